This design comes from an exercise in tuning for small area on the open sky130 flow, not from production work. At most, simulation tests tie the RTL to the original design; equivalence was not proved. Runs are listed by start time; runs that overlapped did not see each other's results, and the first one shown may already differ from the original design. The series may have gaps, and a smaller design here may also do less where the tests do not look. The RTL of runs 3, 4, 12, 13 and 17 was laid out without a check of its function.

==> design.v <==
`timescale 1ns/1ps
package ex_pkg;
	typedef logic [32-1:0]     xlen_t;
	typedef logic [5-1:0] rob_idx_t;
	typedef logic [6-1:0]  pr_idx_t;
	typedef enum logic [1:0] {
		UNIT_ALU0 = 2'd0,
		UNIT_ALU1 = 2'd1,
		UNIT_MULT = 2'd2
	} fu_unit_t;
	typedef enum logic [2:0] {
		ALU_ADD  = 3'd0,
		ALU_SUB  = 3'd1,
		ALU_AND  = 3'd2,
		ALU_OR   = 3'd3,
		ALU_XOR  = 3'd4,
		ALU_SLTU = 3'd5
	} alu_op_t;
	typedef enum logic [1:0] {
		MULT_IDLE = 2'd0,
		MULT_RUN  = 2'd1,
		MULT_HOLD = 2'd2
	} mult_state_t;
endpackage
`timescale 1ns/1ps
module exec_alu (
	input  logic [2:0]          op,
	input  ex_pkg::xlen_t       a,
	input  ex_pkg::xlen_t       b,
	output ex_pkg::xlen_t       y
);
	localparam int N = 32;
	logic          inv;
	ex_pkg::xlen_t bi, p, g, sum;
	logic [N:0]    c;
	assign inv = op[0] && !op[1];
	assign bi  = b ^ {N{inv}};
	assign p   = a ^ bi;
	assign g   = a & bi;
	always_comb begin
		logic [N-1:0] gg, pp;
		gg = g;
		pp = p;
		gg[0] = g[0] | (p[0] & inv);
		for (int l = 1; (1 << l) <= N; l++)
			for (int i = (1 << l) - 1; i < N; i += (1 << l)) begin
				gg[i] = gg[i] | (pp[i] & gg[i - (1 << (l-1))]);
				pp[i] = pp[i] & pp[i - (1 << (l-1))];
			end
		for (int l = $clog2(N) - 1; l >= 1; l--)
			for (int i = (1 << l) - 1 + (1 << (l-1)); i < N; i += (1 << l))
				gg[i] = gg[i] | (pp[i] & gg[i - (1 << (l-1))]);
		c = {gg, inv};
	end
	assign sum = p ^ c[N-1:0];
	always_comb begin
		case (op)
			ex_pkg::ALU_ADD,
			ex_pkg::ALU_SUB:  y = sum;
			ex_pkg::ALU_AND:  y = g;
			ex_pkg::ALU_OR:   y = p | g;
			ex_pkg::ALU_XOR:  y = p;
			default:          y = ex_pkg::xlen_t'(!c[N]);
		endcase
	end
endmodule
`timescale 1ns/1ps
module exec_mult (
	input  logic                clock,
	input  logic                reset,
	input  logic                start,
	input  ex_pkg::xlen_t       sel_a,
	input  ex_pkg::xlen_t       sel_b,
	output logic                busy,
	output logic                res_valid,
	output ex_pkg::xlen_t       res_value
);
	ex_pkg::xlen_t mcand;       
	ex_pkg::xlen_t lo;          
	logic [23:0]   hi;          
	logic [2:0]    cy;          
	logic          bprev;       
	logic [2:0]    run;         
	logic          last;        
	logic [3:0]    neg, one, two;
	ex_pkg::xlen_t row [4];
	ex_pkg::xlen_t nvec;
	always_comb begin
		logic b2, b1, b0;
		for (int j = 0; j < 4; j++) begin
			b2 = lo[2*j+1];
			b1 = lo[2*j];
			b0 = (j == 0) ? bprev : lo[2*j-1];
			neg[j] = b2;
			one[j] = b1 ^ b0;
			two[j] = (b2 & ~b1 & ~b0) | (~b2 & b1 & b0);
		end
		nvec = '0;
		for (int j = 0; j < 4; j++) begin
			row[j] = '0;
			for (int i = 2*j; i < 32; i++)
				row[j][i] = ((one[j] & mcand[i-2*j])
					| (two[j] & ((i > 2*j) ? mcand[i-2*j-1] : 1'b0))) ^ neg[j];
			nvec[2*j] = neg[j];
		end
	end
	function automatic logic [2*32-1:0] csa(input ex_pkg::xlen_t x, y, z);
		ex_pkg::xlen_t s, c;
		s = x ^ y ^ z;
		c = ((x & y) | (x & z) | (y & z)) << 1;
		csa = {c, s};
	endfunction
	ex_pkg::xlen_t s1, c1, s2, c2, s3, c3, s4, c4;
	assign {c1, s1} = csa(row[0], row[1], row[2]);
	assign {c2, s2} = csa(row[3], nvec, {8'b0, hi});
	assign {c3, s3} = csa(s1, c1, s2);
	assign {c4, s4} = csa(s3, c3, c2);
	ex_pkg::xlen_t t;
	logic [3:0]    cout;
	always_comb begin
		logic cc;
		for (int k = 0; k < 4; k++) begin
			cc = (k < 3) ? cy[k] : 1'b0;
			for (int i = 8*k; i < 8*k + 8; i++) begin
				t[i] = s4[i] ^ c4[i] ^ cc;
				cc   = (s4[i] & c4[i]) | (s4[i] & cc) | (c4[i] & cc);
			end
			cout[k] = cc;
		end
	end
	always_ff @(posedge clock) begin
		if (start) begin
			mcand <= sel_a;
		end
	end
	always_ff @(posedge clock) begin
		if (start) begin
			lo    <= sel_b;
			hi    <= '0;
			cy    <= '0;
			bprev <= 1'b0;
		end else begin
			lo    <= {t[7:0], lo[32-1:8]};
			hi    <= t[32-1:8];
			cy    <= cout[2:0];
			bprev <= lo[7];
		end
	end
	always_ff @(posedge clock) begin
		if (reset) begin
			run  <= '0;
			last <= 1'b0;
		end else begin
			run  <= {run[1:0], start};
			last <= run[2];
		end
	end
	assign busy      = |run;
	assign res_valid = last;
	assign res_value = {t[7:0], lo[32-1:8]};
endmodule
`timescale 1ns/1ps
module complete_arbiter (
	input  logic             mult_valid,
	input  logic             alu0_valid,
	input  logic             alu1_valid,
	input  ex_pkg::rob_idx_t mult_rob,
	input  ex_pkg::rob_idx_t alu0_rob,
	input  ex_pkg::rob_idx_t alu1_rob,
	output logic             alu1_grant,
	output logic [1:0]       slot_valid,
	output logic [2:0]       slot0_sel,
	output logic [2:0]       slot1_sel
);
	logic             two;
	logic             swap;
	ex_pkg::rob_idx_t rob_first;
	ex_pkg::rob_idx_t rob_second;
	logic [2:0]       first, second;
	assign alu1_grant = alu1_valid && !(mult_valid && alu0_valid);
	assign first  = mult_valid ? 3'b001 : alu0_valid ? 3'b010 : alu1_valid ? 3'b100 : 3'b000;
	assign second = (mult_valid && alu0_valid) ? 3'b010
		: ((mult_valid ^ alu0_valid) && alu1_valid) ? 3'b100 : 3'b000;
	assign two    = |second;
	assign slot_valid = {two, mult_valid | alu0_valid | alu1_valid};
	assign rob_first  = mult_valid ? mult_rob : alu0_valid ? alu0_rob : alu1_rob;
	assign rob_second = (mult_valid && alu0_valid) ? alu0_rob : alu1_rob;
	assign swap = two && (rob_second < rob_first);
	assign slot0_sel = swap ? second : first;
	assign slot1_sel = swap ? first : second;
endmodule
`timescale 1ns/1ps
module complete_sorter #(
	parameter int W = 5 + 6 + 32
) (
	input  logic         clock,
	input  logic         reset,
	input  logic [W-1:0] mult_res,
	input  logic [W-1:0] alu0_res,
	input  logic [W-1:0] alu1_res,
	input  logic [1:0]   slot_valid,
	input  logic [2:0]   slot0_sel,
	input  logic [2:0]   slot1_sel,
	output logic [1:0]   complete_valid,
	output logic [W-1:0] slot0_q,
	output logic [W-1:0] slot1_q
);
	function automatic logic [W-1:0] pick(input logic [2:0] sel);
		pick = ({W{sel[0]}} & mult_res) | ({W{sel[1]}} & alu0_res) | ({W{sel[2]}} & alu1_res);
	endfunction
	always_ff @(posedge clock) begin
		if (reset)
			complete_valid <= '0;
		else
			complete_valid <= slot_valid;
	end
	always_ff @(posedge clock) begin
		slot0_q <= pick(slot0_sel);
		slot1_q <= pick(slot1_sel);
	end
endmodule
`timescale 1ns/1ps
module ex_stage (
	input  logic                                      clock,
	input  logic                                      reset,
	input  logic [2-1:0]                 issue_valid,
	input  logic [2*2-1:0]               issue_unit,
	input  logic [2*3-1:0]               issue_op,
	input  logic [2*32-1:0]        issue_a,
	input  logic [2*32-1:0]        issue_b,
	input  logic [2*5-1:0]    issue_rob,
	input  logic [2*6-1:0]     issue_pr,
	output logic [2-1:0]              complete_valid,
	output logic [2*5-1:0] complete_rob,
	output logic [2*6-1:0]  complete_pr,
	output logic [2*32-1:0]     complete_value,
	output logic [3-1:0]                    unit_busy
);
	localparam int W = 5 + 6 + 32;
	logic [1:0] hit0, hit1, hitm;
	always_comb begin
		for (int w = 0; w < 2; w++) begin
			hit0[w] = issue_valid[w] && (issue_unit[w*2 +: 2] == ex_pkg::UNIT_ALU0);
			hit1[w] = issue_valid[w] && (issue_unit[w*2 +: 2] == ex_pkg::UNIT_ALU1);
			hitm[w] = issue_valid[w] && (issue_unit[w*2 +: 2] == ex_pkg::UNIT_MULT);
		end
	end
	logic [W-1:0] way_res [2];
	for (genvar w = 0; w < 2; w++) begin : g_way
		ex_pkg::xlen_t y;
		exec_alu alu_i (
			.op(issue_op[w*3 +: 3]),
			.a(issue_a[w*32 +: 32]),
			.b(issue_b[w*32 +: 32]),
			.y(y)
		);
		assign way_res[w] = {issue_rob[w*5 +: 5],
			issue_pr[w*6 +: 6], y};
	end
	logic         alu0_valid, alu1_valid, alu1_grant;
	logic [W-1:0] alu0_res, alu1_res;
	always_ff @(posedge clock) begin
		if (reset)
			alu0_valid <= 1'b0;
		else
			alu0_valid <= |hit0;
	end
	always_ff @(posedge clock)
		alu0_res <= hit0[1] ? way_res[1] : way_res[0];
	always_ff @(posedge clock) begin
		if (reset)
			alu1_valid <= 1'b0;
		else
			alu1_valid <= (|hit1) || (alu1_valid && !alu1_grant);
	end
	always_ff @(posedge clock) begin
		if (|hit1)
			alu1_res <= hit1[1] ? way_res[1] : way_res[0];
	end
	logic             mult_valid, mult_busy;
	ex_pkg::xlen_t    mult_value;
	ex_pkg::rob_idx_t mult_rob;
	ex_pkg::pr_idx_t  mult_pr;
	exec_mult mult_i (
		.clock(clock), .reset(reset),
		.start(|hitm),
		.sel_a(hitm[1] ? issue_a[32 +: 32] : issue_a[0 +: 32]),
		.sel_b(hitm[1] ? issue_b[32 +: 32] : issue_b[0 +: 32]),
		.busy(mult_busy),
		.res_valid(mult_valid),
		.res_value(mult_value)
	);
	always_ff @(posedge clock) begin
		if (hitm[1]) begin
			mult_rob <= issue_rob[5 +: 5];
			mult_pr  <= issue_pr[6 +: 6];
		end else if (hitm[0]) begin
			mult_rob <= issue_rob[0 +: 5];
			mult_pr  <= issue_pr[0 +: 6];
		end
	end
	logic [1:0] slot_valid;
	logic [2:0] slot0_sel, slot1_sel;
	complete_arbiter arbiter_i (
		.mult_valid(mult_valid), .alu0_valid(alu0_valid), .alu1_valid(alu1_valid),
		.mult_rob(mult_rob),
		.alu0_rob(alu0_res[W-1 -: 5]),
		.alu1_rob(alu1_res[W-1 -: 5]),
		.alu1_grant(alu1_grant),
		.slot_valid(slot_valid), .slot0_sel(slot0_sel), .slot1_sel(slot1_sel)
	);
	logic [W-1:0] slot0_q, slot1_q;
	complete_sorter #(.W(W)) sorter_i (
		.clock(clock), .reset(reset),
		.mult_res({mult_rob, mult_pr, mult_value}),
		.alu0_res(alu0_res), .alu1_res(alu1_res),
		.slot_valid(slot_valid), .slot0_sel(slot0_sel), .slot1_sel(slot1_sel),
		.complete_valid(complete_valid), .slot0_q(slot0_q), .slot1_q(slot1_q)
	);
	assign {complete_rob[0 +: 5], complete_pr[0 +: 6],
		complete_value[0 +: 32]} = slot0_q;
	assign {complete_rob[5 +: 5], complete_pr[6 +: 6],
		complete_value[32 +: 32]} = slot1_q;
	assign unit_busy[ex_pkg::UNIT_ALU0] = 1'b0;
	assign unit_busy[ex_pkg::UNIT_ALU1] = alu1_valid && !alu1_grant;
	assign unit_busy[ex_pkg::UNIT_MULT] = mult_busy;
endmodule
==> run.sh <==
#!/bin/bash
# synth_recipe.tcl (not shown) runs the flow's synth.tcl, then flattens the netlist and writes it again
# the make line also repeats each setting of config.mk as NAME=value (left out here)
make -C /OpenROAD-flow-scripts/flow DESIGN_CONFIG=/design/flow/config.mk WORK_HOME=/design/flow/orfs CLKGATE_MAP_FILE= SYNTH_SCRIPT=/design/flow/synth_recipe.tcl finish
==> config.mk <==
export PLATFORM = sky130hd
export DESIGN_NAME = ex_stage
export DESIGN_NICKNAME = ex_stage
export VERILOG_FILES = /design/flow/design.v
export SDC_FILE = /design/flow/constraint.sdc
export NUM_CORES = 4
export LEC_CHECK = 0
export ABC_AREA = 1
export CAP_MARGIN = 20
export CORE_MARGIN = 2
export CORE_UTILIZATION = 65
export SLEW_MARGIN = 20
==> constraint.sdc <==
create_clock -name core_clock -period 7.0 [get_ports {clock}]
set_input_delay 1.4000 -clock core_clock [delete_from_list [all_inputs] [get_ports {clock}]]
set_output_delay 1.4000 -clock core_clock [all_outputs]
set_load 0.01 [all_outputs]
==> results of run 1 <==
## routing by layer
| metal | vias up | part of all wire | wire, um |
|---|---|---|---|
| met2 | 1555 | 0.45 | 36500 |
| met4 | 2 | 0.11 | 8710 |
| met1 | 10300 | 0.34 | 27500 |
| met5 | - | 0.00017 | 14 |
| li1 | 9680 | - | - |
| met3 | 438 | 0.10 | 8330 |
## registers in the layout, summed over array words and instances (netlist names), 2 cells and up
signal and count:
sorter_i.slot0_q 43, mult_i.run 3, sorter_i.complete_valid 2, sorter_i.slot1_q 43
mult_i.cy 3, mult_rob 5, mult_pr 6, mult_i.lo 32
alu1_res 43, mult_i.mcand 32, mult_i.hi 24, alu0_res 43
## cell usage after synthesis (5+ instances only)
library cell / n / area (sq um)
o22ai_1: 135 / 845
nand3b_1: 6 / 45.0
buf_2: 77 / 385
a31oi_1: 8 / 50.1
a221oi_1: 7 / 61.3
a21oi_1: 56 / 280
buf_4: 5 / 37.5
xnor2_1: 46 / 403
ha_1: 172 / 2150
clkbuf_1: 56 / 210
nand2_1: 518 / 1940
edfxtp_1: 86 / 2580
xor2_1: 145 / 1270
nand2_2: 5 / 31.3
fa_1: 136 / 2720
o221ai_1: 14 / 123
inv_1: 488 / 1830
nor2_1: 94 / 353
o211ai_1: 12 / 90.1
nand3_1: 311 / 1560
nor3_1: 20 / 100
o21ai_1: 10 / 50.1
o221a_2: 6 / 67.6
o21ai_0: 219 / 1100
dfxtp_1: 197 / 3940
o2111ai_1: 5 / 43.8
inv_2: 11 / 41.3
buf_1: 8 / 30.0
## kinds of logic (layout without fill, tap and decap cells)
logic type,Yosys count,after routing,synth area share
buffers and inverters,646,843,0.113
and+or+nand+nor,966,966,0.183
xor gates and xnor gates,191,191,0.0741
other,1,4,0.000166
adders and majority gates,308,308,0.216
AOI/OAI and AO/OA,484,484,0.124
DFF,283,283,0.289
muxes,1,1,0.000444
## stage by stage
stage / instances / setup WS [ns] / area (sq um) / hold WS [ns] / utilization
floorplan: 2880 / 0.550 / 22600 / 0.409 / -
global placement: 3480 / 0.339 / 25300 / 0.418 / 0.737
detailed placement: 3480 / 0.144 / 25300 / 0.441 / 0.737
CTS: 3531 / 0.108 / 26300 / 0.460 / 0.764
global route: 3532 / 0.00123 / 26300 / 0.474 / 0.765
finish: 3535 / 0.298 / 26300 / 0.456 / 0.765
## final cells by class
cell class	instances	area, sq um
fillers	2445	8060
diodes	3	7.51
multi-input cells	1951	13600
clock buffers	36	782
repair buffers	292	2860
inverters	500	1880
clock inverters	15	136
well taps	455	569
flip-flops and latches	283	6530
## critical path, stage by stage, from the launching register on
cell,delay (ns)
dfxtp_1,0.50
or2_1,0.19
nand2_2,0.23
o22ai_1,0.28
xor2_1,0.22
fa_1,0.44
fa_1,0.47
fa_1,0.53
fa_1,0.17
inv_1,0.06
fa_1,0.49
fa_1,0.47
fa_1,0.46
fa_1,0.48
fa_1,0.48
fa_1,0.46
fa_1,0.56
inv_1,0.04
nor2_1,0.09
## worst paths after layout
kind | from | depth (start not counted) | end
max | mult_i.lo[3] | 18 | mult_i.hi[7]
min | mult_i.run[2] | 2 | mult_i.last
max reg2reg | mult_i.lo[3] | 18 | mult_i.hi[7]
min reg2reg | mult_i.run[2] | 2 | mult_i.last
## what timing repair did
item / CTS / global route
endpoints found under the setup margin: 0 / 4
setup buffers: 0 / 0
resized for setup: 0 / 4
hold buffers: 0 / 0
==> results.cfg, run 1 <==
[status]
status = no timing/DRC/antenna violations

[timing]
max-slew-margin-rel = 0.175
slew_viol_final = 0
hold_violations = 0
tns_ns = 0
finalCritPeriodShare = 0.957
finClkSkew_ns = 0.00853
setup_violations = 0
rsz0062_at_grt = no
max_freq_ghz = 0.149
tightest_slew_ns = 1.24
finalCriticalPeriod_ns = 6.70

[clocking]
clock-root-buffer = clkbuf_16
cts_tree = done
clk_latency_ns = 0.57
cts_made_buffers = 28
clock_sinks = 283
htreeDepth = 1
path_clk_slew_ns = 0.06
clock_path_buffers = 3

[floorplan]
num_rows = 68
die_w_um = 190
initial_core_util = 0.657
pin_count = 255
die-area_sq_mm = 0.0362
die_height_um = 190
core_sq_mm = 0.0344

[worst_setup_path]
crit_required_ns = 7.49
critPathKind = reg -> reg
rrSetupSlack_ns = 0.30
crit_fanout = 16
end_kind = flop
crit_arrival_ns = 7.19
startpoint_type = flop

[synthesis]
yosysWarningCount = 6
syn_area_per_cell_sq_um = 7.84
synthFlopType = dfxtp_1
mappedNetlistArea_sq_mm = 0.0226
netlist_instances = 2880
synth-seq-area-share = 0.289
ys_ff_latch = 283
synth_nets = 3352
async_flop_share = 0
synth_cell_types = 47
synth-edff-count = 86

[place]
dp_hpwl_um = 59200
gp_congestion = 0.994
place.port_buffers = 253

[grt]
grt_pass1_wl_um = 123000
grt.met3_usage = 0.0826
grt_start_max_net_pins = 87
grt-ovfl-total = 0
top_usage_layer = met2
met2_usage = 0.716
grt_pass1_vias = 22100
grt_usage = 0.448
met1_usage = 0.522
antenna_found_initial = 4

[cells_and_area]
final_common_cell = nand2_1
drive_gt1_frac = 0.0406
fin_nets = 3528
layout_common_cells = nand2_1 (514), inv_1 (486), nand3_1 (310)
syn_to_final_growth_pct = 16.6

[routing]
viasPerCell = 6.22
ant_nets = 0
wire_per_inst_um = 22.9
vias = 22000
routed_wl_um = 81000
drtIter0Drc = 2808
drtPass1Iterations = 9
drc = 0

[flow_run]
maxCapViolations = 0

[hold_path]
min_path_type = reg -> reg
Power of run 1 is not shown: the default activity estimate is doubtful for this run.
==> inputs of run 2 (changes only) <==
--- a/config.mk
+++ b/config.mk
@@ -8,5 +8,5 @@
 export ABC_AREA = 1
 export CAP_MARGIN = 20
 export CORE_MARGIN = 2
-export CORE_UTILIZATION = 65
+export CORE_UTILIZATION = 40
 export SLEW_MARGIN = 20
==> run 2 against run 1 <==
Effect of this change: still clean; worst hold slack got worse by 0.024 ns; via count fell by 5.3%; setup slack improved by 0.062 ns; cell count rose by 9.0%; clock-buffer cell count rose by 10; non-clock buffer count rose by 9; utilization fell by 28 points; sequential share of layout area fell by 0.62 points; synthesized cell count did not move; clock skew rose by 0.0066 ns; critical endpoint is now mult_i.hi[15]; largest cell class unchanged.
==> results.cfg, run 2 <==
[synthesis]
mappedNetlistArea_sq_mm = 0.0226
synth-seq-area-share = 0.289
syn_area_per_cell_sq_um = 7.84
yosysMostFrequentCell = nand2_1
async_flop_share = 0
synth_nets = 3352
synth_largest_area_cell = dfxtp_1
synth_area_leaders = dfxtp_1 (17%), fa_1 (12%), edfxtp_1 (11%)
synth-edff-count = 86
synth_top_cell_area_share = 0.175
synthTopCellsByCount = nand2_1 (518), inv_1 (488), nand3_1 (311), o21ai_0 (219), dfxtp_1 (197)
netlist_instances = 2880
ys_ff_latch = 283
synthFlopType = dfxtp_1
yosysWarningCount = 6
synth_cell_types = 47

[floorplan]
core_sq_mm = 0.0561
die-area_sq_mm = 0.0583
pin_count = 255
die_w_um = 242
die_height_um = 242
initial_core_util = 0.403
num_rows = 87

[grt]
antenna_found_initial = 7
grt_pass1_vias = 21100
grt-ovfl-total = 0
grt_usage = 0.286
grt_pass1_wl_um = 128000
grt_start_max_net_pins = 87

[place]
gp_congestion = 0.920
place_ws_ns = 0.316
place.port_buffers = 253
dp_hpwl_um = 64300
placed_cells = 3791

[routing]
viasPerCell = 5.41
drtIter0Drc = 1841
drc = 0
vias = 20800
ant_nets = 0
drtPass1Iterations = 6
wire_per_inst_um = 22.0
routed_wl_um = 84600

[timing]
tns_ns = 0
tightest_slew_ns = 1.09
max_freq_ghz = 0.151
slew_viol_final = 0
setup_violations = 0
rsz0062_at_grt = no
max-slew-margin-rel = 0.268
finalCriticalPeriod_ns = 6.64
finalCritPeriodShare = 0.949
hold_violations = 0
finClkSkew_ns = 0.0152
worst_slack_ns = 0.360

[clocking]
cts_tree = done
cts_made_buffers = 34
clk_latency_ns = 0.56
clock_sinks = 283
path_clk_slew_ns = 0.06
clock-root-buffer = clkbuf_16
cts_hold_buf = 0
clock_path_buffers = 3
htreeDepth = 2

[worst_setup_path]
cp_common_cell = fa_1
cp_num_buf_inv = 4
end_kind = flop
path_cells = nand2_1 -> inv_1 -> nor2_1 -> inv_2 -> o22ai_1 -> xor2_1 -> fa_1 -> fa_1 -> fa_1 -> fa_1 -> inv_1 -> fa_1 -> fa_1 -> fa_1 -> fa_1 -> fa_1 -> fa_1 -> fa_1 -> inv_1 -> nor2_1
max_stage_delay_ns = 0.55
crit_arrival_ns = 7.12
startpoint_type = flop
crit_slowest_cell = fa_1
critPathKind = reg -> reg
crit_required_ns = 7.48
critPathTopFamily = adder cells
reg2regPathDepth = 20
path_depth = 20
crit_fanout = 28

[cells_and_area]
drive_gt1_frac = 0.0471
fin_cells = 3854
final_common_cell = nand2_1
syn_to_final_growth_pct = 19.6
layout_common_cells = nand2_1 (514), inv_1 (487), nand3_1 (308)
fin_nets = 3543
fin_util = 0.481

[flow_run]
maxCapViolations = 0

[hold_path]
min_delay_path_depth = 2
min_path_type = reg -> reg

[status]
status = no timing/DRC/antenna violations
==> run 2: path summary, 6_finish.rpt <==
check / end / from / slack (ns)
setup / recovery: mult_i.hi[15] / mult_i.lo[1] / 0.36
hold / removal: mult_i.run[1] / mult_i.run[0] / 0.43
setup reg to reg: mult_i.hi[15] / mult_i.lo[1] / 0.36
hold reg to reg: mult_i.run[1] / mult_i.run[0] / 0.43
==> run 2: metrics by stage <==
stage	hold slack (ns)	cell area, sq um
final	0.432	27000
after global placement	0.415	25800
after floorplan	0.409	22600
after CTS	0.435	27000
after detailed placement	0.425	25800
after global routing	0.460	27000
==> run 2: final cells by class <==
class,instances,area (sq um)
fill,5458,29100
multi-input combinational,1951,13500
sequential,283,6530
timing repair buffer,301,2890
inverter,500,1880
clock buffer,46,988
tap,756,946
clock inverter,16,201
antenna,1,2.50
==> run 2: logic make-up after synthesis <==
logic type	share of synthesized area
AOI/OAI and AO/OA	0.124
muxes	0.000444
and+or+nand+nor	0.183
xor gates and xnor gates	0.0741
adders and majority gates	0.216
buffers and inverters	0.113
DFF	0.289
other	0.000166
==> run 2: worst register-to-register path: cells and delay by family, from the launching register on <==
| family | cells | cell delay, ns |
|---|---|---|
| compound gates | 1 | 0.18 |
| xor+xnor | 1 | 0.18 |
| fa+ha+maj | 11 | 5.00 |
| buf+inv | 4 | 0.59 |
| flops | 1 | 0.40 |
| simple gates | 3 | 0.23 |
==> run 2: timing repair <==
action,in CTS,in global routing
setup endpoints to repair,0,2
setup buffers,0,0
hold endpoints to repair,0,0
gates resized for setup,0,2
==> run 2: per-layer routing <==
layer | routed length, um | track usage | up-vias
met5 | 79 | 0 | -
met4 | 2960 | 0.0979 | 12
met3 | 6640 | 0.0482 | 151
met2 | 39100 | 0.473 | 945
met1 | 35900 | 0.379 | 10000
li1 | - | - | 9708
Power of run 2 is not shown: the default activity estimate is doubtful for this run.
==> inputs of run 3 (changes only) <==
--- a/design.v
+++ b/design.v
@@ -68,9 +68,9 @@
 module exec_mult (
 	input  logic                clock,
 	input  logic                reset,
-	input  logic                start,
-	input  ex_pkg::xlen_t       sel_a,
-	input  ex_pkg::xlen_t       sel_b,
+	input  logic [1:0]          hit,         
+	input  logic [2*32-1:0] way_a,
+	input  logic [2*32-1:0] way_b,
 	output logic                busy,
 	output logic                res_valid,
 	output ex_pkg::xlen_t       res_value
@@ -128,20 +128,22 @@
 			cout[k] = cc;
 		end
 	end
-	always_ff @(posedge clock) begin
-		if (start) begin
-			mcand <= sel_a;
-		end
+	localparam int N = 32;
+	logic start;
+	assign start = |hit;
+	always_ff @(posedge clock) begin
+		mcand <= ({N{hit[0]}} & way_a[0 +: N]) | ({N{hit[1]}} & way_a[N +: N])
+			| ({N{!start}} & mcand);
+		lo    <= ({N{hit[0]}} & way_b[0 +: N]) | ({N{hit[1]}} & way_b[N +: N])
+			| ({N{!start}} & {t[7:0], lo[N-1:8]});
 	end
 	always_ff @(posedge clock) begin
 		if (start) begin
-			lo    <= sel_b;
 			hi    <= '0;
 			cy    <= '0;
 			bprev <= 1'b0;
 		end else begin
-			lo    <= {t[7:0], lo[32-1:8]};
-			hi    <= t[32-1:8];
+			hi    <= t[N-1:8];
 			cy    <= cout[2:0];
 			bprev <= lo[7];
 		end
@@ -273,32 +275,29 @@
 		else
 			alu1_valid <= (|hit1) || (alu1_valid && !alu1_grant);
 	end
-	always_ff @(posedge clock) begin
-		if (|hit1)
-			alu1_res <= hit1[1] ? way_res[1] : way_res[0];
-	end
+	always_ff @(posedge clock)
+		alu1_res <= ({W{hit1[0]}} & way_res[0]) | ({W{hit1[1]}} & way_res[1])
+			| ({W{!(|hit1)}} & alu1_res);
 	logic             mult_valid, mult_busy;
 	ex_pkg::xlen_t    mult_value;
 	ex_pkg::rob_idx_t mult_rob;
 	ex_pkg::pr_idx_t  mult_pr;
 	exec_mult mult_i (
 		.clock(clock), .reset(reset),
-		.start(|hitm),
-		.sel_a(hitm[1] ? issue_a[32 +: 32] : issue_a[0 +: 32]),
-		.sel_b(hitm[1] ? issue_b[32 +: 32] : issue_b[0 +: 32]),
+		.hit(hitm),
+		.way_a(issue_a),
+		.way_b(issue_b),
 		.busy(mult_busy),
 		.res_valid(mult_valid),
 		.res_value(mult_value)
 	);
-	always_ff @(posedge clock) begin
-		if (hitm[1]) begin
-			mult_rob <= issue_rob[5 +: 5];
-			mult_pr  <= issue_pr[6 +: 6];
-		end else if (hitm[0]) begin
-			mult_rob <= issue_rob[0 +: 5];
-			mult_pr  <= issue_pr[0 +: 6];
-		end
-	end
+	localparam int TW = 5 + 6;
+	logic [TW-1:0] mult_tag;
+	always_ff @(posedge clock)
+		mult_tag <= ({TW{hitm[0]}} & {issue_rob[0 +: 5], issue_pr[0 +: 6]})
+			| ({TW{hitm[1]}} & {issue_rob[5 +: 5], issue_pr[6 +: 6]})
+			| ({TW{!(|hitm)}} & mult_tag);
+	assign {mult_rob, mult_pr} = mult_tag;
 	logic [1:0] slot_valid;
 	logic [2:0] slot0_sel, slot1_sel;
 	complete_arbiter arbiter_i (
--- a/config.mk
+++ b/config.mk
@@ -8,5 +8,5 @@
 export ABC_AREA = 1
 export CAP_MARGIN = 20
 export CORE_MARGIN = 2
-export CORE_UTILIZATION = 40
+export CORE_UTILIZATION = 60
 export SLEW_MARGIN = 20
==> run 3 against run 2 <==
Effect of this change: still clean; die area down 34%; clock-buffer cell count down 3; setup slack better by 0.0034 ns; cell count down 7.2%; first-iteration DRC count up 50%; register-to-register slack about the same; non-clock buffer count down 8; sequential share of layout area down 2.4 points.
==> results.cfg, run 3 <==
[grt]
antenna_found_initial = 3
grt_start_max_net_pins = 67
grt_usage = 0.397
grt_pass1_wl_um = 118000
grt_pass1_vias = 20600
grt-ovfl-total = 0

[synthesis]
ys_ff_latch = 283
synth_nets = 3388
synth_largest_area_cell = dfxtp_1
synthFlopType = dfxtp_1
yosys.area_share.simple = 0.194
netlist_instances = 2916
synth_area_leaders = dfxtp_1 (26%), fa_1 (12%), nand2_1 (9.9%)
muxShareOfSynthArea = 0.000452
syn_area_per_cell_sq_um = 7.60
synthTopCellsByCount = nand2_1 (583), inv_1 (524), nand3_1 (289), dfxtp_1 (283), xor2_1 (178)
yosys.area_share.xor_xnor = 0.0715
synth_cell_types = 43
yosysMostFrequentCell = nand2_1
yosysWarningCount = 6
mappedNetlistArea_sq_mm = 0.0222
synth-compound-area-share = 0.136
synth_top_cell_area_share = 0.256
async_flop_share = 0
synthAdderAreaFrac = 0.220
synth-seq-area-share = 0.256
synth_comb_area_leader = adder cells
synth-edff-count = 0

[clocking]
htreeDepth = 1
clock_path_buffers = 3
clock_sinks = 283
path_clk_slew_ns = 0.06
cts_made_buffers = 30
clock-root-buffer = clkbuf_16
cts_tree = done
clk_latency_ns = 0.58
cts_hold_buf = 0

[timing]
finalCriticalPeriod_ns = 6.64
finClkSkew_ns = 0.0121
tns_ns = 0
max_freq_ghz = 0.151
setup_violations = 0
rsz0062_at_grt = no
hold_violations = 0
max-slew-margin-rel = 0.255
tightest_slew_ns = 1.11
slew_viol_final = 0
worst_slack_ns = 0.364
finalCritPeriodShare = 0.948

[worst_setup_path]
startpoint_type = flop
reg2regPathDepth = 20
cp_common_cell = fa_1
critPathKind = reg -> reg
r2r-end = mult_i.hi[15]
path_cells = buf_4 -> nand2_1 -> nand2_1 -> buf_12 -> o22ai_1 -> xor2_1 -> fa_1 -> fa_1 -> fa_1 -> fa_1 -> inv_1 -> fa_1 -> fa_1 -> fa_1 -> fa_1 -> fa_1 -> fa_1 -> fa_1 -> inv_1 -> nor2_1
crit_slowest_cell = fa_1
rrSetupSlack_ns = 0.36
max_stage_delay_ns = 0.54
crit_required_ns = 7.49
crit_arrival_ns = 7.13
end_kind = flop
crit_fanout = 25
reg2reg_from = mult_i.lo[1]

[place]
place_ws_ns = 0.293
dp_hpwl_um = 58100
place.port_buffers = 253
gp_congestion = 0.996
place_area_sq_mm = 0.0250

[floorplan]
initial_core_util = 0.607
pin_count = 255
die_height_um = 196
die-area_sq_mm = 0.0385
die_w_um = 196
num_rows = 70
core_sq_mm = 0.0365

[routing]
vias = 21800
drtIter0Drc = 2754
viasPerCell = 6.09
ant_nets = 0
routed_wl_um = 77200
drc = 0
drtPass1Iterations = 8
wire_per_inst_um = 21.6

[cells_and_area]
syn_to_final_growth_pct = 17.2
final_common_cell = nand2_1
layout_common_cells = nand2_1 (578), inv_1 (519), nand3_1 (289)
stdcell_area_sq_mm = 0.0260
n_antenna_cell = 0
fin_nets = 3560
drive_gt1_frac = 0.0383
num-fill-cells = 3008

[hold_path]
min_delay_path_depth = 2
min_to = mult_i.run[2]
min_from = mult_i.run[1]
min_path_type = reg -> reg

[flow_run]
maxCapViolations = 0

[status]
status = no timing/DRC/antenna violations
## run 3: layer usage
metal  vias to the layer above  share of wire  global-route usage
met2                      1471           0.43               0.617
met5                         -        0.00031                   0
met1                     10200           0.39               0.541
li1                       9817              -                   -
met4                         4          0.043               0.145
met3                       229           0.13              0.0925
## run 3: how the worst max path moves through the flow
stage                             from             to  slack, ns  cells after the start
after floorplan           mult_i.lo[3]  mult_i.hi[15]       0.45                     20
final                     mult_i.lo[1]  mult_i.hi[15]       0.36                     20
after global routing      mult_i.lo[1]  mult_i.hi[23]    0.00002                     28
after global placement    mult_i.lo[5]  mult_i.hi[23]       0.39                     29
after detailed placement  mult_i.lo[1]  mult_i.hi[23]       0.29                     29
after CTS                 mult_i.lo[1]  mult_i.hi[23]       0.25                     29
## run 3: cell families (layout without fill, tap and decap cells)
kind of cell	after synthesis	after routing
AND/OR/NAND/NOR	1008	1008
buffers and inverters	686	879
AO/OA/AOI/OAI	448	448
adder cells (fa/ha/maj)	308	308
flip-flops	283	283
XOR/XNOR	181	181
other	1	1
multiplexers	1	1
## run 3: timing repair
action / 4_1_cts / 5_1_grt
setup buffers: 0 / 0
setup endpoints to repair: 0 / 3
gates resized for setup: 0 / 7
## run 3: cell type report
| class | instances | area [sq um] | area share |
|---|---|---|---|
| Clock buffer | 43 | 891 | 0.0343 |
| Clock inverter | 10 | 75.1 | 0.00289 |
| Inverter | 533 | 2010 | 0.0772 |
| Multi-Input combinational cell | 1947 | 13800 | 0.533 |
| Sequential cell | 283 | 5670 | 0.218 |
| Tap cell | 468 | 586 | 0.0226 |
| Timing Repair Buffer | 293 | 2900 | 0.112 |
## run 3: critical path: cells and delay by family, from the launching register on
| family | cells | cell delay (ns) |
|---|---|---|
| adders and majority gates | 11 | 4.98 |
| buffers and inverters | 4 | 0.50 |
| DFF | 1 | 0.41 |
| and+or+nand+nor | 3 | 0.37 |
| xor gates and xnor gates | 1 | 0.17 |
| AOI/OAI and AO/OA | 1 | 0.09 |
## run 3: per-stage QoR
stage | hold WS, ns | utilization | cells
floorplan | 0.409 | - | 2916
CTS | 0.441 | 0.710 | 3576
global placement | 0.417 | 0.682 | 3521
finish | 0.444 | 0.711 | 3577
global route | 0.465 | 0.711 | 3577
detailed placement | 0.432 | 0.683 | 3523
Power of run 3 is not shown: the default activity estimate is doubtful for this run.
==> inputs of run 4 (changes only) <==
==> flow/run.sh (new file) <==
#!/bin/bash
# standard layout, with plain buf_1 cells as the port buffers
set -euo pipefail
export BUFFER_PORTS_ARGS="-buffer_cell sky130_fd_sc_hd__buf_1"
bash standard.sh > standard_make.log 2>&1
==> standard.sh (new file) <==
#!/bin/bash
# synth_recipe.tcl (not shown) runs the flow's synth.tcl, then flattens the netlist and writes it again
# the make line also repeats each setting of config.mk as NAME=value (left out here)
make -C /OpenROAD-flow-scripts/flow DESIGN_CONFIG=/design/flow/config.mk WORK_HOME=/design/flow/orfs CLKGATE_MAP_FILE= SYNTH_SCRIPT=/design/flow/synth_recipe.tcl "${@:-finish}"
removed: run.sh
==> run 4 against run 3 <==
Effect of this change: synthesized cell count is the same; clock-buffer cell count shrank 3; setup slack gained 0.073 ns; clock skew grew 0.015 ns; cell area shrank 5.8%.
==> results.cfg, run 4 <==
[synthesis]
netlist_instances = 2916
syn_area_per_cell_sq_um = 7.60
synth_largest_area_cell = dfxtp_1
ys_ff_latch = 283
mappedNetlistArea_sq_mm = 0.0222
yosysMostFrequentCell = nand2_1
synth-seq-area-share = 0.256
synth_nets = 3388
yosysWarningCount = 6
synth_cell_types = 43
synth_area_leaders = dfxtp_1 (26%), fa_1 (12%), nand2_1 (9.9%)
synth_top_cell_area_share = 0.256
synthFlopType = dfxtp_1
synth-edff-count = 0
async_flop_share = 0
synthTopCellsByCount = nand2_1 (583), inv_1 (524), nand3_1 (289), dfxtp_1 (283), xor2_1 (178)

[routing]
wire_per_inst_um = 21.2
viasPerCell = 5.99
ant_nets = 0
vias = 21500
drtPass1Iterations = 6
drc = 0
routed_wl_um = 76100
drtIter0Drc = 2618

[clocking]
htreeDepth = 1
cts_tree = done
clock_sinks = 283
clock_path_buffers = 3
clk_latency_ns = 0.59
cts_made_buffers = 30
path_clk_slew_ns = 0.06
clock-root-buffer = clkbuf_16

[grt]
grt_pass1_wl_um = 116000
grt_pass1_vias = 20200
grt_start_max_net_pins = 76
antenna_found_initial = 3
grt_usage = 0.392
grt-ovfl-total = 0

[cells_and_area]
fin_nets = 3565
layout_common_cells = nand2_1 (581), inv_1 (521), nand3_1 (289)
syn_to_final_growth_pct = 10.4
final_common_cell = nand2_1
drive_gt1_frac = 0.0398

[timing]
tns_ns = 0
whs_ns = 0.430
finalCriticalPeriod_ns = 6.56
finalCritPeriodShare = 0.938
tightest_slew_ns = 1.12
hold_violations = 0
setup_violations = 0
finClkSkew_ns = 0.0272
max-slew-margin-rel = 0.254
rsz0062_at_grt = no
max_freq_ghz = 0.152
slew_viol_final = 0

[floorplan]
die-area_sq_mm = 0.0385
die_w_um = 196
num_rows = 70
pin_count = 255
die_height_um = 196
initial_core_util = 0.607
core_sq_mm = 0.0365

[worst_setup_path]
end_kind = flop
crit_arrival_ns = 7.04
max_stage_delay_ns = 0.51
crit_required_ns = 7.48
critPathKind = reg -> reg
crit_fanout = 16
cp_common_cell = fa_1
crit_slowest_cell = fa_1
startpoint_type = flop

[place]
dp_hpwl_um = 57100
place.port_buffers = 253
gp_congestion = 0.962

[hold_path]
min_path_type = reg -> reg

[status]
status = no timing/DRC/antenna violations

[flow_run]
maxCapViolations = 0
## run 4: path summary, 6_finish.rpt
kind	startpoint	end	slack (ns)	depth (start not counted)
max	mult_i.lo[1]	mult_i.hi[23]	0.44	29
min	mult_i.run[1]	mult_i.run[2]	0.43	2
max reg2reg	mult_i.lo[1]	mult_i.hi[23]	0.44	29
min reg2reg	mult_i.run[1]	mult_i.run[2]	0.43	2
## run 4: through the flow
| stage | util | worst slack [ns] | cell area (sq um) | std cells |
|---|---|---|---|---|
| floorplan | - | 0.449 | 22200 | 2916 |
| finish | 0.670 | 0.437 | 24500 | 3585 |
| detailed placement | 0.641 | 0.367 | 23400 | 3528 |
| global placement | 0.639 | 0.489 | 23300 | 3526 |
| CTS | 0.669 | 0.329 | 24400 | 3582 |
| global route | 0.670 | 0.00217 | 24500 | 3585 |
## run 4: critical path, delay by kind of cell (launching register included)
family / cells / cell delay (ns)
adders and majority gates: 10 / 4.05
and+or+nand+nor: 9 / 0.80
buffers and inverters: 7 / 0.75
DFF: 1 / 0.42
xor gates and xnor gates: 2 / 0.34
AOI/OAI and AO/OA: 1 / 0.11
## run 4: timing repair
item                       in CTS  in global routing
setup endpoints to repair       0                  1
setup buffers                   0                  0
resized for setup               0                  2
hold buffers                    0                  0
## run 4: layout make-up
cell class / instances / area [sq um]
diodes: 2 / 5.00
clock buffers: 40 / 890
clock inverters: 14 / 143
fillers: 3226 / 12100
inverters: 533 / 2000
multi-input cells: 1947 / 13800
flip-flops and latches: 283 / 5670
well taps: 468 / 586
repair buffers: 298 / 1340
## run 4: logic make-up (layout without fill, tap and decap cells)
logic type                 after synthesis  after routing  share of synthesized area
DFF                                    283            283                      0.256
xor gates and xnor gates               181            181                     0.0715
buffers and inverters                  686            885                      0.122
AOI/OAI and AO/OA                      448            448                      0.136
and+or+nand+nor                       1008           1008                      0.194
muxes                                    1              1                   0.000452
other                                    1              3                   0.000169
adders and majority gates              308            308                      0.220
## run 4: routing by layer
layer	vias up	track usage	share of wire
met3	175	0.0835	0.13
met4	2	0.149	0.043
met5	-	0	0.00012
met2	1305	0.584	0.42
li1	9826	-	-
met1	10200	0.557	0.41
Power of run 4 is not shown: the default activity estimate is doubtful for this run.
==> inputs of run 5 (changes only) <==
--- a/design.v
+++ b/design.v
@@ -53,15 +53,14 @@
 		c = {gg, inv};
 	end
 	assign sum = p ^ c[N-1:0];
+	logic ep, ec, eg, slt;
+	assign ec  = !op[2] && !op[1];                  
+	assign eg  = op[1];                             
+	assign ep  = !(op[1] && !op[0]) && !(op[2] && op[0]);  
+	assign slt = op[2] && op[0];
 	always_comb begin
-		case (op)
-			ex_pkg::ALU_ADD,
-			ex_pkg::ALU_SUB:  y = sum;
-			ex_pkg::ALU_AND:  y = g;
-			ex_pkg::ALU_OR:   y = p | g;
-			ex_pkg::ALU_XOR:  y = p;
-			default:          y = ex_pkg::xlen_t'(!c[N]);
-		endcase
+		y = ({N{ep}} & p) ^ (({N{ec}} & c[N-1:0]) | ({N{eg}} & g));
+		y[0] = slt ? !c[N] : y[0];
 	end
 endmodule
 `timescale 1ns/1ps
--- a/config.mk
+++ b/config.mk
@@ -9,4 +9,5 @@
 export CAP_MARGIN = 20
 export CORE_MARGIN = 2
 export CORE_UTILIZATION = 60
+export CTS_BUF_LIST = sky130_fd_sc_hd__clkbuf_4
 export SLEW_MARGIN = 20
==> run 5 against run 4 <==
Effect of this change: cell area down 9.7%; register-to-register slack worse by 0.13 ns; highest routed layer is now met4; still clean on timing, DRC and antenna; flip-flop and latch count unchanged; setup slack worse by 0.13 ns.
==> results.cfg, run 5 <==
[floorplan]
die_w_um = 185
pin_count = 255
initial_core_util = 0.609
die-area_sq_mm = 0.0344
die_height_um = 185
num_rows = 66
core_sq_mm = 0.0325

[timing]
finClkSkew_ns = 0.0600
finalCriticalPeriod_ns = 6.69
tns_ns = 0
hold_violations = 0
max_freq_ghz = 0.149
finalCritPeriodShare = 0.956
tightest_slew_ns = 1.01
slew_viol_final = 0
rsz0062_at_grt = no
setup_violations = 0
max-slew-margin-rel = 0.321

[grt]
grt_usage = 0.423
grt_pass1_vias = 19100
grt_start_max_net_pins = 58
antenna_found_initial = 1
grt_pass1_wl_um = 108000
grt-ovfl-total = 0

[clocking]
cts_hold_buf = 0
cts_tree = done
clock_sinks = 283
clk_latency_ns = 0.81
cts_setup_buffers = 0
path_clk_slew_ns = 0.07
ctsResizeCount = 0
clock_path_buffers = 3
clock-root-buffer = clkbuf_4
htreeDepth = 3
cts_made_buffers = 76

[worst_setup_path]
max_stage_delay_ns = 0.52
cp_common_cell = fa_1
crit_arrival_ns = 7.39
end_kind = flop
critPathKind = reg -> reg
crit_slowest_cell = fa_1
crit_fanout = 20
critPathTopFamily = adder cells
cp_num_buf_inv = 5
startpoint_type = flop
crit_required_ns = 7.69

[place]
placed_cells = 3155
dp_hpwl_um = 55400
place.port_buffers = 253
gp_congestion = 1.05

[synthesis]
synth_largest_area_cell = dfxtp_1
syn_area_per_cell_sq_um = 7.79
synthFlopType = dfxtp_1
synth_nets = 2911
netlist_instances = 2535
synth-seq-area-share = 0.287
mappedNetlistArea_sq_mm = 0.0198
async_flop_share = 0
synthTopCellsByCount = nand2_1 (553), inv_1 (399), dfxtp_1 (283), xor2_1 (217)
synth-edff-count = 0
yosysWarningCount = 6
synth_area_leaders = dfxtp_1 (29%), fa_1 (11%), nand2_1 (11%)
synth_top_cell_area_share = 0.287
ys_ff_latch = 283
synth_cell_types = 50
yosysMostFrequentCell = nand2_1

[cells_and_area]
syn_to_final_growth_pct = 11.8
drive_gt1_frac = 0.0732
fin_nets = 3167
layout_common_cells = nand2_1 (551), inv_1 (398), dfxtp_1 (282)
final_common_cell = nand2_1
fin_cells = 3286
fin_util = 0.681

[routing]
ant_nets = 0
wire_per_inst_um = 22.1
vias = 19500
viasPerCell = 5.95
drtPass1Iterations = 8
drtIter0Drc = 2491
drc = 0
routed_wl_um = 72500

[hold_path]
min_path_type = reg -> reg

[status]
status = no timing/DRC/antenna violations

[flow_run]
maxCapViolations = 0
[run 5: cell types whose count changed in the layout (fill, tap and decap cells not counted), moves of 39 or more]
cell | before | now
clkbuf_4 | 0 | 98
xor2_1 | 178 | 217
ha_1 | 172 | 108
clkinv_1 | 5 | 48
nand3_1 | 289 | 65
a22oi_1 | 0 | 49
inv_1 | 521 | 398
[run 5: per-layer routing]
layer | vias up | GRT usage | part of all wire
li1 | 8821 | - | -
met1 | 9145 | 0.543 | 0.38
met2 | 1321 | 0.652 | 0.44
met3 | 255 | 0.0775 | 0.11
met4 | 0 | 0.280 | 0.074
met5 | - | 0 | 0
[run 5: area by class of cell]
cell class,instances,area (sq um)
Fill cell,2801,10400
Timing Repair Buffer,304,1350
Clock inverter,32,171
Tap cell,442,553
Clock buffer,98,736
Antenna cell,1,2.50
Inverter,439,1650
Sequential cell,283,5670
Multi-Input combinational cell,1687,12000
[run 5: cell families after synthesis]
logic type,share of synthesized area
simple gates,0.151
buf+inv,0.111
compound gates,0.171
flops,0.287
xor+xnor,0.105
fa+ha+maj,0.174
other cells,0.000190
mux,0.000507
[run 5: path summary, 6_finish.rpt]
path / startpoint / end / slack (ns) / cells past startpoint
worst max-delay path: mult_i.lo[1] / mult_i.hi[23] / 0.31 / 25
worst min-delay path: mult_i.run[0] / mult_i.run[1] / 0.43 / 2
worst max register to register: mult_i.lo[1] / mult_i.hi[23] / 0.31 / 25
worst min register to register: mult_i.run[0] / mult_i.run[1] / 0.43 / 2
[run 5: stage by stage]
stage,setup slack (ns),hold WS [ns],cell area [sq um]
3_5_place_dp,0.225,0.425,21200
4_1_cts,0.179,0.432,22100
3_3_place_gp,0.370,0.414,21100
5_1_grt,0.00477,0.458,22100
6_report,0.306,0.432,22100
2_1_floorplan,0.304,0.409,19800
[run 5: worst register-to-register path, stage by stage, from the launching register on]
cell	delay, ns
dfxtp_1	0.42
nor2_1	0.11
a21oi_2	0.41
buf_4	0.34
o22ai_1	0.12
xor2_1	0.17
fa_1	0.52
inv_1	0.05
fa_1	0.47
inv_1	0.05
fa_1	0.43
inv_1	0.07
ha_1	0.17
fa_1	0.17
inv_1	0.05
fa_1	0.43
fa_1	0.42
fa_1	0.41
fa_1	0.39
fa_1	0.42
xnor2_1	0.19
xnor2_1	0.16
xor2_1	0.19
xor2_1	0.19
o21ai_0	0.10
a21oi_1	0.17
Power of run 5 is not shown: the default activity estimate is doubtful for this run.
==> inputs of run 6 (changes only) <==
--- a/config.mk
+++ b/config.mk
@@ -9,5 +9,4 @@
 export CAP_MARGIN = 20
 export CORE_MARGIN = 2
 export CORE_UTILIZATION = 60
-export CTS_BUF_LIST = sky130_fd_sc_hd__clkbuf_4
 export SLEW_MARGIN = 20
==> run 6 against run 5 <==
Effect of this change: still clean on timing, DRC and antenna; clock skew is 0.034 ns lower; worst hold slack improved by 0.00089 ns; via count is 0.60% lower; utilization is 0.62 points higher; critical path depth shrank 4; global-route usage increased by 0.091 points; sequential share of layout area decreased by 0.23 points; critical path type unchanged; critical endpoint is now mult_i.hi[7].
==> results.cfg, run 6 <==
[status]
status = no timing/DRC/antenna violations

[floorplan]
die-area_sq_mm = 0.0344
core_sq_mm = 0.0325
die_height_um = 185
pin_count = 255
die_w_um = 185
initial_core_util = 0.609
num_rows = 66

[clocking]
htreeDepth = 1
ctsResizeCount = 0
clock-root-buffer = clkbuf_16
clock_path_buffers = 3
path_clk_slew_ns = 0.06
cts_setup_buffers = 0
cts_hold_buf = 0
cts_tree = done
clock_sinks = 283
cts_made_buffers = 31
clk_latency_ns = 0.61

[place]
dp_hpwl_um = 55400
gp_congestion = 1.05
place.port_buffers = 253

[synthesis]
yosysWarningCount = 6
synth-edff-count = 0
netlist_instances = 2535
synthFlopType = dfxtp_1
syn_area_per_cell_sq_um = 7.79
synth_cell_types = 50
ys_ff_latch = 283
yosysMostFrequentCell = nand2_1
mappedNetlistArea_sq_mm = 0.0198
synthTopCellsByCount = nand2_1 (553), inv_1 (399), dfxtp_1 (283), xor2_1 (217)
synth_top_cell_area_share = 0.287
synth_nets = 2911
synth-seq-area-share = 0.287
async_flop_share = 0
synth_largest_area_cell = dfxtp_1
synth_area_leaders = dfxtp_1 (29%), fa_1 (11%), nand2_1 (11%)

[cells_and_area]
final_common_cell = nand2_1
syn_to_final_growth_pct = 12.8
fin_nets = 3122
drive_gt1_frac = 0.0541
n_antenna_cell = 0
layout_common_cells = nand2_1 (552), inv_1 (397), dfxtp_1 (282)

[worst_setup_path]
crit_slowest_cell = fa_1
crit_required_ns = 7.53
crit_fanout = 10
startpoint_type = flop
crit_arrival_ns = 7.20
cp_common_cell = fa_1
critPathKind = reg -> reg
path_cells = inv_2 -> o21ai_2 -> buf_4 -> o22ai_1 -> xor2_1 -> fa_1 -> fa_1 -> inv_1 -> fa_1 -> inv_1 -> fa_1 -> inv_1 -> fa_1 -> fa_1 -> fa_1 -> fa_1 -> fa_1 -> fa_1 -> fa_1 -> inv_1 -> nor2_1
reg2regPathDepth = 21
end_kind = flop
max_stage_delay_ns = 0.55

[timing]
finClkSkew_ns = 0.0263
rsz0062_at_grt = no
setup_violations = 0
max-slew-margin-rel = 0.309
max_freq_ghz = 0.150
tns_ns = 0
tightest_slew_ns = 1.03
finalCriticalPeriod_ns = 6.67
finalCritPeriodShare = 0.953
slew_viol_final = 0
hold_violations = 0

[hold_path]
min_path_type = reg -> reg
min_delay_path_depth = 2

[grt]
grt_pass1_wl_um = 109000
grt_start_max_net_pins = 58
grt-ovfl-total = 0
antenna_found_initial = 0
grt_pass1_vias = 19000
grt_usage = 0.424

[routing]
routed_wl_um = 73000
drtIter0Drc = 2442
viasPerCell = 6.05
ant_nets = 0
vias = 19400
drc = 0
drtPass1Iterations = 8
wire_per_inst_um = 22.7

[flow_run]
maxCapViolations = 0
[run 6: per-stage QoR]
step                cell area (sq um)  utilization  hold slack [ns]  setup WS, ns  cells
global placement                21100        0.651            0.414         0.370   3154
detailed placement              21200        0.652            0.425         0.225   3155
global route                    22300        0.687            0.458        0.0155   3213
finish                          22300        0.687            0.433         0.330   3213
floorplan                       19800            -            0.409         0.304   2535
CTS                             22300        0.686            0.436         0.176   3213
[run 6: cell type report]
cell class	instances	area [sq um]
clock buffer	40	860
sequential	283	5670
tap	442	553
multi-input combinational	1687	12000
timing repair buffer	304	1350
fill	2719	10200
clock inverter	18	253
inverter	439	1650
[run 6: critical path: cells and delay by family (launching register included)]
| kind | cells | cell delay [ns] |
|---|---|---|
| buf+inv | 6 | 0.62 |
| flops | 1 | 0.43 |
| xor+xnor | 1 | 0.23 |
| fa+ha+maj | 11 | 4.80 |
| compound gates | 2 | 0.41 |
| simple gates | 1 | 0.09 |
[run 6: cell families after synthesis]
| group | Yosys count | share of synthesized area |
|---|---|---|
| compound gates | 492 | 0.171 |
| simple gates | 744 | 0.151 |
| mux | 1 | 0.000507 |
| fa+ha+maj | 212 | 0.174 |
| buf+inv | 565 | 0.111 |
| xor+xnor | 237 | 0.105 |
| other cells | 1 | 0.000190 |
| flops | 283 | 0.287 |
[run 6: routing by layer]
layer	track usage	vias to the layer above	routed length, um
li1	-	8696	-
met1	0.547	9116	27400
met2	0.667	1345	32100
met3	0.0556	267	7890
met4	0.278	0	5600
met5	0	-	0
[run 6: path summary, 6_finish.rpt]
check | from | to | slack, ns
max | mult_i.lo[1] | mult_i.hi[7] | 0.33
min reg2reg | mult_i.run[0] | mult_i.run[1] | 0.43
max reg2reg | mult_i.lo[1] | mult_i.hi[7] | 0.33
min | mult_i.run[0] | mult_i.run[1] | 0.43
Power of run 6 is not shown: the default activity estimate is doubtful for this run.
==> inputs of run 7 (changes only) <==
--- a/design.v
+++ b/design.v
@@ -37,20 +37,23 @@
 	assign bi  = b ^ {N{inv}};
 	assign p   = a ^ bi;
 	assign g   = a & bi;
+	localparam int H = N / 2;
 	always_comb begin
-		logic [N-1:0] gg, pp;
-		gg = g;
-		pp = p;
-		gg[0] = g[0] | (p[0] & inv);
-		for (int l = 1; (1 << l) <= N; l++)
-			for (int i = (1 << l) - 1; i < N; i += (1 << l)) begin
-				gg[i] = gg[i] | (pp[i] & gg[i - (1 << (l-1))]);
-				pp[i] = pp[i] & pp[i - (1 << (l-1))];
+		logic [H-1:0] tg, tp;
+		c[0] = inv;
+		for (int i = 0; i < H; i++)
+			c[i+1] = g[i] | (p[i] & c[i]);
+		tg = g[H-1:0];
+		tp = p[H-1:0];
+		tg[0] = g[0] | (p[0] & inv);
+		for (int l = 1; (1 << l) <= H; l++)
+			for (int i = (1 << l) - 1; i < H; i += (1 << l)) begin
+				tg[i] = tg[i] | (tp[i] & tg[i - (1 << (l-1))]);
+				tp[i] = tp[i] & tp[i - (1 << (l-1))];
 			end
-		for (int l = $clog2(N) - 1; l >= 1; l--)
-			for (int i = (1 << l) - 1 + (1 << (l-1)); i < N; i += (1 << l))
-				gg[i] = gg[i] | (pp[i] & gg[i - (1 << (l-1))]);
-		c = {gg, inv};
+		c[H] = tg[H-1];
+		for (int i = H; i < N; i++)
+			c[i+1] = g[i] | (p[i] & c[i]);
 	end
 	assign sum = p ^ c[N-1:0];
 	logic ep, ec, eg, slt;
@@ -130,12 +133,14 @@
 	localparam int N = 32;
 	logic start;
 	assign start = |hit;
+	ex_pkg::xlen_t mcand_n;
 	always_ff @(posedge clock) begin
-		mcand <= ({N{hit[0]}} & way_a[0 +: N]) | ({N{hit[1]}} & way_a[N +: N])
-			| ({N{!start}} & mcand);
+		mcand_n <= ~(({N{hit[0]}} & way_a[0 +: N]) | ({N{hit[1]}} & way_a[N +: N])
+			| ({N{!start}} & mcand));
 		lo    <= ({N{hit[0]}} & way_b[0 +: N]) | ({N{hit[1]}} & way_b[N +: N])
 			| ({N{!start}} & {t[7:0], lo[N-1:8]});
 	end
+	assign mcand = ~mcand_n;
 	always_ff @(posedge clock) begin
 		if (start) begin
 			hi    <= '0;
@@ -266,8 +271,10 @@
 		else
 			alu0_valid <= |hit0;
 	end
+	logic [W-1:0] alu0_res_n, alu1_res_n;
 	always_ff @(posedge clock)
-		alu0_res <= hit0[1] ? way_res[1] : way_res[0];
+		alu0_res_n <= ~(hit0[1] ? way_res[1] : way_res[0]);
+	assign alu0_res = ~alu0_res_n;
 	always_ff @(posedge clock) begin
 		if (reset)
 			alu1_valid <= 1'b0;
@@ -275,8 +282,9 @@
 			alu1_valid <= (|hit1) || (alu1_valid && !alu1_grant);
 	end
 	always_ff @(posedge clock)
-		alu1_res <= ({W{hit1[0]}} & way_res[0]) | ({W{hit1[1]}} & way_res[1])
-			| ({W{!(|hit1)}} & alu1_res);
+		alu1_res_n <= ~(({W{hit1[0]}} & way_res[0]) | ({W{hit1[1]}} & way_res[1])
+			| ({W{!(|hit1)}} & alu1_res));
+	assign alu1_res = ~alu1_res_n;
 	logic             mult_valid, mult_busy;
 	ex_pkg::xlen_t    mult_value;
 	ex_pkg::rob_idx_t mult_rob;
--- a/config.mk
+++ b/config.mk
@@ -9,4 +9,5 @@
 export CAP_MARGIN = 20
 export CORE_MARGIN = 2
 export CORE_UTILIZATION = 60
+export CTS_BUF_LIST = sky130_fd_sc_hd__clkbuf_4
 export SLEW_MARGIN = 20
==> run 7 against run 6 <==
Effect of this change: cell count fell by 5.0%; clock skew is 0.035 ns higher; still clean on timing, DRC and antenna; setup slack got worse by 0.016 ns.
==> results.cfg, run 7 <==
[cells_and_area]
num-fill-cells = 2703
syn_to_final_growth_pct = 11.9
fin_util = 0.678
layout_common_cells = nand2_1 (440), inv_1 (353), dfxtp_1 (283)
drive_gt1_frac = 0.0741
fin_nets = 2976
stdcell_area_sq_mm = 0.0212
final_common_cell = nand2_1

[worst_setup_path]
crit_required_ns = 7.65
crit_arrival_ns = 7.34
cp_common_cell = fa_1
path_cells = nor2_1 -> o21ai_1 -> buf_4 -> o22ai_1 -> xor2_1 -> fa_1 -> inv_1 -> fa_1 -> inv_1 -> fa_1 -> inv_1 -> fa_1 -> inv_1 -> fa_1 -> fa_1 -> fa_1 -> fa_1 -> fa_1 -> fa_1 -> fa_1 -> inv_1 -> nor2_1
end_kind = flop
startpoint_type = flop
critPathKind = reg -> reg
crit_fanout = 27
crit_slowest_cell = fa_1
max_stage_delay_ns = 0.55

[clocking]
clk_latency_ns = 0.78
cts_setup_buffers = 0
clock_sinks = 283
ctsResizeCount = 0
clock_path_buffers = 3
cts_tree = done
cts_hold_buf = 0
clock-root-buffer = clkbuf_4
cts_made_buffers = 78
htreeDepth = 3
path_clk_slew_ns = 0.05

[timing]
slew_viol_final = 0
tightest_slew_ns = 1.06
finalCritPeriodShare = 0.955
hold_violations = 0
max_freq_ghz = 0.150
finalCriticalPeriod_ns = 6.69
max-slew-margin-rel = 0.295
setup_violations = 0
tns_ns = 0
rsz0062_at_grt = no
finClkSkew_ns = 0.0617

[synthesis]
mappedNetlistArea_sq_mm = 0.0190
synth_largest_area_cell = dfxtp_1
yosysWarningCount = 6
synth_area_leaders = dfxtp_1 (30%), fa_1 (11%), xor2_1 (9.5%)
synth_top_cell_area_share = 0.299
netlist_instances = 2372
synth-edff-count = 0
synthFlopType = dfxtp_1
yosysMostFrequentCell = nand2_1
ys_ff_latch = 283
synth_cell_types = 36
async_flop_share = 0
synth-seq-area-share = 0.299
synth_nets = 2748
syn_area_per_cell_sq_um = 8.00
synthTopCellsByCount = nand2_1 (441), inv_1 (354), dfxtp_1 (283), xor2_1 (206), o22ai_1 (159)

[floorplan]
num_rows = 65
initial_core_util = 0.606
core_sq_mm = 0.0313
die_w_um = 182
die_height_um = 182
pin_count = 255
die-area_sq_mm = 0.0331

[place]
place.port_buffers = 253
gp_congestion = 1.07
dp_hpwl_um = 49300
place_area_sq_mm = 0.0203

[routing]
viasPerCell = 5.96
drtIter0Drc = 1984
vias = 18200
wire_per_inst_um = 21.5
drc = 0
routed_wl_um = 65500
drtPass1Iterations = 8
ant_nets = 0

[grt]
antenna_found_initial = 6
grt_pass1_vias = 18100
grt_usage = 0.398
grt_pass1_wl_um = 101000
grt-ovfl-total = 0
grt_start_max_net_pins = 64

[hold_path]
min_path_type = reg -> reg

[status]
status = no timing/DRC/antenna violations

[flow_run]
maxCapViolations = 0
## run 7: cell types whose count changed after synthesis, moves of 44 or more
cell / previous run / this run
nand2_1: 553 / 441
nor2_1: 85 / 156
clkbuf_1: 80 / 143
nand3_1: 65 / 16
o211ai_1: 56 / 10
inv_1: 399 / 354
o22ai_1: 115 / 159
## run 7: path summary, 6_finish.rpt
| path | to | cells after the start | slack, ns | start |
|---|---|---|---|---|
| worst max register to register | mult_i.hi[15] | 22 | 0.31 | mult_i.lo[3] |
| worst min register to register | mult_i.run[2] | 2 | 0.43 | mult_i.run[1] |
| worst min-delay path | mult_i.run[2] | 2 | 0.43 | mult_i.run[1] |
| worst max-delay path | mult_i.hi[15] | 22 | 0.31 | mult_i.lo[3] |
## run 7: area by class of cell
| type | count | area, sq um | share of cell area |
|---|---|---|---|
| multi-input combinational | 1572 | 11400 | 0.537 |
| sequential | 283 | 5670 | 0.267 |
| inverter | 365 | 1370 | 0.0645 |
| timing repair buffer | 300 | 1320 | 0.0619 |
| clock buffer | 110 | 826 | 0.0389 |
| tap | 402 | 503 | 0.0237 |
| clock inverter | 16 | 131 | 0.00619 |
| antenna | 4 | 10.0 | 0.000471 |
## run 7: worst max-delay path: cells and delay by family, from the launching register on
family | cells | cell delay, ns
AOI/OAI and AO/OA | 2 | 0.25
and+or+nand+nor | 2 | 0.17
buffers and inverters | 6 | 0.60
adders and majority gates | 11 | 4.92
xor gates and xnor gates | 1 | 0.18
DFF | 1 | 0.43
## run 7: stage by stage
| step | setup WS [ns] | hold slack (ns) | cells |
|---|---|---|---|
| floorplan | 0.0681 | 0.409 | 2372 |
| global placement | 0.504 | 0.416 | 2922 |
| detailed placement | 0.372 | 0.428 | 2922 |
| CTS | 0.334 | 0.438 | 3048 |
| global route | 0.0692 | 0.462 | 3051 |
| finish | 0.315 | 0.433 | 3052 |
## run 7: metal layers
layer / routed length, um / global-route usage / share of wire / vias up
met1: 26100 / 0.522 / 0.40 / 8591
met2: 29400 / 0.627 / 0.45 / 1095
met4: 3560 / 0.208 / 0.054 / 2
met5: 13 / 0 / 0.00020 / -
met3: 6460 / 0.0752 / 0.099 / 192
li1: - / - / - / 8307
## run 7: cells by family (layout without fill, tap and decap cells)
group | Yosys count | after routing | synth area share
AO/OA/AOI/OAI | 482 | 482 | 0.175
XOR/XNOR | 245 | 245 | 0.113
adder cells (fa/ha/maj) | 212 | 212 | 0.181
buffers and inverters | 517 | 791 | 0.103
flip-flops | 283 | 283 | 0.299
multiplexers | 1 | 1 | 0.000527
other | 1 | 5 | 0.000198
AND/OR/NAND/NOR | 631 | 631 | 0.129
Power of run 7 is not shown: the default activity estimate is doubtful for this run.
==> inputs of run 8 (changes only) <==
--- a/config.mk
+++ b/config.mk
@@ -9,5 +9,7 @@
 export CAP_MARGIN = 20
 export CORE_MARGIN = 2
 export CORE_UTILIZATION = 60
-export CTS_BUF_LIST = sky130_fd_sc_hd__clkbuf_4
+export CTS_BUF_LIST = sky130_fd_sc_hd__clkbuf_8
+export CTS_CLUSTER_DIAMETER = 60
+export CTS_CLUSTER_SIZE = 16
 export SLEW_MARGIN = 20
==> run 8 against run 7 <==
Effect of this change: critical path depth unchanged; setup slack better by 0.034 ns; utilization down 1.1 points; still clean on timing, DRC and antenna; routed wire length shrank 1.2%; first-iteration DRC count is 9.7% lower; fmax is 0.51% higher; cell area down 1.7%; die area is the same; clock-buffer cell count decreased by 81; largest cell class unchanged; flip-flop and latch count is the same; clock skew is 0.037 ns lower.
==> results.cfg, run 8 <==
[synthesis]
synthTopCellsByCount = nand2_1 (441), inv_1 (354), dfxtp_1 (283), xor2_1 (206), o22ai_1 (159)
yosysMostFrequentCell = nand2_1
synth-seq-area-share = 0.299
synth_area_leaders = dfxtp_1 (30%), fa_1 (11%), xor2_1 (9.5%)
synthAdderAreaFrac = 0.181
synth_top_cell_area_share = 0.299
synth-edff-count = 0
synth-compound-area-share = 0.175
async_flop_share = 0
yosys.area_share.xor_xnor = 0.113
syn_area_per_cell_sq_um = 8.00
synth_largest_area_cell = dfxtp_1
synth_cell_types = 36
ys_ff_latch = 283
yosys.area_share.simple = 0.129
yosysWarningCount = 6
synth_comb_area_leader = adder cells
netlist_instances = 2372
synthFlopType = dfxtp_1
synth_nets = 2748
mappedNetlistArea_sq_mm = 0.0190
muxShareOfSynthArea = 0.000527

[timing]
setup_violations = 0
max-slew-margin-rel = 0.291
slew_viol_final = 0
rsz0062_at_grt = no
finClkSkew_ns = 0.0246
finalCriticalPeriod_ns = 6.65
tightest_slew_ns = 1.06
hold_violations = 0
finalCritPeriodShare = 0.950
tns_ns = 0
max_freq_ghz = 0.150

[worst_setup_path]
end_kind = flop
crit_fanout = 27
reg2regPathDepth = 22
crit_required_ns = 7.54
reg2reg_from = mult_i.lo[3]
r2r-end = mult_i.hi[15]
rrSetupSlack_ns = 0.35
critPathKind = reg -> reg
startpoint_type = flop
crit_arrival_ns = 7.19

[floorplan]
initial_core_util = 0.606
pin_count = 255
num_rows = 65
die_w_um = 182
die_height_um = 182
die-area_sq_mm = 0.0331
core_sq_mm = 0.0313

[clocking]
clock_path_buffers = 3
path_clk_slew_ns = 0.09
htreeDepth = 1
clk_latency_ns = 0.62
cts_tree = done
clock-root-buffer = clkbuf_8
cts_setup_buffers = 0
ctsResizeCount = 0
cts_made_buffers = 29
clock_sinks = 283
cts_hold_buf = 0

[routing]
drtPass1Iterations = 5
ant_nets = 0
viasPerCell = 6.01
drc = 0
drtIter0Drc = 1791
routed_wl_um = 64800
vias = 17800
wire_per_inst_um = 21.8

[grt]
grt_pass1_vias = 17700
grt_pass1_wl_um = 99600
antenna_found_initial = 5
grt_start_max_net_pins = 64
grt_usage = 0.389
grt-ovfl-total = 0

[cells_and_area]
layout_common_cells = nand2_1 (440), inv_1 (354), dfxtp_1 (283)
drive_gt1_frac = 0.0483
final_common_cell = nand2_1
fin_nets = 2927
syn_to_final_growth_pct = 9.99

[hold_path]
min_delay_path_depth = 2
min_path_type = reg -> reg
min_to = mult_i.run[2]
min_from = mult_i.run[1]

[status]
status = no timing/DRC/antenna violations

[flow_run]
maxCapViolations = 0

[place]
dp_hpwl_um = 49300
gp_congestion = 1.07
place.port_buffers = 253
==> run 8: logic make-up after synthesis <==
logic type,after synthesis
AO/OA/AOI/OAI,482
multiplexers,1
AND/OR/NAND/NOR,631
XOR/XNOR,245
buffers and inverters,517
other,1
flip-flops,283
adder cells (fa/ha/maj),212
==> run 8: worst max path at each step <==
stage / start / end / depth (start not counted)
2_1_floorplan: mult_i.lo[5] / mult_i.hi[7] / 24
3_3_place_gp: mult_i.lo[3] / mult_i.hi[7] / 22
3_5_place_dp: mult_i.lo[3] / mult_i.hi[15] / 22
4_1_cts: mult_i.lo[3] / mult_i.hi[15] / 22
5_1_grt: mult_i.lo[3] / mult_i.hi[7] / 22
6_report: mult_i.lo[3] / mult_i.hi[15] / 22
==> run 8: critical path, stage by stage (launching register included) <==
cell,delay [ns]
dfxtp_1,0.45
nor2_1,0.10
o21ai_1,0.12
buf_4,0.32
o22ai_1,0.13
xor2_1,0.18
fa_1,0.54
inv_1,0.05
fa_1,0.47
inv_1,0.05
fa_1,0.42
inv_1,0.07
fa_1,0.15
inv_1,0.05
fa_1,0.44
fa_1,0.46
fa_1,0.47
fa_1,0.48
fa_1,0.48
fa_1,0.46
fa_1,0.55
inv_1,0.04
nor2_1,0.08
==> run 8: final cells by class <==
type                            count  area, sq um
Sequential cell                   283         5670
Inverter                          365         1370
Timing Repair Buffer              300         1320
Fill cell                        2702        10400
Multi-Input combinational cell   1572        11400
Clock buffer                       29          399
Antenna cell                        2         5.00
Tap cell                          402          503
Clock inverter                     18          206
==> run 8: layer usage <==
| layer | global-route usage | vias up | share of wire |
|---|---|---|---|
| met4 | 0.180 | 4 | 0.053 |
| met3 | 0.0531 | 189 | 0.094 |
| met5 | 0 | - | 0.00046 |
| li1 | - | 8152 | - |
| met1 | 0.525 | 8468 | 0.40 |
| met2 | 0.624 | 1035 | 0.45 |
==> run 8: per-stage QoR <==
stage	setup WS (ns)	area, sq um	util	cells	hold slack, ns
floorplan	0.0681	19000	-	2372	0.409
global placement	0.504	20300	0.647	2922	0.416
detailed placement	0.372	20300	0.647	2922	0.428
CTS	0.345	20900	0.667	2969	0.443
global route	0.0868	20900	0.667	2971	0.466
finish	0.349	20900	0.667	2971	0.438
Power of run 8 is not shown: the default activity estimate is doubtful for this run.
==> inputs of run 9 (changes only) <==
==> flow/run.sh (replaced) <==
#!/bin/bash
# Standard layout with three changes, none of which touches the registers:
#  - synthesis skips the generic abc -fast pass inside yosys synth (SYNTH_ARGS=-noabc),
#    so the full-adder extraction sees the RTL's own adder structure;
#  - the final ABC mapping (ABC_AREA=1) uses flow/abc_area.script, an &nf area mapping;
#  - the port buffers are plain buf_1 cells.
# Each make run writes its full output to a log file in this folder; ORFS keeps
# every tool's own log under orfs/logs.
set -euo pipefail
export BUFFER_PORTS_ARGS="-buffer_cell sky130_fd_sc_hd__buf_1"
rm -rf scripts_area
cp -r "$FLOW_HOME/scripts" scripts_area
cp flow/abc_area.script scripts_area/abc_area.script
SCRIPTS_DIR="$PWD/scripts_area" SYNTH_ARGS=-noabc bash standard.sh synth > synth_make.log 2>&1
bash standard.sh > standard_make.log 2>&1
==> flow/abc_area.script (new file) <==
&get -n
&st
&dch -f
&nf
&put
buffer -c
topo
stime -c
upsize -c
dnsize -c
==> run 9 against run 8 <==
Effect of this change: largest cell class unchanged; highest routed layer unchanged; sequential share of layout area rose by 1.5 points; clock skew is essentially flat; synthesized cell count down 19%; critical path type unchanged; still clean on timing, DRC and antenna; utilization up 0.46 points.
==> results.cfg, run 9 <==
[grt]
grt-ovfl-total = 0
grt_pass1_vias = 15400
antenna_found_initial = 8
grt_start_max_net_pins = 76
grt_usage = 0.377
grt_pass1_wl_um = 90300

[synthesis]
mappedNetlistArea_sq_mm = 0.0179
synth_cell_types = 43
yosysWarningCount = 6
synth-edff-count = 0
synth_nets = 2307
synthFlopType = dfxtp_1
synth_top_cell_area_share = 0.317
syn_area_per_cell_sq_um = 9.26
synth_area_leaders = dfxtp_1 (32%), fa_1 (12%), ha_1 (7.6%)
synthTopCellsByCount = nand2_1 (300), dfxtp_1 (283), o22ai_1 (143), xor2_1 (143), clkbuf_1 (129)
async_flop_share = 0
ys_ff_latch = 283
synth-seq-area-share = 0.317
netlist_instances = 1929
yosysMostFrequentCell = nand2_1
synth_largest_area_cell = dfxtp_1

[routing]
drc = 0
vias = 16100
drtIter0Drc = 1657
drtPass1Iterations = 6
wire_per_inst_um = 23.9
ant_nets = 0
viasPerCell = 6.44
routed_wl_um = 59600

[floorplan]
die_height_um = 177
num_rows = 63
initial_core_util = 0.606
core_sq_mm = 0.0295
die_w_um = 177
die-area_sq_mm = 0.0312
pin_count = 255

[cells_and_area]
register_area_sq_mm = 0.00567
syn_to_final_growth_pct = 10.8
fin_nets = 2470
fin_util = 0.671
num-fill-cells = 2526
drive_gt1_frac = 0.0632
multi_input_area_sq_mm = 0.0117
layout_common_cells = nand2_1 (299), dfxtp_1 (280), buf_1 (251)
final_common_cell = nand2_1

[timing]
tightest_slew_ns = 1.11
hold_violations = 0
worst_slack_ns = 0.273
rsz0062_at_grt = no
setup_violations = 0
tns_ns = 0
finalCriticalPeriod_ns = 6.73
max-slew-margin-rel = 0.246
finClkSkew_ns = 0.0249
finalCritPeriodShare = 0.961
slew_viol_final = 0
max_freq_ghz = 0.149

[flow_run]
maxCapViolations = 0

[clocking]
cts_setup_buffers = 0
ctsResizeCount = 0
htreeDepth = 1
cts_tree = done
clock-root-buffer = clkbuf_8
clock_path_buffers = 3
path_clk_slew_ns = 0.10
clk_latency_ns = 0.60
clock_sinks = 283
cts_hold_buf = 0
cts_made_buffers = 26

[worst_setup_path]
max_stage_delay_ns = 0.57
crit_fanout = 27
startpoint_type = flop
end_kind = flop
path_cells = xor2_1 -> nand2_1 -> buf_4 -> o22ai_1 -> xor2_1 -> fa_1 -> fa_1 -> fa_1 -> fa_1 -> fa_1 -> fa_1 -> fa_1 -> fa_1 -> fa_1 -> fa_1 -> fa_1 -> and2_1
cp_common_cell = fa_1
crit_slowest_cell = fa_1
crit_required_ns = 7.48
critPathKind = reg -> reg
crit_arrival_ns = 7.21

[status]
status = no timing/DRC/antenna violations

[place]
dp_hpwl_um = 44000
place_ws_ns = 0.115
gp_congestion = 1.01
place.port_buffers = 253

[hold_path]
min_path_type = reg -> reg
[run 9: cell count changes after synthesis, sizes merged, moves of 16 or more]
cell	delta
a22oi	+50
nand3	-18
o221ai	-34
inv	-347
and2	+28
mux2i	+21
xor2	-63
xnor2	+74
o22ai	-16
nor2	-77
a21o	+34
buf	+27
nand2	-148
[run 9: per-stage QoR]
| stage | cell area (sq um) | hold WS, ns | std cells |
|---|---|---|---|
| floorplan | 17900 | 0.429 | 1929 |
| global placement | 19200 | 0.439 | 2452 |
| detailed placement | 19200 | 0.445 | 2452 |
| CTS | 19700 | 0.458 | 2493 |
| global route | 19800 | 0.491 | 2500 |
| finish | 19800 | 0.459 | 2500 |
[run 9: cells by family after synthesis]
family / share of synthesized area
AO/OA/AOI/OAI: 0.211
XOR/XNOR: 0.126
adder cells (fa/ha/maj): 0.194
buffers and inverters: 0.0383
flip-flops: 0.317
multiplexers: 0.0155
other: 0.000210
AND/OR/NAND/NOR: 0.0980
[run 9: worst max-delay path, delay by kind of cell (launching register included)]
kind                     cells  cell delay, ns
buffers and inverters        1            0.32
AND/OR/NAND/NOR              2            0.21
XOR/XNOR                     2            0.36
flip-flops                   1            0.37
adder cells (fa/ha/maj)     11            5.18
AO/OA/AOI/OAI                1            0.17
[run 9: final cells by class]
class | count | share of cell area
multi-input combinational | 1467 | 0.590
sequential | 283 | 0.287
timing repair buffer | 300 | 0.0688
tap | 390 | 0.0247
clock buffer | 28 | 0.0195
clock inverter | 13 | 0.00689
inverter | 14 | 0.00266
antenna | 5 | 0.000632
[run 9: routing by layer]
layer	GRT usage	share of wire
met1	0.522	0.41
met2	0.591	0.45
met3	0.0553	0.091
met4	0.158	0.044
met5	0	0.00042
[run 9: worst paths after layout]
kind / startpoint / to / slack (ns) / depth (start not counted)
worst min register to register: mult_tag[5] / mult_tag[5] / 0.46 / 2
worst max register to register: mult_i.lo[3] / mult_i.hi[15] / 0.27 / 17
worst min-delay path: mult_tag[5] / mult_tag[5] / 0.46 / 2
worst max-delay path: mult_i.lo[3] / mult_i.hi[15] / 0.27 / 17
Power of run 9 is not shown: the default activity estimate is doubtful for this run.
==> inputs of run 10 (changes only) <==
--- a/config.mk
+++ b/config.mk
@@ -6,10 +6,10 @@
 export NUM_CORES = 4
 export LEC_CHECK = 0
 export ABC_AREA = 1
-export CAP_MARGIN = 20
+export CAP_MARGIN = 0
 export CORE_MARGIN = 2
 export CORE_UTILIZATION = 60
 export CTS_BUF_LIST = sky130_fd_sc_hd__clkbuf_8
 export CTS_CLUSTER_DIAMETER = 60
 export CTS_CLUSTER_SIZE = 16
-export SLEW_MARGIN = 20
+export SLEW_MARGIN = 0
==> run 10 against run 9 <==
Effect of this change: clock skew rose by 0.0048 ns; first-iteration DRC count is the same; register-to-register slack about the same; still clean; clock-buffer cell count unchanged; setup slack lost 0.0052 ns; flip-flop and latch count is the same; cell area is 0.32% lower; synthesized area did not move; worst hold slack is essentially flat; sequential share of layout area grew 0.091 points; die area unchanged; critical endpoint unchanged; synthesized cell count stayed put.
==> results.cfg, run 10 <==
[synthesis]
synth_area_leaders = dfxtp_1 (32%), fa_1 (12%), ha_1 (7.6%)
syn_area_per_cell_sq_um = 9.26
synthFlopType = dfxtp_1
netlist_instances = 1929
synthTopCellsByCount = nand2_1 (300), dfxtp_1 (283), o22ai_1 (143), xor2_1 (143), clkbuf_1 (129)
yosysWarningCount = 6
synth_top_cell_area_share = 0.317
synth_nets = 2307
yosysMostFrequentCell = nand2_1
synth_cell_types = 43
synth-edff-count = 0
ys_ff_latch = 283
synth-seq-area-share = 0.317
async_flop_share = 0
synth_largest_area_cell = dfxtp_1
mappedNetlistArea_sq_mm = 0.0179

[worst_setup_path]
crit_arrival_ns = 7.21
crit_fanout = 27
startpoint_type = flop
crit_required_ns = 7.48
end_kind = flop
reg2reg_from = mult_i.lo[3]
reg2regPathDepth = 17
r2r-end = mult_i.hi[15]
critPathKind = reg -> reg
rrSetupSlack_ns = 0.27

[clocking]
ctsResizeCount = 0
cts_hold_buf = 0
htreeDepth = 1
path_clk_slew_ns = 0.10
clock_sinks = 283
cts_tree = done
clk_latency_ns = 0.60
cts_made_buffers = 26
clock-root-buffer = clkbuf_8
cts_setup_buffers = 0
clock_path_buffers = 3

[timing]
finalCritPeriodShare = 0.962
max_freq_ghz = 0.149
setup_violations = 0
finalCriticalPeriod_ns = 6.73
slew_viol_final = 0
max-slew-margin-rel = 0.188
tightest_slew_ns = 1.19
hold_violations = 0
finClkSkew_ns = 0.0297
rsz0062_at_grt = no
tns_ns = 0

[cells_and_area]
final_common_cell = nand2_1
stdcell_area_sq_mm = 0.0197
drive_gt1_frac = 0.0618
fin_nets = 2468
layout_common_cells = nand2_1 (299), dfxtp_1 (280), buf_1 (251)
syn_to_final_growth_pct = 10.5

[routing]
drtIter0Drc = 1657
drc = 0
wire_per_inst_um = 23.8
routed_wl_um = 59400
drtPass1Iterations = 6
viasPerCell = 6.43
vias = 16100
ant_nets = 0

[flow_run]
maxCapViolations = 0

[floorplan]
die_height_um = 177
initial_core_util = 0.606
num_rows = 63
core_sq_mm = 0.0295
die_w_um = 177
die-area_sq_mm = 0.0312
pin_count = 255

[place]
place_area_sq_mm = 0.0192
gp_congestion = 1.01
dp_hpwl_um = 44000
place.port_buffers = 253

[hold_path]
min_path_type = reg -> reg
min_from = mult_tag[5]
min_to = mult_tag[5]
min_delay_path_depth = 2

[grt]
grt-ovfl-total = 0
antenna_found_initial = 8
grt_pass1_wl_um = 90300
grt_usage = 0.377
grt_start_max_net_pins = 76
grt_pass1_vias = 15400

[status]
status = no timing/DRC/antenna violations
==> run 10: layout make-up <==
| class | count | area (sq um) |
|---|---|---|
| inverter | 14 | 52.6 |
| multi-input combinational | 1467 | 11700 |
| clock buffer | 28 | 385 |
| clock inverter | 13 | 136 |
| antenna | 5 | 12.5 |
| tap | 390 | 488 |
| sequential | 283 | 5670 |
| fill | 2533 | 9750 |
| timing repair buffer | 298 | 1310 |
==> run 10: logic make-up (layout without fill, tap and decap cells) <==
logic type                 count (synthesis)  count (layout)  share of synthesized area
AOI/OAI and AO/OA                        537             537                      0.211
xor gates and xnor gates                 256             256                      0.126
adders and majority gates                214             214                      0.194
buffers and inverters                    179             353                     0.0383
DFF                                      283             283                      0.317
muxes                                     27              27                     0.0155
other                                      1               6                   0.000210
and+or+nand+nor                          432             432                     0.0980
==> run 10: per-layer routing <==
layer / GRT usage / wire length, um
met3: 0.0553 / 5280
met4: 0.158 / 2710
met1: 0.522 / 24400
met2: 0.591 / 27000
met5: 0 / 25
==> run 10: critical path: stages (launching register included) <==
cell and delay, ns:
dfxtp_2 0.37, xor2_1 0.18, nand2_1 0.07, buf_4 0.32, o22ai_1 0.17, xor2_1 0.18, fa_1 0.57, fa_1 0.43
fa_1 0.49, fa_1 0.44, fa_1 0.46, fa_1 0.46, fa_1 0.46, fa_1 0.46, fa_1 0.47, fa_1 0.46
fa_1 0.48, and2_1 0.14
==> run 10: per-stage QoR <==
step	setup slack, ns	hold WS [ns]	utilization	std cells
2_1_floorplan	0.00426	0.429	-	1929
3_3_place_gp	0.239	0.439	0.650	2452
3_5_place_dp	0.115	0.445	0.650	2452
4_1_cts	0.211	0.458	0.668	2493
5_1_grt	0.00685	0.491	0.669	2498
6_report	0.267	0.459	0.669	2498
==> run 10: worst max path at each step <==
stage / cells past startpoint / slack [ns] / from / endpoint
2_1_floorplan: 19 / 0.004 / mult_i.lo[1] / mult_i.hi[15]
3_3_place_gp: 28 / 0.24 / issue_op[0] / alu1_res_n[31]
3_5_place_dp: 27 / 0.11 / issue_op[0] / alu1_res_n[31]
4_1_cts: 17 / 0.21 / mult_i.lo[1] / mult_i.hi[7]
5_1_grt: 20 / 0.007 / mult_i.lo[3] / mult_i.hi[23]
6_report: 17 / 0.27 / mult_i.lo[3] / mult_i.hi[15]
Power of run 10 is not shown: the default activity estimate is doubtful for this run.
==> inputs of run 11 (changes only) <==
--- a/config.mk
+++ b/config.mk
@@ -8,7 +8,7 @@
 export ABC_AREA = 1
 export CAP_MARGIN = 0
 export CORE_MARGIN = 2
-export CORE_UTILIZATION = 60
+export CORE_UTILIZATION = 75
 export CTS_BUF_LIST = sky130_fd_sc_hd__clkbuf_8
 export CTS_CLUSTER_DIAMETER = 60
 export CTS_CLUSTER_SIZE = 16
==> run 11 against run 10 <==
Effect of this change: via count rose by 5.7%; register-to-register slack got worse by 0.09 ns; fmax fell by 1.3%; critical endpoint unchanged; die area decreased by 20%; global-route usage increased by 9.5 points; clock skew fell by 0.0047 ns; synthesized cell count unchanged; first-iteration DRC count up 56%; still clean; utilization increased by 17 points; routed wire length grew 1.1%; clock-buffer cell count shrank 2.
==> results.cfg, run 11 <==
[timing]
max-slew-margin-rel = 0.180
finalCriticalPeriod_ns = 6.82
setup_violations = 0
max_freq_ghz = 0.147
hold_violations = 0
slew_viol_final = 0
tightest_slew_ns = 1.22
finClkSkew_ns = 0.0250
finalCritPeriodShare = 0.974

[cells_and_area]
final_common_cell = nand2_1
syn_to_final_growth_pct = 9.69
n_antenna_cell = 0
stdcell_area_sq_mm = 0.0196
num-fill-cells = 1394
fin_nets = 2469
register_area_sq_mm = 0.00567
drive_gt1_frac = 0.0618
fin_util = 0.837
multi_input_area_sq_mm = 0.0117
layout_common_cells = nand2_1 (298), dfxtp_1 (280), buf_1 (252)

[clocking]
htreeDepth = 1
clock_sinks = 283
ctsResizeCount = 0
clk_latency_ns = 0.61
clock-root-buffer = clkbuf_8
cts_setup_buffers = 0
cts_tree = done
path_clk_slew_ns = 0.10
clock_path_buffers = 3
cts_hold_buf = 0
cts_made_buffers = 25

[floorplan]
pin_count = 255
die_height_um = 158
die-area_sq_mm = 0.0251
num_rows = 56
die_w_um = 158
core_sq_mm = 0.0234
initial_core_util = 0.763

[place]
gp_congestion = 1.04
dp_hpwl_um = 42900
place.port_buffers = 253
place_area_sq_mm = 0.0191

[synthesis]
synth_nets = 2307
synth-edff-count = 0
ys_ff_latch = 283
synthFlopType = dfxtp_1
synth_cell_types = 43
synth-seq-area-share = 0.317
syn_area_per_cell_sq_um = 9.26
netlist_instances = 1929
synth_area_leaders = dfxtp_1 (32%), fa_1 (12%), ha_1 (7.6%)
yosysMostFrequentCell = nand2_1
mappedNetlistArea_sq_mm = 0.0179
async_flop_share = 0
synth_largest_area_cell = dfxtp_1
synth_top_cell_area_share = 0.317
synthTopCellsByCount = nand2_1 (300), dfxtp_1 (283), o22ai_1 (143), xor2_1 (143), clkbuf_1 (129)
yosysWarningCount = 6

[grt]
antenna_found_initial = 4
grt-ovfl-total = 0
grt_pass1_vias = 16300
grt_usage = 0.472
grt_start_max_net_pins = 76
grt_pass1_wl_um = 90700

[routing]
drc = 0
viasPerCell = 7.02
wire_per_inst_um = 24.8
routed_wl_um = 60100
vias = 17000
ant_nets = 0
drtIter0Drc = 2584
drtPass1Iterations = 9

[worst_setup_path]
crit_arrival_ns = 7.32
crit_fanout = 30
critPathKind = reg -> reg
crit_required_ns = 7.50
end_kind = flop
startpoint_type = flop

[hold_path]
min_path_type = reg -> reg

[status]
status = no timing/DRC/antenna violations

[flow_run]
maxCapViolations = 0
[run 11: logic make-up after synthesis]
kind of cell / after synthesis / share of synthesized area
buffers and inverters: 179 / 0.0383
AND/OR/NAND/NOR: 432 / 0.0980
multiplexers: 27 / 0.0155
adder cells (fa/ha/maj): 214 / 0.194
flip-flops: 283 / 0.317
other: 1 / 0.000210
XOR/XNOR: 256 / 0.126
AO/OA/AOI/OAI: 537 / 0.211
[run 11: through the flow]
step	instances	setup TNS (ns)	hold slack [ns]	worst slack (ns)
final	2421	0	0.468	0.179
after global routing	2421	-0.0353	0.481	-0.0353
after CTS	2421	0	0.466	0.0844
after detailed placement	2383	0	0.447	0.105
after global placement	2383	0	0.441	0.234
after floorplan	1929	0	0.429	0.00426
[run 11: metal layers]
layer / global-route usage / routed length [um] / up-vias
met3: 0.127 / 8300 / 318
met5: 0 / 31 / -
met1: 0.606 / 21100 / 7993
li1: - / - / 7198
met4: 0.266 / 3920 / 6
met2: 0.725 / 26700 / 1470
[run 11: layout make-up]
type | count | share of cell area
well taps | 319 | 0.0204
multi-input cells | 1467 | 0.596
repair buffers | 300 | 0.0676
flip-flops and latches | 283 | 0.290
clock inverters | 12 | 0.00511
clock buffers | 26 | 0.0183
inverters | 14 | 0.00268
[run 11: worst max-delay path, stage by stage, from the launching register on]
cell and delay [ns]:
dfxtp_4 0.39, xnor2_2 0.19, buf_4 0.39, o22ai_1 0.15, xor2_1 0.23, fa_1 0.47, fa_1 0.49, fa_1 0.53
fa_1 0.44, fa_1 0.46, fa_1 0.46, fa_1 0.46, fa_1 0.46, fa_1 0.47, fa_1 0.46, fa_1 0.49
and2_1 0.15
[run 11: final timing paths]
kind	slack [ns]	from	to	depth (start not counted)
worst max-delay path	0.18	mult_i.lo[1]	mult_i.hi[15]	16
worst min register to register	0.47	mult_i.run[0]	mult_i.run[1]	1
worst min-delay path	0.47	mult_i.run[0]	mult_i.run[1]	1
worst max register to register	0.18	mult_i.lo[1]	mult_i.hi[15]	16
Power of run 11 is not shown: the default activity estimate is doubtful for this run.
==> inputs of run 12 (changes only) <==
--- a/design.v
+++ b/design.v
@@ -77,9 +77,10 @@
 	output logic                res_valid,
 	output ex_pkg::xlen_t       res_value
 );
+	localparam int N = 32;
 	ex_pkg::xlen_t mcand;       
 	ex_pkg::xlen_t lo;          
-	logic [23:0]   hi;          
+	logic [15:0]   hi;          
 	logic [2:0]    cy;          
 	logic          bprev;       
 	logic [2:0]    run;         
@@ -114,7 +115,9 @@
 	endfunction
 	ex_pkg::xlen_t s1, c1, s2, c2, s3, c3, s4, c4;
 	assign {c1, s1} = csa(row[0], row[1], row[2]);
-	assign {c2, s2} = csa(row[3], nvec, {8'b0, hi});
+	logic [7:0] hi_top;
+	assign hi_top = mcand[N-1 -: 8] & {8{!run[0]}};
+	assign {c2, s2} = csa(row[3], nvec, {8'b0, hi_top, hi});
 	assign {c3, s3} = csa(s1, c1, s2);
 	assign {c4, s4} = csa(s3, c3, c2);
 	ex_pkg::xlen_t t;
@@ -130,13 +133,12 @@
 			cout[k] = cc;
 		end
 	end
-	localparam int N = 32;
 	logic start;
 	assign start = |hit;
 	ex_pkg::xlen_t mcand_n;
 	always_ff @(posedge clock) begin
 		mcand_n <= ~(({N{hit[0]}} & way_a[0 +: N]) | ({N{hit[1]}} & way_a[N +: N])
-			| ({N{!start}} & mcand));
+			| ({N{!start}} & {t[N-1 -: 8], mcand[N-9:0]}));
 		lo    <= ({N{hit[0]}} & way_b[0 +: N]) | ({N{hit[1]}} & way_b[N +: N])
 			| ({N{!start}} & {t[7:0], lo[N-1:8]});
 	end
@@ -147,7 +149,7 @@
 			cy    <= '0;
 			bprev <= 1'b0;
 		end else begin
-			hi    <= t[N-1:8];
+			hi    <= t[23:8];
 			cy    <= cout[2:0];
 			bprev <= lo[7];
 		end
--- a/config.mk
+++ b/config.mk
@@ -8,7 +8,7 @@
 export ABC_AREA = 1
 export CAP_MARGIN = 0
 export CORE_MARGIN = 2
-export CORE_UTILIZATION = 75
+export CORE_UTILIZATION = 60
 export CTS_BUF_LIST = sky130_fd_sc_hd__clkbuf_8
 export CTS_CLUSTER_DIAMETER = 60
 export CTS_CLUSTER_SIZE = 16
==> run 12 against run 11 <==
Effect of this change: critical path type unchanged; worst hold slack worse by 0.0089 ns; synthesized cell count up 0.57%; cell area up 1.8%; fmax up 2.0%; non-clock buffer count up 16; die area up 24%; largest cell class unchanged; setup slack better by 0.14 ns; first-iteration DRC count down 32%; critical endpoint is now mult_i.mcand_n[31].
==> results.cfg, run 12 <==
[status]
status = no timing/DRC/antenna violations

[clocking]
htreeDepth = 1
clock_path_buffers = 3
clk_latency_ns = 0.64
clock_sinks = 275
cts_made_buffers = 28
clock-root-buffer = clkbuf_8
path_clk_slew_ns = 0.10
cts_tree = done

[routing]
routed_wl_um = 60100
vias = 16100
drtIter0Drc = 1760
wire_per_inst_um = 23.7
drtPass1Iterations = 5
viasPerCell = 6.33
ant_nets = 0
drc = 0

[place]
dp_hpwl_um = 43400
gp_congestion = 1.02
place.port_buffers = 253
place_ws_ns = 0.113

[grt]
antenna_found_initial = 7
grt-ovfl-total = 0
grt_usage = 0.381
grt_pass1_wl_um = 90900
grt_start_max_net_pins = 77
grt_pass1_vias = 15700

[timing]
rsz0062_at_grt = no
max_freq_ghz = 0.150
tightest_slew_ns = 1.12
max-slew-margin-rel = 0.237
worst_slack_ns = 0.315
setup_violations = 0
hold_violations = 0
finalCriticalPeriod_ns = 6.69
finClkSkew_ns = 0.0543
tns_ns = 0
finalCritPeriodShare = 0.955
slew_viol_final = 0

[cells_and_area]
fin_nets = 2499
syn_to_final_growth_pct = 12.2
fin_util = 0.678
layout_common_cells = nand2_1 (294), dfxtp_1 (272), buf_1 (252)
drive_gt1_frac = 0.0742
final_common_cell = nand2_1
num-fill-cells = 2508

[worst_setup_path]
crit_arrival_ns = 7.24
critPathTopFamily = adder cells
end_kind = flop
crit_required_ns = 7.55
max_stage_delay_ns = 0.53
crit_slowest_cell = fa_1
cp_num_buf_inv = 1
crit_fanout = 30
path_cells = xnor2_2 -> buf_4 -> o22ai_1 -> xor2_1 -> fa_1 -> fa_1 -> fa_1 -> ha_1 -> fa_1 -> fa_1 -> fa_1 -> fa_1 -> fa_1 -> fa_1 -> xor2_1 -> xnor2_1 -> xnor2_1 -> xnor2_1 -> nor2_1 -> a221oi_2
startpoint_type = flop
cp_common_cell = fa_1
critPathKind = reg -> reg

[synthesis]
netlist_instances = 1940
syn_area_per_cell_sq_um = 9.16
yosysWarningCount = 6
synth_area_leaders = dfxtp_1 (31%), fa_1 (12%), ha_1 (7.7%)
async_flop_share = 0
synth_cell_types = 45
mappedNetlistArea_sq_mm = 0.0178
ys_ff_latch = 275
yosysMostFrequentCell = nand2_1
synth_largest_area_cell = dfxtp_1
synthTopCellsByCount = nand2_1 (295), dfxtp_1 (275), xor2_1 (143), clkbuf_1 (142), nor2_1 (128)
synth_top_cell_area_share = 0.310
synthFlopType = dfxtp_1
synth_nets = 2318
synth-edff-count = 0
synth-seq-area-share = 0.310

[hold_path]
min_path_type = reg -> reg

[floorplan]
core_sq_mm = 0.0294
pin_count = 255
die_w_um = 176
die_height_um = 176
die-area_sq_mm = 0.0310
num_rows = 63
initial_core_util = 0.604

[flow_run]
maxCapViolations = 0
-- run 12: repair_timing --
action                                  4_1_cts  5_1_grt
endpoints found under the setup margin        0        5
setup buffers                                 0        0
hold buffers                                  0        0
resized for setup                             0        7
-- run 12: layout make-up --
type / instances / area, sq um / share of cell area
antenna: 4 / 10.0 / 0.000502
timing repair buffer: 316 / 1450 / 0.0729
clock buffer: 32 / 440 / 0.0221
clock inverter: 19 / 215 / 0.0108
inverter: 15 / 56.3 / 0.00282
tap: 390 / 488 / 0.0245
sequential: 275 / 5520 / 0.277
multi-input combinational: 1485 / 11800 / 0.590
-- run 12: path summary, 6_finish.rpt --
path,start,endpoint,slack [ns],cells past startpoint
worst max-delay path,mult_i.lo[1],mult_i.mcand_n[31],0.31,20
worst min-delay path,mult_tag[0],mult_tag[0],0.46,2
worst max register to register,mult_i.lo[1],mult_i.mcand_n[31],0.31,20
worst min register to register,mult_tag[0],mult_tag[0],0.46,2
-- run 12: metrics by stage --
step	hold WS [ns]	instances	instance area, sq um
after CTS	0.460	2532	19900
after floorplan	0.429	1940	17800
final	0.459	2536	19900
after global placement	0.441	2481	19200
after global routing	0.486	2534	19900
after detailed placement	0.445	2481	19200
-- run 12: routing by layer --
layer	global-route usage	part of all wire
met3	0.0577	0.096
met2	0.603	0.45
met1	0.520	0.41
met5	0	0.00083
met4	0.168	0.046
-- run 12: kinds of logic after synthesis --
family,count (synthesis),synth area share
muxes,29,0.0168
and+or+nand+nor,470,0.106
xor gates and xnor gates,257,0.127
adders and majority gates,214,0.195
DFF,275,0.310
other,1,0.000211
AOI/OAI and AO/OA,514,0.207
buffers and inverters,180,0.0387
-- run 12: worst reg2reg max path, stage by stage, from the launching register on --
cell and delay, ns:
dfxtp_4 0.38, xnor2_2 0.20, buf_4 0.36, o22ai_1 0.15, xor2_1 0.22, fa_1 0.48
fa_1 0.53, fa_1 0.43, ha_1 0.23, fa_1 0.45, fa_1 0.46, fa_1 0.48
fa_1 0.49, fa_1 0.46, fa_1 0.45, xor2_1 0.16, xnor2_1 0.17, xnor2_1 0.15
xnor2_1 0.14, nor2_1 0.06, a221oi_2 0.19
Power of run 12 is not shown: the default activity estimate is doubtful for this run.
==> inputs of run 13 (changes only) <==
==> flow/abc_area.script (replaced) <==
&get -n
&st
&dch -f
&nf
&put
topo
==> run 13 against run 12 <==
Effect of this change: register-to-register slack worse by 0.14 ns; worst hold slack better by 0.00083 ns; non-clock buffer count is 5 higher; flip-flop and latch count stayed put; sequential share of layout area is 0.15 points lower; via count is 2.0% higher; highest routed layer is now met4.
==> results.cfg, run 13 <==
[clocking]
clock-root-buffer = clkbuf_8
cts_tree = done
htreeDepth = 1
path_clk_slew_ns = 0.10
clk_latency_ns = 0.61
clock_sinks = 275
cts_made_buffers = 26
clock_path_buffers = 3

[synthesis]
netlist_instances = 1777
yosysMostFrequentCell = nand2_1
ys_ff_latch = 275
yosysWarningCount = 6
synth_top_cell_area_share = 0.321
synth_nets = 2155
synth_cell_types = 38
synth_largest_area_cell = dfxtp_1
async_flop_share = 0
synth-edff-count = 0
syn_area_per_cell_sq_um = 9.64
synth_area_leaders = dfxtp_1 (32%), fa_1 (12%), ha_1 (8.0%)
synth-seq-area-share = 0.321
mappedNetlistArea_sq_mm = 0.0171
synthFlopType = dfxtp_1
synthTopCellsByCount = nand2_1 (295), dfxtp_1 (275), xor2_1 (143), nor2_1 (128), o22ai_1 (120)

[routing]
drtIter0Drc = 1728
drc = 0
vias = 16400
wire_per_inst_um = 23.6
dr_wl_met3_um = 6760
drt-met1-wl_um = 23200
routed_wl_um = 59600
highest_layer = met4
drtPass1Iterations = 6
ant_nets = 0
wl_met2_um = 27000
viasPerCell = 6.50

[worst_setup_path]
startpoint_type = flop
crit_required_ns = 7.52
end_kind = flop
critPathKind = reg -> reg
crit_fanout = 14
crit_arrival_ns = 7.35

[cells_and_area]
final_common_cell = nand2_1
fin_nets = 2504
layout_common_cells = nand2_1 (290), dfxtp_1 (270), buf_1 (251)
multi_input_area_sq_mm = 0.0120
register_area_sq_mm = 0.00552
drive_gt1_frac = 0.0729
fin_cells = 2521
num-fill-cells = 2290
syn_to_final_growth_pct = 17.0

[floorplan]
initial_core_util = 0.613
die_w_um = 173
num_rows = 61
pin_count = 255
core_sq_mm = 0.0279
die_height_um = 173
die-area_sq_mm = 0.0299

[place]
dp_hpwl_um = 42700
placed_cells = 2465
gp_congestion = 0.971
place.port_buffers = 253

[grt]
antenna_found_initial = 1
grt-ovfl-total = 0
grt_usage = 0.386
grt_pass1_vias = 15900
grt_pass1_wl_um = 90400
grt_start_max_net_pins = 76

[status]
status = no timing/DRC/antenna violations

[hold_path]
min_path_type = reg -> reg

[timing]
setup_violations = 0
slew_viol_final = 0
finalCriticalPeriod_ns = 6.83
max_freq_ghz = 0.146
tightest_slew_ns = 1.31
max-slew-margin-rel = 0.107
finalCritPeriodShare = 0.975
hold_violations = 0
whs_ns = 0.460
finClkSkew_ns = 0.0320

[flow_run]
maxCapViolations = 0
==> run 13: changes by cell type after synthesis, moves of 5 or more <==
| cell | previous run | this run |
|---|---|---|
| mux2_1 | 0 | 7 |
| clkbuf_1 | 142 | 0 |
| or2_2 | 5 | 0 |
| clkinv_1 | 0 | 15 |
| and2_1 | 21 | 0 |
| mux2_2 | 7 | 0 |
| and2_0 | 0 | 21 |
| buf_1 | 19 | 0 |
| or2_0 | 0 | 5 |
| inv_1 | 15 | 0 |
==> run 13: final timing paths <==
| kind | from | endpoint | slack, ns | depth (start not counted) |
|---|---|---|---|---|
| setup / recovery | mult_i.lo[3] | mult_i.mcand_n[31] | 0.17 | 20 |
| setup reg to reg | mult_i.lo[3] | mult_i.mcand_n[31] | 0.17 | 20 |
| hold reg to reg | mult_i.lo[15] | mult_i.lo[7] | 0.46 | 2 |
| hold / removal | mult_i.lo[15] | mult_i.lo[7] | 0.46 | 2 |
==> run 13: logic make-up (layout without fill, tap and decap cells) <==
family | after synthesis | after routing | share of synthesized area
DFF | 275 | 275 | 0.321
adders and majority gates | 214 | 214 | 0.202
and+or+nand+nor | 470 | 472 | 0.110
AOI/OAI and AO/OA | 514 | 514 | 0.214
xor gates and xnor gates | 257 | 257 | 0.131
muxes | 29 | 29 | 0.0175
buffers and inverters | 17 | 379 | 0.00416
other | 1 | 3 | 0.000219
==> run 13: per-layer routing <==
layer	up-vias	global-route usage
li1	7261	-
met1	7837	0.511
met2	1100	0.620
met3	176	0.0783
met4	0	0.156
met5	-	0
==> run 13: metrics by stage <==
step	instance area, sq um	setup WS [ns]	TNS, ns	util
6_report	20100	0.172	0	0.718
5_1_grt	20100	-0.172	-0.173	0.718
4_1_cts	19800	0.0267	0	0.708
3_5_place_dp	19200	0.0230	0	0.689
3_3_place_gp	19200	0.135	0	0.689
2_1_floorplan	17200	0.00514	0	-
==> run 13: area by class of cell <==
class	count	share of cell area
flip-flops and latches	275	0.275
repair buffers	321	0.0747
well taps	378	0.0236
clock buffers	27	0.0185
diodes	2	0.000250
clock inverters	16	0.00880
inverters	15	0.00281
multi-input cells	1487	0.596
==> run 13: repair_timing <==
| action | 4_1_cts | 5_1_grt |
|---|---|---|
| setup endpoints to repair | 0 | 5 |
| hold buffers | 0 | 0 |
| setup buffers | 0 | 9 |
| gates resized for setup | 0 | 26 |
==> run 13: critical path, cell delays in order, from the launching register on <==
cell      delay, ns
dfxtp_4        0.47
xor2_4         0.29
nand2_8        0.17
o22ai_1        0.24
xor2_1         0.29
fa_1           0.46
fa_1           0.42
fa_1           0.44
ha_1           0.23
fa_1           0.46
fa_1           0.47
fa_1           0.48
fa_1           0.47
fa_1           0.46
fa_1           0.45
xor2_1         0.17
xnor2_1        0.21
xnor2_1        0.16
xnor2_1        0.17
nor2_1         0.07
a221oi_2       0.17
Power of run 13 is not shown: the default activity estimate is doubtful for this run.
==> inputs of run 14 (changes only) <==
--- a/design.v
+++ b/design.v
@@ -77,10 +77,9 @@
 	output logic                res_valid,
 	output ex_pkg::xlen_t       res_value
 );
-	localparam int N = 32;
 	ex_pkg::xlen_t mcand;       
 	ex_pkg::xlen_t lo;          
-	logic [15:0]   hi;          
+	logic [23:0]   hi;          
 	logic [2:0]    cy;          
 	logic          bprev;       
 	logic [2:0]    run;         
@@ -115,9 +114,7 @@
 	endfunction
 	ex_pkg::xlen_t s1, c1, s2, c2, s3, c3, s4, c4;
 	assign {c1, s1} = csa(row[0], row[1], row[2]);
-	logic [7:0] hi_top;
-	assign hi_top = mcand[N-1 -: 8] & {8{!run[0]}};
-	assign {c2, s2} = csa(row[3], nvec, {8'b0, hi_top, hi});
+	assign {c2, s2} = csa(row[3], nvec, {8'b0, hi});
 	assign {c3, s3} = csa(s1, c1, s2);
 	assign {c4, s4} = csa(s3, c3, c2);
 	ex_pkg::xlen_t t;
@@ -133,12 +130,13 @@
 			cout[k] = cc;
 		end
 	end
+	localparam int N = 32;
 	logic start;
 	assign start = |hit;
 	ex_pkg::xlen_t mcand_n;
 	always_ff @(posedge clock) begin
 		mcand_n <= ~(({N{hit[0]}} & way_a[0 +: N]) | ({N{hit[1]}} & way_a[N +: N])
-			| ({N{!start}} & {t[N-1 -: 8], mcand[N-9:0]}));
+			| ({N{!start}} & mcand));
 		lo    <= ({N{hit[0]}} & way_b[0 +: N]) | ({N{hit[1]}} & way_b[N +: N])
 			| ({N{!start}} & {t[7:0], lo[N-1:8]});
 	end
@@ -149,7 +147,7 @@
 			cy    <= '0;
 			bprev <= 1'b0;
 		end else begin
-			hi    <= t[23:8];
+			hi    <= t[N-1:8];
 			cy    <= cout[2:0];
 			bprev <= lo[7];
 		end
==> flow/abc_area.script (replaced) <==
&get -n
&st
&dch -f
&nf
&put
buffer -c
topo
stime -c
upsize -c
dnsize -c
--- a/config.mk
+++ b/config.mk
@@ -9,7 +9,7 @@
 export CAP_MARGIN = 0
 export CORE_MARGIN = 2
 export CORE_UTILIZATION = 60
-export CTS_BUF_LIST = sky130_fd_sc_hd__clkbuf_8
-export CTS_CLUSTER_DIAMETER = 60
-export CTS_CLUSTER_SIZE = 16
+export CTS_BUF_LIST = sky130_fd_sc_hd__clkbuf_4
+export CTS_CLUSTER_DIAMETER = 40
+export CTS_CLUSTER_SIZE = 10
 export SLEW_MARGIN = 0
==> run 14 against run 13 <==
Effect of this change: still clean; cell area is 1.4% lower; die area is 4.1% higher; setup slack better by 0.074 ns; clock skew is 0.022 ns higher; global-route usage is 0.61 points lower; flip-flop and latch count is 8 higher; routed wire length is 0.30% higher; critical path type unchanged; critical endpoint is now mult_i.hi[15].
==> results.cfg, run 14 <==
[status]
status = no timing/DRC/antenna violations

[timing]
setup_violations = 0
tightest_slew_ns = 1.24
max_freq_ghz = 0.148
finalCriticalPeriod_ns = 6.75
hold_violations = 0
finClkSkew_ns = 0.0543
max-slew-margin-rel = 0.170
slew_viol_final = 0
finalCritPeriodShare = 0.965

[routing]
drtPass1Iterations = 7
ant_nets = 0
viasPerCell = 6.44
drtIter0Drc = 1714
wire_per_inst_um = 23.7
drc = 0
vias = 16300
routed_wl_um = 59800

[cells_and_area]
final_common_cell = nand2_1
num-fill-cells = 2517
multi_input_area_sq_mm = 0.0117
register_area_sq_mm = 0.00567
drive_gt1_frac = 0.0732
fin_util = 0.671
layout_common_cells = nand2_1 (299), dfxtp_1 (280), buf_1 (251)
fin_nets = 2484
syn_to_final_growth_pct = 10.8

[clocking]
clock_sinks = 283
path_clk_slew_ns = 0.10
cts_made_buffers = 42
clk_latency_ns = 0.70
htreeDepth = 2
clock_path_buffers = 3
cts_tree = done
clock-root-buffer = clkbuf_4

[floorplan]
num_rows = 63
die-area_sq_mm = 0.0312
die_w_um = 177
core_sq_mm = 0.0295
pin_count = 255
die_height_um = 177
initial_core_util = 0.606

[worst_setup_path]
startpoint_type = flop
critPathKind = reg -> reg
end_kind = flop
crit_arrival_ns = 7.32
crit_fanout = 28
crit_required_ns = 7.57

[synthesis]
yosys.area_share.simple = 0.0980
yosysMostFrequentCell = nand2_1
synth-edff-count = 0
synth-compound-area-share = 0.211
netlist_instances = 1929
synthAdderAreaFrac = 0.194
muxShareOfSynthArea = 0.0155
mappedNetlistArea_sq_mm = 0.0179
yosysWarningCount = 6
synth_comb_area_leader = compound AO/OA/AOI/OAI gates
synth-seq-area-share = 0.317
yosys.area_share.xor_xnor = 0.126
synth_cell_types = 43
synth_largest_area_cell = dfxtp_1
synth_area_leaders = dfxtp_1 (32%), fa_1 (12%), ha_1 (7.6%)
synthTopCellsByCount = nand2_1 (300), dfxtp_1 (283), o22ai_1 (143), xor2_1 (143), clkbuf_1 (129)
syn_area_per_cell_sq_um = 9.26
synth_top_cell_area_share = 0.317
async_flop_share = 0
ys_ff_latch = 283
synthFlopType = dfxtp_1
synth_nets = 2307

[grt]
grt-ovfl-total = 0
grt_start_max_net_pins = 76
antenna_found_initial = 7
grt_pass1_vias = 15600
grt_pass1_wl_um = 90800
grt_usage = 0.380

[flow_run]
maxCapViolations = 0

[hold_path]
min_path_type = reg -> reg

[place]
place.port_buffers = 253
dp_hpwl_um = 44000
gp_congestion = 1.01
==> run 14: cell types whose count changed in the layout (fill, tap and decap cells not counted), sizes merged, moves of 7 or more <==
| cell | before | now |
|---|---|---|
| a211oi | 28 | 6 |
| clkinv | 23 | 8 |
| a221oi | 38 | 45 |
| a21oi | 49 | 66 |
| dfxtp | 275 | 283 |
| inv | 5 | 18 |
| a22o | 12 | 3 |
| nor2 | 128 | 79 |
| buf | 319 | 296 |
| clkbuf | 29 | 51 |
| and2 | 21 | 28 |
| o22ai | 120 | 143 |
==> run 14: worst max-delay path: stages, from the launching register on <==
cell	delay, ns
dfxtp_2	0.44
xnor2_2	0.15
buf_4	0.37
o22ai_1	0.15
xor2_1	0.18
fa_1	0.57
fa_1	0.43
fa_1	0.49
fa_1	0.44
fa_1	0.46
fa_1	0.46
fa_1	0.46
fa_1	0.46
fa_1	0.47
fa_1	0.46
fa_1	0.48
and2_1	0.14
==> run 14: path summary, 6_finish.rpt <==
kind           startpoint            end  slack [ns]  cells past startpoint
max          mult_i.lo[3]  mult_i.hi[15]        0.25                     16
min           mult_tag[5]    mult_tag[5]        0.46                      2
max reg2reg  mult_i.lo[3]  mult_i.hi[15]        0.25                     16
min reg2reg   mult_tag[5]    mult_tag[5]        0.46                      2
==> run 14: metal layers <==
layer / vias to the layer above / routed length [um] / global-route usage / part of all wire
li1: 7257 / - / - / -
met1: 7911 / 24200 / 0.515 / 0.41
met2: 947 / 27200 / 0.595 / 0.45
met3: 154 / 5560 / 0.0616 / 0.093
met4: 2 / 2810 / 0.176 / 0.047
met5: - / 11 / 0 / 0.00018
==> run 14: kinds of logic (layout without fill, tap and decap cells) <==
logic type	after synthesis	in the layout
adders and majority gates	214	214
buffers and inverters	179	380
and+or+nand+nor	432	432
other	1	7
muxes	27	27
xor gates and xnor gates	256	256
DFF	283	283
AOI/OAI and AO/OA	537	537
==> run 14: through the flow <==
stage,hold slack [ns],cell area [sq um],instances,TNS (ns),setup WS [ns]
floorplan,0.429,17900,1929,0,0.00426
global placement,0.439,19200,2452,0,0.239
detailed placement,0.445,19200,2452,0,0.115
CTS,0.459,19700,2520,0,0.180
global route,0.492,19800,2526,-0.0230,-0.0230
finish,0.460,19800,2526,0,0.246
==> run 14: area by class of cell <==
cell class,instances,area share
flip-flops and latches,283,0.287
multi-input cells,1467,0.590
well taps,390,0.0247
clock inverters,19,0.0101
inverters,14,0.00266
clock buffers,49,0.0186
repair buffers,298,0.0662
diodes,6,0.000759
==> run 14: repair_timing <==
action / 4_1_cts / 5_1_grt
setup buffers: 0 / 0
endpoints found under the hold margin: 0 / 0
endpoints found under the setup margin: 0 / 4
hold buffers: 0 / 0
resized for setup: 0 / 4
Power of run 14 is not shown: the default activity estimate is doubtful for this run.
==> inputs of run 15 (changes only) <==
--- a/config.mk
+++ b/config.mk
@@ -9,7 +9,7 @@
 export CAP_MARGIN = 0
 export CORE_MARGIN = 2
 export CORE_UTILIZATION = 60
-export CTS_BUF_LIST = sky130_fd_sc_hd__clkbuf_4
-export CTS_CLUSTER_DIAMETER = 40
-export CTS_CLUSTER_SIZE = 10
+export CTS_BUF_LIST = sky130_fd_sc_hd__clkbuf_4 sky130_fd_sc_hd__clkbuf_8
+export CTS_CLUSTER_DIAMETER = 50
+export CTS_CLUSTER_SIZE = 14
 export SLEW_MARGIN = 0
==> run 15 against run 14 <==
Effect of this change: sequential share of layout area fell by 0.15 points; still clean on timing, DRC and antenna; clock-buffer cell count fell by 16; register-to-register slack barely moved; critical endpoint unchanged; worst hold slack got worse by 0.0026 ns; cell count fell by 0.79%; setup slack got worse by 0.0088 ns.
==> results.cfg, run 15 <==
[status]
status = no timing/DRC/antenna violations

[cells_and_area]
final_common_cell = nand2_1
multi_input_area_sq_mm = 0.0117
drive_gt1_frac = 0.0663
syn_to_final_growth_pct = 11.4
fin_util = 0.674
num-fill-cells = 2495
register_area_sq_mm = 0.00567
fin_nets = 2472
layout_common_cells = nand2_1 (299), dfxtp_1 (280), buf_1 (251)

[worst_setup_path]
cp_num_buf_inv = 1
startpoint_type = flop
max_stage_delay_ns = 0.57
critPathKind = reg -> reg
crit_arrival_ns = 7.27
end_kind = flop
crit_required_ns = 7.51
crit_fanout = 28
cp_common_cell = fa_1
path_cells = xnor2_2 -> buf_4 -> o22ai_1 -> xor2_1 -> fa_1 -> fa_1 -> fa_1 -> fa_1 -> fa_1 -> fa_1 -> fa_1 -> fa_1 -> fa_1 -> fa_1 -> fa_1 -> and2_1
critPathTopFamily = adder cells
crit_slowest_cell = fa_1

[synthesis]
muxShareOfSynthArea = 0.0155
ys_ff_latch = 283
async_flop_share = 0
synthFlopType = dfxtp_1
yosys.area_share.xor_xnor = 0.126
synth_cell_types = 43
synthTopCellsByCount = nand2_1 (300), dfxtp_1 (283), o22ai_1 (143), xor2_1 (143), clkbuf_1 (129)
synth_area_leaders = dfxtp_1 (32%), fa_1 (12%), ha_1 (7.6%)
mappedNetlistArea_sq_mm = 0.0179
synthAdderAreaFrac = 0.194
synth_nets = 2307
yosysMostFrequentCell = nand2_1
netlist_instances = 1929
yosysWarningCount = 6
synth_comb_area_leader = compound AO/OA/AOI/OAI gates
synth-seq-area-share = 0.317
synth-compound-area-share = 0.211
synth_top_cell_area_share = 0.317
synth_largest_area_cell = dfxtp_1
synth-edff-count = 0
yosys.area_share.simple = 0.0980
syn_area_per_cell_sq_um = 9.26

[timing]
setup_violations = 0
hold_violations = 0
finalCritPeriodShare = 0.966
finClkSkew_ns = 0.0192
max_freq_ghz = 0.148
finalCriticalPeriod_ns = 6.76
max-slew-margin-rel = 0.195
tightest_slew_ns = 1.20
slew_viol_final = 0

[clocking]
cts_hold_buf = 0
clock_path_buffers = 3
cts_made_buffers = 30
path_clk_slew_ns = 0.09
clock-root-buffer = clkbuf_8
cts_tree = done
clock_sinks = 283
cts_setup_buffers = 0
htreeDepth = 1
clk_latency_ns = 0.63

[floorplan]
num_rows = 63
initial_core_util = 0.606
die-area_sq_mm = 0.0312
die_w_um = 177
pin_count = 255
die_height_um = 177
core_sq_mm = 0.0295

[place]
place.port_buffers = 253
dp_hpwl_um = 44000
gp_congestion = 1.01

[routing]
drtIter0Drc = 1710
viasPerCell = 6.43
drtPass1Iterations = 8
vias = 16100
wire_per_inst_um = 23.7
ant_nets = 0
drc = 0
routed_wl_um = 59400

[grt]
grt_usage = 0.378
antenna_found_initial = 8
grt_pass1_wl_um = 90500
grt_pass1_vias = 15600
grt-ovfl-total = 0
grt_start_max_net_pins = 76

[flow_run]
maxCapViolations = 0

[hold_path]
min_path_type = reg -> reg
run 15: cell counts after synthesis:
Identical to the previous run, type by type.
run 15: timing repair:
| action | in CTS | in global routing |
|---|---|---|
| endpoints found under the setup margin | 0 | 5 |
| gates resized for setup | 0 | 4 |
| hold endpoints to repair | 0 | 0 |
run 15: stage by stage:
step           std cells  worst slack, ns   TNS [ns]  instance area, sq um  hold slack (ns)
2_1_floorplan       1929          0.00426          0                 17900            0.429
3_3_place_gp        2452            0.239          0                 19200            0.439
3_5_place_dp        2452            0.115          0                 19200            0.445
4_1_cts             2502            0.193          0                 19900            0.457
5_1_grt             2506        -0.000370  -0.000370                 19900            0.489
6_report            2506            0.237          0                 19900            0.458
run 15: final timing paths:
check / end / startpoint / slack, ns / cells past startpoint
worst max-delay path: mult_i.hi[15] / mult_i.lo[3] / 0.24 / 16
worst min-delay path: mult_tag[5] / mult_tag[5] / 0.46 / 2
worst max register to register: mult_i.hi[15] / mult_i.lo[3] / 0.24 / 16
worst min register to register: mult_tag[5] / mult_tag[5] / 0.46 / 2
run 15: logic make-up after synthesis:
group,after synthesis
other,1
AO/OA/AOI/OAI,537
XOR/XNOR,256
AND/OR/NAND/NOR,432
multiplexers,27
adder cells (fa/ha/maj),214
flip-flops,283
buffers and inverters,179
run 15: area by class of cell:
class / count / area share
repair buffers: 298 / 0.0659
flip-flops and latches: 283 / 0.285
clock buffers: 33 / 0.0222
well taps: 390 / 0.0245
clock inverters: 17 / 0.0118
diodes: 4 / 0.000503
inverters: 14 / 0.00264
multi-input cells: 1467 / 0.587
run 15: worst min-delay path: stages, from the launching register on:
cell and delay (ns):
dfxtp_1 0.33, nand2_1 0.05, nand2_1 0.04
run 15: metal layers:
layer	global-route usage	vias up	wire length [um]
met3	0.0640	160	5820
met1	0.516	7785	23900
li1	-	7223	-
met2	0.592	931	26800
met4	0.165	8	2860
met5	0	-	33
Power of run 15 is not shown: the default activity estimate is doubtful for this run.
==> inputs of run 16 (changes only) <==
--- a/config.mk
+++ b/config.mk
@@ -9,7 +9,9 @@
 export CAP_MARGIN = 0
 export CORE_MARGIN = 2
 export CORE_UTILIZATION = 60
-export CTS_BUF_LIST = sky130_fd_sc_hd__clkbuf_4 sky130_fd_sc_hd__clkbuf_8
-export CTS_CLUSTER_DIAMETER = 50
-export CTS_CLUSTER_SIZE = 14
+export CTS_BUF_LIST = sky130_fd_sc_hd__clkbuf_8
+export CTS_CLUSTER_DIAMETER = 60
+export CTS_CLUSTER_SIZE = 16
+export GPL_ROUTABILITY_DRIVEN = 0
+export GPL_TIMING_DRIVEN = 0
 export SLEW_MARGIN = 0
==> run 16 against run 15 <==
Effect of this change: setup slack got worse by 0.012 ns; flip-flop and latch count unchanged; clock-buffer cell count decreased by 6; cell count is 4.3% higher.
==> results.cfg, run 16 <==
[grt]
grt_pass1_vias = 15900
grt_usage = 0.384
grt_start_max_net_pins = 17
grt_pass1_wl_um = 91300
antenna_found_initial = 2
grt-ovfl-total = 0

[clocking]
clock_path_buffers = 3
clock-root-buffer = clkbuf_8
htreeDepth = 1
cts_tree = done
clk_latency_ns = 0.65
clock_sinks = 283
cts_made_buffers = 27
cts_hold_buf = 0
path_clk_slew_ns = 0.10

[worst_setup_path]
max_stage_delay_ns = 0.52
reg2regPathDepth = 18
cp-startpoint = mult_i.lo[1]
startpoint_type = flop
end_kind = flop
critPathKind = reg -> reg
path_cells = clkbuf_8 -> xnor2_4 -> nand2_2 -> clkbuf_4 -> o22ai_1 -> xor2_1 -> fa_1 -> fa_1 -> fa_1 -> fa_1 -> fa_1 -> fa_1 -> fa_1 -> fa_1 -> fa_2 -> fa_2 -> fa_1 -> and2_1
reg2reg_from = mult_i.lo[1]
crit_required_ns = 7.51
crit_slowest_cell = fa_1
crit_fanout = 10
cp_common_cell = fa_1
crit_arrival_ns = 7.28

[synthesis]
synth_area_leaders = dfxtp_1 (32%), fa_1 (12%), ha_1 (7.6%)
netlist_instances = 1929
synth_largest_area_cell = dfxtp_1
async_flop_share = 0
synthFlopType = dfxtp_1
yosysMostFrequentCell = nand2_1
mappedNetlistArea_sq_mm = 0.0179
ys_ff_latch = 283
synth-edff-count = 0
synth_cell_types = 43
synth-seq-area-share = 0.317
synth_top_cell_area_share = 0.317
synthTopCellsByCount = nand2_1 (300), dfxtp_1 (283), o22ai_1 (143), xor2_1 (143), clkbuf_1 (129)
synth_nets = 2307
syn_area_per_cell_sq_um = 9.26
yosysWarningCount = 6

[timing]
finalCritPeriodShare = 0.968
setup_violations = 0
finClkSkew_ns = 0.0596
whs_ns = 0.463
tightest_slew_ns = 1.09
slew_viol_final = 0
finalCriticalPeriod_ns = 6.78
max-slew-margin-rel = 0.265
max_freq_ghz = 0.148
tns_ns = 0
hold_violations = 0

[floorplan]
pin_count = 255
die-area_sq_mm = 0.0312
die_w_um = 177
initial_core_util = 0.606
core_sq_mm = 0.0295
num_rows = 63
die_height_um = 177

[place]
placed_cells = 2570
place.port_buffers = 251
dp_hpwl_um = 48700

[routing]
drtIter0Drc = 1640
drc = 0
viasPerCell = 6.36
drtPass1Iterations = 5
wire_per_inst_um = 23.3
ant_nets = 0
vias = 16600
routed_wl_um = 60900

[cells_and_area]
syn_to_final_growth_pct = 12.9
layout_common_cells = nand2_1 (297), dfxtp_1 (277), buf_1 (272)
fin_util = 0.684
fin_nets = 2587
num-fill-cells = 2474
register_area_sq_mm = 0.00568
fin_cells = 2615
final_common_cell = nand2_1
drive_gt1_frac = 0.0572
multi_input_area_sq_mm = 0.0117

[hold_path]
min_delay_path_depth = 2
min_path_type = reg -> reg
min_from = mult_tag[5]

[status]
status = no timing/DRC/antenna violations

[flow_run]
maxCapViolations = 0
[run 16: cell count changes in the layout (fill, tap and decap cells not counted), sizes merged]
cell / previous run / this run
clkbuf: 35 / 148
clkinv: 7 / 4
buf: 296 / 294
bufinv: 4 / 2
clkdlybuf4s15: 0 / 1
clkinvlp: 0 / 1
inv: 20 / 21
[run 16: logic make-up (layout without fill, tap and decap cells)]
family,count (synthesis),in the layout,synth area share
AND/OR/NAND/NOR,432,432,0.0980
XOR/XNOR,256,256,0.126
multiplexers,27,27,0.0155
adder cells (fa/ha/maj),214,214,0.194
flip-flops,283,283,0.317
AO/OA/AOI/OAI,537,537,0.211
other,1,5,0.000210
buffers and inverters,179,471,0.0383
[run 16: final timing paths]
| check | slack, ns | to |
|---|---|---|
| worst max register to register | 0.22 | mult_i.hi[15] |
| worst min register to register | 0.46 | mult_tag[5] |
| worst min-delay path | 0.46 | mult_tag[5] |
| worst max-delay path | 0.22 | mult_i.hi[15] |
[run 16: area by class of cell]
cell class / instances / area share
well taps: 390 / 0.0242
repair buffers: 255 / 0.0482
multi-input cells: 1467 / 0.579
diodes: 4 / 0.000497
clock buffers: 27 / 0.0184
clock inverters: 14 / 0.00931
flip-flops and latches: 283 / 0.282
inverters: 14 / 0.00261
plain buffers: 161 / 0.0358
[run 16: metal layers]
layer	GRT usage	vias to the layer above	routed length, um
met1	0.532	8008	24700
met3	0.0607	179	6450
met4	0.194	0	3420
met2	0.584	1019	26400
met5	0	-	0
li1	-	7437	-
[run 16: worst max-delay path: cells and delay by family, from the launching register on]
family / cells / cell delay (ns)
fa+ha+maj: 11 / 5.02
xor+xnor: 2 / 0.43
simple gates: 2 / 0.28
flops: 1 / 0.35
buf+inv: 2 / 0.40
compound gates: 1 / 0.17
[run 16: what timing repair did]
item / in CTS / in global routing
gates resized for setup: 51 / 59
endpoints found under the setup margin: 14 / 12
setup buffers: 1 / 3
pin swaps: 1 / 5
[run 16: through the flow]
step           worst slack (ns)  instance area, sq um
2_1_floorplan           0.00426                 17900
3_3_place_gp             -0.941                 19300
3_5_place_dp             -0.994                 19300
4_1_cts                 0.00814                 20000
5_1_grt                -0.00447                 20100
6_report                  0.224                 20200
Power of run 16 is not shown: the default activity estimate is doubtful for this run.
==> inputs of run 17 (changes only) <==
--- a/design.v
+++ b/design.v
@@ -77,9 +77,10 @@
 	output logic                res_valid,
 	output ex_pkg::xlen_t       res_value
 );
+	localparam int N = 32;
 	ex_pkg::xlen_t mcand;       
 	ex_pkg::xlen_t lo;          
-	logic [23:0]   hi;          
+	logic [15:0]   hi;          
 	logic [2:0]    cy;          
 	logic          bprev;       
 	logic [2:0]    run;         
@@ -114,7 +115,9 @@
 	endfunction
 	ex_pkg::xlen_t s1, c1, s2, c2, s3, c3, s4, c4;
 	assign {c1, s1} = csa(row[0], row[1], row[2]);
-	assign {c2, s2} = csa(row[3], nvec, {8'b0, hi});
+	logic [7:0] hi_top;
+	assign hi_top = mcand[N-1 -: 8] & {8{!run[0]}};
+	assign {c2, s2} = csa(row[3], nvec, {8'b0, hi_top, hi});
 	assign {c3, s3} = csa(s1, c1, s2);
 	assign {c4, s4} = csa(s3, c3, c2);
 	ex_pkg::xlen_t t;
@@ -130,13 +133,12 @@
 			cout[k] = cc;
 		end
 	end
-	localparam int N = 32;
 	logic start;
 	assign start = |hit;
 	ex_pkg::xlen_t mcand_n;
 	always_ff @(posedge clock) begin
 		mcand_n <= ~(({N{hit[0]}} & way_a[0 +: N]) | ({N{hit[1]}} & way_a[N +: N])
-			| ({N{!start}} & mcand));
+			| ({N{!start}} & {t[N-1 -: 8], mcand[N-9:0]}));
 		lo    <= ({N{hit[0]}} & way_b[0 +: N]) | ({N{hit[1]}} & way_b[N +: N])
 			| ({N{!start}} & {t[7:0], lo[N-1:8]});
 	end
@@ -147,7 +149,7 @@
 			cy    <= '0;
 			bprev <= 1'b0;
 		end else begin
-			hi    <= t[N-1:8];
+			hi    <= t[23:8];
 			cy    <= cout[2:0];
 			bprev <= lo[7];
 		end
--- a/config.mk
+++ b/config.mk
@@ -6,12 +6,10 @@
 export NUM_CORES = 4
 export LEC_CHECK = 0
 export ABC_AREA = 1
-export CAP_MARGIN = 0
+export CAP_MARGIN = 20
 export CORE_MARGIN = 2
 export CORE_UTILIZATION = 60
 export CTS_BUF_LIST = sky130_fd_sc_hd__clkbuf_8
 export CTS_CLUSTER_DIAMETER = 60
 export CTS_CLUSTER_SIZE = 16
-export GPL_ROUTABILITY_DRIVEN = 0
-export GPL_TIMING_DRIVEN = 0
-export SLEW_MARGIN = 0
+export SLEW_MARGIN = 20
==> run 17 against run 16 <==
Effect of this change: still clean on timing, DRC and antenna; via count down 3.5%; synthesized area down 0.48%; routed wire length down 1.1%; highest routed layer is now met5; non-clock buffer count down 99; cell count down 3.0%; synthesized cell count up 0.57%; fmax up 0.97%.
==> results.cfg, run 17 <==
[status]
status = no timing/DRC/antenna violations

[routing]
vias = 16100
drtPass1Iterations = 6
drc = 0
drtIter0Drc = 1646
viasPerCell = 6.33
wire_per_inst_um = 23.8
routed_wl_um = 60300
ant_nets = 0

[synthesis]
synth-edff-count = 0
synth_area_leaders = dfxtp_1 (31%), fa_1 (12%), ha_1 (7.7%)
synth_nets = 2318
yosysMostFrequentCell = nand2_1
synth_top_cell_area_share = 0.310
synth_largest_area_cell = dfxtp_1
synthTopCellsByCount = nand2_1 (295), dfxtp_1 (275), xor2_1 (143), clkbuf_1 (142), nor2_1 (128)
mappedNetlistArea_sq_mm = 0.0178
ys_ff_latch = 275
syn_area_per_cell_sq_um = 9.16
async_flop_share = 0
synth-seq-area-share = 0.310
synth_cell_types = 45
yosysWarningCount = 6
synthFlopType = dfxtp_1
netlist_instances = 1940

[worst_setup_path]
cp-startpoint = mult_i.lo[3]
crit_arrival_ns = 7.20
reg2reg_from = mult_i.lo[3]
crit_required_ns = 7.49
critPathKind = reg -> reg
end_kind = flop
startpoint_type = flop
crit_fanout = 18

[clocking]
clock-root-buffer = clkbuf_8
clk_latency_ns = 0.65
cts_made_buffers = 28
ctsResizeCount = 0
cts_tree = done
clock_path_buffers = 3
cts_hold_buf = 0
cts_setup_buffers = 0
path_clk_slew_ns = 0.10
clock_sinks = 275
htreeDepth = 1

[cells_and_area]
final_common_cell = nand2_1
num-fill-cells = 2507
drive_gt1_frac = 0.0747
fin_nets = 2500
layout_common_cells = nand2_1 (294), dfxtp_1 (272), buf_1 (252)
syn_to_final_growth_pct = 12.3

[grt]
grt_usage = 0.381
grt-ovfl-total = 0
antenna_found_initial = 7
grt_pass1_wl_um = 90900
grt_pass1_vias = 15700
grt_start_max_net_pins = 77

[timing]
finalCritPeriodShare = 0.959
tns_ns = 0
max-slew-margin-rel = 0.259
tightest_slew_ns = 1.09
rsz0062_at_grt = no
slew_viol_final = 0
setup_violations = 0
finalCriticalPeriod_ns = 6.71
finClkSkew_ns = 0.0523
hold_violations = 0
max_freq_ghz = 0.149

[floorplan]
pin_count = 255
num_rows = 63
die_w_um = 176
die_height_um = 176
die-area_sq_mm = 0.0310
core_sq_mm = 0.0294
initial_core_util = 0.604

[place]
dp_hpwl_um = 43400
gp_congestion = 1.02
place.port_buffers = 253

[hold_path]
min_path_type = reg -> reg
min_from = mult_tag[0]

[flow_run]
maxCapViolations = 0
-- run 17: changes by cell type after synthesis, moves of 9 or more --
cell,previous run,this run
clkbuf_1,129,142
a21oi_1,64,47
a22o_1,3,12
nor2_1,79,128
buf_1,32,19
a211oi_1,6,28
o22ai_1,143,120
-- run 17: final cells by class --
type | instances | area, sq um | share of cell area
Clock inverter | 19 | 215 | 0.0108
Sequential cell | 275 | 5520 | 0.277
Clock buffer | 32 | 440 | 0.0221
Tap cell | 390 | 488 | 0.0245
Multi-Input combinational cell | 1485 | 11800 | 0.589
Inverter | 15 | 56.3 | 0.00282
Antenna cell | 4 | 10.0 | 0.000502
Timing Repair Buffer | 317 | 1470 | 0.0736
-- run 17: cell families after synthesis --
family	synth area share
AOI/OAI and AO/OA	0.207
and+or+nand+nor	0.106
DFF	0.310
xor gates and xnor gates	0.127
adders and majority gates	0.195
buffers and inverters	0.0387
muxes	0.0168
other	0.000211
-- run 17: final timing paths --
| kind | to | slack [ns] | cells past startpoint |
|---|---|---|---|
| max | mult_i.hi[7] | 0.29 | 17 |
| min | mult_tag[0] | 0.46 | 2 |
| max reg2reg | mult_i.hi[7] | 0.29 | 17 |
| min reg2reg | mult_tag[0] | 0.46 | 2 |
-- run 17: routing by layer --
metal / share of wire / vias up / global-route usage
met5: 0.00083 / - / 0
met4: 0.046 / 8 / 0.168
met3: 0.093 / 191 / 0.0577
met2: 0.45 / 969 / 0.603
met1: 0.41 / 7622 / 0.520
li1: - / 7264 / -
-- run 17: worst max-delay path: stages (launching register included) --
cell and delay (ns):
dfxtp_4 0.38, xnor2_2 0.22, nand2_1 0.11, buf_4 0.23, o22ai_1 0.18, xor2_1 0.23
fa_1 0.45, fa_1 0.52, fa_1 0.44, fa_1 0.43, fa_1 0.46, fa_1 0.45
fa_1 0.46, fa_1 0.46, fa_1 0.46, fa_1 0.47, fa_1 0.50, and2_1 0.15
-- run 17: metrics by stage --
stage                     cell area [sq um]  cells  utilization  hold slack [ns]  setup slack [ns]
after floorplan                       17800   1940            -            0.429            0.0357
after global placement                19200   2481        0.654            0.441             0.236
after detailed placement              19200   2481        0.654            0.445             0.113
after CTS                             19900   2532        0.677            0.460            0.0889
after global routing                  19900   2535        0.678            0.486            0.0136
final                                 20000   2537        0.679            0.458             0.290
Power of run 17 is not shown: the default activity estimate is doubtful for this run.
==> inputs of run 18 (changes only) <==
--- a/design.v
+++ b/design.v
@@ -77,10 +77,9 @@
 	output logic                res_valid,
 	output ex_pkg::xlen_t       res_value
 );
-	localparam int N = 32;
 	ex_pkg::xlen_t mcand;       
 	ex_pkg::xlen_t lo;          
-	logic [15:0]   hi;          
+	logic [23:0]   hi;          
 	logic [2:0]    cy;          
 	logic          bprev;       
 	logic [2:0]    run;         
@@ -115,9 +114,7 @@
 	endfunction
 	ex_pkg::xlen_t s1, c1, s2, c2, s3, c3, s4, c4;
 	assign {c1, s1} = csa(row[0], row[1], row[2]);
-	logic [7:0] hi_top;
-	assign hi_top = mcand[N-1 -: 8] & {8{!run[0]}};
-	assign {c2, s2} = csa(row[3], nvec, {8'b0, hi_top, hi});
+	assign {c2, s2} = csa(row[3], nvec, {8'b0, hi});
 	assign {c3, s3} = csa(s1, c1, s2);
 	assign {c4, s4} = csa(s3, c3, c2);
 	ex_pkg::xlen_t t;
@@ -133,12 +130,13 @@
 			cout[k] = cc;
 		end
 	end
+	localparam int N = 32;
 	logic start;
 	assign start = |hit;
 	ex_pkg::xlen_t mcand_n;
 	always_ff @(posedge clock) begin
 		mcand_n <= ~(({N{hit[0]}} & way_a[0 +: N]) | ({N{hit[1]}} & way_a[N +: N])
-			| ({N{!start}} & {t[N-1 -: 8], mcand[N-9:0]}));
+			| ({N{!start}} & mcand));
 		lo    <= ({N{hit[0]}} & way_b[0 +: N]) | ({N{hit[1]}} & way_b[N +: N])
 			| ({N{!start}} & {t[7:0], lo[N-1:8]});
 	end
@@ -149,7 +147,7 @@
 			cy    <= '0;
 			bprev <= 1'b0;
 		end else begin
-			hi    <= t[23:8];
+			hi    <= t[N-1:8];
 			cy    <= cout[2:0];
 			bprev <= lo[7];
 		end
--- a/config.mk
+++ b/config.mk
@@ -8,7 +8,7 @@
 export ABC_AREA = 1
 export CAP_MARGIN = 20
 export CORE_MARGIN = 2
-export CORE_UTILIZATION = 60
+export CORE_UTILIZATION = 75
 export CTS_BUF_LIST = sky130_fd_sc_hd__clkbuf_8
 export CTS_CLUSTER_DIAMETER = 60
 export CTS_CLUSTER_SIZE = 16
==> run 18 against run 17 <==
Effect of this change: utilization grew 16 points; cell area down 1.7%; non-clock buffer count decreased by 16; synthesized cell count down 0.57%; flip-flop and latch count grew 8; clock skew decreased by 0.029 ns; largest cell class unchanged.
==> results.cfg, run 18 <==
[status]
status = no timing/DRC/antenna violations

[synthesis]
ys_ff_latch = 283
synthTopCellsByCount = nand2_1 (300), dfxtp_1 (283), o22ai_1 (143), xor2_1 (143), clkbuf_1 (129)
yosysMostFrequentCell = nand2_1
synth-seq-area-share = 0.317
synth_largest_area_cell = dfxtp_1
synth_nets = 2307
syn_area_per_cell_sq_um = 9.26
synth_top_cell_area_share = 0.317
synth_area_leaders = dfxtp_1 (32%), fa_1 (12%), ha_1 (7.6%)
mappedNetlistArea_sq_mm = 0.0179
async_flop_share = 0
synth_cell_types = 43
yosysWarningCount = 6
netlist_instances = 1929
synthFlopType = dfxtp_1
synth-edff-count = 0

[worst_setup_path]
crit_arrival_ns = 7.35
crit_fanout = 30
cp_num_buf_inv = 1
cp_common_cell = fa_1
path_cells = xnor2_2 -> buf_4 -> o22ai_1 -> xor2_1 -> fa_1 -> fa_1 -> fa_1 -> fa_1 -> fa_1 -> fa_1 -> fa_1 -> fa_1 -> fa_1 -> fa_1 -> fa_1 -> and2_1
startpoint_type = flop
crit_slowest_cell = fa_1
crit_required_ns = 7.50
critPathKind = reg -> reg
end_kind = flop
max_stage_delay_ns = 0.52
critPathTopFamily = adder cells

[timing]
hold_violations = 0
slew_viol_final = 0
max-slew-margin-rel = 0.261
max_freq_ghz = 0.146
finClkSkew_ns = 0.0235
finalCritPeriodShare = 0.979
finalCriticalPeriod_ns = 6.85
tightest_slew_ns = 1.09
worst_slack_ns = 0.148
setup_violations = 0
tns_ns = 0

[routing]
wl_met2_um = 26300
vias = 17000
drc = 0
routed_wl_um = 60300
viasPerCell = 7.04
drt-met1-wl_um = 21200
ant_nets = 0
highest_layer = met5
dr_wl_met3_um = 8330
drtPass1Iterations = 6
wire_per_inst_um = 24.9
drtIter0Drc = 2780

[cells_and_area]
multi_input_area_sq_mm = 0.0117
register_area_sq_mm = 0.00567
n_antenna_cell = 0
layout_common_cells = nand2_1 (298), dfxtp_1 (280), buf_1 (252)
fin_nets = 2470
drive_gt1_frac = 0.0628
num-fill-cells = 1380
syn_to_final_growth_pct = 9.86
final_common_cell = nand2_1

[place]
gp_congestion = 1.04
place_ws_ns = 0.105
dp_hpwl_um = 42900
place.port_buffers = 253

[grt]
grt_pass1_wl_um = 90700
grt_pass1_vias = 16300
grt-ovfl-total = 0
antenna_found_initial = 4
grt_usage = 0.472
grt_start_max_net_pins = 76

[clocking]
cts_hold_buf = 0
ctsResizeCount = 0
cts_made_buffers = 25
clock_path_buffers = 3
clock-root-buffer = clkbuf_8
clock_sinks = 283
path_clk_slew_ns = 0.10
cts_tree = done
clk_latency_ns = 0.61
cts_setup_buffers = 0
htreeDepth = 1

[floorplan]
die_w_um = 158
die-area_sq_mm = 0.0251
core_sq_mm = 0.0234
pin_count = 255
initial_core_util = 0.763
die_height_um = 158
num_rows = 56

[flow_run]
maxCapViolations = 0

[hold_path]
min_path_type = reg -> reg
## run 18: changes by cell type in the layout (fill, tap and decap cells not counted), sizes merged, moves of 8 or more
cell	previous run	this run
a211oi	28	6
a21oi	49	66
a22o	12	3
buf	316	300
dfxtp	275	283
nor2	128	79
o22ai	120	143
## run 18: worst paths after layout
kind | slack [ns] | cells past startpoint | to | from
max reg2reg | 0.15 | 16 | mult_i.hi[15] | mult_i.lo[1]
min reg2reg | 0.47 | 1 | mult_i.run[1] | mult_i.run[0]
max | 0.15 | 16 | mult_i.hi[15] | mult_i.lo[1]
min | 0.47 | 1 | mult_i.run[1] | mult_i.run[0]
## run 18: through the flow
step / util / area [sq um] / hold slack (ns) / std cells
after detailed placement: 0.816 / 19100 / 0.447 / 2383
after floorplan: - / 17900 / 0.429 / 1929
final: 0.838 / 19600 / 0.468 / 2422
after global routing: 0.838 / 19600 / 0.481 / 2422
after global placement: 0.816 / 19100 / 0.441 / 2383
after CTS: 0.835 / 19600 / 0.466 / 2421
## run 18: logic make-up after synthesis
| family | share of synthesized area |
|---|---|
| other cells | 0.000210 |
| buf+inv | 0.0383 |
| flops | 0.317 |
| mux | 0.0155 |
| xor+xnor | 0.126 |
| fa+ha+maj | 0.194 |
| simple gates | 0.0980 |
| compound gates | 0.211 |
## run 18: per-layer routing
metal / global-route usage / vias up
met5: 0 / -
met4: 0.266 / 6
met1: 0.606 / 7972
met3: 0.127 / 374
li1: - / 7195
met2: 0.725 / 1496
## run 18: area by class of cell
class,instances,share of cell area
Sequential cell,283,0.289
Clock buffer,26,0.0182
Multi-Input combinational cell,1467,0.596
Clock inverter,12,0.00510
Tap cell,319,0.0203
Inverter,14,0.00268
Timing Repair Buffer,301,0.0689
Power of run 18 is not shown: the default activity estimate is doubtful for this run.
==> inputs of run 19 (changes only) <==
--- a/config.mk
+++ b/config.mk
@@ -8,8 +8,8 @@
 export ABC_AREA = 1
 export CAP_MARGIN = 20
 export CORE_MARGIN = 2
-export CORE_UTILIZATION = 75
-export CTS_BUF_LIST = sky130_fd_sc_hd__clkbuf_8
+export CORE_UTILIZATION = 60
+export CTS_BUF_LIST = sky130_fd_sc_hd__clkbuf_16
 export CTS_CLUSTER_DIAMETER = 60
-export CTS_CLUSTER_SIZE = 16
+export CTS_CLUSTER_SIZE = 30
 export SLEW_MARGIN = 20
==> run 19 against run 18 <==
Effect of this change: largest cell class unchanged; utilization is 15 points lower; critical path type unchanged; still clean; sequential share of layout area down 0.86 points; setup slack improved by 0.10 ns; global-route usage shrank 9.4 points; first-iteration DRC count is 42% lower; register-to-register slack improved by 0.10 ns; highest routed layer unchanged; flip-flop and latch count stayed put; fmax up 1.5%; routed wire length down 0.97%.
==> results.cfg, run 19 <==
[timing]
max-slew-margin-rel = 0.255
setup_violations = 0
finalCriticalPeriod_ns = 6.75
slew_viol_final = 0
tns_ns = 0
worst_slack_ns = 0.252
tightest_slew_ns = 1.11
finClkSkew_ns = 0.0213
hold_violations = 0
max_freq_ghz = 0.148
finalCritPeriodShare = 0.964

[clocking]
cts_tree = done
path_clk_slew_ns = 0.08
cts_hold_buf = 0
cts_made_buffers = 24
ctsResizeCount = 0
cts_setup_buffers = 0
clk_latency_ns = 0.56
clock-root-buffer = clkbuf_16
clock_path_buffers = 3
clock_sinks = 283
htreeDepth = 1

[worst_setup_path]
crit_required_ns = 7.44
crit_fanout = 29
crit_arrival_ns = 7.19
end_kind = flop
startpoint_type = flop
critPathKind = reg -> reg

[synthesis]
synth-edff-count = 0
synth_top_cell_area_share = 0.317
synth_nets = 2307
synth_largest_area_cell = dfxtp_1
synth-seq-area-share = 0.317
syn_area_per_cell_sq_um = 9.26
synthTopCellsByCount = nand2_1 (300), dfxtp_1 (283), o22ai_1 (143), xor2_1 (143), clkbuf_1 (129)
async_flop_share = 0
synthFlopType = dfxtp_1
synth_cell_types = 43
netlist_instances = 1929
yosysMostFrequentCell = nand2_1
mappedNetlistArea_sq_mm = 0.0179
ys_ff_latch = 283
yosysWarningCount = 6
synth_area_leaders = dfxtp_1 (32%), fa_1 (12%), ha_1 (7.6%)

[cells_and_area]
final_common_cell = nand2_1
num-fill-cells = 2466
layout_common_cells = nand2_1 (299), dfxtp_1 (280), buf_1 (251)
fin_nets = 2468
drive_gt1_frac = 0.0650
syn_to_final_growth_pct = 13.2

[place]
place_ws_ns = 0.115
place.port_buffers = 253
dp_hpwl_um = 44000
gp_congestion = 1.01

[flow_run]
maxCapViolations = 0

[grt]
grt-ovfl-total = 0
antenna_found_initial = 7
grt_usage = 0.378
grt_start_max_net_pins = 76
grt_pass1_vias = 15500
grt_pass1_wl_um = 90600

[routing]
ant_nets = 0
drc = 0
wire_per_inst_um = 23.8
vias = 16200
viasPerCell = 6.48
routed_wl_um = 59700
drtIter0Drc = 1620
drtPass1Iterations = 6

[status]
status = no timing/DRC/antenna violations

[floorplan]
num_rows = 63
pin_count = 255
initial_core_util = 0.606
die-area_sq_mm = 0.0312
die_height_um = 177
die_w_um = 177
core_sq_mm = 0.0295

[hold_path]
min_path_type = reg -> reg
==> run 19: final timing paths <==
path / to / cells after the start / from / slack, ns
max: mult_i.hi[7] / 17 / mult_i.lo[1] / 0.25
min: mult_i.run[2] / 1 / mult_i.run[1] / 0.47
max reg2reg: mult_i.hi[7] / 17 / mult_i.lo[1] / 0.25
min reg2reg: mult_i.run[2] / 1 / mult_i.run[1] / 0.47
==> run 19: worst max-delay path, cell delays in order, from the launching register on <==
cell and delay (ns):
dfxtp_2 0.38, xor2_2 0.19, nand2_1 0.07, buf_4 0.34, o22ai_1 0.17, xor2_1 0.18
fa_1 0.55, fa_1 0.45, fa_1 0.50, fa_1 0.44, fa_1 0.47, fa_1 0.46
fa_1 0.46, fa_1 0.46, fa_1 0.46, fa_1 0.45, fa_1 0.47, and2_1 0.14
==> run 19: through the flow <==
step / hold WS, ns / area, sq um / utilization / instances
final: 0.468 / 20200 / 0.685 / 2503
after global routing: 0.487 / 20200 / 0.685 / 2503
after CTS: 0.462 / 20100 / 0.683 / 2496
after detailed placement: 0.445 / 19200 / 0.650 / 2452
after global placement: 0.439 / 19200 / 0.650 / 2452
after floorplan: 0.429 / 17900 / - / 1929
==> run 19: layout make-up <==
type / instances / area, sq um / share of cell area
Timing Repair Buffer: 300 / 1350 / 0.0666
Clock buffer: 25 / 626 / 0.0310
Antenna cell: 5 / 12.5 / 0.000619
Clock inverter: 19 / 325 / 0.0161
Inverter: 14 / 52.6 / 0.00260
Tap cell: 390 / 488 / 0.0241
Multi-Input combinational cell: 1467 / 11700 / 0.578
Sequential cell: 283 / 5670 / 0.281
==> run 19: routing by layer <==
metal | global-route usage | vias to the layer above | wire, um
li1 | - | 7233 | -
met1 | 0.517 | 7861 | 24000
met2 | 0.599 | 948 | 27100
met3 | 0.0566 | 161 | 5650
met4 | 0.158 | 4 | 2880
met5 | 0 | - | 16
==> run 19: logic make-up after synthesis <==
logic type | count (synthesis) | share of synthesized area
simple gates | 432 | 0.0980
xor+xnor | 256 | 0.126
mux | 27 | 0.0155
buf+inv | 179 | 0.0383
other cells | 1 | 0.000210
compound gates | 537 | 0.211
flops | 283 | 0.317
fa+ha+maj | 214 | 0.194
Power of run 19 is not shown: the default activity estimate is doubtful for this run.

[separate check: timing with driven ports]
No port has a modelled driver above. Below, the same layouts with a new extraction and two added sets of constraints. Step 1: set_driving_cell puts a clkbuf_16 on clock and a buf_2 on each other input, an assumption about the parent block. Step 2 times the ports against the registers' clock, not the clock port: input delays grow and output delays shrink by t, the midpoint of the rising clock arrivals with the driver on. Slacks: no drivers / after step 1 / after step 2; pairs: no drivers / after step 1.
run	shift t [ns]	setup WS [ns]	hold WS [ns]	latest minus earliest clock arrival (ns)	cell pins on the clock port's net
run 1	0.628	0.298 / 0.298 / 0.298	0.456 / 0.456 / 0.456	0.011 / 0.010	1
run 2	0.607	0.360 / 0.360 / 0.360	0.432 / 0.432 / 0.432	0.016 / 0.015	1
run 3	0.631	0.364 / 0.364 / 0.364	0.444 / 0.444 / 0.444	0.013 / 0.012	1
run 4	0.632	0.437 / 0.437 / 0.437	0.430 / 0.430 / 0.430	0.027 / 0.028	1
run 5	0.837	0.306 / 0.306 / 0.306	0.432 / 0.432 / 0.432	0.065 / 0.065	1
run 6	0.655	0.330 / 0.330 / 0.330	0.433 / 0.433 / 0.433	0.026 / 0.027	1
run 7	0.799	0.315 / 0.315 / 0.315	0.433 / 0.433 / 0.433	0.066 / 0.066	1
run 8	0.656	0.349 / 0.349 / 0.349	0.438 / 0.438 / 0.438	0.030 / 0.030	1
run 9	0.637	0.273 / 0.273 / -0.108	0.459 / 0.459 / 0.459	0.030 / 0.031	1
run 10	0.636	0.267 / 0.267 / -0.156	0.459 / 0.459 / 0.459	0.034 / 0.034	1
run 11	0.649	0.179 / 0.179 / 0.085	0.468 / 0.468 / 0.468	0.025 / 0.025	1
run 12	0.665	0.315 / 0.315 / 0.119	0.459 / 0.459 / 0.459	0.055 / 0.055	1
run 13	0.643	0.172 / 0.172 / -0.112	0.460 / 0.460 / 0.460	0.033 / 0.033	1
run 14	0.726	0.246 / 0.246 / -0.153	0.460 / 0.460 / 0.460	0.059 / 0.060	1
run 15	0.664	0.237 / 0.237 / -0.101	0.458 / 0.458 / 0.458	0.024 / 0.024	1
run 16	0.663	0.224 / 0.224 / -0.425	0.463 / 0.463 / 0.463	0.060 / 0.060	1
run 17	0.669	0.290 / 0.290 / 0.073	0.458 / 0.458 / 0.458	0.053 / 0.053	1
run 18	0.645	0.148 / 0.148 / 0.090	0.468 / 0.468 / 0.468	0.023 / 0.024	1
run 19	0.601	0.252 / 0.252 / -0.112	0.468 / 0.468 / 0.468	0.031 / 0.031	1
Met with ideal ports but missed after step 2: setup timing in 7 of these runs. For run 16, which loses most, drivers alone change the setup slack by 0.000 ns; drivers and shift together by -0.649 ns.
